This is an optimization exercise on Yosys and OpenROAD, whose aim is small area, a short achievable clock period and few clock cycles per item, not a production implementation.
At most, simulation tests tie the RTL to the original design; equivalence was not proved.
Runs are listed by start time; runs that overlapped did not see each other's results, and the first one shown may already differ from the original design.
Some runs may be left out. An edit can pass the tests and still lose a function that they never use.
For runs 4 and 5, only the layout was checked, not whether the RTL still works.

$ cat design/flow/config.mk
export PLATFORM = sky130hd
export DESIGN_NAME = tree_group_shrink_top
export DESIGN_NICKNAME = tree_group_shrink_top
export VERILOG_FILES = /design/flow/design.v
export SDC_FILE = /design/flow/constraint.sdc
export NUM_CORES = 8
export LEC_CHECK = 0
export CAP_MARGIN = 20
export CORE_MARGIN = 2
export CORE_UTILIZATION = 40
export SLEW_MARGIN = 20
$ cat design/flow/constraint.sdc
create_clock -name core_clock -period 18.0 [get_ports {clk_i}]
set_input_delay 3.6000 -clock core_clock [delete_from_list [all_inputs] [get_ports {clk_i}]]
set_output_delay 3.6000 -clock core_clock [all_outputs]
set_load 0.01 [all_outputs]
$ cat design/flow/design.v
`timescale 1ns / 1ps
`default_nettype none
package tgs_pkg;
  localparam int unsigned MaxLenDefault = 64;
  localparam int unsigned MaxGroupsDefault = 64;
  localparam logic [6:0] LenReset = 7'd64;
  localparam logic [1:0] OpLoadElem = 2'd0;
  localparam logic [1:0] OpLoadGroup = 2'd1;
  localparam logic [1:0] OpRun = 2'd2;
  localparam logic [1:0] OpUnused = 2'd3;
  localparam logic [1:0] StatOk = 2'd0;
  localparam logic [1:0] StatBadRoot = 2'd1;
  localparam logic [1:0] StatBadRange = 2'd2;
  typedef struct packed {
    logic [1:0] op;
    logic [5:0] elem_index;
    logic signed [31:0] elem_value;
    logic [5:0] group_slot;
    logic signed [7:0] group_start;
    logic signed [7:0] group_end;
    logic [30:0] group_weight;
    logic [6:0] group_count;
  } in_word_t;
  typedef struct packed {
    logic signed [31:0] out_value;
    logic [5:0] out_index;
    logic last;
    logic [1:0] status;
  } out_word_t;
  typedef struct packed {
    logic start;
    logic is_div;
    logic [69:0] a;
    logic [36:0] b;
  } alu_cmd_t;
endpackage
`default_nettype wire
`timescale 1ns / 1ps
`default_nettype none
import tgs_pkg::*;
module tgs_alu (
  input  wire logic clk_i,
  input  wire logic rst_ni,
  input  tgs_pkg::alu_cmd_t cmd_i,
  output logic done_o,
  output logic [36:0] res_o
);
  logic [37:0] rem_q, rem_d;
  logic [69:0] src_q, src_d;
  logic [36:0] root_q, root_d, div_q;
  logic [5:0] cnt_q, cnt_d;
  logic busy_q, busy_d, div_mode_q, div_mode_d, done_d;
  logic [39:0] trial;
  logic [37:0] dtrial;
  always_comb begin
    rem_d = rem_q;
    src_d = src_q;
    root_d = root_q;
    cnt_d = cnt_q;
    busy_d = busy_q;
    div_mode_d = div_mode_q;
    done_d = 1'b0;
    trial = '0;
    dtrial = '0;
    if (cmd_i.start) begin
      busy_d = 1'b1;
      div_mode_d = cmd_i.is_div;
      src_d = cmd_i.a;
      rem_d = cmd_i.is_div ? {1'b0, cmd_i.a[36:0]} : '0;
      root_d = '0;
      cnt_d = cmd_i.is_div ? 6'd32 : 6'd35;
    end else if (busy_q) begin
      if (div_mode_q) begin
        dtrial = {rem_q[36:0], 1'b0};
        if (dtrial >= {1'b0, div_q}) begin
          rem_d = dtrial - {1'b0, div_q};
          root_d = {root_q[35:0], 1'b1};
        end else begin
          rem_d = dtrial;
          root_d = {root_q[35:0], 1'b0};
        end
      end else begin
        trial = {1'b0, rem_q[36:0], src_q[69:68]} - {3'd0, root_q[34:0], 2'b01};
        src_d = {src_q[67:0], 2'b00};
        if (!trial[39]) begin
          rem_d = trial[37:0];
          root_d = {root_q[35:0], 1'b1};
        end else begin
          rem_d = {rem_q[35:0], src_q[69:68]};
          root_d = {root_q[35:0], 1'b0};
        end
      end
      cnt_d = cnt_q - 6'd1;
      if (cnt_q == 6'd1) begin
        busy_d = 1'b0;
        done_d = 1'b1;
      end
    end
  end
  always_ff @(posedge clk_i or negedge rst_ni) begin
    if (!rst_ni) begin
      busy_q <= 1'b0;
      done_o <= 1'b0;
    end else begin
      busy_q <= busy_d;
      done_o <= done_d;
    end
  end
  always_ff @(posedge clk_i) begin
    rem_q <= rem_d;
    src_q <= src_d;
    root_q <= root_d;
    cnt_q <= cnt_d;
    div_mode_q <= div_mode_d;
    if (cmd_i.start) div_q <= cmd_i.b;
  end
  assign res_o = root_q;
endmodule
`default_nettype wire
`timescale 1ns / 1ps
`default_nettype none
import tgs_pkg::*;
module tree_group_shrink_top #(
  parameter int unsigned MaxLen = tgs_pkg::MaxLenDefault,
  parameter int unsigned MaxGroups = tgs_pkg::MaxGroupsDefault
) (
  input  wire logic clk_i,
  input  wire logic rst_ni,
  input  wire logic start,
  output logic busy,
  input  tgs_pkg::in_word_t in_word_i,
  input  wire logic cfg_valid_i,
  output logic cfg_ready_o,
  input  wire logic [6:0] cfg_data_i,
  output logic out_valid_o,
  output tgs_pkg::out_word_t out_word_o
);
  localparam int unsigned LW = $clog2(MaxLen);
  localparam int unsigned GW = (MaxGroups > 1) ? $clog2(MaxGroups) : 1;
  typedef enum logic [3:0] {
    S_IDLE, S_CHK_RD, S_CHK, S_ROOT_RD, S_ROOT, S_GRP_RD, S_GRP, S_SUM_RD, S_SUM,
    S_SQRT, S_DIV, S_SCL_RD, S_SCL, S_EMIT_RD, S_EMIT
  } state_e;
  state_e state_q;
  logic [6:0] len_q;
  logic [7:0] n_q, cnt_q;
  logic [8:0] gi_q;
  logic first_q;
  logic [6:0] j_q;
  logic signed [7:0] s_q, e_q;
  logic [30:0] lam_q;
  logic [69:0] acc_q;
  logic [32:0] ratio_q;
  logic scale_q;
  logic [1:0] err_q;
  logic [31:0] vmem [MaxLen];
  logic [31:0] xmem [MaxLen];
  logic [7:0] smem [MaxGroups];
  logic [7:0] emem [MaxGroups];
  logic [30:0] wmem [MaxGroups];
  logic [31:0] vrd_q, xrd_q;
  logic [7:0] srd_q, erd_q;
  logic [30:0] wrd_q;
  logic [LW-1:0] vra;
  logic [GW-1:0] gra;
  logic [GW-1:0] gwa;
  logic vwe;
  logic [LW-1:0] vwa;
  logic [31:0] vwd;
  logic xwe;
  logic [31:0] xwd;
  tgs_pkg::alu_cmd_t cmd;
  logic alu_done;
  logic [36:0] alu_res;
  tgs_alu u_alu (.clk_i, .rst_ni, .cmd_i(cmd), .done_o(alu_done), .res_o(alu_res));
  assign cfg_ready_o = (state_q == S_IDLE);
  assign busy = (state_q != S_IDLE);
  logic signed [32:0] v33;
  logic [31:0] mag;
  logic [63:0] sq;
  logic signed [33:0] thr_val;
  logic [63:0] prod;
  logic [31:0] scaled;
  logic [31:0] soft_res;
  logic [61:0] lam_sq;
  logic grp_big;
  logic sum_end;
  assign v33 = {vrd_q[31], vrd_q};
  assign mag = xrd_q[31] ? (32'd0 - xrd_q) : xrd_q;
  assign sq = mag * mag;
  assign prod = mag * ratio_q;
  assign scaled = xrd_q[31] ? (32'd0 - prod[63:32]) : prod[63:32];
  assign lam_sq = lam_q * lam_q;
  assign grp_big = (acc_q > {8'd0, lam_sq});
  assign sum_end = (j_q > 7'(e_q) - 7'd1);
  always_comb begin
    thr_val = '0;
    if (v33 > $signed({2'b0, lam_q})) thr_val = v33 - $signed({2'b0, lam_q});
    else if (v33 < -$signed({2'b0, lam_q})) thr_val = v33 + $signed({2'b0, lam_q});
    if (thr_val > 34'sd2147483647) soft_res = 32'h7fffffff;
    else if (thr_val < -34'sd2147483648) soft_res = 32'h80000000;
    else soft_res = thr_val[31:0];
  end
  logic bad_range;
  logic signed [8:0] sx, ex;
  assign sx = {srd_q[7], srd_q};
  assign ex = {erd_q[7], erd_q};
  assign bad_range = (sx <= ex) && ((sx < 9'sd1) || (ex > $signed({1'b0, n_q})));
  assign vwa = in_word_i.elem_index[LW-1:0];
  assign vwd = in_word_i.elem_value;
  assign gwa = GW'(in_word_i.group_slot);
  always_comb begin
    vra = j_q[LW-1:0];
    gra = gi_q[GW-1:0];
    vwe = (state_q == S_IDLE) && start && (in_word_i.op == OpLoadElem) &&
          ({2'b0, in_word_i.elem_index} < 8'(MaxLen));
    xwe = 1'b0;
    xwd = vrd_q;
    if (state_q == S_ROOT) begin
      xwe = 1'b1;
      xwd = first_q ? soft_res : vrd_q;
    end else if (state_q == S_SCL) begin
      xwe = 1'b1;
      xwd = scale_q ? scaled : 32'd0;
    end
  end
  always_ff @(posedge clk_i) begin
    if (vwe) vmem[vwa] <= vwd;
    if (xwe) xmem[vra] <= xwd;
    if (state_q == S_IDLE && start && in_word_i.op == OpLoadGroup &&
        {3'b0, in_word_i.group_slot} < 9'(MaxGroups)) begin
      smem[gwa] <= in_word_i.group_start;
      emem[gwa] <= in_word_i.group_end;
      wmem[gwa] <= in_word_i.group_weight;
    end
    vrd_q <= vmem[vra];
    xrd_q <= xmem[vra];
    srd_q <= smem[gra];
    erd_q <= emem[gra];
    wrd_q <= wmem[gra];
  end
  always_comb begin
    cmd = '0;
    if (state_q == S_SUM && sum_end && grp_big) begin
      cmd.start = 1'b1;
      cmd.a = acc_q;
    end else if (state_q == S_SQRT && alu_done) begin
      cmd.start = 1'b1;
      cmd.is_div = 1'b1;
      cmd.a = {33'd0, alu_res - {6'd0, lam_q}};
      cmd.b = alu_res;
    end
  end
  always_ff @(posedge clk_i or negedge rst_ni) begin
    if (!rst_ni) begin
      state_q <= S_IDLE;
      len_q <= LenReset;
      out_valid_o <= 1'b0;
      out_word_o <= '0;
      n_q <= '0;
      cnt_q <= '0;
      gi_q <= '0;
      first_q <= 1'b0;
      j_q <= '0;
      s_q <= '0;
      e_q <= '0;
      lam_q <= '0;
      acc_q <= '0;
      ratio_q <= '0;
      scale_q <= 1'b0;
      err_q <= StatOk;
    end else begin
      out_valid_o <= 1'b0;
      unique case (state_q)
        S_IDLE: begin
          if (cfg_valid_i) len_q <= cfg_data_i;
          if (start && in_word_i.op == OpRun) begin
            n_q <= (len_q == 7'd0) ? 8'd1 : ((len_q > 7'(MaxLen)) ? 8'(MaxLen) : {1'b0, len_q});
            cnt_q <= (9'(in_word_i.group_count) > 9'(MaxGroups)) ? 8'(MaxGroups)
                     : {1'b0, in_word_i.group_count};
            gi_q <= '0;
            first_q <= 1'b0;
            err_q <= StatOk;
            state_q <= S_CHK_RD;
          end
        end
        S_CHK_RD: begin
          if ({1'b0, gi_q} >= {2'b0, cnt_q}) begin
            gi_q <= first_q ? 9'd1 : 9'd0;
            j_q <= '0;
            state_q <= S_ROOT_RD;
          end else state_q <= S_CHK;
        end
        S_CHK: begin
          if (gi_q == 9'd0 && srd_q == 8'hff) begin
            if (erd_q != 8'hff) begin
              err_q <= StatBadRoot;
              state_q <= S_EMIT;
            end else begin
              first_q <= 1'b1;
              gi_q <= gi_q + 9'd1;
              state_q <= S_CHK_RD;
            end
          end else if (bad_range) begin
            err_q <= StatBadRange;
            state_q <= S_EMIT;
          end else begin
            gi_q <= gi_q + 9'd1;
            state_q <= S_CHK_RD;
          end
          if (gi_q == 9'd0) lam_q <= wrd_q;
        end
        S_ROOT_RD: state_q <= S_ROOT;
        S_ROOT: begin
          if (j_q + 7'd1 >= n_q[6:0]) state_q <= S_GRP_RD;
          else state_q <= S_ROOT_RD;
          j_q <= j_q + 7'd1;
        end
        S_GRP_RD: begin
          if ({1'b0, gi_q} >= {2'b0, cnt_q}) begin
            j_q <= '0;
            state_q <= S_EMIT_RD;
          end else state_q <= S_GRP;
        end
        S_GRP: begin
          s_q <= srd_q;
          e_q <= erd_q;
          lam_q <= wrd_q;
          acc_q <= '0;
          if ($signed(srd_q) > $signed(erd_q)) begin
            gi_q <= gi_q + 9'd1;
            state_q <= S_GRP_RD;
          end else begin
            j_q <= 7'(srd_q) - 7'd1;
            state_q <= S_SUM_RD;
          end
        end
        S_SUM_RD: state_q <= S_SUM;
        S_SUM: begin
          if (sum_end) begin
            if (grp_big) begin
              state_q <= S_SQRT;
            end else begin
              ratio_q <= '0;
              scale_q <= 1'b0;
              j_q <= 7'(s_q) - 7'd1;
              state_q <= S_SCL_RD;
            end
          end else begin
            acc_q <= acc_q + {6'd0, sq};
            j_q <= j_q + 7'd1;
            state_q <= (j_q + 7'd1 > 7'(e_q) - 7'd1) ? S_SUM : S_SUM_RD;
          end
        end
        S_SQRT: if (alu_done) begin
          state_q <= S_DIV;
        end
        S_DIV: if (alu_done) begin
          ratio_q <= (lam_q == 31'd0) ? 33'h1_0000_0000 : alu_res[32:0];
          scale_q <= 1'b1;
          j_q <= 7'(s_q) - 7'd1;
          state_q <= S_SCL_RD;
        end
        S_SCL_RD: state_q <= S_SCL;
        S_SCL: begin
          j_q <= j_q + 7'd1;
          if (j_q + 7'd1 > 7'(e_q) - 7'd1) begin
            gi_q <= gi_q + 9'd1;
            state_q <= S_GRP_RD;
          end else state_q <= S_SCL_RD;
        end
        S_EMIT_RD: state_q <= S_EMIT;
        S_EMIT: begin
          out_valid_o <= 1'b1;
          if (err_q != StatOk) begin
            out_word_o <= {32'd0, 6'd0, 1'b1, err_q};
            state_q <= S_IDLE;
          end else begin
            out_word_o <= {xrd_q, j_q[5:0], (j_q + 7'd1 == n_q[6:0]), StatOk};
            j_q <= j_q + 7'd1;
            state_q <= (j_q + 7'd1 == n_q[6:0]) ? S_IDLE : S_EMIT_RD;
          end
        end
        default: state_q <= S_IDLE;
      endcase
    end
  end
endmodule
`default_nettype wire
$ cat design/flow/run.sh
#!/bin/bash
# synth_recipe.tcl (not shown) runs the flow's synth.tcl, then flattens the netlist and writes it again
# the make line also repeats each setting of config.mk as NAME=value (left out here)
make -C /OpenROAD-flow-scripts/flow DESIGN_CONFIG=/design/flow/config.mk WORK_HOME=/design/flow/orfs CLKGATE_MAP_FILE= SYNTH_SCRIPT=/design/flow/synth_recipe.tcl finish
==> results.py, run 1 <==
metrics = {
    "min_path": {
        "hold_class": "reg2reg",
    },
    "route": {
        "first_iter_violations": 30600,
        "postRouteWirelength_um": 1250000,
        "antenna_violating_nets_post_route": 0,
        "route.vias.total": 234000,
        "drcViolationCount": 0,
        "detail_route.first_pass.iterations": 8,
        "avgViaCountPerCell": 5.89,
        "wl_per_cell_um": 31.3,
    },
    "clock_network": {
        "clock_sink_count": 7640,
        "clk_buf_depth": 5,
        "postCtsResizedCells": 0,
        "number_of_h_tree_levels": 6,
        "post-cts-setup-buffer-count": 0,
        "tritoncts": "built",
        "cts_made_buffers": 793,
        "clk_root_buffer_cell": "sky130_fd_sc_hd__clkbuf_16",
        "clk_pin_slew_worst_paths_ps": 60,
        "cts_hold_buffers": 0,
        "clock_insertion_delay_worst_skew_ps": 1160,
    },
    "critical_path": {
        "critical_path_arrival_ps": 16460,
        "worst_path_largest_cell_delay_ps": 880,
        "data_required_time_at_the_worst_endpoint_ps": 18740,
        "critical_path_start_end_classification": "reg2reg",
        "buffers_and_inverters_on_the_worst_path": 5,
        "critPathMostFrequentCell": "sky130_fd_sc_hd__fa_1",
        "crit_path_max_fanout": 64,
        "critical-path-top-delay-family": "simple AND/OR/NAND/NOR gates",
        "cp-end-kind": "flip-flop",
        "timing.critical_path.slowest_stage_cell": "sky130_fd_sc_hd__a221oi_1",
        "worstSetupStartpointType": "flip-flop",
    },
    "floorplan": {
        "die_area_um2": 969000,
        "ioPinCount": 155,
        "initial_core_util": 0.401,
        "rows": 360,
        "floorplan.die.width_um": 985,
        "die_height_um": 985,
        "area_of_the_core_um2": 960000,
    },
    "timing": {
        "finalHoldViolations": 0,
        "worst-slew-pin-transition_ps": 1270,
        "final.setup_skew_ps": 152,
        "rsz_0062_raised_after_global_routing": "false",
        "fin_crit_sh": 0.873,
        "worst_slew_margin_rel": 0.145,
        "fmaxAchievable_mhz": 63.6,
        "finalSetupViolations": 0,
        "fin_setup_tns_ps": 0,
        "final_period_minus_worst_setup_slack_ps": 15710,
        "slew_violations": 0,
    },
    "final_layout": {
        "drive_gt1_frac": 0.124,
        "layout.nets": 29900,
        "synthToLayoutAreaGrowth_pct": 12.0,
        "nFillCells": 83900,
    },
    "yosys": {
        "post_synth_num_cell_types": 98,
        "synth-edff-count": 7255,
        "synth_async_sr_flop_share": 0.0310,
        "synth_top_area_cell": "sky130_fd_sc_hd__edfxtp_1",
        "syn_avg_cell_area_um2": 14.9,
        "synth-warning-count": 2,
        "ys_seq_area_frac": 0.590,
        "yosys-top-cells-area": "sky130_fd_sc_hd__edfxtp_1 (57%), sky130_fd_sc_hd__fa_1 (13%), sky130_fd_sc_hd__mux4_2 (5.8%)",
        "ys.flop_type": "sky130_fd_sc_hd__edfxtp_1",
        "ys_top_cells_by_count": "sky130_fd_sc_hd__edfxtp_1 (7255), sky130_fd_sc_hd__inv_1 (3131), sky130_fd_sc_hd__fa_1 (2548)",
        "most_frequent_cell_after_synthesis": "sky130_fd_sc_hd__edfxtp_1",
        "yosys.area.top_type_share": 0.566,
        "register_bit_total_from_synthesis": 7640,
        "syn-cell-area_um2": 385000,
        "synthesis.instances": 25800,
    },
    "global_routing": {
        "grt_max_degree": 113,
        "grt_antenna_before_repair": 104,
        "grt_util_all_layers": 0.253,
        "overflow": 0,
        "first_pass_grt_wire_length_um": 1760000,
        "number_of_global_route_vias_before_repair": 236000,
    },
    "place": {
        "gpl.final_weighted_congestion": 0.914,
        "port-buffer-count": 154,
        "dp_hpwl_um": 772000,
    },
    "run_status": {
        "status": "timing/DRC/antenna clean",
    },
    "flow_run": {
        "drv.max_cap_violation_count": 0,
    },
}
-- final cells by class --
cell class              count  area [um2]  area share
diodes                    131         328    0.000761
clock buffers             993       21200      0.0491
clock inverters           442        3990     0.00927
inverters                3162       11900      0.0276
multi-input cells       13700      143000       0.333
flip-flops and latches   7640      227000       0.526
well taps               12900       16100      0.0373
repair buffers            879        7320      0.0170
-- layer usage --
metal / up-vias / share of wire / track usage
li1: 95400 / - / -
met1: 124000 / 0.40 / 0.351
met2: 12800 / 0.46 / 0.402
met3: 2186 / 0.10 / 0.0507
met4: 60 / 0.038 / 0.0836
met5: - / 0.00041 / 0
-- through the flow --
step	util	setup WS [ps]	area (um2)	hold slack [ps]	cells
after CTS	0.448	2350	430000	370	39600
final	0.449	2290	431000	381	39800
after global placement	0.422	2480	405000	419	38200
after detailed placement	0.422	2440	405000	424	38200
after floorplan	-	3430	385000	410	25800
after global routing	0.449	1780	431000	407	39700
-- layout by cell type (no fill, tap or decap), types with 247 or more instances in the layout --
cell	count
sky130_fd_sc_hd__ha_1	1099
sky130_fd_sc_hd__clkbuf_16	804
sky130_fd_sc_hd__buf_4	708
sky130_fd_sc_hd__nor2_1	812
sky130_fd_sc_hd__a31oi_1	394
sky130_fd_sc_hd__a22oi_1	1314
sky130_fd_sc_hd__nand2_1	1833
sky130_fd_sc_hd__a21o_1	247
sky130_fd_sc_hd__a221oi_1	391
sky130_fd_sc_hd__a21oi_1	579
sky130_fd_sc_hd__inv_1	3122
sky130_fd_sc_hd__fa_1	2548
sky130_fd_sc_hd__o21ai_0	450
sky130_fd_sc_hd__edfxtp_1	7255
sky130_fd_sc_hd__mux4_2	987
sky130_fd_sc_hd__and2_1	336
sky130_fd_sc_hd__nand3_1	251
sky130_fd_sc_hd__a22o_1	425
-- worst min-delay path: cells and delay by family (launching register included) --
kind | cells | cell delay [ps]
AND/OR/NAND/NOR | 1 | 40
flip-flops | 1 | 300
AO/OA/AOI/OAI | 1 | 60
-- sequential cells by signal (all words and copies together) (netlist names), 9 cells and up --
signal / flops
out_word_o: 41
gi_q: 9
lam_q: 31
u_alu.div_q: 37
xmem: 2048
wrd_q: 31
u_alu.root_q: 37
u_alu.src_q: 70
vmem: 2048
ratio_q: 33
smem: 512
emem: 512
xrd_q: 32
wmem: 1984
u_alu.rem_q: 37
vrd_q: 32
acc_q: 70
-- worst paths after layout --
check,from,to,slack (ps),cells past startpoint
max,xrd_q[0],xmem[51][23],2290,36
min,wrd_q[24],lam_q[24],380,2
max reg2reg,xrd_q[0],xmem[51][23],2290,36
min reg2reg,wrd_q[24],lam_q[24],380,2
max in group asynchronous,rst_ni,gi_q[3],13360,3
min in group asynchronous,rst_ni,acc_q[17],2420,1
-- kinds of logic (layout without fill, tap and decap cells) --
logic type,Yosys count,count (layout),share of synthesized area
DFF,7640,7640,0.590
adders and majority gates,3647,3647,0.168
AOI/OAI and AO/OA,4346,4346,0.0806
xor gates and xnor gates,378,378,0.00865
muxes,1057,1057,0.0597
buffers and inverters,4515,5476,0.0441
and+or+nand+nor,4199,4199,0.0491
other,2,156,0.0000195
Testbench counts, summed over its fixed seeds: cycles 177,052, runs 96.
Power of run 1 is left out: the tool's default activity adds up to more than one toggle a clock period on the data nets, which glitch-free logic cannot reach.
==> run 2, diff against run 1 <==
==> design/flow/design.v (replaced) <==
`timescale 1ns / 1ps
`default_nettype none
package tgs_pkg;
  localparam int unsigned MaxLenDefault = 64;
  localparam int unsigned MaxGroupsDefault = 64;
  localparam logic [6:0] LenReset = 7'd64;
  localparam logic [1:0] OpLoadElem = 2'd0;
  localparam logic [1:0] OpLoadGroup = 2'd1;
  localparam logic [1:0] OpRun = 2'd2;
  localparam logic [1:0] OpUnused = 2'd3;
  localparam logic [1:0] StatOk = 2'd0;
  localparam logic [1:0] StatBadRoot = 2'd1;
  localparam logic [1:0] StatBadRange = 2'd2;
  typedef struct packed {
    logic [1:0] op;
    logic [5:0] elem_index;
    logic signed [31:0] elem_value;
    logic [5:0] group_slot;
    logic signed [7:0] group_start;
    logic signed [7:0] group_end;
    logic [30:0] group_weight;
    logic [6:0] group_count;
  } in_word_t;
  typedef struct packed {
    logic signed [31:0] out_value;
    logic [5:0] out_index;
    logic last;
    logic [1:0] status;
  } out_word_t;
  typedef struct packed {
    logic start;
    logic is_div;
    logic [69:0] a;
    logic [36:0] b;
  } alu_cmd_t;
endpackage
`default_nettype wire
`timescale 1ns / 1ps
`default_nettype none
module tgs_sqrt (
  input  wire logic        clk_i,
  input  wire logic        rst_ni,
  input  wire logic        kill_i,
  input  wire logic        load_i,
  input  wire logic [68:0] s_i,
  input  wire logic [30:0] l_i,
  output logic             busy_o,    
  output logic             done_o,    
  input  wire logic        take_i,    
  output logic [35:0]      r_o,
  output logic [30:0]      l_o
);
  logic [71:0] src_q;
  logic [37:0] rem_q;
  logic [35:0] root_q;
  logic [37:0] r3p_q;      
  logic [4:0]  cnt_q;
  logic        run_q, done_q;
  logic [30:0] l_q;
  logic [71:0] s72;
  logic [3:0]  nb;
  assign s72 = {3'b000, s_i};
  always_comb begin
    nb = 4'd0;
    for (int k = 0; k < 9; k++) if (s72[8*k +: 8] != 8'd0) nb = 4'(k + 1);
  end
  function automatic void step(input logic [37:0] rem, input logic [35:0] root,
                               input logic [37:0] r3p, input logic [3:0] u,
                               output logic [37:0] rem_n, output logic [35:0] root_n,
                               output logic [37:0] r3p_n);
    logic [42:0] t, d1, d2, d3;
    t  = {1'b0, rem, u};
    d1 = t - {4'd0, root, 3'b001};
    d2 = t - {3'd0, root, 4'b0100};
    d3 = t - {2'd0, r3p, 3'b001};
    if (!d3[42]) begin
      rem_n = d3[37:0]; root_n = {root[33:0], 2'd3}; r3p_n = {r3p[35:0], 2'b00} + 38'd6;
    end else if (!d2[42]) begin
      rem_n = d2[37:0]; root_n = {root[33:0], 2'd2}; r3p_n = {r3p[35:0], 2'b11};
    end else if (!d1[42]) begin
      rem_n = d1[37:0]; root_n = {root[33:0], 2'd1}; r3p_n = {r3p[35:0], 2'b00};
    end else begin
      rem_n = t[37:0];  root_n = {root[33:0], 2'd0}; r3p_n = {r3p[35:0], 2'b00} - 38'd3;
    end
  endfunction
  logic [37:0] rem1, rem2, r3p1, r3p2;
  logic [35:0] root1, root2;
  always_comb begin
    step(rem_q, root_q, r3p_q, src_q[71:68], rem1, root1, r3p1);
  end
  always_ff @(posedge clk_i or negedge rst_ni) begin
    if (!rst_ni) begin
      run_q <= 1'b0;
      done_q <= 1'b0;
    end else if (kill_i) begin
      run_q <= 1'b0;
      done_q <= 1'b0;
    end else begin
      if (load_i) begin
        run_q <= 1'b1;
        done_q <= 1'b0;
      end else if (run_q && cnt_q == 5'd1) begin
        run_q <= 1'b0;
        done_q <= 1'b1;
      end else if (take_i) begin
        done_q <= 1'b0;
      end
    end
  end
  always_ff @(posedge clk_i) begin
    if (load_i) begin
      src_q <= s72 << (8 * (9 - nb));
      cnt_q <= {nb, 1'b0};
      rem_q <= '0;
      root_q <= '0;
      r3p_q <= 38'd1;
      l_q <= l_i;
    end else if (run_q) begin
      src_q <= {src_q[67:0], 4'd0};
      cnt_q <= cnt_q - 5'd1;
      rem_q <= rem1;
      root_q <= root1;
      r3p_q <= r3p1;
    end
  end
  assign busy_o = run_q | done_q;
  assign done_o = done_q;
  assign r_o = root_q;
  assign l_o = l_q;
endmodule
module tgs_div (
  input  wire logic        clk_i,
  input  wire logic        rst_ni,
  input  wire logic        kill_i,
  input  wire logic        load_i,
  input  wire logic [35:0] r_i,
  input  wire logic [30:0] l_i,
  output logic             busy_o,
  output logic             done_o,
  input  wire logic        take_i,
  output logic [31:0]      q_o
);
  logic [35:0] r_q, rem_q;
  logic [37:0] r3_q;
  logic [31:0] q_q;
  logic [3:0]  cnt_q;
  logic        run_q, done_q;
  function automatic void step(input logic [35:0] rem, input logic [35:0] r,
                               input logic [37:0] r3, output logic [35:0] rem_n,
                               output logic [1:0] d);
    logic [38:0] t, c1, c2, c3;
    t  = {1'b0, rem, 2'b00};
    c1 = t - {3'd0, r};
    c2 = t - {2'd0, r, 1'b0};
    c3 = t - {1'b0, r3};
    if (!c3[38]) begin rem_n = c3[35:0]; d = 2'd3; end
    else if (!c2[38]) begin rem_n = c2[35:0]; d = 2'd2; end
    else if (!c1[38]) begin rem_n = c1[35:0]; d = 2'd1; end
    else begin rem_n = t[35:0]; d = 2'd0; end
  endfunction
  logic [35:0] rem1, rem2;
  logic [1:0] d1, d2;
  always_comb begin
    step(rem_q, r_q, r3_q, rem1, d1);
  end
  always_ff @(posedge clk_i or negedge rst_ni) begin
    if (!rst_ni) begin
      run_q <= 1'b0;
      done_q <= 1'b0;
    end else if (kill_i) begin
      run_q <= 1'b0;
      done_q <= 1'b0;
    end else begin
      if (load_i) begin
        run_q <= 1'b1;
        done_q <= 1'b0;
      end else if (run_q && cnt_q == 4'd1) begin
        run_q <= 1'b0;
        done_q <= 1'b1;
      end else if (take_i) begin
        done_q <= 1'b0;
      end
    end
  end
  always_ff @(posedge clk_i) begin
    if (load_i) begin
      r_q <= r_i;
      r3_q <= {2'b00, r_i} + {1'b0, r_i, 1'b0};
      rem_q <= r_i - {5'd0, l_i};
      cnt_q <= 4'd0;
    end else if (run_q) begin
      rem_q <= rem1;
      q_q <= {q_q[29:0], d1};
      cnt_q <= cnt_q - 4'd1;
    end
  end
  assign busy_o = run_q | done_q;
  assign done_o = done_q;
  assign q_o = q_q;
endmodule
`default_nettype wire
`timescale 1ns / 1ps
`default_nettype none
module tree_group_shrink_top (
  input  wire logic        clk_i,
  input  wire logic        rst_ni,
  input  wire logic        start,
  output logic             busy,
  input  wire logic [99:0] in_word_i,
  input  wire logic        cfg_valid_i,
  output logic             cfg_ready_o,
  input  wire logic [6:0]  cfg_data_i,
  output logic             out_valid_o,
  output logic [40:0]      out_word_o
);
  localparam logic [1:0] E_IDLE = 2'd0, E_COMP = 2'd1, E_FIN = 2'd2, E_ERR = 2'd3;
  localparam logic [1:0] T_SUM = 2'd0, T_SCL = 2'd1, T_FIN = 2'd2;
  localparam logic [1:0] G_SUMW = 2'd0, G_SUMI = 2'd1, G_INB = 2'd2, G_QRDY = 2'd3;
  localparam logic [1:0] M_SCL = 2'd0, M_ZERO = 2'd1, M_KEEP = 2'd2;
  logic        busy_q, rdy_q;
  logic        cv_q;
  logic [99:0] cw_q;
  logic [6:0]  len_q;
  logic        acc_cmd, acc_run;
  assign acc_cmd = start & ~busy_q;
  assign acc_run = acc_cmd & (in_word_i[99:98] == 2'd2);
  assign busy = busy_q;
  assign cfg_ready_o = rdy_q;
  always_ff @(posedge clk_i) cw_q <= in_word_i;
  logic [1:0]  c_op;
  logic [5:0]  c_eidx, c_slot;
  logic [31:0] c_eval;
  logic [7:0]  c_s, c_e;
  logic [30:0] c_w;
  logic [6:0]  c_cnt;
  assign c_op = cw_q[99:98];
  assign c_eidx = cw_q[97:92];
  assign c_eval = cw_q[91:60];
  assign c_slot = cw_q[59:54];
  assign c_s = cw_q[53:46];
  assign c_e = cw_q[45:38];
  assign c_w = cw_q[37:7];
  assign c_cnt = cw_q[6:0];
  logic cv_elem, cv_grp, cv_run;
  assign cv_elem = cv_q && c_op == 2'd0;
  assign cv_grp = cv_q && c_op == 2'd1;
  assign cv_run = cv_q && c_op == 2'd2;
  logic [31:0] vmem [64];
  logic [31:0] xmem [64];
  logic [43:0] tmem [64];    
  logic [63:0] ne_q;         
  logic        root0_q, broot0_q;
  logic [30:0] w0_q;
  logic        g_ne, g_bad;
  logic [5:0]  g_a, g_b;
  assign g_ne = $signed(c_s) <= $signed(c_e);
  assign g_bad = ($signed(c_s) < 8'sd1) || ($signed(c_e) > 8'sd64);
  assign g_a = c_s[5:0] - 6'd1;
  assign g_b = c_e[5:0] - 6'd1;
  always_ff @(posedge clk_i) begin
    if (cv_elem) vmem[c_eidx] <= c_eval;
    if (cv_grp) begin
      tmem[c_slot] <= {g_bad, g_a, g_b, c_w};
      ne_q[c_slot] <= g_ne;
      if (c_slot == 6'd0) begin
        root0_q <= (c_s == 8'hff) && (c_e == 8'hff);
        broot0_q <= (c_s == 8'hff) && (c_e != 8'hff);
        w0_q <= c_w;
      end
    end
  end
  logic [1:0]  est_q;
  logic        rq_q;
  logic [6:0]  runc_q;
  logic [6:0]  n_q;
  logic [5:0]  nm1_q;
  logic        root_q;
  logic [30:0] lam_q;
  logic [5:0]  last_q, gi_q;
  logic        scan_q;
  logic [1:0]  errst_q;
  logic [63:0] raw_q, zero_q, pend_q;
  logic        s0;
  logic [6:0]  s_n, s_c;
  logic        s_root, s_broot;
  logic [63:0] s_m;
  logic [5:0]  s_last;
  logic        s_any;
  assign s0 = rq_q && est_q == E_IDLE;
  always_comb begin
    s_n = (len_q == 7'd0) ? 7'd1 : ((len_q > 7'd64) ? 7'd64 : len_q);
    s_c = (runc_q > 7'd64) ? 7'd64 : runc_q;
    s_root = (s_c != 7'd0) && root0_q;
    s_broot = (s_c != 7'd0) && broot0_q;
    for (int i = 0; i < 64; i++) s_m[i] = ne_q[i] && (7'(i) < s_c) && !(i == 0 && s_root);
    s_last = '0;
    for (int i = 0; i < 64; i++) if (s_m[i]) s_last = 6'(i);
    s_any = |s_m;
  end
  logic        fv_q, fne_q, fbad_q, flast_q;
  logic [5:0]  fa_q, fb_q;
  logic [30:0] fl_q;
  logic        f_err, f_drop, f_load, f_take;
  logic [43:0] t_rd;
  assign t_rd = tmem[gi_q];
  logic [1:0]  gv_q;
  logic [1:0]  gst_q [2];
  logic [5:0]  ga_q [2];
  logic [5:0]  gb_q [2];
  logic [30:0] gl_q [2];
  logic [1:0]  glast_q;
  logic [1:0]  gmode_q [2];
  logic        hd_q;
  logic        pv_q, pl2_q, pnr_q;
  logic [1:0]  pt_q, pm_q;
  logic [5:0]  pj_q, pe_q, pa_q, pb_q;
  logic [31:0] pq_q;
  logic        b1_v, b1_l2, b1_last, b1_inr, b1_raw, b1_zero;
  logic [1:0]  b1_t, b1_m;
  logic [5:0]  b1_j;
  logic [31:0] b1_q, b1_val;
  logic        b2_v, b2_l2, b2_last, b2_sign, b2_inc, b2_zout;
  logic [1:0]  b2_t;
  logic [5:0]  b2_j;
  logic [31:0] b2_mag, b2_opb;
  logic        b3_v, b3_l2, b3_last, b3_sign, b3_inc, b3_zout;
  logic [1:0]  b3_t;
  logic [5:0]  b3_j;
  logic [39:0] b3_pp [4];
  logic        b4_v, b4_last, b4_sign, b4_inc, b4_zout;
  logic [1:0]  b4_t;
  logic [5:0]  b4_j;
  logic [31:0] b4_p;
  logic [69:0] acc_q;
  logic [61:0] l2_q;
  logic        sv_q, sinf_q;
  logic        sq_load, sq_busy, sq_done, sq_take;
  logic [35:0] sq_r;
  logic [30:0] sq_l;
  logic        dv_load, dv_busy, dv_done, dv_take;
  logic [31:0] dv_q;
  logic        kill;
  logic        h, nn;
  assign h = hd_q;
  assign nn = ~hd_q;
  logic        ow;
  logic        big, dec_zero, dec_keep, dec_b, consume;
  assign ow = (gv_q[h] && gst_q[h] == G_SUMI) ? h : nn;
  assign big = acc_q > {8'd0, l2_q};
  assign dec_zero = sv_q && !big;
  assign dec_keep = sv_q && big && gl_q[ow] == 31'd0;
  assign dec_b = sv_q && big && gl_q[ow] != 31'd0;
  assign consume = dec_zero || dec_keep || (dec_b && !sq_busy);
  assign sq_load = dec_b && !sq_busy;
  logic        zm_en;
  logic [63:0] zmask;
  assign zm_en = dec_zero && !glast_q[ow];
  always_comb for (int j = 0; j < 64; j++)
    zmask[j] = zm_en && (6'(j) >= ga_q[ow]) && (6'(j) <= gb_q[ow]);
  logic        stall, beat, beat_el, lastbeat, a_free, sum_free;
  logic        iss_scl, iss_sumh, iss_sumn, iss_fin0, disj;
  assign stall = pend_q[pj_q];
  assign beat = pv_q && (pl2_q || !stall);
  assign beat_el = pv_q && !pl2_q && !stall;
  assign lastbeat = beat_el && pj_q == pe_q;
  assign a_free = !pv_q || lastbeat;
  assign sum_free = !sinf_q || consume;
  assign disj = (gb_q[nn] < ga_q[h]) || (ga_q[nn] > gb_q[h]);
  assign iss_scl = est_q == E_COMP && a_free && gv_q[h] &&
                   ((gst_q[h] == G_INB && dv_done) || gst_q[h] == G_QRDY);
  assign iss_sumh = est_q == E_COMP && a_free && !iss_scl && gv_q[h] && gst_q[h] == G_SUMW &&
                    sum_free;
  assign iss_sumn = est_q == E_COMP && a_free && !iss_scl && gv_q[h] && gst_q[h] != G_SUMW &&
                    gv_q[nn] && gst_q[nn] == G_SUMW && sum_free && disj;
  assign iss_fin0 = s0 && !s_broot && !s_any;
  assign dv_take = iss_scl && gst_q[h] == G_INB;
  assign f_err = est_q == E_COMP && fv_q && fne_q && (fbad_q || {1'b0, fb_q} >= n_q);
  assign f_drop = fv_q && !fne_q;
  logic        ld_slot;    
  logic        ld_ok;
  assign ld_ok = !gv_q[h] || !gv_q[nn];
  assign ld_slot = !gv_q[h] ? h : nn;
  assign f_load = est_q == E_COMP && fv_q && fne_q && !f_err && ld_ok;
  assign f_take = f_drop || f_load;
  assign kill = f_err;
  assign dv_load = sq_done && !dv_busy;
  assign sq_take = dv_load;
  tgs_sqrt u_sqrt (
    .clk_i, .rst_ni, .kill_i(kill), .load_i(sq_load), .s_i(acc_q[68:0]), .l_i(gl_q[ow]),
    .busy_o(sq_busy), .done_o(sq_done), .take_i(sq_take), .r_o(sq_r), .l_o(sq_l)
  );
  tgs_div u_div (
    .clk_i, .rst_ni, .kill_i(kill), .load_i(dv_load), .r_i(sq_r), .l_i(sq_l),
    .busy_o(dv_busy), .done_o(dv_done), .take_i(dv_take), .q_o(dv_q)
  );
  logic fin_inflight;
  assign fin_inflight = (b1_v && b1_t == T_FIN) || (b2_v && b2_t == T_FIN) ||
                        (b3_v && b3_t == T_FIN) || (b4_v && b4_t == T_FIN);
  logic [1:0] est_n;
  logic       rq_n;
  logic       fin_done;
  assign fin_done = est_q == E_FIN && lastbeat;
  always_comb begin
    est_n = est_q;
    rq_n = rq_q;
    if (cv_run) rq_n = 1'b1;
    if (s0) begin
      rq_n = 1'b0;
      if (s_broot) est_n = E_ERR;
      else if (!s_any) est_n = E_FIN;
      else est_n = E_COMP;
    end
    if (est_q == E_COMP) begin
      if (f_err) est_n = E_ERR;
      else if (iss_scl && glast_q[h]) est_n = E_FIN;
    end
    if (fin_done) est_n = E_IDLE;
    if (est_q == E_ERR && !fin_inflight) est_n = E_IDLE;
  end
  logic busy_d;
  assign busy_d = acc_run || cv_run || rq_n || est_n == E_COMP || est_n == E_ERR ||
                  (est_n == E_FIN && (s0 || (|raw_q)));
  always_ff @(posedge clk_i or negedge rst_ni) begin
    if (!rst_ni) begin
      busy_q <= 1'b0;
      rdy_q <= 1'b1;
      cv_q <= 1'b0;
      len_q <= 7'd64;
      est_q <= E_IDLE;
      rq_q <= 1'b0;
    end else begin
      busy_q <= busy_d;
      rdy_q <= ~busy_d;
      cv_q <= acc_cmd;
      if (cfg_valid_i && rdy_q) len_q <= cfg_data_i;
      est_q <= est_n;
      rq_q <= rq_n;
    end
  end
  always_ff @(posedge clk_i) begin
    if (cv_run) runc_q <= c_cnt;
    if (s0) begin
      n_q <= s_n;
      nm1_q <= 6'(s_n - 7'd1);
      root_q <= s_root;
      lam_q <= w0_q;
      last_q <= s_last;
      errst_q <= 2'd1;
    end
    if (f_err) errst_q <= 2'd2;
  end
  always_ff @(posedge clk_i or negedge rst_ni) begin
    if (!rst_ni) begin
      scan_q <= 1'b0;
      fv_q <= 1'b0;
    end else if (kill) begin
      scan_q <= 1'b0;
      fv_q <= 1'b0;
    end else if (s0) begin
      scan_q <= !s_broot && s_any;
      fv_q <= 1'b0;
    end else begin
      if (f_take) fv_q <= 1'b0;
      if (scan_q && (!fv_q || f_take)) begin
        fv_q <= 1'b1;
        if (gi_q == last_q) scan_q <= 1'b0;
      end
    end
  end
  always_ff @(posedge clk_i) begin
    if (s0) gi_q <= s_root ? 6'd1 : 6'd0;
    else if (scan_q && (!fv_q || f_take)) begin
      gi_q <= gi_q + 6'd1;
      fne_q <= ne_q[gi_q];
      {fbad_q, fa_q, fb_q, fl_q} <= t_rd;
      flast_q <= gi_q == last_q;
    end
  end
  always_ff @(posedge clk_i or negedge rst_ni) begin
    if (!rst_ni) begin
      gv_q <= '0;
      hd_q <= 1'b0;
    end else if (kill || s0) begin
      gv_q <= '0;
      hd_q <= 1'b0;
    end else begin
      logic [1:0] v;
      v = gv_q;
      if (iss_scl) v[h] = 1'b0;
      if (consume && (dec_zero || dec_keep) && !glast_q[ow]) v[ow] = 1'b0;
      if (f_load) v[ld_slot] = 1'b1;
      gv_q <= v;
      if (!v[h] && v[nn]) hd_q <= nn;
    end
  end
  always_ff @(posedge clk_i) begin
    if (f_load) begin
      gst_q[ld_slot] <= G_SUMW;
      ga_q[ld_slot] <= fa_q;
      gb_q[ld_slot] <= fb_q;
      gl_q[ld_slot] <= fl_q;
      glast_q[ld_slot] <= flast_q;
    end
    if (iss_sumh) gst_q[h] <= G_SUMI;
    if (iss_sumn) gst_q[nn] <= G_SUMI;
    if (consume) begin
      if (dec_b) begin
        gst_q[ow] <= G_INB;
        gmode_q[ow] <= M_SCL;
      end else begin
        gst_q[ow] <= G_QRDY;
        gmode_q[ow] <= dec_zero ? M_ZERO : M_KEEP;
      end
    end
  end
  always_ff @(posedge clk_i or negedge rst_ni) begin
    if (!rst_ni) begin
      pv_q <= 1'b0;
      sinf_q <= 1'b0;
    end else begin
      if (lastbeat) pv_q <= 1'b0;
      if (iss_scl || iss_sumh || iss_sumn || iss_fin0) pv_q <= 1'b1;
      if (kill) pv_q <= 1'b0;
      if (consume) sinf_q <= 1'b0;
      if (iss_sumh || iss_sumn) sinf_q <= 1'b1;
      if (kill) sinf_q <= 1'b0;
    end
  end
  always_ff @(posedge clk_i) begin
    if (beat) begin
      pl2_q <= 1'b0;
      if (beat_el) pj_q <= pj_q + 6'd1;
    end
    if (iss_sumh || iss_sumn) begin
      pt_q <= T_SUM;
      pl2_q <= 1'b1;
      pj_q <= iss_sumh ? ga_q[h] : ga_q[nn];
      pe_q <= iss_sumh ? gb_q[h] : gb_q[nn];
      pq_q <= {1'b0, iss_sumh ? gl_q[h] : gl_q[nn]};
    end
    if (iss_scl) begin
      pl2_q <= 1'b0;
      pq_q <= dv_q;
      pm_q <= gst_q[h] == G_INB ? M_SCL : gmode_q[h];
      pa_q <= ga_q[h];
      pb_q <= gb_q[h];
      pnr_q <= 1'b0;
      if (glast_q[h]) begin
        pt_q <= T_FIN;
        pj_q <= 6'd0;
        pe_q <= nm1_q;
      end else begin
        pt_q <= T_SCL;
        pj_q <= ga_q[h];
        pe_q <= gb_q[h];
      end
    end
    if (iss_fin0) begin
      pl2_q <= 1'b0;
      pt_q <= T_FIN;
      pm_q <= M_KEEP;
      pnr_q <= 1'b1;
      pj_q <= 6'd0;
      pe_q <= 6'(s_n - 7'd1);
    end
  end
  logic        wr_en;
  always_ff @(posedge clk_i or negedge rst_ni) begin
    if (!rst_ni) begin
      pend_q <= '0;
    end else if (kill) begin
      pend_q <= '0;
    end else begin
      for (int j = 0; j < 64; j++) begin
        if (beat_el && pt_q == T_SCL && pj_q == 6'(j)) pend_q[j] <= 1'b1;
        else if (wr_en && b4_j == 6'(j)) pend_q[j] <= 1'b0;
      end
    end
  end
  always_ff @(posedge clk_i) begin
    for (int j = 0; j < 64; j++) begin
      if (s0) begin
        raw_q[j] <= 7'(j) < s_n;
        zero_q[j] <= 1'b0;
      end else if (wr_en && b4_j == 6'(j)) begin
        raw_q[j] <= 1'b0;
        zero_q[j] <= 1'b0;
      end else if (zmask[j]) begin
        raw_q[j] <= 1'b0;
        zero_q[j] <= 1'b1;
      end
    end
  end
  always_ff @(posedge clk_i or negedge rst_ni) begin
    if (!rst_ni) begin
      b1_v <= 1'b0;
      b2_v <= 1'b0;
      b3_v <= 1'b0;
      b4_v <= 1'b0;
    end else begin
      b1_v <= beat && !(kill && pt_q != T_FIN);
      b2_v <= b1_v && !(kill && b1_t != T_FIN);
      b3_v <= b2_v && !(kill && b2_t != T_FIN);
      b4_v <= b3_v && !(kill && b3_t != T_FIN);
    end
  end
  always_ff @(posedge clk_i) begin
    b1_t <= pt_q;
    b1_l2 <= pl2_q;
    b1_j <= pj_q;
    b1_last <= lastbeat;
    b1_m <= pm_q;
    b1_inr <= !pnr_q && pj_q >= pa_q && pj_q <= pb_q;
    b1_q <= pq_q;
    b1_raw <= raw_q[pj_q];
    b1_zero <= zero_q[pj_q];
    b1_val <= raw_q[pj_q] ? vmem[pj_q] : xmem[pj_q];
  end
  logic [31:0] absv, mag0;
  logic        byp;
  always_comb begin
    absv = b1_val[31] ? (32'd0 - b1_val) : b1_val;
    if (b1_zero) mag0 = '0;
    else if (b1_raw && root_q) mag0 = (absv > {1'b0, lam_q}) ? absv - {1'b0, lam_q} : 32'd0;
    else mag0 = absv;
    byp = b1_t == T_FIN && !(b1_inr && b1_m == M_SCL);
  end
  always_ff @(posedge clk_i) begin
    b2_t <= b1_t;
    b2_l2 <= b1_l2;
    b2_j <= b1_j;
    b2_last <= b1_last;
    b2_sign <= b1_val[31];
    b2_zout <= b1_t == T_FIN && b1_inr && b1_m == M_ZERO;
    b2_inc <= byp && mag0 != 32'd0;
    if (b1_l2) begin
      b2_mag <= b1_q;
      b2_opb <= b1_q;
    end else begin
      b2_mag <= mag0;
      b2_opb <= (b1_t == T_SUM) ? mag0 : (byp ? 32'hffff_ffff : b1_q);
    end
  end
  always_ff @(posedge clk_i) begin
    b3_t <= b2_t;
    b3_l2 <= b2_l2;
    b3_j <= b2_j;
    b3_last <= b2_last;
    b3_sign <= b2_sign;
    b3_inc <= b2_inc;
    b3_zout <= b2_zout;
    for (int k = 0; k < 4; k++) b3_pp[k] <= b2_mag * b2_opb[8*k +: 8];
  end
  logic [69:0] addend, psum;
  assign addend = (b3_t == T_SUM && !b3_l2) ? acc_q : 70'd0;
  assign psum = addend + {30'd0, b3_pp[0]} + {22'd0, b3_pp[1], 8'd0} +
                {14'd0, b3_pp[2], 16'd0} + {6'd0, b3_pp[3], 24'd0};
  always_ff @(posedge clk_i) begin
    b4_t <= b3_t;
    b4_j <= b3_j;
    b4_last <= b3_last;
    b4_sign <= b3_sign;
    b4_inc <= b3_inc;
    b4_zout <= b3_zout;
    b4_p <= psum[63:32];
    if (b3_v && b3_t == T_SUM) begin
      if (b3_l2) begin
        l2_q <= psum[61:0];
        acc_q <= '0;
      end else begin
        acc_q <= psum;
      end
    end
  end
  always_ff @(posedge clk_i or negedge rst_ni) begin
    if (!rst_ni) sv_q <= 1'b0;
    else if (kill) sv_q <= 1'b0;
    else if (b3_v && b3_t == T_SUM && b3_last) sv_q <= 1'b1;
    else if (consume) sv_q <= 1'b0;
  end
  logic [31:0] res, wval;
  assign res = b4_zout ? 32'd0 : (b4_p + {31'd0, b4_inc});
  assign wval = b4_sign ? (32'd0 - res) : res;
  assign wr_en = b4_v && b4_t == T_SCL;
  always_ff @(posedge clk_i) begin
    if (wr_en) xmem[b4_j] <= wval;
  end
  always_ff @(posedge clk_i or negedge rst_ni) begin
    if (!rst_ni) begin
      out_valid_o <= 1'b0;
      out_word_o <= '0;
    end else begin
      out_valid_o <= 1'b0;
      if (b4_v && b4_t == T_FIN) begin
        out_valid_o <= 1'b1;
        out_word_o <= {wval, b4_j, b4_last, 2'b00};
      end else if (est_q == E_ERR && !fin_inflight) begin
        out_valid_o <= 1'b1;
        out_word_o <= {32'd0, 6'd0, 1'b1, errst_q};
      end
    end
  end
endmodule
`default_nettype wire
==> run 2 against run 1 <==
Worst hold slack worse by 82 ps. Clock skew up 41 ps. Synthesized area down 0.48%. First-iteration DRC count down 14%. Count of clock-buffer cells in the layout up 118. Die area down 0.48%. Maximum frequency up 100%.
==> results.py, run 2 <==
metrics = {
    "min_path": {
        "hold_class": "reg2reg",
        "worstHoldEndpoint": "b1_q[13]",
        "worst_hold_path.num_cells": 0,
        "hold_path_startpoint": "pq_q[13]",
    },
    "floorplan": {
        "rows": 359,
        "die_height_um": 982,
        "ioPinCount": 155,
        "die_area_um2": 965000,
        "initial_core_util": 0.401,
        "area_of_the_core_um2": 955000,
        "floorplan.die.width_um": 982,
    },
    "critical_path": {
        "rr_endpoint": "acc_q[66]",
        "cp-end-kind": "flip-flop",
        "r2r_start": "b3_l2",
        "rr_worst_depth": 20,
        "data_required_time_at_the_worst_endpoint_ps": 18790,
        "critical_path_arrival_ps": 8570,
        "crit_path_max_fanout": 70,
        "worstSetupStartpointType": "flip-flop",
        "critical_path_start_end_classification": "reg2reg",
        "r2r_setup_slack_ps": 10210,
    },
    "yosys": {
        "syn_avg_cell_area_um2": 16.9,
        "ys.flop_type": "sky130_fd_sc_hd__edfxtp_1",
        "synth-warning-count": 5,
        "ys_seq_area_frac": 0.649,
        "synth_top_area_cell": "sky130_fd_sc_hd__edfxtp_1",
        "yosys-top-cells-area": "sky130_fd_sc_hd__edfxtp_1 (60%), sky130_fd_sc_hd__mux4_2 (14%), sky130_fd_sc_hd__fa_1 (4.3%)",
        "yosys.area.top_type_share": 0.605,
        "synth_async_sr_flop_share": 0.0159,
        "register_bit_total_from_synthesis": 8517,
        "ys_top_cells_by_count": "sky130_fd_sc_hd__edfxtp_1 (7707), sky130_fd_sc_hd__mux4_2 (2352), sky130_fd_sc_hd__nand2_1 (1672)",
        "post_synth_num_cell_types": 101,
        "synthesis.instances": 22700,
        "syn-cell-area_um2": 383000,
        "synth-edff-count": 7707,
        "most_frequent_cell_after_synthesis": "sky130_fd_sc_hd__edfxtp_1",
    },
    "clock_network": {
        "post-cts-setup-buffer-count": 0,
        "clock_sink_count": 8517,
        "cts_made_buffers": 894,
        "number_of_h_tree_levels": 6,
        "clk_buf_depth": 5,
        "cts_hold_buffers": 0,
        "tritoncts": "built",
        "clk_pin_slew_worst_paths_ps": 60,
        "postCtsResizedCells": 0,
        "clock_insertion_delay_worst_skew_ps": 1200,
        "clk_root_buffer_cell": "sky130_fd_sc_hd__clkbuf_16",
    },
    "global_routing": {
        "first_pass_grt_wire_length_um": 1570000,
        "number_of_global_route_vias_before_repair": 212000,
        "grt_antenna_before_repair": 129,
        "overflow": 0,
        "grt_max_degree": 124,
        "grt_util_all_layers": 0.225,
    },
    "route": {
        "detail_route.first_pass.iterations": 8,
        "postRouteWirelength_um": 1110000,
        "wl_per_cell_um": 30.2,
        "first_iter_violations": 26400,
        "drcViolationCount": 0,
        "avgViaCountPerCell": 5.87,
        "route.vias.total": 216000,
        "antenna_violating_nets_post_route": 0,
    },
    "timing": {
        "finalSetupViolations": 0,
        "finalHoldViolations": 0,
        "fmaxAchievable_mhz": 128,
        "fin_setup_tns_ps": 0,
        "rsz_0062_raised_after_global_routing": "false",
        "worst_slew_margin_rel": 0.212,
        "final.setup_skew_ps": 193,
        "slew_violations": 0,
        "final_period_minus_worst_setup_slack_ps": 7790,
        "fin_crit_sh": 0.433,
        "worst-slew-pin-transition_ps": 1170,
    },
    "final_layout": {
        "reg.largest.list": "tmem (2816), vmem (2048), xmem (2048)",
        "top_register": "tmem",
        "mostFrequentLayoutCells": "sky130_fd_sc_hd__edfxtp_1 (7707), sky130_fd_sc_hd__mux4_2 (2351), sky130_fd_sc_hd__nand2_1 (1672)",
        "drive_gt1_frac": 0.200,
        "layout.nets": 25000,
        "synthToLayoutAreaGrowth_pct": 13.1,
        "most_common_cell_after_layout_fill_and_taps_aside": "sky130_fd_sc_hd__edfxtp_1",
        "largest_reg_flops": 2816,
    },
    "flow_run": {
        "drv.max_cap_violation_count": 0,
    },
    "run_status": {
        "status": "timing/DRC/antenna clean",
    },
    "place": {
        "gpl.final_weighted_congestion": 0.920,
        "dp_hpwl_um": 678000,
        "port-buffer-count": 154,
    },
}
## run 2: logic make-up after synthesis
logic type,Yosys count,share of synthesized area
simple gates,4405,0.0545
compound gates,2715,0.0459
buf+inv,2197,0.0218
mux,2610,0.145
fa+ha+maj,1668,0.0706
xor+xnor,568,0.0130
flops,8517,0.649
## run 2: worst max-delay path by stage
stage / startpoint / end / cells past startpoint
global route: b3_l2 / acc_q[66] / 20
CTS: b3_l2 / acc_q[66] / 20
global placement: b3_l2 / acc_q[66] / 20
floorplan: b4_inc / xmem[0][25] / 14
detailed placement: b3_l2 / acc_q[66] / 20
finish: b3_l2 / acc_q[66] / 20
## run 2: worst max-delay path, cell delays in order, from the launching register on
cell,delay (ps)
sky130_fd_sc_hd__dfxtp_2,520
sky130_fd_sc_hd__nor3_2,200
sky130_fd_sc_hd__buf_4,570
sky130_fd_sc_hd__and2_1,250
sky130_fd_sc_hd__fa_1,430
sky130_fd_sc_hd__fa_1,510
sky130_fd_sc_hd__fa_1,420
sky130_fd_sc_hd__ha_1,440
sky130_fd_sc_hd__nand4_1,250
sky130_fd_sc_hd__a2111o_1,480
sky130_fd_sc_hd__nor4b_1,290
sky130_fd_sc_hd__o311ai_0,340
sky130_fd_sc_hd__a21oi_1,340
sky130_fd_sc_hd__nor3_1,230
sky130_fd_sc_hd__o211a_1,330
sky130_fd_sc_hd__o41ai_1,710
sky130_fd_sc_hd__nand4_1,160
sky130_fd_sc_hd__a21boi_0,260
sky130_fd_sc_hd__o21ai_0,200
sky130_fd_sc_hd__a21oi_1,200
sky130_fd_sc_hd__mux2_2,350
## run 2: final cells by class
| cell class | count | area, um2 |
|---|---|---|
| diodes | 137 | 343 |
| repair buffers | 739 | 6220 |
| multi-input cells | 12000 | 128000 |
| clock buffers | 1111 | 23800 |
| inverters | 1112 | 4200 |
| fillers | 81300 | 522000 |
| well taps | 12600 | 15800 |
| flip-flops and latches | 8517 | 249000 |
| clock inverters | 545 | 5980 |
## run 2: layer usage
layer	wire length, um	up-vias	global-route usage
met1	478000	115000	0.332
met3	98100	1443	0.0419
met2	502000	10000	0.345
met5	701	-	0
li1	-	89500	-
met4	31800	50	0.0599
## run 2: per-stage QoR
| stage | area [um2] | worst slack [ps] | std cells | util | hold slack, ps |
|---|---|---|---|---|---|
| finish | 433000 | 10210 | 36800 | 0.454 | 299 |
| global route | 433000 | 9810 | 36700 | 0.453 | 300 |
| CTS | 432000 | 10360 | 36600 | 0.453 | 301 |
| detailed placement | 403000 | 10410 | 35000 | 0.422 | 312 |
| global placement | 402000 | 10440 | 35000 | 0.422 | 310 |
| floorplan | 383000 | 11430 | 22700 | - | 310 |
Testbench counts for the RTL of run 2, summed over its fixed seeds: cycles 45,285, runs 96.
Power of run 2 is left out for the same reason.
--- run 3: outline of the changes from run 2 ---
design/flow/design.v: 704 -> 4432 lines; modules unchanged: 2
  tgs_mul: new, 3417 lines, shown in part
  tree_group_shrink_top: edited, 500 -> 808 lines
  code outside the modules changed too, not shown
==> module tgs_mul as of run 3, first 110 of 3417 lines <==
module tgs_mul (
  input  wire logic [31:0] a,
  input  wire logic [16:0] one,
  input  wire logic [16:0] two,
  input  wire logic [16:0] neg,
  output logic [69:0] s_o,
  output logic [69:0] c_o
);
  logic pp0_0;
  logic pp0_1;
  logic pp0_2;
  logic pp0_3;
  logic pp0_4;
  logic pp0_5;
  logic pp0_6;
  logic pp0_7;
  logic pp0_8;
  logic pp0_9;
  logic pp0_10;
  logic pp0_11;
  logic pp0_12;
  logic pp0_13;
  logic pp0_14;
  logic pp0_15;
  logic pp0_16;
  logic pp0_17;
  logic pp0_18;
  logic pp0_19;
  logic pp0_20;
  logic pp0_21;
  logic pp0_22;
  logic pp0_23;
  logic pp0_24;
  logic pp0_25;
  logic pp0_26;
  logic pp0_27;
  logic pp0_28;
  logic pp0_29;
  logic pp0_30;
  logic pp0_31;
  logic pp0_32;
  logic ns0;
  logic pp1_0;
  logic pp1_1;
  logic pp1_2;
  logic pp1_3;
  logic pp1_4;
  logic pp1_5;
  logic pp1_6;
  logic pp1_7;
  logic pp1_8;
  logic pp1_9;
  logic pp1_10;
  logic pp1_11;
  logic pp1_12;
  logic pp1_13;
  logic pp1_14;
  logic pp1_15;
  logic pp1_16;
  logic pp1_17;
  logic pp1_18;
  logic pp1_19;
  logic pp1_20;
  logic pp1_21;
  logic pp1_22;
  logic pp1_23;
  logic pp1_24;
  logic pp1_25;
  logic pp1_26;
  logic pp1_27;
  logic pp1_28;
  logic pp1_29;
  logic pp1_30;
  logic pp1_31;
  logic pp1_32;
  logic ns1;
  logic pp2_0;
  logic pp2_1;
  logic pp2_2;
  logic pp2_3;
  logic pp2_4;
  logic pp2_5;
  logic pp2_6;
  logic pp2_7;
  logic pp2_8;
  logic pp2_9;
  logic pp2_10;
  logic pp2_11;
  logic pp2_12;
  logic pp2_13;
  logic pp2_14;
  logic pp2_15;
  logic pp2_16;
  logic pp2_17;
  logic pp2_18;
  logic pp2_19;
  logic pp2_20;
  logic pp2_21;
  logic pp2_22;
  logic pp2_23;
  logic pp2_24;
  logic pp2_25;
  logic pp2_26;
  logic pp2_27;
  logic pp2_28;
  logic pp2_29;
  logic pp2_30;
  logic pp2_31;
  logic pp2_32;
  logic ns2;
==> module tree_group_shrink_top as of run 3 <==
module tree_group_shrink_top (
  input  wire logic        clk_i,
  input  wire logic        rst_ni,
  input  wire logic        start,
  output logic             busy,
  input  wire logic [99:0] in_word_i,
  input  wire logic        cfg_valid_i,
  output logic             cfg_ready_o,
  input  wire logic [6:0]  cfg_data_i,
  output logic             out_valid_o,
  output logic [40:0]      out_word_o
);
  localparam int K = 8;                  
  localparam int KW = 3;
  localparam bit SUM_FIRST = 1'b1;       
  localparam int NB = 2;                 
  localparam int CW = 3;                 
  localparam logic [1:0] E_IDLE = 2'd0, E_COMP = 2'd1, E_ERR = 2'd3;
  localparam logic [1:0] T_SUM = 2'd0, T_SCL = 2'd1, T_FIN = 2'd2;
  localparam logic [2:0] G_SUMW = 3'd0, G_SUMI = 3'd1, G_INB = 3'd2, G_QRDY = 3'd3,
                         G_DONE = 3'd4;
  localparam logic [1:0] M_SCL = 2'd0, M_ZERO = 2'd1, M_KEEP = 2'd2;
  logic        busy_q, rdy_q;
  logic        cv_q;
  logic [99:0] cw_q;
  logic [6:0]  len_q;
  logic        acc_cmd, acc_run;
  assign acc_cmd = start & ~busy_q;
  assign acc_run = acc_cmd & (in_word_i[99:98] == 2'd2);
  assign busy = busy_q;
  assign cfg_ready_o = rdy_q;
  always_ff @(posedge clk_i) cw_q <= in_word_i;
  logic [1:0]  c_op;
  logic [5:0]  c_eidx, c_slot;
  logic [31:0] c_eval;
  logic [7:0]  c_s, c_e;
  logic [30:0] c_w;
  logic [6:0]  c_cnt;
  assign c_op = cw_q[99:98];
  assign c_eidx = cw_q[97:92];
  assign c_eval = cw_q[91:60];
  assign c_slot = cw_q[59:54];
  assign c_s = cw_q[53:46];
  assign c_e = cw_q[45:38];
  assign c_w = cw_q[37:7];
  assign c_cnt = cw_q[6:0];
  logic cv_elem, cv_grp, cv_run;
  assign cv_elem = cv_q && c_op == 2'd0;
  assign cv_grp = cv_q && c_op == 2'd1;
  assign cv_run = cv_q && c_op == 2'd2;
  logic [31:0] vmem [64];
  logic [31:0] xmem [64];
  logic [43:0] tmem [64];    
  logic [63:0] ne_q;         
  logic        root0_q, broot0_q;
  logic [30:0] w0_q;
  logic        g_ne, g_bad;
  logic [5:0]  g_a, g_b;
  assign g_ne = $signed(c_s) <= $signed(c_e);
  assign g_bad = ($signed(c_s) < 8'sd1) || ($signed(c_e) > 8'sd64);
  assign g_a = c_s[5:0] - 6'd1;
  assign g_b = c_e[5:0] - 6'd1;
  always_ff @(posedge clk_i) begin
    if (cv_elem) vmem[c_eidx] <= c_eval;
    if (cv_grp) begin
      tmem[c_slot] <= {g_bad, g_a, g_b, c_w};
      ne_q[c_slot] <= g_ne;
      if (c_slot == 6'd0) begin
        root0_q <= (c_s == 8'hff) && (c_e == 8'hff);
        broot0_q <= (c_s == 8'hff) && (c_e != 8'hff);
        w0_q <= c_w;
      end
    end
  end
  logic [1:0]  est_q;
  logic        rq_q;
  logic [6:0]  runc_q;
  logic [6:0]  n_q;
  logic [5:0]  nm1_q, pnm1_q;
  logic        root_q;
  logic [30:0] lam_q;
  logic [5:0]  last_q, gi_q;
  logic        scan_q;
  logic [1:0]  errst_q;
  logic [63:0] raw_q, pend_q;
  logic [63:0] zb_q [2];     
  logic        rb_q;         
  logic        s0;
  logic [6:0]  s_n, s_c;
  logic        s_root, s_broot;
  logic [63:0] s_m;
  logic [5:0]  s_last;
  logic        s_any;
  assign tail_ok = est_q == E_COMP && !scan_q && !fv_q && cnt_q == (KW+1)'(1) && ev_q[hd] &&
                   elast_q[hd] && !tail_act && est_e[hd] != G_SUMW && !pv_q && !xv_q &&
                   raw_q == '0;
  assign s0 = rq_q && pend_q == '0 &&
              ((est_q == E_IDLE && (!xv_q || (xro_q && s_any && !s_broot))) ||
               (tail_ok && s_any && !s_broot));
  always_comb begin
    s_n = (len_q == 7'd0) ? 7'd1 : ((len_q > 7'd64) ? 7'd64 : len_q);
    s_c = (runc_q > 7'd64) ? 7'd64 : runc_q;
    s_root = (s_c != 7'd0) && root0_q;
    s_broot = (s_c != 7'd0) && broot0_q;
    for (int i = 0; i < 64; i++) s_m[i] = ne_q[i] && (7'(i) < s_c) && !(i == 0 && s_root);
    s_last = '0;
    for (int i = 0; i < 64; i++) if (s_m[i]) s_last = 6'(i);
    s_any = |s_m;
  end
  logic        fv_q, fne_q, fbad_q, flast_q;
  logic [5:0]  fa_q, fb_q;
  logic [30:0] fl_q;
  logic        f_err, f_drop, f_load, f_take;
  logic [43:0] t_rd;
  logic        t_ne;
  logic [63:0] goh_q;        
  always_comb begin
    t_rd = '0;
    t_ne = 1'b0;
    for (int i = 0; i < 64; i++) begin
      t_rd = t_rd | (tmem[i] & {44{goh_q[i]}});
      t_ne = t_ne | (ne_q[i] & goh_q[i]);
    end
  end
  logic [K-1:0]  ev_q;
  logic [2:0]    est_e [K];
  logic [5:0]    ea_q [K];
  logic [5:0]    eb_q [K];
  logic [30:0]   el_q [K];
  logic [K-1:0]  elast_q;
  logic [K-1:0]  etag_q;       
  logic [1:0]    emode_q [K];
  logic [KW-1:0] hd_q, tl_q, sidx_q, didx_q;
  logic [KW:0]   cnt_q, nsum_q;
  logic [CW-1:0] cred_q;
  logic        pv_q, pl2_q, pfirst_q;
  logic [1:0]  pl2l_q;       
  logic [1:0]  pt_q;
  logic [4:0]  pp_q, pe_q;
  logic [5:0]  plo_q, phi_q;
  logic        xv_q, xnr_q, xgap_q, xro_q, xbk_q;
  logic [1:0]  xm_q;
  logic [4:0]  xpp_q, xpe_q;
  logic [5:0]  xhi_q, xa_q, xb_q;
  logic [31:0] xq_q;
  logic [31:0] xoh_q;
  logic [31:0] pq_q;
  logic [31:0] poh_q;        
  logic        b1_v, b1_l2, b1_last, b1_first;
  logic [1:0]  b1_l2in;
  logic [1:0]  b1_t, b1_m, b1_act, b1_inr, b1_rr;
  logic [4:0]  b1_p;
  logic [31:0] b1_q;
  logic [31:0] b1_val [2];
  logic        b2_v, b2_l2, b2_last, b2_first;
  logic [1:0]  b2_l2in;
  logic [1:0]  b2_t, b2_act, b2_sign, b2_inc, b2_zout;
  logic [4:0]  b2_p;
  logic [31:0] b2_mag [2];
  logic [16:0] b2_one [2];
  logic [16:0] b2_two [2];
  logic [16:0] b2_neg [2];
  logic        b3_v, b3_l2, b3_last, b3_first;
  logic [1:0]  b3_l2in;
  logic [1:0]  b3_t, b3_act, b3_sign, b3_inc, b3_zout;
  logic [4:0]  b3_p;
  logic [69:0] b3_s [2];
  logic [69:0] b3_c [2];
  logic        b4_v, b4_last;
  logic [1:0]  b4_t, b4_act, b4_sign, b4_inc, b4_zout;
  logic [4:0]  b4_p;
  logic [31:0] b4_r [2];
  logic [69:0] acs_q, acc_q;    
  logic [69:0] sum_q;           
  logic [61:0] l2_q, l2d_q;
  logic        sv_q, sd_q;      
  logic        h_v, h_last;
  logic [5:0]  h_j;
  logic [31:0] h_val;
  logic [1:0]  bf_v;
  logic [68:0] bf_s [2];
  logic [30:0] bf_l [2];
  logic [5:0]  bf_k [2];
  logic        sq_load, sq_busy, dv_done, dv_take, dv_busy;
  assign dv_busy = 1'b0;
  logic [31:0] dv_q;
  logic [CW-1:0] n_take;
  logic        kill;
  logic [KW-1:0] hd, sc;
  assign hd = hd_q;
  assign sc = sidx_q;
  logic        big, dec_zero, dec_keep, dec_b, dec_zk;
  assign big = sum_q > {8'd0, l2d_q};
  assign dec_zero = sd_q && !big;
  assign dec_keep = sd_q && big && el_q[didx_q] == 31'd0;
  assign dec_b = sd_q && big && el_q[didx_q] != 31'd0;
  assign dec_zk = dec_zero || dec_keep;
  logic        zm_en;
  logic [63:0] zmask;
  assign zm_en = dec_zero && !elast_q[didx_q];
  always_comb for (int j = 0; j < 64; j++)
    zmask[j] = zm_en && (6'(j) >= ea_q[didx_q]) && (6'(j) <= eb_q[didx_q]);
  logic        stall, beat, beat_el, lastbeat, a_free;
  logic        xstall, xbeat, xlast;
  logic        scl_rdy, sum_rdy, iss_scl, iss_sum, iss_fin0, iss_fin, blocked, retire;
  logic [1:0]  act, xact;
  logic        pend_e, pend_o, xpend_e, xpend_o;
  logic [31:0] roh;
  always_comb begin
    pend_e = 1'b0;
    pend_o = 1'b0;
    xpend_e = 1'b0;
    xpend_o = 1'b0;
    for (int p = 0; p < 32; p++) begin
      pend_e = pend_e | (poh_q[p] & pend_q[2*p]);
      pend_o = pend_o | (poh_q[p] & pend_q[2*p+1]);
      xpend_e = xpend_e | (xoh_q[p] & pend_q[2*p]);
      xpend_o = xpend_o | (xoh_q[p] & pend_q[2*p+1]);
    end
  end
  assign xact[0] = 1'b1;
  assign xact[1] = {xpp_q, 1'b1} <= xhi_q;
  assign xstall = xpend_e | (xpend_o & xact[1]) | xgap_q;
  assign xbeat = xv_q && !xstall;
  assign xlast = xbeat && xpp_q == xpe_q;
  assign act[0] = {pp_q, 1'b0} >= plo_q;
  assign act[1] = {pp_q, 1'b1} <= phi_q;
  assign stall = (pend_e & act[0]) | (pend_o & act[1]) | xbeat;
  assign beat = pv_q && (pl2_q || !stall) && !xbeat;
  assign beat_el = pv_q && !pl2_q && !stall;
  assign lastbeat = beat_el && pp_q == pe_q;
  assign a_free = !pv_q || lastbeat;
  assign roh = xbeat ? xoh_q : poh_q;
  always_comb begin
    blocked = 1'b0;
    for (int j = 0; j < K; j++)
      if (ev_q[j] && etag_q[j] == etag_q[sc] &&
          (est_e[j] == G_SUMI || est_e[j] == G_INB || est_e[j] == G_QRDY) &&
          !(eb_q[j] < ea_q[sc] || ea_q[j] > eb_q[sc]))
        blocked = 1'b1;
  end
  assign scl_rdy = est_q == E_COMP && ev_q[hd] &&
                   ((est_e[hd] == G_INB && dv_done) || est_e[hd] == G_QRDY);
  assign sum_rdy = est_q == E_COMP && nsum_q != '0 && !blocked && cred_q != '0;
  assign iss_sum = a_free && sum_rdy && (SUM_FIRST || !scl_rdy || elast_q[hd]);
  logic        tail_act, tail_ok;
  assign tail_act = ev_q[hd] && etag_q[hd] != rb_q;
  assign iss_fin = scl_rdy && elast_q[hd] && !xv_q && (tail_act || (a_free && !iss_sum));
  assign iss_scl = a_free && scl_rdy && !elast_q[hd] && !iss_sum &&
                   (!xv_q || eb_q[hd] < {xpp_q, 1'b0});
  assign iss_fin0 = s0 && !s_broot && !s_any;
  assign dv_take = (iss_scl || iss_fin) && est_e[hd] == G_INB;
  assign retire = ev_q[hd] && (iss_scl || iss_fin || est_e[hd] == G_DONE);
  logic f_bad;
  assign f_bad = fv_q && fne_q && (fbad_q || {1'b0, fb_q} >= n_q);
  assign f_err = est_q == E_COMP && f_bad && !tail_act;
  assign f_drop = fv_q && !fne_q;
  assign f_load = est_q == E_COMP && fv_q && fne_q && !f_bad && cnt_q != (KW+1)'(K);
  assign f_take = f_drop || f_load;
  assign kill = f_err;
  logic [68:0] sq_s;
  logic [30:0] sq_l;
  logic [5:0]  sq_k, dk;
  assign sq_load = (bf_v[0] || dec_b) && !sq_busy;
  assign sq_s = bf_v[0] ? bf_s[0] : sum_q[68:0];
  assign sq_l = bf_v[0] ? bf_l[0] : el_q[didx_q];
  assign sq_k = bf_v[0] ? bf_k[0] : dk;
  logic [NB-1:0] l_sqb, l_sqd, l_dvb, l_dvd, l_dvl;
  logic [35:0]   l_r [NB];
  logic [30:0]   l_l [NB];
  logic [31:0]   l_q [NB];
  localparam int NBW = (NB > 1) ? $clog2(NB) : 1;
  logic [NBW-1:0] bl_in_q, bl_out_q;
  assign sq_busy = l_sqb[bl_in_q];
  assign dv_done = l_dvd[bl_out_q];
  assign dv_q = l_q[bl_out_q];
  always_comb begin
    n_take = '0;
    for (int u = 0; u < NB; u++) n_take = n_take + CW'(l_dvl[u]);
  end
  always_ff @(posedge clk_i or negedge rst_ni) begin
    if (!rst_ni) begin
      bl_in_q <= '0;
      bl_out_q <= '0;
    end else if (kill) begin
      bl_in_q <= '0;
      bl_out_q <= '0;
    end else begin
      if (sq_load) bl_in_q <= (bl_in_q == NB - 1) ? '0 : bl_in_q + 1'b1;
      if (dv_take) bl_out_q <= (bl_out_q == NB - 1) ? '0 : bl_out_q + 1'b1;
    end
  end
  for (genvar u = 0; u < NB; u++) begin : g_bl
    assign l_dvl[u] = l_sqd[u] && !l_dvb[u];
    tgs_sqrt u_sqrt (
      .clk_i, .rst_ni, .kill_i(kill), .load_i(sq_load && bl_in_q == u), .s_i(sq_s), .l_i(sq_l),
      .busy_o(l_sqb[u]), .done_o(l_sqd[u]), .take_i(l_dvl[u]), .r_o(l_r[u]), .l_o(l_l[u])
    );
    tgs_div u_div (
      .clk_i, .rst_ni, .kill_i(kill), .load_i(l_dvl[u]), .r_i(l_r[u]), .l_i(l_l[u]),
      .busy_o(l_dvb[u]), .done_o(l_dvd[u]), .take_i(dv_take && bl_out_q == u), .q_o(l_q[u])
    );
  end
  logic fin_inflight;
  assign fin_inflight = (b1_v && b1_t == T_FIN) || (b2_v && b2_t == T_FIN) ||
                        (b3_v && b3_t == T_FIN) || (b4_v && b4_t == T_FIN) || h_v;
  logic [1:0] est_n;
  logic       rq_n;
  always_comb begin
    est_n = est_q;
    rq_n = rq_q;
    if (cv_run) rq_n = 1'b1;
    if (est_q == E_COMP && iss_fin && !tail_act) est_n = E_IDLE;
    if (s0) begin
      rq_n = 1'b0;
      if (s_broot) est_n = E_ERR;
      else if (!s_any) est_n = E_IDLE;
      else est_n = E_COMP;
    end
    if (est_q == E_COMP) begin
      if (f_err) est_n = E_ERR;
    end
    if (est_q == E_ERR && !xv_q && !fin_inflight) est_n = E_IDLE;
  end
  logic busy_d, xv_n, xro_n, take_ok;
  assign xv_n = (xv_q && !xlast) || iss_fin || iss_fin0;
  assign xro_n = (iss_fin || iss_fin0) ? (iss_fin && raw_q == '0) : xro_q;
  assign take_ok = (est_n == E_IDLE && !(xv_n && !xro_n)) ||
                   (est_n == E_COMP && !s0 && raw_q == '0 && !scan_q && !fv_q);
  assign busy_d = acc_run || cv_run || rq_n || !take_ok;
  always_ff @(posedge clk_i or negedge rst_ni) begin
    if (!rst_ni) begin
      busy_q <= 1'b0;
      rdy_q <= 1'b1;
      cv_q <= 1'b0;
      len_q <= 7'd64;
      est_q <= E_IDLE;
      rq_q <= 1'b0;
    end else begin
      busy_q <= busy_d;
      rdy_q <= ~busy_d;
      cv_q <= acc_cmd;
      if (cfg_valid_i && rdy_q) len_q <= cfg_data_i;
      est_q <= est_n;
      rq_q <= rq_n;
    end
  end
  always_ff @(posedge clk_i) begin
    if (cv_run) runc_q <= c_cnt;
    if (s0) begin
      n_q <= s_n;
      nm1_q <= 6'(s_n - 7'd1);
      pnm1_q <= nm1_q;
      root_q <= s_root;
      lam_q <= w0_q;
      last_q <= s_last;
      errst_q <= 2'd1;
    end
    if (f_err) errst_q <= 2'd2;
  end
  always_ff @(posedge clk_i or negedge rst_ni) begin
    if (!rst_ni) begin
      scan_q <= 1'b0;
      fv_q <= 1'b0;
    end else if (kill) begin
      scan_q <= 1'b0;
      fv_q <= 1'b0;
    end else if (s0) begin
      scan_q <= !s_broot && s_any;
      fv_q <= 1'b0;
    end else begin
      if (f_take) fv_q <= 1'b0;
      if (scan_q && (!fv_q || f_take)) begin
        fv_q <= 1'b1;
        if (gi_q == last_q) scan_q <= 1'b0;
      end
    end
  end
  always_ff @(posedge clk_i) begin
    if (s0) begin
      gi_q <= s_root ? 6'd1 : 6'd0;
      goh_q <= s_root ? 64'd2 : 64'd1;
    end else if (scan_q && (!fv_q || f_take)) begin
      gi_q <= gi_q + 6'd1;
      goh_q <= {goh_q[62:0], 1'b0};
      fne_q <= t_ne;
      {fbad_q, fa_q, fb_q, fl_q} <= t_rd;
      flast_q <= gi_q == last_q;
    end
  end
  always_ff @(posedge clk_i or negedge rst_ni) begin
    if (!rst_ni) begin
      ev_q <= '0;
      hd_q <= '0;
      tl_q <= '0;
      sidx_q <= '0;
      didx_q <= '0;
      cnt_q <= '0;
      nsum_q <= '0;
      cred_q <= CW'(2);
    end else if (kill) begin
      ev_q <= '0;
      hd_q <= '0;
      tl_q <= '0;
      sidx_q <= '0;
      didx_q <= '0;
      cnt_q <= '0;
      nsum_q <= '0;
      cred_q <= CW'(2);
    end else begin
      if (retire) begin
        ev_q[hd] <= 1'b0;
        hd_q <= hd_q + 1'b1;
      end
      if (f_load) begin
        ev_q[tl_q] <= 1'b1;
        tl_q <= tl_q + 1'b1;
      end
      cnt_q <= cnt_q + (KW+1)'(f_load) - (KW+1)'(retire);
      nsum_q <= nsum_q + (KW+1)'(f_load) - (KW+1)'(iss_sum);
      if (iss_sum) sidx_q <= sidx_q + 1'b1;
      if (sd_q) didx_q <= didx_q + 1'b1;
      cred_q <= cred_q - CW'(iss_sum) + CW'(dec_zk) + CW'(sq_load);
    end
  end
  always_ff @(posedge clk_i) begin
    if (f_load) begin
      est_e[tl_q] <= G_SUMW;
      ea_q[tl_q] <= fa_q;
      eb_q[tl_q] <= fb_q;
      el_q[tl_q] <= fl_q;
      elast_q[tl_q] <= flast_q;
      etag_q[tl_q] <= rb_q;
    end
    if (iss_sum) est_e[sc] <= G_SUMI;
    if (sd_q) begin
      if (dec_b) begin
        est_e[didx_q] <= G_INB;
      end else if (elast_q[didx_q]) begin
        est_e[didx_q] <= G_QRDY;
        emode_q[didx_q] <= dec_zero ? M_ZERO : M_KEEP;
      end else begin
        est_e[didx_q] <= G_DONE;
      end
    end
  end
  always_ff @(posedge clk_i or negedge rst_ni) begin
    if (!rst_ni) bf_v <= '0;
    else if (kill) bf_v <= '0;
    else begin
      logic       pop, push;
      logic [1:0] v;
      pop = sq_load && bf_v[0];
      push = dec_b && !(sq_load && !bf_v[0]);
      v = bf_v;
      if (pop) v = {1'b0, v[1]};
      if (push) begin
        if (!v[0]) v[0] = 1'b1;
        else v[1] = 1'b1;
      end
      bf_v <= v;
    end
  end
  always_ff @(posedge clk_i) begin
    logic pop;
    pop = sq_load && bf_v[0];
    if (pop) begin
      bf_s[0] <= bf_s[1];
      bf_l[0] <= bf_l[1];
      bf_k[0] <= bf_k[1];
    end
    if (dec_b) begin
      if ((pop ? bf_v[1] : bf_v[0])) begin
        bf_s[1] <= sum_q[68:0];
        bf_l[1] <= el_q[didx_q];
        bf_k[1] <= dk;
      end else begin
        bf_s[0] <= sum_q[68:0];
        bf_l[0] <= el_q[didx_q];
        bf_k[0] <= dk;
      end
    end
  end
  always_ff @(posedge clk_i or negedge rst_ni) begin
    if (!rst_ni) begin
      pv_q <= 1'b0;
      xv_q <= 1'b0;
      xgap_q <= 1'b0;
    end else begin
      if (lastbeat) pv_q <= 1'b0;
      if (iss_scl || iss_sum) pv_q <= 1'b1;
      if (kill) pv_q <= 1'b0;
      xv_q <= xv_n;
      xgap_q <= xbeat && !xlast;
    end
  end
  always_ff @(posedge clk_i) begin
    if (beat) begin
      pl2_q <= 1'b0;
      if (beat_el) pfirst_q <= 1'b0;
      if (beat_el) begin
        pp_q <= pp_q + 5'd1;
        poh_q <= {poh_q[30:0], 1'b0};
      end
    end
    if (iss_sum) begin
      pt_q <= T_SUM;
      pfirst_q <= 1'b1;
      pl2_q <= !ea_q[sc][0] && eb_q[sc][0];
      pl2l_q <= {!ea_q[sc][0] && !eb_q[sc][0], ea_q[sc][0]};
      pp_q <= ea_q[sc][5:1];
      poh_q <= 32'd1 << ea_q[sc][5:1];
      pe_q <= eb_q[sc][5:1];
      plo_q <= ea_q[sc];
      phi_q <= eb_q[sc];
      pq_q <= {1'b0, el_q[sc]};
    end
    if (iss_scl) begin
      pl2_q <= 1'b0;
      pl2l_q <= 2'b00;
      pq_q <= dv_q;
      pt_q <= T_SCL;
      pp_q <= ea_q[hd][5:1];
      poh_q <= 32'd1 << ea_q[hd][5:1];
      pe_q <= eb_q[hd][5:1];
      plo_q <= ea_q[hd];
      phi_q <= eb_q[hd];
    end
    if (xbeat) begin
      xpp_q <= xpp_q + 5'd1;
      xoh_q <= {xoh_q[30:0], 1'b0};
    end
    if (iss_fin) begin
      xq_q <= dv_q;
      xm_q <= est_e[hd] == G_INB ? M_SCL : emode_q[hd];
      xa_q <= ea_q[hd];
      xb_q <= eb_q[hd];
      xnr_q <= 1'b0;
      xpp_q <= 5'd0;
      xoh_q <= 32'd1;
      xpe_q <= tail_act ? pnm1_q[5:1] : nm1_q[5:1];
      xhi_q <= tail_act ? pnm1_q : nm1_q;
      xro_q <= tail_act || raw_q == '0;
      xbk_q <= etag_q[hd];
    end
    if (iss_fin0) begin
      xm_q <= M_KEEP;
      xnr_q <= 1'b1;
      xpp_q <= 5'd0;
      xoh_q <= 32'd1;
      xpe_q <= 5'((s_n - 7'd1) >> 1);
      xhi_q <= 6'(s_n - 7'd1);
      xro_q <= 1'b0;
      xbk_q <= ~rb_q;
    end
  end
  logic [1:0]  wr_en;
  always_ff @(posedge clk_i or negedge rst_ni) begin
    if (!rst_ni) begin
      pend_q <= '0;
    end else if (kill) begin
      pend_q <= '0;
    end else begin
      for (int j = 0; j < 64; j++) begin
        if (beat_el && pt_q == T_SCL && poh_q[j/2] && act[j%2]) pend_q[j] <= 1'b1;
        else if (wr_en[j%2] && b4_p == 5'(j/2)) pend_q[j] <= 1'b0;
      end
    end
  end
  always_ff @(posedge clk_i or negedge rst_ni) begin
    if (!rst_ni) rb_q <= 1'b0;
    else if (s0) rb_q <= ~rb_q;
  end
  always_ff @(posedge clk_i) begin
    for (int j = 0; j < 64; j++) begin
      if (s0) begin
        raw_q[j] <= 7'(j) < s_n;
        zb_q[~rb_q][j] <= 1'b0;
      end else if (wr_en[j%2] && b4_p == 5'(j/2)) begin
        raw_q[j] <= 1'b0;
        zb_q[rb_q][j] <= 1'b0;
      end else if (zmask[j]) begin
        raw_q[j] <= 1'b0;
        zb_q[rb_q][j] <= 1'b1;
      end
    end
  end
  always_ff @(posedge clk_i or negedge rst_ni) begin
    if (!rst_ni) begin
      b1_v <= 1'b0;
      b2_v <= 1'b0;
      b3_v <= 1'b0;
      b4_v <= 1'b0;
    end else begin
      b1_v <= xbeat || (beat && !kill);
      b2_v <= b1_v && !(kill && b1_t != T_FIN);
      b3_v <= b2_v && !(kill && b2_t != T_FIN);
      b4_v <= b3_v && !(kill && b3_t != T_FIN);
    end
  end
  logic [31:0] rd_val [2];
  logic [1:0]  rd_raw;
  logic [63:0] zsel, rsel;
  always_comb begin
    for (int j = 0; j < 64; j++) begin
      zsel[j] = (xbeat ? xbk_q : rb_q) ? zb_q[1][j] : zb_q[0][j];
      rsel[j] = raw_q[j] && !(xbeat && xro_q);
    end
    for (int l = 0; l < 2; l++) begin
      rd_val[l] = '0;
      rd_raw[l] = 1'b0;
      for (int p = 0; p < 32; p++) begin
        rd_val[l] = rd_val[l] | (vmem[2*p+l] & {32{roh[p] & rsel[2*p+l]}}) |
                    (xmem[2*p+l] & {32{roh[p] & ~rsel[2*p+l] & ~zsel[2*p+l]}});
        rd_raw[l] = rd_raw[l] | (roh[p] & rsel[2*p+l]);
      end
    end
  end
  always_ff @(posedge clk_i) begin
    b1_t <= xbeat ? T_FIN : pt_q;
    b1_l2 <= pl2_q && !xbeat;
    b1_first <= pfirst_q;
    b1_l2in <= {pl2l_q[1] && !pl2_q && pp_q == pe_q, pl2l_q[0] && !pl2_q && pfirst_q} &
               {2{!xbeat}};
    b1_p <= xbeat ? xpp_q : pp_q;
    b1_last <= xbeat ? xlast : lastbeat;
    b1_m <= xm_q;
    b1_act <= xbeat ? xact : (pl2_q ? 2'b01 : act);
    b1_inr[0] <= !xnr_q && {xpp_q, 1'b0} >= xa_q && {xpp_q, 1'b0} <= xb_q;
    b1_inr[1] <= !xnr_q && {xpp_q, 1'b1} >= xa_q && {xpp_q, 1'b1} <= xb_q;
    b1_q <= xbeat ? xq_q : pq_q;
    b1_rr <= rd_raw & {2{root_q}};
    b1_val[0] <= rd_val[0];
    b1_val[1] <= rd_val[1];
  end
  logic [30:0] leff [2];
  logic [32:0] sp [2];
  logic [32:0] sm [2];
  logic [31:0] mag0 [2];
  logic [31:0] opb [2];
  logic [34:0] be [2];
  logic [1:0]  byp;
  always_comb begin
    for (int l = 0; l < 2; l++) begin
      leff[l] = b1_rr[l] ? lam_q : 31'd0;
      sp[l] = {b1_val[l][31], b1_val[l]} - {2'b00, leff[l]};             
      sm[l] = {~b1_val[l][31], ~b1_val[l]} + 33'd1 - {2'b00, leff[l]};   
      if (!b1_act[l]) mag0[l] = 32'd0;
      else if (!b1_val[l][31]) mag0[l] = sp[l][32] ? 32'd0 : sp[l][31:0];
      else mag0[l] = sm[l][32] ? 32'd0 : sm[l][31:0];
      byp[l] = b1_t == T_FIN && !(b1_inr[l] && b1_m == M_SCL);
      if (b1_l2) opb[l] = (l == 0) ? b1_q : 32'd0;
      else if (b1_l2in[l]) opb[l] = b1_q;
      else if (b1_t == T_SUM) opb[l] = mag0[l];
      else if (byp[l]) opb[l] = 32'hffff_ffff;
      else opb[l] = b1_q;
      be[l] = {2'b00, opb[l], 1'b0};
    end
  end
  always_ff @(posedge clk_i) begin
    b2_t <= b1_t;
    b2_l2 <= b1_l2;
    b2_first <= b1_first;
    b2_l2in <= b1_l2in;
    b2_p <= b1_p;
    b2_last <= b1_last;
    b2_act <= b1_act;
    for (int l = 0; l < 2; l++) begin
      b2_sign[l] <= b1_val[l][31];
      b2_zout[l] <= b1_t == T_FIN && b1_inr[l] && b1_m == M_ZERO;
      b2_inc[l] <= byp[l] && mag0[l] != 32'd0;
      b2_mag[l] <= b1_l2 ? ((l == 0) ? b1_q : 32'd0) : (b1_l2in[l] ? b1_q : mag0[l]);
      for (int i = 0; i < 17; i++) begin
        b2_one[l][i] <= be[l][2*i+1] ^ be[l][2*i];
        b2_two[l][i] <= (be[l][2*i+2] & ~be[l][2*i+1] & ~be[l][2*i]) |
                        (~be[l][2*i+2] & be[l][2*i+1] & be[l][2*i]);
        b2_neg[l][i] <= be[l][2*i+2];
      end
    end
  end
  logic [69:0] m_s [2];
  logic [69:0] m_c [2];
  for (genvar l = 0; l < 2; l++) begin : g_mul
    tgs_mul u_mul (.a(b2_mag[l]), .one(b2_one[l]), .two(b2_two[l]), .neg(b2_neg[l]),
                   .s_o(m_s[l]), .c_o(m_c[l]));
  end
  always_ff @(posedge clk_i) begin
    b3_t <= b2_t;
    b3_l2 <= b2_l2;
    b3_first <= b2_first;
    b3_l2in <= b2_l2in;
    b3_p <= b2_p;
    b3_last <= b2_last;
    b3_act <= b2_act;
    b3_sign <= b2_sign;
    b3_inc <= b2_inc;
    b3_zout <= b2_zout;
    for (int l = 0; l < 2; l++) begin
      b3_s[l] <= m_s[l];
      b3_c[l] <= m_c[l];
    end
  end
  logic        t_sum, in1;
  logic [69:0] ad_s, ad_c, l1_s, l1_c, x1, y1, x2, y2, x3, y3, x4, y4;
  logic [69:0] p0sum, p1sum;
  assign t_sum = b3_t == T_SUM;
  assign in1 = t_sum && b3_l2in == 2'b00;
  always_comb begin
    ad_s = (t_sum && !b3_l2 && !b3_first) ? acs_q : 70'd0;
    ad_c = (t_sum && !b3_l2 && !b3_first) ? acc_q : 70'd0;
    l1_s = in1 ? b3_s[1] : 70'd0;
    l1_c = in1 ? b3_c[1] : 70'd0;
    x1 = ad_s ^ ad_c ^ b3_s[0];
    y1 = {(ad_s[68:0] & ad_c[68:0]) | (ad_s[68:0] & b3_s[0][68:0]) |
          (ad_c[68:0] & b3_s[0][68:0]), 1'b0};
    x2 = b3_c[0] ^ l1_s ^ l1_c;
    y2 = {(b3_c[0][68:0] & l1_s[68:0]) | (b3_c[0][68:0] & l1_c[68:0]) |
          (l1_s[68:0] & l1_c[68:0]), 1'b0};
    x3 = x1 ^ y1 ^ x2;
    y3 = {(x1[68:0] & y1[68:0]) | (x1[68:0] & x2[68:0]) | (y1[68:0] & x2[68:0]), 1'b0};
    x4 = x3 ^ y3 ^ y2;
    y4 = {(x3[68:0] & y3[68:0]) | (x3[68:0] & y2[68:0]) | (y3[68:0] & y2[68:0]), 1'b0};
  end
  assign p0sum = b3_s[0] + b3_c[0];
  assign p1sum = b3_s[1] + b3_c[1];
  always_ff @(posedge clk_i) begin
    b4_t <= b3_t;
    b4_p <= b3_p;
    b4_last <= b3_last;
    b4_act <= b3_act;
    b4_sign <= b3_sign;
    b4_inc <= b3_inc;
    b4_zout <= b3_zout;
    b4_r[0] <= p0sum[63:32];
    b4_r[1] <= p1sum[63:32];
    if (b3_v && t_sum) begin
      if (b3_l2) begin
        l2_q <= p0sum[61:0];
        acs_q <= '0;
        acc_q <= '0;
      end else if (b3_l2in[0]) begin
        l2_q <= p0sum[61:0];
        acs_q <= b3_s[1];
        acc_q <= b3_c[1];
      end else begin
        acs_q <= x4;
        acc_q <= y4;
        if (b3_l2in[1]) l2_q <= p1sum[61:0];
      end
    end
    if (sv_q) begin
      sum_q <= acs_q + acc_q;
      l2d_q <= l2_q;
    end
  end
  always_ff @(posedge clk_i or negedge rst_ni) begin
    if (!rst_ni) begin
      sv_q <= 1'b0;
      sd_q <= 1'b0;
    end else if (kill) begin
      sv_q <= 1'b0;
      sd_q <= 1'b0;
    end else begin
      sv_q <= b3_v && t_sum && b3_last;
      sd_q <= sv_q;
    end
  end
  logic [31:0] res [2];
  logic [31:0] wval [2];
  always_comb begin
    for (int l = 0; l < 2; l++) begin
      res[l] = b4_zout[l] ? 32'd0 : (b4_r[l] + {31'd0, b4_inc[l]});
      wval[l] = b4_sign[l] ? (32'd0 - res[l]) : res[l];
    end
  end
  assign wr_en = {2{b4_v && b4_t == T_SCL}} & b4_act;
  always_ff @(posedge clk_i) begin
    if (wr_en[0]) xmem[{b4_p, 1'b0}] <= wval[0];
    if (wr_en[1]) xmem[{b4_p, 1'b1}] <= wval[1];
  end
  logic fin4;
  assign fin4 = b4_v && b4_t == T_FIN;
  always_ff @(posedge clk_i or negedge rst_ni) begin
    if (!rst_ni) begin
      out_valid_o <= 1'b0;
      out_word_o <= '0;
      h_v <= 1'b0;
    end else begin
      out_valid_o <= 1'b0;
      h_v <= fin4 && b4_act[1];
      if (fin4) begin
        out_valid_o <= 1'b1;
        out_word_o <= {wval[0], b4_p, 1'b0, b4_last && !b4_act[1], 2'b00};
      end else if (h_v) begin
        out_valid_o <= 1'b1;
        out_word_o <= {h_val, h_j, h_last, 2'b00};
      end else if (est_q == E_ERR && !xv_q && !fin_inflight) begin
        out_valid_o <= 1'b1;
        out_word_o <= {32'd0, 6'd0, 1'b1, errst_q};
      end
    end
  end
  always_ff @(posedge clk_i) begin
    h_val <= wval[1];
    h_j <= {b4_p, 1'b1};
    h_last <= b4_last;
  end
endmodule
removed: design/flow/run.sh
==> design/flow/flow/run.sh (new file) <==
#!/bin/bash
# Layout flow: the standard flow (standard.sh: ORFS synthesis through finish, then the final
# DEF), with the timing repair steps asked to keep this much setup slack on the design's own
# clock, so that they keep working on paths well inside the clock period.
set -euo pipefail
export SETUP_SLACK_MARGIN=12.5
bash standard.sh > standard_flow.log 2>&1
==> design/flow/standard.sh (new file) <==
#!/bin/bash
# synth_recipe.tcl (not shown) runs the flow's synth.tcl, then flattens the netlist and writes it again
# the make line also repeats each setting of config.mk as NAME=value (left out here)
make -C /OpenROAD-flow-scripts/flow DESIGN_CONFIG=/design/flow/config.mk WORK_HOME=/design/flow/orfs CLKGATE_MAP_FILE= SYNTH_SCRIPT=/design/flow/synth_recipe.tcl "${@:-finish}"
--- a/design/flow/config.mk
+++ b/design/flow/config.mk
@@ -9,3 +9,4 @@
 export CORE_MARGIN = 2
-export CORE_UTILIZATION = 40
+export CORE_UTILIZATION = 50
+export CTS_CLUSTER_SIZE = 30
 export SLEW_MARGIN = 20
==> run 3 against run 2 <==
Critical endpoint is now b1_val[1][30]. Worst hold slack better by 9.1 ps. Non-clock buffer count is 769 higher. Cell area is 25% higher. Maximum frequency is 37% higher. Die area hardly changed. Worst setup slack better by 2100 ps. Core utilization is 11 points higher. Count of clock-buffer cells in the layout is 352 higher. Register-to-register slack better by 2100 ps. Cell count is 36% higher. Sequential share of layout area is 3.2 points lower.
==> results.py, run 3 <==
metrics = {
    "yosys": {
        "synth-warning-count": 48,
        "synthesis.instances": 36000,
        "synth_top_area_cell": "sky130_fd_sc_hd__edfxtp_1",
        "synth-edff-count": 8842,
        "syn_avg_cell_area_um2": 13.3,
        "ys_seq_area_frac": 0.613,
        "post_synth_num_cell_types": 120,
        "register_bit_total_from_synthesis": 10200,
        "synth_async_sr_flop_share": 0.0172,
        "yosys.area.top_type_share": 0.555,
        "ys_top_cells_by_count": "sky130_fd_sc_hd__edfxtp_1 (8842), sky130_fd_sc_hd__a22oi_1 (2440), sky130_fd_sc_hd__nand2_1 (2281)",
        "yosys-top-cells-area": "sky130_fd_sc_hd__edfxtp_1 (56%), sky130_fd_sc_hd__fa_1 (4.9%), sky130_fd_sc_hd__dfxtp_1 (4.9%)",
        "ys.flop_type": "sky130_fd_sc_hd__edfxtp_1",
        "most_frequent_cell_after_synthesis": "sky130_fd_sc_hd__edfxtp_1",
        "syn-cell-area_um2": 478000,
    },
    "global_routing": {
        "first_pass_grt_wire_length_um": 2690000,
        "grt_util_all_layers": 0.400,
        "groute.layer.met2.usage": 0.599,
        "overflow": 0,
        "globalRouteMet1Util": 0.533,
        "grt.busiest_layer": "met2",
        "grt_max_degree": 141,
        "grt_use_met3": 0.106,
        "grt_antenna_before_repair": 182,
        "number_of_global_route_vias_before_repair": 327000,
    },
    "critical_path": {
        "critical_path_start_end_classification": "reg2reg",
        "critical_path.startpoint": "pend_q[6]",
        "crit_path_max_fanout": 32,
        "r2r_start": "pend_q[6]",
        "r2r_setup_slack_ps": 12320,
        "worstSetupStartpointType": "flip-flop",
        "rr_endpoint": "b1_val[1][30]",
        "data_required_time_at_the_worst_endpoint_ps": 18690,
        "cp-end-kind": "flip-flop",
        "timing.critical_path.to": "b1_val[1][30]",
        "rr_worst_depth": 16,
        "critical_path_arrival_ps": 6370,
    },
    "floorplan": {
        "rows": 359,
        "area_of_the_core_um2": 955000,
        "floorplan.die.width_um": 982,
        "die_height_um": 982,
        "die_area_um2": 964000,
        "ioPinCount": 155,
        "initial_core_util": 0.501,
    },
    "final_layout": {
        "largest_reg_flops": 2816,
        "top_register": "tmem",
        "reg.largest.list": "tmem (2816), vmem (2048), xmem (2048)",
        "layout.nets": 39100,
        "final_core_util": 0.567,
        "synthToLayoutAreaGrowth_pct": 13.3,
        "most_common_cell_after_layout_fill_and_taps_aside": "sky130_fd_sc_hd__edfxtp_1",
        "drive_gt1_frac": 0.118,
        "mostFrequentLayoutCells": "sky130_fd_sc_hd__edfxtp_1 (8842), sky130_fd_sc_hd__a22oi_1 (2432), sky130_fd_sc_hd__nand2_1 (2217)",
    },
    "timing": {
        "finalSetupViolations": 0,
        "rsz_0062_raised_after_global_routing": "true",
        "worst-slew-pin-transition_ps": 1290,
        "finalHoldViolations": 0,
        "fin_crit_sh": 0.316,
        "worst_slew_margin_rel": 0.135,
        "fin_setup_tns_ps": 0,
        "slew_violations": 0,
        "final_period_minus_worst_setup_slack_ps": 5680,
        "fmaxAchievable_mhz": 176,
        "final.setup_skew_ps": 160,
    },
    "route": {
        "avgViaCountPerCell": 6.91,
        "postRouteWirelength_um": 1990000,
        "detail_route.first_pass.iterations": 10,
        "first_iter_violations": 59300,
        "wl_per_cell_um": 39.8,
        "antenna_violating_nets_post_route": 0,
        "route.vias.total": 347000,
        "drcViolationCount": 0,
    },
    "place": {
        "port-buffer-count": 154,
        "dp_hpwl_um": 1240000,
        "gpl.final_weighted_congestion": 0.997,
    },
    "run_status": {
        "status": "timing/DRC/antenna clean",
    },
    "min_path": {
        "hold_class": "reg2reg",
    },
    "clock_network": {
        "tritoncts": "built",
        "cts_hold_buffers": 0,
        "cts_made_buffers": 1110,
        "clk_buf_depth": 5,
        "clk_root_buffer_cell": "sky130_fd_sc_hd__clkbuf_16",
        "clock_insertion_delay_worst_skew_ps": 1230,
        "clk_pin_slew_worst_paths_ps": 60,
        "number_of_h_tree_levels": 7,
        "clock_sink_count": 10200,
    },
    "flow_run": {
        "drv.max_cap_violation_count": 0,
    },
}
==> run 3: kinds of logic (layout without fill, tap and decap cells) <==
kind of cell               Yosys count  in the layout  synth area share
other                                0            138                 0
adders and majority gates         2523           2523            0.0846
buffers and inverters             3811           5179            0.0304
muxes                              731            731            0.0175
xor gates and xnor gates          2111           2111            0.0387
AOI/OAI and AO/OA                 9562           9562             0.145
DFF                              10200          10200             0.613
and+or+nand+nor                   7046           7052            0.0709
==> run 3: cell type report <==
| class | instances | area, um2 |
|---|---|---|
| tap | 12600 | 15800 |
| clock buffer | 1463 | 30400 |
| inverter | 1664 | 6350 |
| timing repair buffer | 1508 | 14000 |
| multi-input combinational | 22000 | 176000 |
| antenna | 138 | 345 |
| sequential | 10200 | 294000 |
| timing repair inverter | 4 | 27.5 |
| clock inverter | 540 | 5370 |
| fill | 76500 | 413000 |
==> run 3: worst min-delay path by stage <==
stage / from / endpoint / slack [ps] / cells after the start
finish: b3_p[4] / b4_p[4] / 310 / 0
floorplan: b1_first / b2_first / 310 / 0
global placement: b3_inc[0] / b4_inc[0] / 310 / 0
detailed placement: b3_p[4] / b4_p[4] / 310 / 0
global route: b3_p[2] / b4_p[2] / 320 / 0
CTS: b3_p[4] / b4_p[4] / 300 / 0
==> run 3: what timing repair did <==
item                       in CTS  in global routing
pin swaps                      52                 61
setup buffers                 127                 69
gates resized for setup       588                302
gates cloned                   31                 13
setup endpoints to repair    2041               1244
==> run 3: critical path, cell delays in order (launching register included) <==
cell and delay (ps):
sky130_fd_sc_hd__dfrtp_2 470, sky130_fd_sc_hd__a22o_1 300, sky130_fd_sc_hd__a221oi_1 240, sky130_fd_sc_hd__and3_4 260, sky130_fd_sc_hd__nand3_2 110, sky130_fd_sc_hd__or4_4 660
sky130_fd_sc_hd__buf_16 220, sky130_fd_sc_hd__nand2_4 200, sky130_fd_sc_hd__a21oi_4 70, sky130_fd_sc_hd__buf_6 200, sky130_fd_sc_hd__buf_16 220, sky130_fd_sc_hd__a22o_1 210
sky130_fd_sc_hd__a221oi_2 190, sky130_fd_sc_hd__nand4_1 380, sky130_fd_sc_hd__nor4_2 430, sky130_fd_sc_hd__buf_4 190, sky130_fd_sc_hd__nand4_1 710
==> run 3: per-stage QoR <==
step	std cells	instance area [um2]	worst slack (ps)	hold slack (ps)
floorplan	36000	478000	11590	310
global placement	47700	499000	9420	311
detailed placement	47700	499000	9370	312
CTS	49900	539000	12290	296
global route	50000	541000	12300	321
finish	50100	542000	12320	308
==> run 3: routing by layer <==
metal  share of wire  vias to the layer above
met4           0.071                       78
met2            0.43                    26600
met5         0.00029                        -
li1                -                   139000
met1            0.37                   175000
met3            0.13                     5491
Testbench counts for the RTL of run 3, summed over its fixed seeds: cycles 21,979, runs 96.
Power of run 3 is not shown: the default activity estimate is doubtful for this run.
==> run 4, diff against run 3 <==
--- a/design/flow/design.v
+++ b/design/flow/design.v
@@ -66,25 +66,27 @@
   end
-  function automatic void step(input logic [37:0] rem, input logic [35:0] root,
-                               input logic [37:0] r3p, input logic [3:0] u,
-                               output logic [37:0] rem_n, output logic [35:0] root_n,
-                               output logic [37:0] r3p_n);
-    logic [42:0] t, d1, d2, d3;
-    t  = {1'b0, rem, u};
-    d1 = t - {4'd0, root, 3'b001};
-    d2 = t - {3'd0, root, 4'b0100};
-    d3 = t - {2'd0, r3p, 3'b001};
+  logic [42:0] t, d1, d2, d3;
+  logic [37:0] rem1, r3p1;
+  logic [35:0] root1;
+  always_comb begin
+    t  = {1'b0, rem_q, src_q[71:68]};
+    d1 = t - {4'd0, root_q, 3'b001};
+    d2 = t - {3'd0, root_q, 4'b0100};
+    d3 = t - {2'd0, r3p_q, 3'b001};
     if (!d3[42]) begin
-      rem_n = d3[37:0]; root_n = {root[33:0], 2'd3}; r3p_n = {r3p[35:0], 2'b00} + 38'd6;
+      rem1 = d3[37:0];
+      root1 = {root_q[33:0], 2'd3};
+      r3p1 = {r3p_q[35:0], 2'b00} + 38'd6;
     end else if (!d2[42]) begin
-      rem_n = d2[37:0]; root_n = {root[33:0], 2'd2}; r3p_n = {r3p[35:0], 2'b11};
+      rem1 = d2[37:0];
+      root1 = {root_q[33:0], 2'd2};
+      r3p1 = {r3p_q[35:0], 2'b11};
     end else if (!d1[42]) begin
-      rem_n = d1[37:0]; root_n = {root[33:0], 2'd1}; r3p_n = {r3p[35:0], 2'b00};
+      rem1 = d1[37:0];
+      root1 = {root_q[33:0], 2'd1};
+      r3p1 = {r3p_q[35:0], 2'b00};
     end else begin
-      rem_n = t[37:0];  root_n = {root[33:0], 2'd0}; r3p_n = {r3p[35:0], 2'b00} - 38'd3;
+      rem1 = t[37:0];
+      root1 = {root_q[33:0], 2'd0};
+      r3p1 = {r3p_q[35:0], 2'b00} - 38'd3;
     end
-  endfunction
-  logic [37:0] rem1, rem2, r3p1, r3p2;
-  logic [35:0] root1, root2;
-  always_comb begin
-    step(rem_q, root_q, r3p_q, src_q[71:68], rem1, root1, r3p1);
   end
@@ -145,21 +147,25 @@
   logic [31:0] q_q;
-  logic [3:0]  cnt_q;
+  logic [4:0]  cnt_q;
   logic        run_q, done_q;
-  function automatic void step(input logic [35:0] rem, input logic [35:0] r,
-                               input logic [37:0] r3, output logic [35:0] rem_n,
-                               output logic [1:0] d);
-    logic [38:0] t, c1, c2, c3;
-    t  = {1'b0, rem, 2'b00};
-    c1 = t - {3'd0, r};
-    c2 = t - {2'd0, r, 1'b0};
-    c3 = t - {1'b0, r3};
-    if (!c3[38]) begin rem_n = c3[35:0]; d = 2'd3; end
-    else if (!c2[38]) begin rem_n = c2[35:0]; d = 2'd2; end
-    else if (!c1[38]) begin rem_n = c1[35:0]; d = 2'd1; end
-    else begin rem_n = t[35:0]; d = 2'd0; end
-  endfunction
-  logic [35:0] rem1, rem2;
-  logic [1:0] d1, d2;
+  logic [38:0] t, c1, c2, c3;
+  logic [35:0] rem1;
+  logic [1:0]  dg;
   always_comb begin
-    step(rem_q, r_q, r3_q, rem1, d1);
+    t  = {1'b0, rem_q, 2'b00};
+    c1 = t - {3'd0, r_q};
+    c2 = t - {2'd0, r_q, 1'b0};
+    c3 = t - {1'b0, r3_q};
+    if (!c3[38]) begin
+      rem1 = c3[35:0];
+      dg = 2'd3;
+    end else if (!c2[38]) begin
+      rem1 = c2[35:0];
+      dg = 2'd2;
+    end else if (!c1[38]) begin
+      rem1 = c1[35:0];
+      dg = 2'd1;
+    end else begin
+      rem1 = t[35:0];
+      dg = 2'd0;
+    end
   end
@@ -176,3 +182,3 @@
         done_q <= 1'b0;
-      end else if (run_q && cnt_q == 4'd1) begin
+      end else if (run_q && cnt_q == 5'd1) begin
         run_q <= 1'b0;
@@ -189,7 +195,7 @@
       rem_q <= r_i - {5'd0, l_i};
-      cnt_q <= 4'd0;
+      cnt_q <= 5'd16;
     end else if (run_q) begin
       rem_q <= rem1;
-      q_q <= {q_q[29:0], d1};
-      cnt_q <= cnt_q - 4'd1;
+      q_q <= {q_q[29:0], dg};
+      cnt_q <= cnt_q - 5'd1;
     end
@@ -3640,2 +3646,3 @@
   localparam int CW = 3;                 
+  localparam int NF = 3;                 
   localparam logic [1:0] E_IDLE = 2'd0, E_COMP = 2'd1, E_ERR = 2'd3;
@@ -3703,3 +3710,2 @@
   logic        root_q;
-  logic [30:0] lam_q;
   logic [5:0]  last_q, gi_q;
@@ -3716,8 +3722,2 @@
   logic        s_any;
-  assign tail_ok = est_q == E_COMP && !scan_q && !fv_q && cnt_q == (KW+1)'(1) && ev_q[hd] &&
-                   elast_q[hd] && !tail_act && est_e[hd] != G_SUMW && !pv_q && !xv_q &&
-                   raw_q == '0;
-  assign s0 = rq_q && pend_q == '0 &&
-              ((est_q == E_IDLE && (!xv_q || (xro_q && s_any && !s_broot))) ||
-               (tail_ok && s_any && !s_broot));
   always_comb begin
@@ -3738,3 +3738,3 @@
   logic        t_ne;
-  logic [63:0] goh_q;        
+  logic [63:0] goh;          
   always_comb begin
@@ -3742,5 +3742,6 @@
     t_ne = 1'b0;
+    goh = 64'd1 << gi_q;
     for (int i = 0; i < 64; i++) begin
-      t_rd = t_rd | (tmem[i] & {44{goh_q[i]}});
-      t_ne = t_ne | (ne_q[i] & goh_q[i]);
+      t_rd = t_rd | (tmem[i] & {44{goh[i]}});
+      t_ne = t_ne | (ne_q[i] & goh[i]);
     end
@@ -3763,2 +3764,9 @@
   logic [5:0]  plo_q, phi_q;
+  logic        stag_q;       
+  logic [KW-1:0] spidx_q;    
+  logic        kv_q;
+  logic [4:0]  kpp_q, kpe_q;
+  logic [5:0]  klo_q, khi_q;
+  logic [31:0] kq_q;
+  logic [31:0] koh_q;
   logic        xv_q, xnr_q, xgap_q, xro_q, xbk_q;
@@ -3773,3 +3781,3 @@
   logic [1:0]  b1_l2in;
-  logic [1:0]  b1_t, b1_m, b1_act, b1_inr, b1_rr;
+  logic [1:0]  b1_t, b1_m, b1_act, b1_inr, b1_rr, b1_cp;
   logic [4:0]  b1_p;
@@ -3779,3 +3787,3 @@
   logic [1:0]  b2_l2in;
-  logic [1:0]  b2_t, b2_act, b2_sign, b2_inc, b2_zout;
+  logic [1:0]  b2_t, b2_act, b2_sign, b2_inc, b2_zout, b2_cp;
   logic [4:0]  b2_p;
@@ -3787,3 +3795,4 @@
   logic [1:0]  b3_l2in;
-  logic [1:0]  b3_t, b3_act, b3_sign, b3_inc, b3_zout;
+  logic [1:0]  b3_t, b3_act, b3_sign, b3_inc, b3_zout, b3_cp;
+  logic [31:0] b3_mag [2];
   logic [4:0]  b3_p;
@@ -3792,3 +3801,4 @@
   logic        b4_v, b4_last;
-  logic [1:0]  b4_t, b4_act, b4_sign, b4_inc, b4_zout;
+  logic [1:0]  b4_t, b4_act, b4_sign, b4_inc, b4_zout, b4_cp;
+  logic [31:0] b4_mag [2];
   logic [4:0]  b4_p;
@@ -3802,6 +3812,5 @@
   logic [31:0] h_val;
-  logic [1:0]  bf_v;
-  logic [68:0] bf_s [2];
-  logic [30:0] bf_l [2];
-  logic [5:0]  bf_k [2];
+  logic [NF-1:0] bf_v;
+  logic [68:0] bf_s [NF];
+  logic [30:0] bf_l [NF];
   logic        sq_load, sq_busy, dv_done, dv_take, dv_busy;
@@ -3826,6 +3835,7 @@
   logic        stall, beat, beat_el, lastbeat, a_free;
+  logic        kstall, kbeat, klast, k_free;
   logic        xstall, xbeat, xlast;
-  logic        scl_rdy, sum_rdy, iss_scl, iss_sum, iss_fin0, iss_fin, blocked, retire;
-  logic [1:0]  act, xact;
-  logic        pend_e, pend_o, xpend_e, xpend_o;
+  logic        scl_rdy, iss_scl, iss_sum, iss_fin0, iss_fin, blocked, retire;
+  logic [1:0]  act, xact, kact, own;
+  logic        pend_e, pend_o, xpend_e, xpend_o, kpend_e, kpend_o;
   logic [31:0] roh;
@@ -3836,2 +3846,4 @@
     xpend_o = 1'b0;
+    kpend_e = 1'b0;
+    kpend_o = 1'b0;
     for (int p = 0; p < 32; p++) begin
@@ -3841,2 +3853,4 @@
       xpend_o = xpend_o | (xoh_q[p] & pend_q[2*p+1]);
+      kpend_e = kpend_e | (koh_q[p] & pend_q[2*p]);
+      kpend_o = kpend_o | (koh_q[p] & pend_q[2*p+1]);
     end
@@ -3848,27 +3862,36 @@
   assign xlast = xbeat && xpp_q == xpe_q;
+  assign kact[0] = {kpp_q, 1'b0} >= klo_q;
+  assign kact[1] = {kpp_q, 1'b1} <= khi_q;
+  assign kstall = (kpend_e & kact[0]) | (kpend_o & kact[1]);
+  assign kbeat = kv_q && !kstall && !xbeat;
+  assign klast = kbeat && kpp_q == kpe_q;
+  assign k_free = !kv_q || klast;
   assign act[0] = {pp_q, 1'b0} >= plo_q;
   assign act[1] = {pp_q, 1'b1} <= phi_q;
-  assign stall = (pend_e & act[0]) | (pend_o & act[1]) | xbeat;
-  assign beat = pv_q && (pl2_q || !stall) && !xbeat;
-  assign beat_el = pv_q && !pl2_q && !stall;
-  assign lastbeat = beat_el && pp_q == pe_q;
-  assign a_free = !pv_q || lastbeat;
-  assign roh = xbeat ? xoh_q : poh_q;
   always_comb begin
-    blocked = 1'b0;
-    for (int j = 0; j < K; j++)
-      if (ev_q[j] && etag_q[j] == etag_q[sc] &&
-          (est_e[j] == G_SUMI || est_e[j] == G_INB || est_e[j] == G_QRDY) &&
-          !(eb_q[j] < ea_q[sc] || ea_q[j] > eb_q[sc]))
-        blocked = 1'b1;
+    for (int l = 0; l < 2; l++) begin
+      logic [5:0] e;
+      e = {pp_q, 1'(l)};
+      own[l] = kv_q && e >= klo_q && e <= khi_q && pp_q >= kpp_q;
+      for (int j = 0; j < K; j++)
+        if (ev_q[j] && etag_q[j] == stag_q && KW'(j) != spidx_q &&
+            (est_e[j] == G_SUMI || est_e[j] == G_INB || est_e[j] == G_QRDY) &&
+            e >= ea_q[j] && e <= eb_q[j])
+          own[l] = 1'b1;
+    end
   end
+  assign stall = ((pend_e | own[0]) & act[0]) | ((pend_o | own[1]) & act[1]);
+  assign beat = pv_q && (pl2_q || !stall) && !xbeat && !kbeat;
+  assign beat_el = pv_q && !pl2_q && !stall && !xbeat && !kbeat;
+  assign lastbeat = beat_el && pp_q == pe_q;
+  assign a_free = !pv_q || lastbeat;
+  assign roh = xbeat ? xoh_q : (kbeat ? koh_q : poh_q);
+  assign blocked = 1'b0;
   assign scl_rdy = est_q == E_COMP && ev_q[hd] &&
                    ((est_e[hd] == G_INB && dv_done) || est_e[hd] == G_QRDY);
-  assign sum_rdy = est_q == E_COMP && nsum_q != '0 && !blocked && cred_q != '0;
-  assign iss_sum = a_free && sum_rdy && (SUM_FIRST || !scl_rdy || elast_q[hd]);
+  assign iss_sum = a_free && est_q == E_COMP && nsum_q != '0 && cred_q != '0;
   logic        tail_act, tail_ok;
   assign tail_act = ev_q[hd] && etag_q[hd] != rb_q;
-  assign iss_fin = scl_rdy && elast_q[hd] && !xv_q && (tail_act || (a_free && !iss_sum));
-  assign iss_scl = a_free && scl_rdy && !elast_q[hd] && !iss_sum &&
-                   (!xv_q || eb_q[hd] < {xpp_q, 1'b0});
+  assign iss_fin = scl_rdy && elast_q[hd] && !xv_q && k_free;
+  assign iss_scl = k_free && scl_rdy && !elast_q[hd] && (!xv_q || eb_q[hd] < {xpp_q, 1'b0});
   assign iss_fin0 = s0 && !s_broot && !s_any;
@@ -3889,3 +3912,3 @@
   assign sq_l = bf_v[0] ? bf_l[0] : el_q[didx_q];
-  assign sq_k = bf_v[0] ? bf_k[0] : dk;
+  assign sq_k = dk;
   logic [NB-1:0] l_sqb, l_sqd, l_dvb, l_dvd, l_dvl;
@@ -3929,2 +3952,8 @@
                         (b3_v && b3_t == T_FIN) || (b4_v && b4_t == T_FIN) || h_v;
+  assign tail_ok = est_q == E_COMP && !scan_q && !fv_q && cnt_q == (KW+1)'(1) && ev_q[hd] &&
+                   elast_q[hd] && !tail_act && est_e[hd] != G_SUMW && !pv_q && !kv_q && !xv_q &&
+                   raw_q == '0;
+  assign s0 = rq_q && pend_q == '0 &&
+              ((est_q == E_IDLE && (!xv_q || (xro_q && s_any && !s_broot))) ||
+               (tail_ok && s_any && !s_broot));
   logic [1:0] est_n;
@@ -3956,3 +3985,3 @@
       busy_q <= 1'b0;
-      rdy_q <= 1'b1;
+      rdy_q <= 1'b0;
       cv_q <= 1'b0;
@@ -3977,3 +4006,2 @@
       root_q <= s_root;
-      lam_q <= w0_q;
       last_q <= s_last;
@@ -4004,6 +4032,4 @@
       gi_q <= s_root ? 6'd1 : 6'd0;
-      goh_q <= s_root ? 64'd2 : 64'd1;
     end else if (scan_q && (!fv_q || f_take)) begin
       gi_q <= gi_q + 6'd1;
-      goh_q <= {goh_q[62:0], 1'b0};
       fne_q <= t_ne;
@@ -4022,3 +4048,3 @@
       nsum_q <= '0;
-      cred_q <= CW'(2);
+      cred_q <= CW'(NF);
     end else if (kill) begin
@@ -4031,3 +4057,3 @@
       nsum_q <= '0;
-      cred_q <= CW'(2);
+      cred_q <= CW'(NF);
     end else begin
@@ -4073,12 +4099,8 @@
     else begin
-      logic       pop, push;
-      logic [1:0] v;
+      logic pop, push;
+      logic [NF-1:0] v;
       pop = sq_load && bf_v[0];
       push = dec_b && !(sq_load && !bf_v[0]);
-      v = bf_v;
-      if (pop) v = {1'b0, v[1]};
-      if (push) begin
-        if (!v[0]) v[0] = 1'b1;
-        else v[1] = 1'b1;
-      end
+      v = pop ? (bf_v >> 1) : bf_v;
+      if (push) v = {v[NF-2:0], 1'b1};
       bf_v <= v;
@@ -4088,17 +4110,13 @@
     logic pop;
+    logic [NF-1:0] v, vp;
     pop = sq_load && bf_v[0];
-    if (pop) begin
-      bf_s[0] <= bf_s[1];
-      bf_l[0] <= bf_l[1];
-      bf_k[0] <= bf_k[1];
-    end
-    if (dec_b) begin
-      if ((pop ? bf_v[1] : bf_v[0])) begin
-        bf_s[1] <= sum_q[68:0];
-        bf_l[1] <= el_q[didx_q];
-        bf_k[1] <= dk;
-      end else begin
-        bf_s[0] <= sum_q[68:0];
-        bf_l[0] <= el_q[didx_q];
-        bf_k[0] <= dk;
+    v = pop ? (bf_v >> 1) : bf_v;
+    vp = {v[NF-2:0], 1'b1};           
+    for (int i = 0; i < NF; i++) begin
+      if (dec_b && !v[i] && vp[i]) begin
+        bf_s[i] <= sum_q[68:0];
+        bf_l[i] <= el_q[didx_q];
+      end else if (pop && i < NF - 1) begin
+        bf_s[i] <= bf_s[i+1];
+        bf_l[i] <= bf_l[i+1];
       end
@@ -4109,2 +4127,3 @@
       pv_q <= 1'b0;
+      kv_q <= 1'b0;
       xv_q <= 1'b0;
@@ -4113,4 +4132,7 @@
       if (lastbeat) pv_q <= 1'b0;
-      if (iss_scl || iss_sum) pv_q <= 1'b1;
+      if (iss_sum) pv_q <= 1'b1;
       if (kill) pv_q <= 1'b0;
+      if (klast) kv_q <= 1'b0;
+      if (iss_scl) kv_q <= 1'b1;
+      if (kill) kv_q <= 1'b0;
       xv_q <= xv_n;
@@ -4139,13 +4161,16 @@
       pq_q <= {1'b0, el_q[sc]};
+      stag_q <= etag_q[sc];
+      spidx_q <= sc;
+    end
+    if (kbeat) begin
+      kpp_q <= kpp_q + 5'd1;
+      koh_q <= {koh_q[30:0], 1'b0};
     end
     if (iss_scl) begin
-      pl2_q <= 1'b0;
-      pl2l_q <= 2'b00;
-      pq_q <= dv_q;
-      pt_q <= T_SCL;
-      pp_q <= ea_q[hd][5:1];
-      poh_q <= 32'd1 << ea_q[hd][5:1];
-      pe_q <= eb_q[hd][5:1];
-      plo_q <= ea_q[hd];
-      phi_q <= eb_q[hd];
+      kq_q <= dv_q;
+      kpp_q <= ea_q[hd][5:1];
+      koh_q <= 32'd1 << ea_q[hd][5:1];
+      kpe_q <= eb_q[hd][5:1];
+      klo_q <= ea_q[hd];
+      khi_q <= eb_q[hd];
     end
@@ -4187,3 +4212,3 @@
       for (int j = 0; j < 64; j++) begin
-        if (beat_el && pt_q == T_SCL && poh_q[j/2] && act[j%2]) pend_q[j] <= 1'b1;
+        if (kbeat && koh_q[j/2] && kact[j%2]) pend_q[j] <= 1'b1;
         else if (wr_en[j%2] && b4_p == 5'(j/2)) pend_q[j] <= 1'b0;
@@ -4217,3 +4242,3 @@
     end else begin
-      b1_v <= xbeat || (beat && !kill);
+      b1_v <= xbeat || ((kbeat || beat) && !kill);
       b2_v <= b1_v && !(kill && b1_t != T_FIN);
@@ -4242,15 +4267,17 @@
   always_ff @(posedge clk_i) begin
-    b1_t <= xbeat ? T_FIN : pt_q;
-    b1_l2 <= pl2_q && !xbeat;
+    b1_t <= xbeat ? T_FIN : (kbeat ? T_SCL : T_SUM);
+    b1_l2 <= pl2_q && !xbeat && !kbeat;
     b1_first <= pfirst_q;
     b1_l2in <= {pl2l_q[1] && !pl2_q && pp_q == pe_q, pl2l_q[0] && !pl2_q && pfirst_q} &
-               {2{!xbeat}};
-    b1_p <= xbeat ? xpp_q : pp_q;
-    b1_last <= xbeat ? xlast : lastbeat;
+               {2{!xbeat && !kbeat}};
+    b1_p <= xbeat ? xpp_q : (kbeat ? kpp_q : pp_q);
+    b1_last <= xbeat ? xlast : (kbeat ? klast : lastbeat);
     b1_m <= xm_q;
-    b1_act <= xbeat ? xact : (pl2_q ? 2'b01 : act);
+    b1_act <= xbeat ? xact : (kbeat ? kact : (pl2_q ? 2'b01 : act));
     b1_inr[0] <= !xnr_q && {xpp_q, 1'b0} >= xa_q && {xpp_q, 1'b0} <= xb_q;
     b1_inr[1] <= !xnr_q && {xpp_q, 1'b1} >= xa_q && {xpp_q, 1'b1} <= xb_q;
-    b1_q <= xbeat ? xq_q : pq_q;
+    b1_q <= xbeat ? xq_q : (kbeat ? kq_q : pq_q);
     b1_rr <= rd_raw & {2{root_q}};
+    b1_cp <= rd_raw & act & {2{!xbeat && !kbeat && !pl2_q && !tail_act &&
+                               (!xv_q || xbk_q == rb_q || pp_q < xpp_q)}};
     b1_val[0] <= rd_val[0];
@@ -4267,3 +4294,3 @@
     for (int l = 0; l < 2; l++) begin
-      leff[l] = b1_rr[l] ? lam_q : 31'd0;
+      leff[l] = b1_rr[l] ? w0_q : 31'd0;
       sp[l] = {b1_val[l][31], b1_val[l]} - {2'b00, leff[l]};             
@@ -4292,2 +4319,3 @@
       b2_sign[l] <= b1_val[l][31];
+      b2_cp[l] <= b1_cp[l] && !b1_l2in[l];
       b2_zout[l] <= b1_t == T_FIN && b1_inr[l] && b1_m == M_ZERO;
@@ -4318,2 +4346,5 @@
     b3_sign <= b2_sign;
+    b3_cp <= b2_cp;
+    b3_mag[0] <= b2_mag[0];
+    b3_mag[1] <= b2_mag[1];
     b3_inc <= b2_inc;
@@ -4354,2 +4385,5 @@
     b4_sign <= b3_sign;
+    b4_cp <= b3_cp;
+    b4_mag[0] <= b3_mag[0];
+    b4_mag[1] <= b3_mag[1];
     b4_inc <= b3_inc;
@@ -4394,3 +4428,4 @@
     for (int l = 0; l < 2; l++) begin
-      res[l] = b4_zout[l] ? 32'd0 : (b4_r[l] + {31'd0, b4_inc[l]});
+      if (b4_cp[l]) res[l] = b4_mag[l];
+      else res[l] = b4_zout[l] ? 32'd0 : (b4_r[l] + {31'd0, b4_inc[l]});
       wval[l] = b4_sign[l] ? (32'd0 - res[l]) : res[l];
@@ -4398,3 +4433,3 @@
   end
-  assign wr_en = {2{b4_v && b4_t == T_SCL}} & b4_act;
+  assign wr_en = ({2{b4_v && b4_t == T_SCL}} & b4_act) | ({2{b4_v && b4_t == T_SUM}} & b4_cp);
   always_ff @(posedge clk_i) begin
@@ -4405,2 +4440,4 @@
   assign fin4 = b4_v && b4_t == T_FIN;
+  logic err_emit;
+  assign err_emit = est_q == E_ERR && !xv_q && !fin_inflight;
   always_ff @(posedge clk_i or negedge rst_ni) begin
@@ -4408,19 +4445,13 @@
       out_valid_o <= 1'b0;
-      out_word_o <= '0;
       h_v <= 1'b0;
     end else begin
-      out_valid_o <= 1'b0;
+      out_valid_o <= fin4 || h_v || err_emit;
       h_v <= fin4 && b4_act[1];
-      if (fin4) begin
-        out_valid_o <= 1'b1;
-        out_word_o <= {wval[0], b4_p, 1'b0, b4_last && !b4_act[1], 2'b00};
-      end else if (h_v) begin
-        out_valid_o <= 1'b1;
-        out_word_o <= {h_val, h_j, h_last, 2'b00};
-      end else if (est_q == E_ERR && !xv_q && !fin_inflight) begin
-        out_valid_o <= 1'b1;
-        out_word_o <= {32'd0, 6'd0, 1'b1, errst_q};
-      end
     end
   end
+  always_ff @(posedge clk_i) begin
+    if (fin4) out_word_o <= {wval[0], b4_p, 1'b0, b4_last && !b4_act[1], 2'b00};
+    else if (h_v) out_word_o <= {h_val, h_j, h_last, 2'b00};
+    else out_word_o <= {32'd0, 6'd0, 1'b1, errst_q};
+  end
   always_ff @(posedge clk_i) begin
--- a/design/flow/flow/run.sh
+++ b/design/flow/flow/run.sh
@@ -5,3 +5,3 @@
 set -euo pipefail
-export SETUP_SLACK_MARGIN=12.5
+export SETUP_SLACK_MARGIN=13.0
 bash standard.sh > standard_flow.log 2>&1
--- a/design/flow/config.mk
+++ b/design/flow/config.mk
@@ -9,4 +9,6 @@
 export CORE_MARGIN = 2
-export CORE_UTILIZATION = 50
-export CTS_CLUSTER_SIZE = 30
+export CORE_UTILIZATION = 45
+export CTS_CLUSTER_DIAMETER = 180
+export CTS_CLUSTER_SIZE = 16
+export PLACE_DENSITY = 0.5
 export SLEW_MARGIN = 20
==> run 4 against run 3 <==
The layout now fails its checks (capacitance limit, slew limit). Worst setup slack better by 120 ps. Sequential cell count is 227 higher. Worst hold slack worse by 61 ps. Synthesized area is 2.0% higher. Via count is 4.5% higher. Die area is 13% higher. Critical path type unchanged. Critical endpoint is now zb_q[0][7].
==> results.py, run 4 <==
metrics = {
    "run_status": {
        "status": "failed layout checks",
        "so.violations": "capacitance limit, slew limit",
    },
    "critical_path": {
        "worstSetupStartpointType": "flip-flop",
        "crit_path_max_fanout": 6,
        "critical_path_arrival_ps": 6470,
        "cp-end-kind": "flip-flop",
        "data_required_time_at_the_worst_endpoint_ps": 18910,
        "critical_path_start_end_classification": "reg2reg",
    },
    "yosys": {
        "most_frequent_cell_after_synthesis": "sky130_fd_sc_hd__edfxtp_1",
        "synth-warning-count": 50,
        "ys.flop_type": "sky130_fd_sc_hd__edfxtp_1",
        "ys_seq_area_frac": 0.614,
        "synth_top_area_cell": "sky130_fd_sc_hd__edfxtp_1",
        "post_synth_num_cell_types": 108,
        "syn-cell-area_um2": 488000,
        "yosys.area.top_type_share": 0.556,
        "yosys-top-cells-area": "sky130_fd_sc_hd__edfxtp_1 (56%), sky130_fd_sc_hd__dfxtp_1 (5.1%), sky130_fd_sc_hd__fa_1 (4.9%)",
        "synthesis.instances": 36300,
        "ys_top_cells_by_count": "sky130_fd_sc_hd__edfxtp_1 (9033), sky130_fd_sc_hd__nand2_1 (2025), sky130_fd_sc_hd__clkbuf_1 (1875)",
        "synth-edff-count": 9033,
        "synth_async_sr_flop_share": 0.0131,
        "register_bit_total_from_synthesis": 10400,
        "syn_avg_cell_area_um2": 13.4,
    },
    "final_layout": {
        "most_common_cell_after_layout_fill_and_taps_aside": "sky130_fd_sc_hd__edfxtp_1",
        "synthToLayoutAreaGrowth_pct": 14.1,
        "top_register": "tmem",
        "largest_reg_flops": 2816,
        "reg.largest.list": "tmem (2816), vmem (2048), xmem (2048)",
        "layout.nets": 39800,
        "mostFrequentLayoutCells": "sky130_fd_sc_hd__edfxtp_1 (9033), sky130_fd_sc_hd__nand2_1 (1981), sky130_fd_sc_hd__a22oi_1 (1747)",
        "nFillCells": 92500,
        "drive_gt1_frac": 0.141,
        "final_standard_cell_area_without_fillers_um2": 557000,
    },
    "global_routing": {
        "overflow": 0,
        "grt_antenna_before_repair": 266,
        "first_pass_grt_wire_length_um": 3060000,
        "number_of_global_route_vias_before_repair": 337000,
        "grt_util_all_layers": 0.411,
        "grt_max_degree": 101,
    },
    "clock_network": {
        "cts_made_buffers": 731,
        "clk_buf_depth": 5,
        "clk_root_buffer_cell": "sky130_fd_sc_hd__clkbuf_16",
        "clock_insertion_delay_worst_skew_ps": 1310,
        "clock_sink_count": 10400,
        "clk_pin_slew_worst_paths_ps": 90,
        "cts_hold_buffers": 0,
        "tritoncts": "built",
        "number_of_h_tree_levels": 6,
    },
    "floorplan": {
        "die_area_um2": 1090000,
        "initial_core_util": 0.451,
        "die_height_um": 1050,
        "floorplan.die.width_um": 1050,
        "ioPinCount": 155,
        "area_of_the_core_um2": 1080000,
        "rows": 382,
    },
    "timing": {
        "fin_setup_tns_ps": 0,
        "finalHoldViolations": 0,
        "fmaxAchievable_mhz": 180,
        "final_period_minus_worst_setup_slack_ps": 5560,
        "finalSetupViolations": 0,
        "rsz_0062_raised_after_global_routing": "true",
        "worst-slew-pin-transition_ps": 1670,
        "worst_slew_margin_rel": -0.117,
        "slew_violations": 11,
        "fin_crit_sh": 0.309,
        "final.setup_skew_ps": 202,
        "holdWs_ps": 247,
    },
    "route": {
        "wl_per_cell_um": 44.7,
        "antenna_violating_nets_post_route": 0,
        "avgViaCountPerCell": 6.91,
        "first_iter_violations": 62700,
        "drcViolationCount": 0,
        "postRouteWirelength_um": 2340000,
        "route.vias.total": 362000,
        "detail_route.first_pass.iterations": 8,
    },
    "flow_run": {
        "drv.max_cap_violation_count": 1,
    },
    "place": {
        "dpl_cell_area_um2": 513000,
        "gpl.final_weighted_congestion": 0.978,
        "dp_hpwl_um": 1420000,
        "port-buffer-count": 154,
    },
    "min_path": {
        "hold_class": "reg2reg",
    },
}
run 4: changes by cell type in the layout (fill, tap and decap cells not counted), sizes merged, moves of 192 or more:
cell,previous run,this run
clkinv,409,48
nand2,2283,2044
a22oi,2440,1765
a221oi,1234,1586
buf,1338,2003
diode,138,330
a22o,1300,1607
run 4: repair_timing:
action                      CTS  global route
pin swaps                   175           199
setup buffers               388           241
resized for setup          1831           804
setup endpoints to repair  3011          2395
gates cloned                 75           100
run 4: worst max-delay path, stage by stage, from the launching register on:
cell,delay (ps)
sky130_fd_sc_hd__edfxtp_1,460
sky130_fd_sc_hd__ha_4,300
sky130_fd_sc_hd__nand4_1,210
sky130_fd_sc_hd__nor4_4,430
sky130_fd_sc_hd__nand4_1,190
sky130_fd_sc_hd__or2_4,280
sky130_fd_sc_hd__a2111oi_4,380
sky130_fd_sc_hd__nor3_4,90
sky130_fd_sc_hd__buf_12,170
sky130_fd_sc_hd__or2_4,280
sky130_fd_sc_hd__buf_12,130
sky130_fd_sc_hd__buf_6,100
sky130_fd_sc_hd__buf_12,130
sky130_fd_sc_hd__buf_6,120
sky130_fd_sc_hd__a31o_2,190
sky130_fd_sc_hd__or4b_4,560
sky130_fd_sc_hd__nor4_4,300
sky130_fd_sc_hd__a31oi_4,180
sky130_fd_sc_hd__nor2_4,290
sky130_fd_sc_hd__buf_6,170
sky130_fd_sc_hd__buf_12,100
sky130_fd_sc_hd__buf_16,140
sky130_fd_sc_hd__o31ai_4,60
run 4: routing by layer:
metal,up-vias,part of all wire,global-route usage
met5,-,0.00035,0.000261
met4,92,0.074,0.233
met3,5835,0.12,0.105
met2,27600,0.43,0.618
met1,187000,0.37,0.545
li1,141000,-,-
run 4: worst paths after layout:
check	start	end	slack, ps	depth (start not counted)
max	sum_q[39]	zb_q[0][7]	12440	22
min	b3_mag[1][18]	b4_mag[1][18]	250	0
max reg2reg	sum_q[39]	zb_q[0][7]	12440	22
min reg2reg	b3_mag[1][18]	b4_mag[1][18]	250	0
max in group asynchronous	rst_ni	pend_q[13]	13460	3
min in group asynchronous	rst_ni	g_bl[0].u_sqrt.done_q	2400	1
run 4: cell families (layout without fill, tap and decap cells):
kind of cell | Yosys count | count (layout) | synth area share
other cells | 0 | 330 | 0
fa+ha+maj | 2569 | 2569 | 0.0841
buf+inv | 3949 | 5273 | 0.0306
compound gates | 9592 | 9593 | 0.144
xor+xnor | 2102 | 2103 | 0.0377
simple gates | 6799 | 6829 | 0.0680
flops | 10400 | 10400 | 0.614
mux | 892 | 892 | 0.0216
run 4: metrics by stage:
stage / utilization / cells / setup WS [ps]
floorplan: - / 36300 / 12030
global placement: 0.474 / 50000 / 9730
detailed placement: 0.475 / 50000 / 9700
CTS: 0.507 / 51700 / 12430
global route: 0.515 / 52300 / 12270
finish: 0.515 / 52400 / 12440
run 4: layout make-up:
class / count / area (um2) / area share
clock buffer: 1216 / 20200 / 0.0364
multi-input combinational: 22000 / 185000 / 0.332
timing repair buffer: 2206 / 24900 / 0.0447
antenna: 330 / 826 / 0.00148
clock inverter: 51 / 1080 / 0.00195
timing repair inverter: 3 / 43.8 / 0.0000787
sequential: 10400 / 300000 / 0.539
inverter: 1797 / 6870 / 0.0123
tap: 14400 / 18000 / 0.0324
Power of run 4 is not shown: the default activity estimate is doubtful for this run.
==> run 5, diff against run 4 <==
--- a/design/flow/flow/run.sh
+++ b/design/flow/flow/run.sh
@@ -5,3 +5,3 @@
 set -euo pipefail
-export SETUP_SLACK_MARGIN=13.0
+export SETUP_SLACK_MARGIN=12.5
 bash standard.sh > standard_flow.log 2>&1
==> run 5 against run 4 <==
Now clean on timing, DRC and antenna. Sequential cell count is the same. Wire length shrank 2.5%. First-iteration DRC count shrank 3.0%. Critical path depth shrank 7. Synthesized area is the same. Cell count shrank 1.2%. Maximum frequency shrank 1.7%. Core utilization shrank 1.5 points. Sequential share of layout area grew 1.6 points. Worst hold slack gained 57 ps. Non-clock buffer count shrank 605. Global-route usage shrank 0.69 points. Highest routed layer unchanged.
==> results.py, run 5 <==
metrics = {
    "yosys": {
        "post_synth_num_cell_types": 108,
        "syn-cell-area_um2": 488000,
        "yosys.area.top_type_share": 0.556,
        "synth-warning-count": 50,
        "synthesis.instances": 36300,
        "syn_avg_cell_area_um2": 13.4,
        "synth_async_sr_flop_share": 0.0131,
        "ys.flop_type": "sky130_fd_sc_hd__edfxtp_1",
        "synth-edff-count": 9033,
        "ys_top_cells_by_count": "sky130_fd_sc_hd__edfxtp_1 (9033), sky130_fd_sc_hd__nand2_1 (2025), sky130_fd_sc_hd__clkbuf_1 (1875)",
        "most_frequent_cell_after_synthesis": "sky130_fd_sc_hd__edfxtp_1",
        "synth_top_area_cell": "sky130_fd_sc_hd__edfxtp_1",
        "ys_seq_area_frac": 0.614,
        "register_bit_total_from_synthesis": 10400,
        "yosys-top-cells-area": "sky130_fd_sc_hd__edfxtp_1 (56%), sky130_fd_sc_hd__dfxtp_1 (5.1%), sky130_fd_sc_hd__fa_1 (4.9%)",
    },
    "route": {
        "wl_per_cell_um": 44.1,
        "postRouteWirelength_um": 2280000,
        "detail_route.first_pass.iterations": 7,
        "drcViolationCount": 0,
        "first_iter_violations": 60800,
        "avgViaCountPerCell": 6.89,
        "antenna_violating_nets_post_route": 0,
        "route.vias.total": 356000,
    },
    "clock_network": {
        "clk_pin_slew_worst_paths_ps": 80,
        "clk_root_buffer_cell": "sky130_fd_sc_hd__clkbuf_16",
        "clk_buf_depth": 5,
        "number_of_h_tree_levels": 6,
        "clock_insertion_delay_worst_skew_ps": 1250,
        "cts_hold_buffers": 0,
        "cts_made_buffers": 729,
        "clock_sink_count": 10400,
        "tritoncts": "built",
    },
    "floorplan": {
        "initial_core_util": 0.451,
        "ioPinCount": 155,
        "floorplan.die.width_um": 1050,
        "rows": 382,
        "die_height_um": 1050,
        "die_area_um2": 1090000,
        "area_of_the_core_um2": 1080000,
    },
    "critical_path": {
        "critPathMostFrequentCell": "sky130_fd_sc_hd__nand4_1",
        "path_cells": "a22oi_1, nand4_1, o41a_1, buf_4, nor2_4, mux2i_4, buf_12, bufbuf_16, mux2i_1, and3_4, buf_6, a22o_1, a221oi_1, nand4_1, or4_1",
        "critical-path-top-delay-family": "simple AND/OR/NAND/NOR gates",
        "buffers_and_inverters_on_the_worst_path": 4,
        "r2r_setup_slack_ps": 12340,
        "critical_path_start_end_classification": "reg2reg",
        "worstSetupStartpointType": "flip-flop",
        "cp-end-kind": "flip-flop",
        "critical_path_arrival_ps": 6700,
        "data_required_time_at_the_worst_endpoint_ps": 19040,
        "crit_path_max_fanout": 18,
        "worst_path_largest_cell_delay_ps": 780,
        "timing.critical_path.slowest_stage_cell": "sky130_fd_sc_hd__and3_4",
    },
    "timing": {
        "final.setup_skew_ps": 166,
        "rsz_0062_raised_after_global_routing": "true",
        "final_period_minus_worst_setup_slack_ps": 5660,
        "slew_violations": 0,
        "worst_slew_margin_rel": 0.0927,
        "finalHoldViolations": 0,
        "worst-slew-pin-transition_ps": 1360,
        "fin_crit_sh": 0.314,
        "finalSetupViolations": 0,
        "fmaxAchievable_mhz": 177,
        "fin_setup_tns_ps": 0,
    },
    "final_layout": {
        "largest_reg_flops": 2816,
        "synthToLayoutAreaGrowth_pct": 10.7,
        "most_common_cell_after_layout_fill_and_taps_aside": "sky130_fd_sc_hd__edfxtp_1",
        "layoutNonFillerInstCount": 51800,
        "nFillCells": 93900,
        "final_core_util": 0.500,
        "reg.largest.list": "tmem (2816), vmem (2048), xmem (2048)",
        "drive_gt1_frac": 0.106,
        "layout.nets": 39200,
        "mostFrequentLayoutCells": "sky130_fd_sc_hd__edfxtp_1 (9033), sky130_fd_sc_hd__nand2_1 (2002), sky130_fd_sc_hd__a22oi_1 (1756)",
        "top_register": "tmem",
    },
    "global_routing": {
        "overflow": 0,
        "number_of_global_route_vias_before_repair": 334000,
        "grt_max_degree": 112,
        "first_pass_grt_wire_length_um": 3010000,
        "grt_util_all_layers": 0.404,
        "grt_antenna_before_repair": 272,
    },
    "place": {
        "dp_hpwl_um": 1410000,
        "gpl.final_weighted_congestion": 0.974,
        "dp.cells": 50000,
        "port-buffer-count": 154,
    },
    "min_path": {
        "hold_class": "reg2reg",
    },
    "run_status": {
        "status": "timing/DRC/antenna clean",
    },
    "flow_run": {
        "drv.max_cap_violation_count": 0,
    },
}
==> run 5: cell count changes in the layout (fill, tap and decap cells not counted), sizes merged, moves of 4 or more <==
cell,delta
buf,-570
bufbuf,-14
clkbuf,-98
clkdlybuf4s15,+4
clkinv,-15
diode,+40
dlygate4sd2,+36
inv,+6
nand2,-15
==> run 5: cell type report <==
type                    instances  area (um2)  share of cell area
clock inverters                41         693             0.00128
flip-flops and latches      10400      300000               0.555
multi-input cells           22000      179000               0.332
well taps                   14400       18000              0.0334
inverters                    1797        6840              0.0127
repair inverters                2        16.3           0.0000301
repair buffers               1601       14200              0.0263
diodes                        370         926             0.00171
clock buffers                1179       20200              0.0375
==> run 5: cell families after synthesis <==
family | Yosys count | synth area share
buffers and inverters | 3949 | 0.0306
AOI/OAI and AO/OA | 9592 | 0.144
adders and majority gates | 2569 | 0.0841
DFF | 10400 | 0.614
muxes | 892 | 0.0216
and+or+nand+nor | 6799 | 0.0680
xor gates and xnor gates | 2102 | 0.0377
==> run 5: per-stage QoR <==
step,hold WS [ps],area (um2),setup slack (ps)
floorplan,310,488000,12030
global placement,310,513000,9490
detailed placement,312,513000,9500
CTS,295,537000,12360
global route,305,540000,12390
finish,304,540000,12340
==> run 5: path summary, 6_finish.rpt <==
path	end	startpoint	cells past startpoint
max in group asynchronous	pend_q[13]	rst_ni	3
worst max register to register	b1_val[0][16]	pend_q[35]	15
worst min register to register	b4_mag[0][27]	b3_mag[0][27]	0
worst max-delay path	b1_val[0][16]	pend_q[35]	15
min in group asynchronous	len_q[4]	rst_ni	1
worst min-delay path	b4_mag[0][27]	b3_mag[0][27]	0
==> run 5: layer usage <==
layer  GRT usage  wire length (um)  vias up
met5           0              1090        -
met1       0.537            852000   184000
met4       0.231            161000       94
li1            -                 -   140000
met3       0.101            280000     5581
met2       0.607            990000    26500
==> run 5: timing repair <==
action / in CTS / in global routing
cloned: 15 / 9
pin swaps: 38 / 42
setup buffers: 121 / 59
setup endpoints to repair: 2217 / 1549
gates resized for setup: 512 / 255
Power of run 5 is not shown: the default activity estimate is doubtful for this run.
==> run 6, diff against run 5 <==
--- a/design/flow/design.v
+++ b/design/flow/design.v
@@ -3682,3 +3682,3 @@
   logic [31:0] xmem [64];
-  logic [43:0] tmem [64];    
+  logic [42:0] tmem [64];    
   logic [63:0] ne_q;         
@@ -3695,3 +3695,3 @@
     if (cv_grp) begin
-      tmem[c_slot] <= {g_bad, g_a, g_b, c_w};
+      tmem[c_slot] <= g_bad ? {6'd1, 6'd0, c_w} : {g_a, g_b, c_w};
       ne_q[c_slot] <= g_ne;
@@ -3732,3 +3732,3 @@
   end
-  logic        fv_q, fne_q, fbad_q, flast_q;
+  logic        fv_q, fne_q, flast_q;
   logic [5:0]  fa_q, fb_q;
@@ -3736,3 +3736,3 @@
   logic        f_err, f_drop, f_load, f_take;
-  logic [43:0] t_rd;
+  logic [42:0] t_rd;
   logic        t_ne;
@@ -3744,3 +3744,3 @@
     for (int i = 0; i < 64; i++) begin
-      t_rd = t_rd | (tmem[i] & {44{goh[i]}});
+      t_rd = t_rd | (tmem[i] & {43{goh[i]}});
       t_ne = t_ne | (ne_q[i] & goh[i]);
@@ -3860,3 +3860,6 @@
   assign xstall = xpend_e | (xpend_o & xact[1]) | xgap_q;
-  assign xbeat = xv_q && !xstall;
+  logic        xsel, ksel;
+  assign xsel = xv_q && !xgap_q;
+  assign ksel = kv_q && !xsel;
+  assign xbeat = xsel && !xstall;
   assign xlast = xbeat && xpp_q == xpe_q;
@@ -3865,3 +3868,3 @@
   assign kstall = (kpend_e & kact[0]) | (kpend_o & kact[1]);
-  assign kbeat = kv_q && !kstall && !xbeat;
+  assign kbeat = ksel && !kstall;
   assign klast = kbeat && kpp_q == kpe_q;
@@ -3883,7 +3886,7 @@
   assign stall = ((pend_e | own[0]) & act[0]) | ((pend_o | own[1]) & act[1]);
-  assign beat = pv_q && (pl2_q || !stall) && !xbeat && !kbeat;
-  assign beat_el = pv_q && !pl2_q && !stall && !xbeat && !kbeat;
+  assign beat = pv_q && (pl2_q || !stall) && !xsel && !ksel;
+  assign beat_el = pv_q && !pl2_q && !stall && !xsel && !ksel;
   assign lastbeat = beat_el && pp_q == pe_q;
   assign a_free = !pv_q || lastbeat;
-  assign roh = xbeat ? xoh_q : (kbeat ? koh_q : poh_q);
+  assign roh = xsel ? xoh_q : (ksel ? koh_q : poh_q);
   assign blocked = 1'b0;
@@ -3900,3 +3903,3 @@
   logic f_bad;
-  assign f_bad = fv_q && fne_q && (fbad_q || {1'b0, fb_q} >= n_q);
+  assign f_bad = fv_q && fne_q && (fa_q > fb_q || {1'b0, fb_q} >= n_q);
   assign f_err = est_q == E_COMP && f_bad && !tail_act;
@@ -4035,3 +4038,3 @@
       fne_q <= t_ne;
-      {fbad_q, fa_q, fb_q, fl_q} <= t_rd;
+      {fa_q, fb_q, fl_q} <= t_rd;
       flast_q <= gi_q == last_q;
@@ -4253,4 +4256,4 @@
     for (int j = 0; j < 64; j++) begin
-      zsel[j] = (xbeat ? xbk_q : rb_q) ? zb_q[1][j] : zb_q[0][j];
-      rsel[j] = raw_q[j] && !(xbeat && xro_q);
+      zsel[j] = (xsel ? xbk_q : rb_q) ? zb_q[1][j] : zb_q[0][j];
+      rsel[j] = raw_q[j] && !(xsel && xro_q);
     end
@@ -4267,16 +4270,16 @@
   always_ff @(posedge clk_i) begin
-    b1_t <= xbeat ? T_FIN : (kbeat ? T_SCL : T_SUM);
-    b1_l2 <= pl2_q && !xbeat && !kbeat;
+    b1_t <= xsel ? T_FIN : (ksel ? T_SCL : T_SUM);
+    b1_l2 <= pl2_q && !xsel && !ksel;
     b1_first <= pfirst_q;
     b1_l2in <= {pl2l_q[1] && !pl2_q && pp_q == pe_q, pl2l_q[0] && !pl2_q && pfirst_q} &
-               {2{!xbeat && !kbeat}};
-    b1_p <= xbeat ? xpp_q : (kbeat ? kpp_q : pp_q);
-    b1_last <= xbeat ? xlast : (kbeat ? klast : lastbeat);
+               {2{!xsel && !ksel}};
+    b1_p <= xsel ? xpp_q : (ksel ? kpp_q : pp_q);
+    b1_last <= xsel ? xlast : (ksel ? klast : lastbeat);
     b1_m <= xm_q;
-    b1_act <= xbeat ? xact : (kbeat ? kact : (pl2_q ? 2'b01 : act));
+    b1_act <= xsel ? xact : (ksel ? kact : (pl2_q ? 2'b01 : act));
     b1_inr[0] <= !xnr_q && {xpp_q, 1'b0} >= xa_q && {xpp_q, 1'b0} <= xb_q;
     b1_inr[1] <= !xnr_q && {xpp_q, 1'b1} >= xa_q && {xpp_q, 1'b1} <= xb_q;
-    b1_q <= xbeat ? xq_q : (kbeat ? kq_q : pq_q);
+    b1_q <= xsel ? xq_q : (ksel ? kq_q : pq_q);
     b1_rr <= rd_raw & {2{root_q}};
-    b1_cp <= rd_raw & act & {2{!xbeat && !kbeat && !pl2_q && !tail_act &&
+    b1_cp <= rd_raw & act & {2{!xsel && !ksel && !pl2_q && !tail_act &&
                                (!xv_q || xbk_q == rb_q || pp_q < xpp_q)}};
==> run 6 against run 5 <==
Still clean. Non-clock buffer count is 8 lower. First-iteration DRC count down 14%. Worst hold slack worse by 1.8 ps. Register-to-register slack better by 70 ps. Core utilization decreased by 0.052 points. Global-route usage decreased by 2.7 points. Worst setup slack gained 65 ps. Synthesized area decreased by 0.28%. Synthesized cell count up 0.62%. Maximum frequency up 1.2%. Largest cell class unchanged.
==> results.py, run 6 <==
metrics = {
    "route": {
        "drcViolationCount": 0,
        "postRouteWirelength_um": 2120000,
        "first_iter_violations": 52200,
        "wl_per_cell_um": 41.0,
        "antenna_violating_nets_post_route": 0,
        "route.vias.total": 345000,
        "avgViaCountPerCell": 6.66,
        "detail_route.first_pass.iterations": 7,
    },
    "yosys": {
        "synthesis.instances": 36500,
        "yosys.area.top_type_share": 0.554,
        "ys_top_cells_by_count": "sky130_fd_sc_hd__edfxtp_1 (8968), sky130_fd_sc_hd__a22oi_1 (2979), sky130_fd_sc_hd__nand2_1 (2086)",
        "ys_seq_area_frac": 0.612,
        "yosys-top-cells-area": "sky130_fd_sc_hd__edfxtp_1 (55%), sky130_fd_sc_hd__dfxtp_1 (5.1%), sky130_fd_sc_hd__fa_1 (4.9%)",
        "post_synth_num_cell_types": 110,
        "synth-edff-count": 8968,
        "synth-warning-count": 50,
        "ys.flop_type": "sky130_fd_sc_hd__edfxtp_1",
        "syn-cell-area_um2": 486000,
        "most_frequent_cell_after_synthesis": "sky130_fd_sc_hd__edfxtp_1",
        "synth_top_area_cell": "sky130_fd_sc_hd__edfxtp_1",
        "syn_avg_cell_area_um2": 13.3,
        "synth_async_sr_flop_share": 0.0131,
        "register_bit_total_from_synthesis": 10300,
    },
    "final_layout": {
        "final_core_util": 0.499,
        "drive_gt1_frac": 0.106,
        "largest_reg_flops": 2752,
        "synthToLayoutAreaGrowth_pct": 10.5,
        "layout.nets": 39400,
        "most_common_cell_after_layout_fill_and_taps_aside": "sky130_fd_sc_hd__edfxtp_1",
        "mostFrequentLayoutCells": "sky130_fd_sc_hd__edfxtp_1 (8968), sky130_fd_sc_hd__a22oi_1 (2973), sky130_fd_sc_hd__nand2_1 (2072)",
        "nFillCells": 93100,
        "reg.largest.list": "tmem (2752), vmem (2048), xmem (2048)",
        "top_register": "tmem",
        "layoutNonFillerInstCount": 51800,
    },
    "critical_path": {
        "critical_path.startpoint": "didx_q[2]",
        "r2r_start": "didx_q[2]",
        "r2r_setup_slack_ps": 12410,
        "cp-end-kind": "flip-flop",
        "worstSetupStartpointType": "flip-flop",
        "critical_path_arrival_ps": 6430,
        "timing.critical_path.to": "zb_q[0][42]",
        "rr_worst_depth": 21,
        "crit_path_max_fanout": 13,
        "critical_path_start_end_classification": "reg2reg",
        "rr_endpoint": "zb_q[0][42]",
        "data_required_time_at_the_worst_endpoint_ps": 18840,
    },
    "floorplan": {
        "die_height_um": 1040,
        "area_of_the_core_um2": 1080000,
        "rows": 381,
        "floorplan.die.width_um": 1040,
        "die_area_um2": 1090000,
        "ioPinCount": 155,
        "initial_core_util": 0.452,
    },
    "clock_network": {
        "number_of_h_tree_levels": 6,
        "clk_buf_depth": 5,
        "clock_insertion_delay_worst_skew_ps": 1220,
        "cts_made_buffers": 725,
        "tritoncts": "built",
        "clk_pin_slew_worst_paths_ps": 90,
        "clk_root_buffer_cell": "sky130_fd_sc_hd__clkbuf_16",
        "clock_sink_count": 10300,
    },
    "place": {
        "dp.cells": 50200,
        "dp_hpwl_um": 1360000,
        "gpl.final_weighted_congestion": 0.977,
        "port-buffer-count": 154,
    },
    "timing": {
        "holdWs_ps": 302,
        "fin_setup_tns_ps": 0,
        "fmaxAchievable_mhz": 179,
        "worst_slew_margin_rel": 0.112,
        "slew_violations": 0,
        "worst-slew-pin-transition_ps": 1320,
        "rsz_0062_raised_after_global_routing": "true",
        "final_period_minus_worst_setup_slack_ps": 5590,
        "final.setup_skew_ps": 126,
        "fin_crit_sh": 0.311,
        "finalSetupViolations": 0,
        "finalHoldViolations": 0,
    },
    "run_status": {
        "status": "timing/DRC/antenna clean",
    },
    "global_routing": {
        "grt_util_all_layers": 0.377,
        "number_of_global_route_vias_before_repair": 325000,
        "grt_antenna_before_repair": 205,
        "overflow": 0,
        "first_pass_grt_wire_length_um": 2840000,
        "grt_max_degree": 101,
    },
    "flow_run": {
        "drv.max_cap_violation_count": 0,
    },
    "min_path": {
        "hold_class": "reg2reg",
    },
}
==> run 6: changes by cell type in the layout (fill, tap and decap cells not counted), sizes merged, moves of 56 or more <==
cell / previous run / this run
a21o: 399 / 467
a221oi: 1586 / 976
a22o: 1607 / 979
a22oi: 1765 / 2981
diode: 370 / 184
edfxtp: 9033 / 8968
nand2: 2029 / 2088
nand3: 418 / 323
nand4: 640 / 823
nor2: 1575 / 1719
o21ai: 1212 / 1155
or4: 132 / 76
==> run 6: cell type report <==
cell class              count  area, um2  share of cell area
inverters                1781       6770              0.0126
multi-input cells       22300     180000               0.334
repair buffers           1593      13900              0.0259
clock buffers            1166      19900              0.0370
diodes                    184        460            0.000857
well taps               14400      18000              0.0334
clock inverters            47        873             0.00163
flip-flops and latches  10300     298000               0.554
==> run 6: worst min-delay path by stage <==
stage	from	to	slack, ps	cells past startpoint
after global routing	b2_l2in[1]	b3_l2in[1]	300	0
after global placement	b2_l2	b3_l2	310	0
after floorplan	b1_first	b2_first	310	0
after CTS	b2_l2in[1]	b3_l2in[1]	300	0
final	b3_mag[0][28]	b4_mag[0][28]	300	0
after detailed placement	b2_l2	b3_l2	310	0
==> run 6: kinds of logic (layout without fill, tap and decap cells) <==
family	Yosys count	in the layout	share of synthesized area
xor+xnor	2098	2098	0.0378
simple gates	7103	7109	0.0712
mux	948	948	0.0226
fa+ha+maj	2574	2574	0.0844
buf+inv	3899	4587	0.0305
compound gates	9571	9572	0.142
other cells	0	184	0
flops	10300	10300	0.612
==> run 6: repair_timing <==
item,in CTS,in global routing
hold buffers,0,0
pin swaps,41,46
setup endpoints to repair,2236,1188
resized for setup,386,300
gates cloned,12,16
setup buffers,105,63
==> run 6: per-stage QoR <==
stage	cell area, um2	worst slack, ps
CTS	535000	12350
finish	537000	12410
global route	537000	12350
global placement	511000	9480
detailed placement	511000	9580
floorplan	487000	11640
==> run 6: per-layer routing <==
layer,track usage,vias up,part of all wire
li1,-,140000,-
met1,0.518,179000,0.40
met2,0.570,21500,0.44
met3,0.0798,4029,0.11
met4,0.186,82,0.061
met5,0.00131,-,0.00031
==> run 6: critical path: stages, from the launching register on <==
cell	delay, ps
sky130_fd_sc_hd__dfrtp_4	550
sky130_fd_sc_hd__buf_12	180
sky130_fd_sc_hd__buf_12	150
sky130_fd_sc_hd__buf_4	130
sky130_fd_sc_hd__mux2i_1	190
sky130_fd_sc_hd__o221ai_2	180
sky130_fd_sc_hd__a22oi_2	290
sky130_fd_sc_hd__buf_12	210
sky130_fd_sc_hd__nand3_4	120
sky130_fd_sc_hd__o211ai_1	300
sky130_fd_sc_hd__buf_4	190
sky130_fd_sc_hd__nand3_2	60
sky130_fd_sc_hd__or4_1	500
sky130_fd_sc_hd__or4_4	450
sky130_fd_sc_hd__a21oi_4	180
sky130_fd_sc_hd__nand4_1	200
sky130_fd_sc_hd__nor4_4	460
sky130_fd_sc_hd__a31oi_4	190
sky130_fd_sc_hd__a21boi_4	270
sky130_fd_sc_hd__buf_8	200
sky130_fd_sc_hd__buf_12	200
sky130_fd_sc_hd__a21oi_4	40
Testbench counts for the RTL of run 6, summed over its fixed seeds: cycles 18,662, runs 96.
Power of run 6 is not shown: the default activity estimate is doubtful for this run.
==> run 7, diff against run 6 <==
--- a/design/flow/config.mk
+++ b/design/flow/config.mk
@@ -9,6 +9,6 @@
 export CORE_MARGIN = 2
-export CORE_UTILIZATION = 45
+export CORE_UTILIZATION = 52
 export CTS_CLUSTER_DIAMETER = 180
 export CTS_CLUSTER_SIZE = 16
-export PLACE_DENSITY = 0.5
+export PLACE_DENSITY = 0.58
 export SLEW_MARGIN = 20
==> run 7 against run 6 <==
Core utilization rose by 7.2 points. Worst hold slack got worse by 4.9 ps. Sequential cell count did not move. Largest cell class unchanged. Highest routed layer unchanged.
==> results.py, run 7 <==
metrics = {
    "clock_network": {
        "clk_pin_slew_worst_paths_ps": 80,
        "clock_sink_count": 10300,
        "tritoncts": "built",
        "cts_made_buffers": 734,
        "clk_buf_depth": 5,
        "clock_insertion_delay_worst_skew_ps": 1210,
        "number_of_h_tree_levels": 6,
        "clk_root_buffer_cell": "sky130_fd_sc_hd__clkbuf_16",
    },
    "global_routing": {
        "grt_util_all_layers": 0.410,
        "overflow": 0,
        "grt_max_degree": 113,
        "first_pass_grt_wire_length_um": 2690000,
        "number_of_global_route_vias_before_repair": 325000,
        "grt_antenna_before_repair": 190,
    },
    "timing": {
        "finalHoldViolations": 0,
        "worst_slew_margin_rel": 0.111,
        "rsz_0062_raised_after_global_routing": "true",
        "slew_violations": 0,
        "fin_setup_tns_ps": 0,
        "worst-slew-pin-transition_ps": 1320,
        "final.setup_skew_ps": 157,
        "final_period_minus_worst_setup_slack_ps": 5710,
        "fin_crit_sh": 0.317,
        "fmaxAchievable_mhz": 175,
        "finalSetupViolations": 0,
    },
    "yosys": {
        "synth-edff-count": 8968,
        "ys_top_cells_by_count": "sky130_fd_sc_hd__edfxtp_1 (8968), sky130_fd_sc_hd__a22oi_1 (2979), sky130_fd_sc_hd__nand2_1 (2086)",
        "synth_async_sr_flop_share": 0.0131,
        "register_bit_total_from_synthesis": 10300,
        "syn-cell-area_um2": 486000,
        "synth_top_area_cell": "sky130_fd_sc_hd__edfxtp_1",
        "most_frequent_cell_after_synthesis": "sky130_fd_sc_hd__edfxtp_1",
        "ys_seq_area_frac": 0.612,
        "yosys-top-cells-area": "sky130_fd_sc_hd__edfxtp_1 (55%), sky130_fd_sc_hd__dfxtp_1 (5.1%), sky130_fd_sc_hd__fa_1 (4.9%)",
        "syn_avg_cell_area_um2": 13.3,
        "ys.flop_type": "sky130_fd_sc_hd__edfxtp_1",
        "yosys.area.top_type_share": 0.554,
        "synth-warning-count": 50,
        "synthesis.instances": 36500,
        "post_synth_num_cell_types": 110,
    },
    "critical_path": {
        "data_required_time_at_the_worst_endpoint_ps": 18910,
        "timing.critical_path.slowest_stage_cell": "sky130_fd_sc_hd__nor4_1",
        "critical_path_arrival_ps": 6620,
        "cp-end-kind": "flip-flop",
        "worstSetupStartpointType": "flip-flop",
        "critPathMostFrequentCell": "sky130_fd_sc_hd__nand4_1",
        "path_cells": "buf_6, mux2i_1, nor2_1, a21oi_2, nor2_4, buf_4, buf_4, a22oi_1, nand4_1, nor2_1, nand4_1, nor4_1, nand4_1",
        "worst_path_largest_cell_delay_ps": 1030,
        "critical_path_start_end_classification": "reg2reg",
        "crit_path_max_fanout": 45,
    },
    "min_path": {
        "hold_class": "reg2reg",
    },
    "floorplan": {
        "initial_core_util": 0.521,
        "rows": 355,
        "die_area_um2": 943000,
        "die_height_um": 971,
        "floorplan.die.width_um": 971,
        "ioPinCount": 155,
        "area_of_the_core_um2": 933000,
    },
    "final_layout": {
        "largest_reg_flops": 2752,
        "mostFrequentLayoutCells": "sky130_fd_sc_hd__edfxtp_1 (8968), sky130_fd_sc_hd__a22oi_1 (2975), sky130_fd_sc_hd__nand2_1 (2073)",
        "top_register": "tmem",
        "layout.nets": 39300,
        "nFillCells": 75300,
        "drive_gt1_frac": 0.0993,
        "reg.largest.list": "tmem (2752), vmem (2048), xmem (2048)",
        "synthToLayoutAreaGrowth_pct": 9.57,
        "most_common_cell_after_layout_fill_and_taps_aside": "sky130_fd_sc_hd__edfxtp_1",
    },
    "route": {
        "route.vias.total": 346000,
        "drcViolationCount": 0,
        "postRouteWirelength_um": 1990000,
        "detail_route.first_pass.iterations": 9,
        "first_iter_violations": 55600,
        "antenna_violating_nets_post_route": 0,
        "wl_per_cell_um": 40.0,
        "avgViaCountPerCell": 6.95,
    },
    "flow_run": {
        "drv.max_cap_violation_count": 0,
    },
    "place": {
        "port-buffer-count": 154,
        "gpl.final_weighted_congestion": 1.01,
        "dp_hpwl_um": 1260000,
    },
    "run_status": {
        "status": "timing/DRC/antenna clean",
    },
}
[run 7: final timing paths]
kind	slack (ps)	from	end	depth (start not counted)
setup / recovery	12290	kv_q	b1_val[0][20]	13
hold / removal	300	b1_last	b2_last	0
setup reg to reg	12290	kv_q	b1_val[0][20]	13
hold reg to reg	300	b1_last	b2_last	0
max in group asynchronous	13980	rst_ni	out_valid_o	2
min in group asynchronous	2460	rst_ni	bf_v[0]	1
[run 7: worst max-delay path: cells and delay by family (launching register included)]
family                 cells  cell delay, ps
and+or+nand+nor            7            2140
buffers and inverters      3            1100
AOI/OAI and AO/OA          2             950
DFF                        1             700
muxes                      1             460
[run 7: repair_timing]
| item | in CTS | in global routing |
|---|---|---|
| hold buffers | 0 | 0 |
| resized for setup | 266 | 190 |
| endpoints found under the setup margin | 1941 | 1128 |
| pin swaps | 26 | 31 |
| setup buffers | 67 | 50 |
| cloned | 9 | 14 |
[run 7: logic make-up (layout without fill, tap and decap cells)]
| logic type | after synthesis | after routing | synth area share |
|---|---|---|---|
| xor+xnor | 2098 | 2098 | 0.0378 |
| mux | 948 | 948 | 0.0226 |
| compound gates | 9571 | 9575 | 0.142 |
| simple gates | 7103 | 7107 | 0.0712 |
| other cells | 0 | 204 | 0 |
| fa+ha+maj | 2574 | 2574 | 0.0844 |
| buf+inv | 3899 | 4426 | 0.0305 |
| flops | 10300 | 10300 | 0.612 |
[run 7: per-layer routing]
layer / vias to the layer above / routed length, um / GRT usage
met5: - / 834 / 0.00101
met4: 106 / 143000 / 0.237
met3: 5009 / 251000 / 0.106
met2: 24900 / 857000 / 0.606
met1: 176000 / 741000 / 0.554
li1: 140000 / - / -
[run 7: area by class of cell]
cell class | count | area [um2] | share of cell area
repair buffers | 1445 | 12600 | 0.0236
flip-flops and latches | 10300 | 298000 | 0.559
diodes | 204 | 510 | 0.000958
inverters | 1781 | 6770 | 0.0127
well taps | 12500 | 15600 | 0.0293
clock buffers | 1158 | 20100 | 0.0378
multi-input cells | 22300 | 179000 | 0.335
clock inverters | 42 | 713 | 0.00134
[run 7: stage by stage]
step / util / cell area, um2 / instances / hold slack, ps / setup slack [ps]
finish: 0.571 / 533000 / 49800 / 297 / 12290
global route: 0.571 / 533000 / 49700 / 289 / 12420
CTS: 0.569 / 531000 / 49500 / 278 / 12390
detailed placement: 0.544 / 508000 / 48200 / 312 / 9460
global placement: 0.544 / 508000 / 48200 / 310 / 9430
floorplan: - / 487000 / 36500 / 310 / 11640
Power of run 7 is not shown: the default activity estimate is doubtful for this run.
==> run 8, diff against run 7 <==
--- a/design/flow/design.v
+++ b/design/flow/design.v
@@ -184,3 +184,3 @@
         run_q <= 1'b0;
-        done_q <= 1'b1;
+        done_q <= !take_i;
       end else if (take_i) begin
@@ -203,4 +203,4 @@
   assign busy_o = run_q | done_q;
-  assign done_o = done_q;
-  assign q_o = q_q;
+  assign done_o = done_q || (run_q && cnt_q == 5'd1);
+  assign q_o = done_q ? q_q : {q_q[29:0], dg};
 endmodule
@@ -3643,3 +3643,2 @@
   localparam int KW = 3;
-  localparam bit SUM_FIRST = 1'b1;       
   localparam int NB = 2;                 
@@ -3761,3 +3760,2 @@
   logic [1:0]  pl2l_q;       
-  logic [1:0]  pt_q;
   logic [4:0]  pp_q, pe_q;
@@ -3806,5 +3804,5 @@
   logic [69:0] acs_q, acc_q;    
-  logic [69:0] sum_q;           
-  logic [61:0] l2_q, l2d_q;
-  logic        sv_q, sd_q;      
+  logic [69:0] ssum;            
+  logic [61:0] l2_q;
+  logic        sv_q;            
   logic        h_v, h_last;
@@ -3818,3 +3816,2 @@
   logic [31:0] dv_q;
-  logic [CW-1:0] n_take;
   logic        kill;
@@ -3824,6 +3821,7 @@
   logic        big, dec_zero, dec_keep, dec_b, dec_zk;
-  assign big = sum_q > {8'd0, l2d_q};
-  assign dec_zero = sd_q && !big;
-  assign dec_keep = sd_q && big && el_q[didx_q] == 31'd0;
-  assign dec_b = sd_q && big && el_q[didx_q] != 31'd0;
+  assign ssum = acs_q + acc_q;
+  assign big = ssum > {8'd0, l2_q};
+  assign dec_zero = sv_q && !big;
+  assign dec_keep = sv_q && big && el_q[didx_q] == 31'd0;
+  assign dec_b = sv_q && big && el_q[didx_q] != 31'd0;
   assign dec_zk = dec_zero || dec_keep;
@@ -3837,3 +3835,3 @@
   logic        xstall, xbeat, xlast;
-  logic        scl_rdy, iss_scl, iss_sum, iss_fin0, iss_fin, blocked, retire;
+  logic        scl_rdy, iss_scl, iss_sum, iss_fin0, iss_fin, retire;
   logic [1:0]  act, xact, kact, own;
@@ -3891,3 +3889,2 @@
   assign roh = xsel ? xoh_q : (ksel ? koh_q : poh_q);
-  assign blocked = 1'b0;
   assign scl_rdy = est_q == E_COMP && ev_q[hd] &&
@@ -3911,7 +3908,5 @@
   logic [30:0] sq_l;
-  logic [5:0]  sq_k, dk;
-  assign sq_load = (bf_v[0] || dec_b) && !sq_busy;
-  assign sq_s = bf_v[0] ? bf_s[0] : sum_q[68:0];
-  assign sq_l = bf_v[0] ? bf_l[0] : el_q[didx_q];
-  assign sq_k = dk;
+  assign sq_load = bf_v[0] && !sq_busy;
+  assign sq_s = bf_s[0];
+  assign sq_l = bf_l[0];
   logic [NB-1:0] l_sqb, l_sqd, l_dvb, l_dvd, l_dvl;
@@ -3925,6 +3920,2 @@
   assign dv_q = l_q[bl_out_q];
-  always_comb begin
-    n_take = '0;
-    for (int u = 0; u < NB; u++) n_take = n_take + CW'(l_dvl[u]);
-  end
   always_ff @(posedge clk_i or negedge rst_ni) begin
@@ -4073,3 +4064,3 @@
       if (iss_sum) sidx_q <= sidx_q + 1'b1;
-      if (sd_q) didx_q <= didx_q + 1'b1;
+      if (sv_q) didx_q <= didx_q + 1'b1;
       cred_q <= cred_q - CW'(iss_sum) + CW'(dec_zk) + CW'(sq_load);
@@ -4087,3 +4078,3 @@
     if (iss_sum) est_e[sc] <= G_SUMI;
-    if (sd_q) begin
+    if (sv_q) begin
       if (dec_b) begin
@@ -4104,4 +4095,4 @@
       logic [NF-1:0] v;
-      pop = sq_load && bf_v[0];
-      push = dec_b && !(sq_load && !bf_v[0]);
+      pop = sq_load;
+      push = dec_b;
       v = pop ? (bf_v >> 1) : bf_v;
@@ -4119,3 +4110,3 @@
       if (dec_b && !v[i] && vp[i]) begin
-        bf_s[i] <= sum_q[68:0];
+        bf_s[i] <= ssum[68:0];
         bf_l[i] <= el_q[didx_q];
@@ -4154,3 +4145,2 @@
     if (iss_sum) begin
-      pt_q <= T_SUM;
       pfirst_q <= 1'b1;
@@ -4229,5 +4219,2 @@
         zb_q[~rb_q][j] <= 1'b0;
-      end else if (wr_en[j%2] && b4_p == 5'(j/2)) begin
-        raw_q[j] <= 1'b0;
-        zb_q[rb_q][j] <= 1'b0;
       end else if (zmask[j]) begin
@@ -4235,2 +4222,5 @@
         zb_q[rb_q][j] <= 1'b1;
+      end else if (wr_en[j%2] && b4_p == 5'(j/2)) begin
+        raw_q[j] <= 1'b0;
+        zb_q[rb_q][j] <= 1'b0;
       end
@@ -4410,6 +4400,2 @@
     end
-    if (sv_q) begin
-      sum_q <= acs_q + acc_q;
-      l2d_q <= l2_q;
-    end
   end
@@ -4418,9 +4404,6 @@
       sv_q <= 1'b0;
-      sd_q <= 1'b0;
     end else if (kill) begin
       sv_q <= 1'b0;
-      sd_q <= 1'b0;
     end else begin
       sv_q <= b3_v && t_sum && b3_last;
-      sd_q <= sv_q;
     end
==> run 8 against run 7 <==
Now fails the layout checks on capacitance limit. Non-clock buffer count is 304 higher. Critical path depth is 23 higher. Via count is 0.32% higher. Register-to-register slack worse by 2200 ps. Wire length is 2.0% higher. Die area is 1.5% lower. Synthesized area is 1.5% lower. Maximum frequency is 28% lower. Sequential cell count is 133 lower. Sequential share of layout area is 0.78 points lower. Core utilization is 0.94 points higher. Count of clock-buffer cells in the layout is 30 lower.
==> results.py, run 8 <==
metrics = {
    "flow_run": {
        "drv.max_cap_violation_count": 1,
    },
    "route": {
        "avgViaCountPerCell": 7.03,
        "antenna_violating_nets_post_route": 0,
        "postRouteWirelength_um": 2030000,
        "first_iter_violations": 57800,
        "drcViolationCount": 0,
        "wl_per_cell_um": 41.2,
        "route.vias.total": 347000,
        "detail_route.first_pass.iterations": 7,
    },
    "timing": {
        "fin_crit_sh": 0.442,
        "rsz_0062_raised_after_global_routing": "true",
        "fmaxAchievable_mhz": 126,
        "finalHoldViolations": 0,
        "final.setup_skew_ps": 139,
        "slew_violations": 0,
        "final_period_minus_worst_setup_slack_ps": 7950,
        "worst_slew_margin_rel": 0.00925,
        "fin_setup_tns_ps": 0,
        "final_critical_path_setup_slack_ps": 10050,
        "worst-slew-pin-transition_ps": 1440,
        "finalSetupViolations": 0,
    },
    "yosys": {
        "post_synth_num_cell_types": 128,
        "synth-warning-count": 50,
        "yosys-top-cells-area": "sky130_fd_sc_hd__edfxtp_1 (55%), sky130_fd_sc_hd__dfxtp_1 (5.2%), sky130_fd_sc_hd__fa_1 (4.9%)",
        "syn-cell-area_um2": 479000,
        "synth_top_area_cell": "sky130_fd_sc_hd__edfxtp_1",
        "yosys.area.top_type_share": 0.554,
        "register_bit_total_from_synthesis": 10200,
        "syn_avg_cell_area_um2": 13.2,
        "ys_top_cells_by_count": "sky130_fd_sc_hd__edfxtp_1 (8836), sky130_fd_sc_hd__a22oi_1 (3109), sky130_fd_sc_hd__nand2_1 (2109)",
        "most_frequent_cell_after_synthesis": "sky130_fd_sc_hd__edfxtp_1",
        "ys.flop_type": "sky130_fd_sc_hd__edfxtp_1",
        "synth-edff-count": 8836,
        "synth_async_sr_flop_share": 0.0132,
        "ys_seq_area_frac": 0.613,
        "synthesis.instances": 36200,
    },
    "global_routing": {
        "grt_antenna_before_repair": 165,
        "first_pass_grt_wire_length_um": 2720000,
        "globalRouteMet1Util": 0.571,
        "grt_use_met3": 0.117,
        "overflow": 0,
        "grt_max_degree": 142,
        "groute.layer.met2.usage": 0.618,
        "number_of_global_route_vias_before_repair": 325000,
        "grt_util_all_layers": 0.422,
        "grt.busiest_layer": "met2",
    },
    "critical_path": {
        "cp-end-kind": "flip-flop",
        "rr_worst_depth": 36,
        "timing.critical_path.slowest_stage_cell": "sky130_fd_sc_hd__o211ai_1",
        "r2r_start": "acc_q[34]",
        "critical_path_start_end_classification": "reg2reg",
        "crit_path_max_fanout": 6,
        "r2r_setup_slack_ps": 10050,
        "critical_path_arrival_ps": 8760,
        "rr_endpoint": "zb_q[0][56]",
        "worst_path_largest_cell_delay_ps": 470,
        "data_required_time_at_the_worst_endpoint_ps": 18800,
        "worstSetupStartpointType": "flip-flop",
    },
    "final_layout": {
        "most_common_cell_after_layout_fill_and_taps_aside": "sky130_fd_sc_hd__edfxtp_1",
        "multi_input_comb_area_um2": 179000,
        "synthToLayoutAreaGrowth_pct": 11.3,
        "top_register": "tmem",
        "register_area_um2": 294000,
        "layout.nets": 39300,
        "reg.largest.list": "tmem (2752), vmem (2048), xmem (2048)",
        "mostFrequentLayoutCells": "sky130_fd_sc_hd__edfxtp_1 (8836), sky130_fd_sc_hd__a22oi_1 (3068), sky130_fd_sc_hd__nand2_1 (2053)",
        "nFillCells": 73600,
        "drive_gt1_frac": 0.116,
        "largest_reg_flops": 2752,
    },
    "floorplan": {
        "initial_core_util": 0.522,
        "area_of_the_core_um2": 919000,
        "ioPinCount": 155,
        "die_area_um2": 929000,
        "floorplan.die.width_um": 964,
        "rows": 352,
        "die_height_um": 964,
    },
    "place": {
        "dp_hpwl_um": 1250000,
        "port-buffer-count": 154,
        "gpl.final_weighted_congestion": 1.01,
        "place_ws_ps": 8040,
    },
    "min_path": {
        "worstHoldEndpoint": "b2_p[3]",
        "hold_path_startpoint": "b1_p[3]",
        "hold_class": "reg2reg",
        "worst_hold_path.num_cells": 0,
    },
    "clock_network": {
        "clk_buf_depth": 5,
        "number_of_h_tree_levels": 6,
        "clock_sink_count": 10200,
        "cts_made_buffers": 724,
        "tritoncts": "built",
        "clk_root_buffer_cell": "sky130_fd_sc_hd__clkbuf_16",
        "cts_hold_buffers": 0,
        "clock_insertion_delay_worst_skew_ps": 1200,
        "clk_pin_slew_worst_paths_ps": 80,
    },
    "run_status": {
        "so.violations": "capacitance limit",
        "status": "failed layout checks",
    },
}
==> run 8: changes by cell type after synthesis, sizes merged, moves of 62 or more <==
cell / before / now
a21oi: 1293 / 1147
a21o: 467 / 343
nand3: 323 / 433
a22oi: 2981 / 3109
a211oi: 180 / 242
edfxtp: 8968 / 8836
mux2: 375 / 232
o211ai: 168 / 104
==> run 8: logic make-up (layout without fill, tap and decap cells) <==
family,Yosys count,count (layout),synth area share
AO/OA/AOI/OAI,9391,9393,0.141
XOR/XNOR,2092,2093,0.0383
adder cells (fa/ha/maj),2574,2574,0.0857
buffers and inverters,3914,4708,0.0310
flip-flops,10200,10200,0.613
multiplexers,730,730,0.0169
other,0,146,0
AND/OR/NAND/NOR,7269,7295,0.0743
==> run 8: worst max-delay path by stage <==
stage / start / to / slack (ps) / depth (start not counted)
after floorplan: acc_q[22] / bf_l[2][0] / 11410 / 31
after global placement: acs_q[29] / bf_s[1][51] / 7870 / 31
after detailed placement: acc_q[29] / bf_s[1][53] / 8040 / 31
after CTS: acc_q[28] / zb_q[0][50] / 10110 / 36
after global routing: acc_q[0] / zb_q[0][50] / 9870 / 43
final: acc_q[34] / zb_q[0][56] / 10050 / 36
==> run 8: area by class of cell <==
cell class / instances / area share
antenna: 146 / 0.000685
clock buffer: 1128 / 0.0372
clock inverter: 32 / 0.00102
inverter: 1799 / 0.0128
multi-input combinational: 22100 / 0.336
sequential: 10200 / 0.551
tap: 12200 / 0.0286
timing repair buffer: 1749 / 0.0324
==> run 8: layer usage <==
layer  wire length (um)  up-vias
met3             271000     5228
met5                695        -
li1                   -   139000
met4             146000       66
met1             751000   177000
met2             863000    26100
==> run 8: what timing repair did <==
item                                    4_1_cts  5_1_grt
gates cloned                                 64       41
pin swaps                                   222      182
gates resized for setup                     832      577
endpoints found under the setup margin     2245     2004
setup buffers                               220      177
==> run 8: through the flow <==
step                std cells   util  cell area, um2  hold slack [ps]
CTS                     49000  0.575          528000              293
floorplan               36200      -          480000              310
global route            49300  0.580          533000              311
detailed placement      47500  0.545          501000              312
finish                  49400  0.581          533000              291
global placement        47500  0.545          500000              310
==> run 8: worst max-delay path, delay by kind of cell (launching register included) <==
family | cells | cell delay [ps]
simple gates | 12 | 2220
buf+inv | 5 | 780
flops | 1 | 430
xor+xnor | 1 | 160
fa+ha+maj | 2 | 750
compound gates | 16 | 3250
Testbench counts for the RTL of run 8, summed over its fixed seeds: cycles 18,355, runs 96.
Power of run 8 is not shown: the default activity estimate is doubtful for this run.
==> run 9, diff against run 8 <==
--- a/design/flow/config.mk
+++ b/design/flow/config.mk
@@ -9,6 +9,6 @@
 export CORE_MARGIN = 2
-export CORE_UTILIZATION = 52
+export CORE_UTILIZATION = 58
 export CTS_CLUSTER_DIAMETER = 180
 export CTS_CLUSTER_SIZE = 16
-export PLACE_DENSITY = 0.58
+export PLACE_DENSITY = 0.64
 export SLEW_MARGIN = 20
==> run 9 against run 8 <==
Cell area down 0.41%. Register-to-register slack worse by 70 ps. Critical path depth up 5. Die area down 10%. Now clean on timing, DRC and antenna. Count of clock-buffer cells in the layout down 20. Sequential share of layout area up 0.22 points. Worst setup slack worse by 69 ps. Cell count down 2.6%. Maximum frequency down 0.87%. Sequential cell count unchanged. Core utilization up 6.5 points. Worst hold slack worse by 8.9 ps.
==> results.py, run 9 <==
metrics = {
    "final_layout": {
        "top_register": "tmem",
        "drive_gt1_frac": 0.114,
        "synthToLayoutAreaGrowth_pct": 10.8,
        "reg.largest.list": "tmem (2752), vmem (2048), xmem (2048)",
        "largest_reg_flops": 2752,
        "most_common_cell_after_layout_fill_and_taps_aside": "sky130_fd_sc_hd__edfxtp_1",
        "nFillCells": 60300,
        "mostFrequentLayoutCells": "sky130_fd_sc_hd__edfxtp_1 (8836), sky130_fd_sc_hd__a22oi_1 (3069), sky130_fd_sc_hd__nand2_1 (2051)",
        "layout.nets": 39200,
    },
    "global_routing": {
        "first_pass_grt_wire_length_um": 2650000,
        "grt_util_all_layers": 0.454,
        "grt_max_degree": 142,
        "number_of_global_route_vias_before_repair": 329000,
        "grt_antenna_before_repair": 169,
        "overflow": 0,
    },
    "clock_network": {
        "clock_sink_count": 10200,
        "clock_insertion_delay_worst_skew_ps": 1250,
        "cts_hold_buffers": 0,
        "clk_pin_slew_worst_paths_ps": 90,
        "cts_made_buffers": 709,
        "clk_buf_depth": 4,
        "number_of_h_tree_levels": 6,
        "clk_root_buffer_cell": "sky130_fd_sc_hd__clkbuf_16",
        "tritoncts": "built",
    },
    "timing": {
        "slew_violations": 0,
        "finalHoldViolations": 0,
        "fin_setup_tns_ps": 0,
        "final.setup_skew_ps": 153,
        "finalSetupViolations": 0,
        "worst_slew_margin_rel": 0.0707,
        "final_period_minus_worst_setup_slack_ps": 8020,
        "fmaxAchievable_mhz": 125,
        "fin_crit_sh": 0.446,
        "worst-slew-pin-transition_ps": 1390,
        "rsz_0062_raised_after_global_routing": "true",
    },
    "floorplan": {
        "floorplan.die.width_um": 913,
        "area_of_the_core_um2": 823000,
        "die_height_um": 913,
        "die_area_um2": 834000,
        "rows": 333,
        "ioPinCount": 155,
        "initial_core_util": 0.582,
    },
    "critical_path": {
        "cp-end-kind": "flip-flop",
        "worstSetupStartpointType": "flip-flop",
        "critical_path_start_end_classification": "reg2reg",
        "critical_path_arrival_ps": 8940,
        "data_required_time_at_the_worst_endpoint_ps": 18920,
        "worst_path_largest_cell_delay_ps": 680,
        "timing.critical_path.slowest_stage_cell": "sky130_fd_sc_hd__or4_4",
        "crit_path_max_fanout": 7,
    },
    "yosys": {
        "ys_seq_area_frac": 0.613,
        "ys.flop_type": "sky130_fd_sc_hd__edfxtp_1",
        "post_synth_num_cell_types": 128,
        "synthesis.instances": 36200,
        "syn_avg_cell_area_um2": 13.2,
        "yosys.area.top_type_share": 0.554,
        "most_frequent_cell_after_synthesis": "sky130_fd_sc_hd__edfxtp_1",
        "synth_top_area_cell": "sky130_fd_sc_hd__edfxtp_1",
        "synth-warning-count": 50,
        "register_bit_total_from_synthesis": 10200,
        "synth-edff-count": 8836,
        "ys_top_cells_by_count": "sky130_fd_sc_hd__edfxtp_1 (8836), sky130_fd_sc_hd__a22oi_1 (3109), sky130_fd_sc_hd__nand2_1 (2109)",
        "yosys-top-cells-area": "sky130_fd_sc_hd__edfxtp_1 (55%), sky130_fd_sc_hd__dfxtp_1 (5.2%), sky130_fd_sc_hd__fa_1 (4.9%)",
        "synth_async_sr_flop_share": 0.0132,
        "syn-cell-area_um2": 479000,
    },
    "route": {
        "antenna_violating_nets_post_route": 0,
        "first_iter_violations": 62900,
        "avgViaCountPerCell": 7.29,
        "detail_route.first_pass.iterations": 10,
        "route.vias.total": 350000,
        "drcViolationCount": 0,
        "wl_per_cell_um": 40.7,
        "postRouteWirelength_um": 1960000,
    },
    "place": {
        "port-buffer-count": 154,
        "dp_hpwl_um": 1210000,
        "gpl.final_weighted_congestion": 1.01,
    },
    "min_path": {
        "hold_class": "reg2reg",
    },
    "flow_run": {
        "drv.max_cap_violation_count": 0,
    },
    "run_status": {
        "status": "timing/DRC/antenna clean",
    },
}
## run 9: cell counts after synthesis
Identical to the previous run, type by type.
## run 9: final cells by class
| class | count | area (um2) | area share |
|---|---|---|---|
| timing repair inverter | 1 | 8.76 | 0.0000165 |
| clock buffer | 1108 | 19400 | 0.0365 |
| multi-input combinational | 22100 | 179000 | 0.337 |
| clock inverter | 55 | 1220 | 0.00230 |
| antenna | 204 | 510 | 0.000961 |
| tap | 10900 | 13600 | 0.0256 |
| timing repair buffer | 1717 | 16700 | 0.0313 |
| inverter | 1799 | 6850 | 0.0129 |
| sequential | 10200 | 294000 | 0.553 |
## run 9: final timing paths
check,start,to,slack (ps),cells after the start
setup / recovery,acc_q[0],zb_q[0][0],9980,41
hold / removal,b3_p[2],b4_p[2],280,0
setup reg to reg,acc_q[0],zb_q[0][0],9980,41
hold reg to reg,b3_p[2],b4_p[2],280,0
max in group asynchronous,rst_ni,len_q[4],13370,3
min in group asynchronous,rst_ni,sidx_q[1],2450,1
## run 9: worst max-delay path: cells and delay by family, from the launching register on
family | cells | cell delay [ps]
AND/OR/NAND/NOR | 13 | 2560
adder cells (fa/ha/maj) | 3 | 730
AO/OA/AOI/OAI | 15 | 2530
XOR/XNOR | 1 | 130
flip-flops | 1 | 400
buffers and inverters | 9 | 1420
## run 9: cell families (layout without fill, tap and decap cells)
logic type      count (synthesis)  count (layout)  share of synthesized area
compound gates               9391            9392                      0.141
other cells                     0             204                          0
buf+inv                      3914            4680                     0.0310
mux                           730             730                     0.0169
fa+ha+maj                    2574            2574                     0.0857
flops                       10200           10200                      0.613
xor+xnor                     2092            2094                     0.0383
simple gates                 7269            7283                     0.0743
## run 9: repair_timing
action	4_1_cts	5_1_grt
pin swaps	169	164
gates cloned	78	10
setup endpoints to repair	2333	1745
setup buffers	239	126
gates resized for setup	870	471
## run 9: per-layer routing
layer	up-vias	track usage	wire length (um)
li1	139000	-	-
met1	174000	0.595	675000
met2	30100	0.660	825000
met3	6757	0.138	289000
met4	91	0.294	166000
met5	-	0.00120	879
## run 9: per-stage QoR
| stage | instances | setup slack (ps) | hold slack (ps) | instance area, um2 | util |
|---|---|---|---|---|---|
| after global routing | 47900 | 9760 | 306 | 531000 | 0.645 |
| after detailed placement | 46200 | 8160 | 312 | 499000 | 0.606 |
| final | 48100 | 9980 | 282 | 531000 | 0.646 |
| after global placement | 46200 | 8000 | 310 | 499000 | 0.606 |
| after floorplan | 36200 | 11410 | 310 | 480000 | - |
| after CTS | 47700 | 10120 | 258 | 527000 | 0.640 |
Power of run 9 is not shown: the default activity estimate is doubtful for this run.
==> run 10, diff against run 9 <==
--- a/design/flow/design.v
+++ b/design/flow/design.v
@@ -3804,5 +3804,5 @@
   logic [69:0] acs_q, acc_q;    
-  logic [69:0] ssum;            
-  logic [61:0] l2_q;
-  logic        sv_q;            
+  logic [69:0] sum_q;           
+  logic [61:0] l2_q, l2d_q;
+  logic        sv_q, sd_q;      
   logic        h_v, h_last;
@@ -3821,7 +3821,6 @@
   logic        big, dec_zero, dec_keep, dec_b, dec_zk;
-  assign ssum = acs_q + acc_q;
-  assign big = ssum > {8'd0, l2_q};
-  assign dec_zero = sv_q && !big;
-  assign dec_keep = sv_q && big && el_q[didx_q] == 31'd0;
-  assign dec_b = sv_q && big && el_q[didx_q] != 31'd0;
+  assign big = sum_q > {8'd0, l2d_q};
+  assign dec_zero = sd_q && !big;
+  assign dec_keep = sd_q && big && el_q[didx_q] == 31'd0;
+  assign dec_b = sd_q && big && el_q[didx_q] != 31'd0;
   assign dec_zk = dec_zero || dec_keep;
@@ -3908,5 +3907,5 @@
   logic [30:0] sq_l;
-  assign sq_load = bf_v[0] && !sq_busy;
-  assign sq_s = bf_s[0];
-  assign sq_l = bf_l[0];
+  assign sq_load = (bf_v[0] || dec_b) && !sq_busy;
+  assign sq_s = bf_v[0] ? bf_s[0] : sum_q[68:0];
+  assign sq_l = bf_v[0] ? bf_l[0] : el_q[didx_q];
   logic [NB-1:0] l_sqb, l_sqd, l_dvb, l_dvd, l_dvl;
@@ -4064,3 +4063,3 @@
       if (iss_sum) sidx_q <= sidx_q + 1'b1;
-      if (sv_q) didx_q <= didx_q + 1'b1;
+      if (sd_q) didx_q <= didx_q + 1'b1;
       cred_q <= cred_q - CW'(iss_sum) + CW'(dec_zk) + CW'(sq_load);
@@ -4078,3 +4077,3 @@
     if (iss_sum) est_e[sc] <= G_SUMI;
-    if (sv_q) begin
+    if (sd_q) begin
       if (dec_b) begin
@@ -4095,4 +4094,4 @@
       logic [NF-1:0] v;
-      pop = sq_load;
-      push = dec_b;
+      pop = sq_load && bf_v[0];
+      push = dec_b && !(sq_load && !bf_v[0]);
       v = pop ? (bf_v >> 1) : bf_v;
@@ -4110,3 +4109,3 @@
       if (dec_b && !v[i] && vp[i]) begin
-        bf_s[i] <= ssum[68:0];
+        bf_s[i] <= sum_q[68:0];
         bf_l[i] <= el_q[didx_q];
@@ -4219,5 +4218,2 @@
         zb_q[~rb_q][j] <= 1'b0;
-      end else if (zmask[j]) begin
-        raw_q[j] <= 1'b0;
-        zb_q[rb_q][j] <= 1'b1;
       end else if (wr_en[j%2] && b4_p == 5'(j/2)) begin
@@ -4225,2 +4221,5 @@
         zb_q[rb_q][j] <= 1'b0;
+      end else if (zmask[j]) begin
+        raw_q[j] <= 1'b0;
+        zb_q[rb_q][j] <= 1'b1;
       end
@@ -4400,2 +4399,6 @@
     end
+    if (sv_q) begin
+      sum_q <= acs_q + acc_q;
+      l2d_q <= l2_q;
+    end
   end
@@ -4404,6 +4407,9 @@
       sv_q <= 1'b0;
+      sd_q <= 1'b0;
     end else if (kill) begin
       sv_q <= 1'b0;
+      sd_q <= 1'b0;
     end else begin
       sv_q <= b3_v && t_sum && b3_last;
+      sd_q <= sv_q;
     end
--- a/design/flow/config.mk
+++ b/design/flow/config.mk
@@ -7,8 +7,8 @@
 export LEC_CHECK = 0
-export CAP_MARGIN = 20
+export CAP_MARGIN = 30
 export CORE_MARGIN = 2
-export CORE_UTILIZATION = 58
+export CORE_UTILIZATION = 52
 export CTS_CLUSTER_DIAMETER = 180
 export CTS_CLUSTER_SIZE = 16
-export PLACE_DENSITY = 0.64
-export SLEW_MARGIN = 20
+export PLACE_DENSITY = 0.58
+export SLEW_MARGIN = 30
==> run 10 against run 9 <==
Register-to-register slack gained 2400 ps. Via count shrank 1.5%. Sequential share of layout area grew 0.65 points. Maximum frequency grew 42%.
==> results.py, run 10 <==
metrics = {
    "run_status": {
        "status": "timing/DRC/antenna clean",
    },
    "final_layout": {
        "mostFrequentLayoutCells": "sky130_fd_sc_hd__edfxtp_1 (8968), sky130_fd_sc_hd__a22oi_1 (3012), sky130_fd_sc_hd__nand2_1 (2013)",
        "top_register": "tmem",
        "largest_reg_flops": 2752,
        "drive_gt1_frac": 0.0985,
        "layout.nets": 39200,
        "reg.largest.list": "tmem (2752), vmem (2048), xmem (2048)",
        "register_area_um2": 298000,
        "multi_input_comb_area_um2": 178000,
        "synthToLayoutAreaGrowth_pct": 9.69,
        "most_common_cell_after_layout_fill_and_taps_aside": "sky130_fd_sc_hd__edfxtp_1",
        "final_core_util": 0.573,
        "nFillCells": 74700,
    },
    "clock_network": {
        "clk_pin_slew_worst_paths_ps": 80,
        "clk_buf_depth": 5,
        "clock_insertion_delay_worst_skew_ps": 1180,
        "number_of_h_tree_levels": 6,
        "clock_sink_count": 10300,
        "cts_hold_buffers": 0,
        "clk_root_buffer_cell": "sky130_fd_sc_hd__clkbuf_16",
        "tritoncts": "built",
        "cts_made_buffers": 733,
    },
    "critical_path": {
        "buffers_and_inverters_on_the_worst_path": 4,
        "cp-end-kind": "flip-flop",
        "critical_path_start_end_classification": "reg2reg",
        "data_required_time_at_the_worst_endpoint_ps": 18920,
        "path_cells": "nor2b_4, buf_8, nand2_2, buf_4, nand2_1, nor2b_4, buf_4, buf_4, a22oi_1, nand4_1, nor2_1, nand4_1, nor4_1, nand4_1",
        "r2r_setup_slack_ps": 12350,
        "critical_path_arrival_ps": 6570,
        "crit_path_max_fanout": 69,
        "worst_path_largest_cell_delay_ps": 750,
        "critical_path.startpoint": "xv_q",
        "critical-path-top-delay-family": "simple AND/OR/NAND/NOR gates",
        "r2r_start": "xv_q",
        "worstSetupStartpointType": "flip-flop",
        "timing.critical_path.slowest_stage_cell": "sky130_fd_sc_hd__nor2_1",
    },
    "global_routing": {
        "grt_max_degree": 108,
        "first_pass_grt_wire_length_um": 2700000,
        "number_of_global_route_vias_before_repair": 325000,
        "grt_antenna_before_repair": 233,
        "overflow": 0,
        "grt_util_all_layers": 0.413,
    },
    "timing": {
        "holdWs_ps": 278,
        "final.setup_skew_ps": 150,
        "fin_crit_sh": 0.314,
        "worst-slew-pin-transition_ps": 1170,
        "rsz_0062_raised_after_global_routing": "true",
        "finalSetupViolations": 0,
        "fin_setup_tns_ps": 0,
        "final_critical_path_setup_slack_ps": 12350,
        "final_period_minus_worst_setup_slack_ps": 5650,
        "worst_slew_margin_rel": 0.216,
        "fmaxAchievable_mhz": 177,
        "slew_violations": 0,
        "finalHoldViolations": 0,
    },
    "floorplan": {
        "area_of_the_core_um2": 930000,
        "floorplan.die.width_um": 970,
        "ioPinCount": 155,
        "die_area_um2": 941000,
        "die_height_um": 970,
        "rows": 354,
        "initial_core_util": 0.522,
    },
    "yosys": {
        "synthesis.instances": 36400,
        "register_bit_total_from_synthesis": 10300,
        "syn-cell-area_um2": 485000,
        "ys_seq_area_frac": 0.613,
        "most_frequent_cell_after_synthesis": "sky130_fd_sc_hd__edfxtp_1",
        "yosys-top-cells-area": "sky130_fd_sc_hd__edfxtp_1 (55%), sky130_fd_sc_hd__dfxtp_1 (5.1%), sky130_fd_sc_hd__fa_1 (4.9%)",
        "synth-warning-count": 50,
        "synth_async_sr_flop_share": 0.0131,
        "synth-edff-count": 8968,
        "post_synth_num_cell_types": 109,
        "ys_top_cells_by_count": "sky130_fd_sc_hd__edfxtp_1 (8968), sky130_fd_sc_hd__a22oi_1 (3014), sky130_fd_sc_hd__nand2_1 (2034)",
        "synth_top_area_cell": "sky130_fd_sc_hd__edfxtp_1",
        "ys.flop_type": "sky130_fd_sc_hd__edfxtp_1",
        "syn_avg_cell_area_um2": 13.3,
        "yosys.area.top_type_share": 0.555,
    },
    "place": {
        "dp_hpwl_um": 1260000,
        "port-buffer-count": 154,
        "place_ws_ps": 10140,
        "gpl.final_weighted_congestion": 0.996,
    },
    "route": {
        "postRouteWirelength_um": 2000000,
        "route.vias.total": 345000,
        "drcViolationCount": 0,
        "wl_per_cell_um": 40.5,
        "antenna_violating_nets_post_route": 0,
        "avgViaCountPerCell": 6.97,
        "detail_route.first_pass.iterations": 8,
        "first_iter_violations": 56200,
    },
    "flow_run": {
        "drv.max_cap_violation_count": 0,
    },
    "min_path": {
        "hold_path_startpoint": "b3_mag[1][16]",
        "hold_class": "reg2reg",
    },
}
[run 10: cell types whose count changed after synthesis, sizes merged, moves of 76 or more]
cell / before / now
nand3: 433 / 344
a21o: 343 / 466
nand2: 2110 / 2034
clkbuf: 1905 / 1823
edfxtp: 8836 / 8968
mux2: 232 / 338
a21oi: 1147 / 1371
a22oi: 3109 / 3014
[run 10: area by class of cell]
| type | instances | share of cell area |
|---|---|---|
| clock inverter | 31 | 0.000884 |
| multi-input combinational | 22200 | 0.335 |
| timing repair buffer | 1443 | 0.0239 |
| clock buffer | 1149 | 0.0379 |
| antenna | 230 | 0.00108 |
| sequential | 10300 | 0.560 |
| tap | 12300 | 0.0289 |
| inverter | 1755 | 0.0125 |
[run 10: per-stage QoR]
step / area (um2) / cells
3_3_place_gp: 507000 / 47900
4_1_cts: 530000 / 49200
2_1_floorplan: 485000 / 36400
6_report: 532000 / 49500
5_1_grt: 532000 / 49400
3_5_place_dp: 508000 / 47900
[run 10: worst paths after layout]
| path | end | cells after the start |
|---|---|---|
| worst max-delay path | b1_val[1][5] | 14 |
| worst min-delay path | b4_mag[1][16] | 0 |
| worst max register to register | b1_val[1][5] | 14 |
| worst min register to register | b4_mag[1][16] | 0 |
| max in group asynchronous | out_valid_o | 3 |
| min in group asynchronous | g_bl[0].u_div.run_q | 1 |
[run 10: repair_timing]
action	4_1_cts	5_1_grt
setup buffers	71	43
cloned	10	3
pin swaps	19	27
gates resized for setup	280	220
endpoints found under the setup margin	2408	1378
[run 10: worst register-to-register path: stages, from the launching register on]
cell                      delay [ps]
sky130_fd_sc_hd__dfrtp_1         540
sky130_fd_sc_hd__nor2b_4         300
sky130_fd_sc_hd__buf_8           380
sky130_fd_sc_hd__nand2_2         550
sky130_fd_sc_hd__buf_4           490
sky130_fd_sc_hd__nand2_1         240
sky130_fd_sc_hd__nor2b_4          50
sky130_fd_sc_hd__buf_4           250
sky130_fd_sc_hd__buf_4           380
sky130_fd_sc_hd__a22oi_1         240
sky130_fd_sc_hd__nand4_1         210
sky130_fd_sc_hd__nor2_1          750
sky130_fd_sc_hd__nand4_1         340
sky130_fd_sc_hd__nor4_1          640
sky130_fd_sc_hd__nand4_1         140
[run 10: cells by family (layout without fill, tap and decap cells)]
family	count (synthesis)	after routing	share of synthesized area
AND/OR/NAND/NOR	6993	6998	0.0706
AO/OA/AOI/OAI	9610	9616	0.141
adder cells (fa/ha/maj)	2573	2573	0.0846
multiplexers	935	935	0.0222
XOR/XNOR	2104	2104	0.0380
other	0	230	0
buffers and inverters	3854	4378	0.0303
flip-flops	10300	10300	0.613
[run 10: metal layers]
metal,GRT usage,share of wire
met1,0.553,0.37
met2,0.617,0.43
met3,0.105,0.13
met4,0.241,0.074
met5,0.000553,0.00032
Testbench counts for the RTL of run 10, summed over its fixed seeds: cycles 18,360, runs 96.
Power of run 10 is not shown: the default activity estimate is doubtful for this run.
==> run 11, diff against run 10 <==
--- a/design/flow/flow/run.sh
+++ b/design/flow/flow/run.sh
@@ -5,3 +5,3 @@
 set -euo pipefail
-export SETUP_SLACK_MARGIN=12.5
+export SETUP_SLACK_MARGIN=12.75
 bash standard.sh > standard_flow.log 2>&1
==> run 11 against run 10 <==
Cell count up 0.22%. Still clean. Synthesized cell count unchanged. Largest cell class unchanged. Sequential cell count unchanged. Critical path type is now reg2out. Synthesized area stayed put.
==> results.py, run 11 <==
metrics = {
    "run_status": {
        "status": "timing/DRC/antenna clean",
    },
    "flow_run": {
        "drv.max_cap_violation_count": 0,
    },
    "place": {
        "dp_hpwl_um": 1270000,
        "dpl_cell_area_um2": 508000,
        "place_ws_ps": 10580,
        "gpl.final_weighted_congestion": 0.994,
        "port-buffer-count": 154,
    },
    "floorplan": {
        "rows": 354,
        "initial_core_util": 0.522,
        "die_height_um": 970,
        "ioPinCount": 155,
        "floorplan.die.width_um": 970,
        "area_of_the_core_um2": 930000,
        "die_area_um2": 941000,
    },
    "yosys": {
        "most_frequent_cell_after_synthesis": "sky130_fd_sc_hd__edfxtp_1",
        "ys_top_cells_by_count": "sky130_fd_sc_hd__edfxtp_1 (8968), sky130_fd_sc_hd__a22oi_1 (3014), sky130_fd_sc_hd__nand2_1 (2034)",
        "post_synth_num_cell_types": 109,
        "syn_avg_cell_area_um2": 13.3,
        "synthesis.instances": 36400,
        "yosys.area.top_type_share": 0.555,
        "synth_async_sr_flop_share": 0.0131,
        "synth_top_area_cell": "sky130_fd_sc_hd__edfxtp_1",
        "register_bit_total_from_synthesis": 10300,
        "synth-edff-count": 8968,
        "yosys-top-cells-area": "sky130_fd_sc_hd__edfxtp_1 (55%), sky130_fd_sc_hd__dfxtp_1 (5.1%), sky130_fd_sc_hd__fa_1 (4.9%)",
        "ys_seq_area_frac": 0.613,
        "synth-warning-count": 50,
        "syn-cell-area_um2": 485000,
        "ys.flop_type": "sky130_fd_sc_hd__edfxtp_1",
    },
    "clock_network": {
        "tritoncts": "built",
        "cts_made_buffers": 733,
        "clk_buf_depth": 5,
        "clock_insertion_delay_worst_skew_ps": 1210,
        "cts_hold_buffers": 0,
        "clk_pin_slew_worst_paths_ps": 70,
        "number_of_h_tree_levels": 6,
        "clock_sink_count": 10300,
        "clk_root_buffer_cell": "sky130_fd_sc_hd__clkbuf_16",
    },
    "route": {
        "detail_route.first_pass.iterations": 7,
        "wl_per_cell_um": 40.6,
        "postRouteWirelength_um": 2010000,
        "route.vias.total": 347000,
        "first_iter_violations": 56000,
        "antenna_violating_nets_post_route": 0,
        "drcViolationCount": 0,
        "avgViaCountPerCell": 6.99,
    },
    "final_layout": {
        "mostFrequentLayoutCells": "sky130_fd_sc_hd__edfxtp_1 (8968), sky130_fd_sc_hd__a22oi_1 (3009), sky130_fd_sc_hd__nand2_1 (2008)",
        "reg.largest.list": "tmem (2752), vmem (2048), xmem (2048)",
        "most_common_cell_after_layout_fill_and_taps_aside": "sky130_fd_sc_hd__edfxtp_1",
        "final_standard_cell_area_without_fillers_um2": 535000,
        "largest_reg_flops": 2752,
        "synthToLayoutAreaGrowth_pct": 10.2,
        "top_register": "tmem",
        "layout.nets": 39300,
        "drive_gt1_frac": 0.106,
    },
    "global_routing": {
        "number_of_global_route_vias_before_repair": 325000,
        "overflow": 0,
        "first_pass_grt_wire_length_um": 2710000,
        "grt_antenna_before_repair": 212,
        "grt_max_degree": 128,
        "grt_util_all_layers": 0.414,
    },
    "timing": {
        "final.setup_skew_ps": 174,
        "finalHoldViolations": 0,
        "fin_crit_sh": 0.309,
        "worst_slew_margin_rel": 0.213,
        "slew_violations": 0,
        "fmaxAchievable_mhz": 180,
        "worst-slew-pin-transition_ps": 1180,
        "final_critical_path_setup_slack_ps": 12450,
        "finalSetupViolations": 0,
        "rsz_0062_raised_after_global_routing": "true",
        "fin_setup_tns_ps": 0,
        "final_period_minus_worst_setup_slack_ps": 5550,
    },
    "critical_path": {
        "data_required_time_at_the_worst_endpoint_ps": 14400,
        "timing.critical_path.slowest_stage_cell": "sky130_fd_sc_hd__dfrtp_4",
        "cp-end-kind": "output port",
        "buffers_and_inverters_on_the_worst_path": 1,
        "path_cells": "buf_6",
        "critical_path_arrival_ps": 1950,
        "critical_path_start_end_classification": "reg2out",
        "worstSetupStartpointType": "flip-flop",
        "critical-path-top-delay-family": "flip-flops",
        "crit_path_max_fanout": 2,
        "worst_path_largest_cell_delay_ps": 610,
    },
    "min_path": {
        "hold_class": "reg2reg",
    },
}
[run 11: changes by cell type in the layout (fill, tap and decap cells not counted), sizes merged, moves of 5 or more]
cell	delta
buf	+106
clkbuf	+20
diode	+11
dlygate4sd2	-41
clkinvlp	+5
[run 11: final cells by class]
type | count | area (um2)
Inverter | 1755 | 6690
Timing Repair inverter | 2 | 16.3
Timing Repair Buffer | 1521 | 13900
Clock buffer | 1158 | 20200
Clock inverter | 35 | 646
Antenna cell | 241 | 603
Sequential cell | 10300 | 298000
Multi-Input combinational cell | 22200 | 179000
Fill cell | 74200 | 395000
Tap cell | 12300 | 15400
[run 11: metrics by stage]
step / cells / hold slack, ps / util
final: 49600 / 279 / 0.575
after global routing: 49500 / 301 / 0.575
after CTS: 49300 / 286 / 0.572
after detailed placement: 47900 / 312 / 0.546
after global placement: 47900 / 310 / 0.545
after floorplan: 36400 / 310 / -
[run 11: metal layers]
metal	routed length, um	GRT usage
met1	745000	0.559
met5	482	0.000654
met3	258000	0.111
met2	868000	0.614
met4	139000	0.228
[run 11: worst reg2reg max path: stages (launching register included)]
cell and delay [ps]:
sky130_fd_sc_hd__edfxtp_1 560, sky130_fd_sc_hd__nand3b_1 810, sky130_fd_sc_hd__nor2_4 520, sky130_fd_sc_hd__buf_4 410
sky130_fd_sc_hd__buf_4 470, sky130_fd_sc_hd__buf_4 680, sky130_fd_sc_hd__a22o_1 330, sky130_fd_sc_hd__a221oi_1 70
sky130_fd_sc_hd__nand4_1 190, sky130_fd_sc_hd__or4_1 800
[run 11: worst paths after layout]
kind	from	end	slack (ps)	cells after the start
max	rdy_q	cfg_ready_o	12450	1
min	b3_mag[1][20]	b4_mag[1][20]	280	0
max reg2reg	gi_q[3]	fl_q[7]	12710	9
min reg2reg	b3_mag[1][20]	b4_mag[1][20]	280	0
max in group asynchronous	rst_ni	len_q[2]	13470	3
min in group asynchronous	rst_ni	bf_v[0]	2480	1
[run 11: kinds of logic after synthesis]
kind of cell | after synthesis | synth area share
mux | 935 | 0.0222
buf+inv | 3854 | 0.0303
fa+ha+maj | 2573 | 0.0846
xor+xnor | 2104 | 0.0380
flops | 10300 | 0.613
compound gates | 9610 | 0.141
simple gates | 6993 | 0.0706
[run 11: repair_timing]
item | in CTS | in global routing
pin swaps | 43 | 47
setup buffers | 99 | 56
gates cloned | 19 | 12
gates resized for setup | 598 | 306
setup endpoints to repair | 2665 | 1472
Power of run 11 is not shown: the default activity estimate is doubtful for this run.
==> run 12, diff against run 11 <==
--- a/design/flow/flow/run.sh
+++ b/design/flow/flow/run.sh
@@ -5,3 +5,3 @@
 set -euo pipefail
-export SETUP_SLACK_MARGIN=12.75
+export SETUP_SLACK_MARGIN=13.0
 bash standard.sh > standard_flow.log 2>&1
==> run 12 against run 11 <==
Maximum frequency down 0.50%. Non-clock buffer count increased by 249. Critical path depth stayed put. Critical endpoint unchanged. Wire length hardly changed. Worst hold slack improved by 18 ps. Worst setup slack worse by 28 ps. Via count rose by 0.23%. Largest cell class unchanged. Cell count increased by 0.40%. Clock skew rose by 1.2 ps. Critical path type unchanged.
==> results.py, run 12 <==
metrics = {
    "run_status": {
        "status": "timing/DRC/antenna clean",
    },
    "timing": {
        "worst_slew_margin_rel": 0.211,
        "final.setup_skew_ps": 175,
        "fmaxAchievable_mhz": 179,
        "final_period_minus_worst_setup_slack_ps": 5580,
        "finalSetupViolations": 0,
        "finalHoldViolations": 0,
        "worst-slew-pin-transition_ps": 1180,
        "fin_setup_tns_ps": 0,
        "fin_crit_sh": 0.310,
        "slew_violations": 0,
        "rsz_0062_raised_after_global_routing": "true",
    },
    "yosys": {
        "yosys-top-cells-area": "sky130_fd_sc_hd__edfxtp_1 (55%), sky130_fd_sc_hd__dfxtp_1 (5.1%), sky130_fd_sc_hd__fa_1 (4.9%)",
        "syn-cell-area_um2": 485000,
        "synth_top_area_cell": "sky130_fd_sc_hd__edfxtp_1",
        "synthesis.instances": 36400,
        "synth_async_sr_flop_share": 0.0131,
        "ys_seq_area_frac": 0.613,
        "post_synth_num_cell_types": 109,
        "synth-warning-count": 50,
        "syn_avg_cell_area_um2": 13.3,
        "yosys.area.top_type_share": 0.555,
        "synth-edff-count": 8968,
        "register_bit_total_from_synthesis": 10300,
        "ys.flop_type": "sky130_fd_sc_hd__edfxtp_1",
        "most_frequent_cell_after_synthesis": "sky130_fd_sc_hd__edfxtp_1",
        "ys_top_cells_by_count": "sky130_fd_sc_hd__edfxtp_1 (8968), sky130_fd_sc_hd__a22oi_1 (3014), sky130_fd_sc_hd__nand2_1 (2034)",
    },
    "route": {
        "route.vias.total": 347000,
        "first_iter_violations": 55800,
        "detail_route.first_pass.iterations": 7,
        "avgViaCountPerCell": 6.98,
        "wl_per_cell_um": 40.4,
        "drcViolationCount": 0,
        "postRouteWirelength_um": 2010000,
        "antenna_violating_nets_post_route": 0,
    },
    "critical_path": {
        "worstSetupStartpointType": "flip-flop",
        "crit_path_max_fanout": 2,
        "cp-end-kind": "output port",
        "timing.critical_path.slowest_stage_cell": "sky130_fd_sc_hd__dfrtp_4",
        "data_required_time_at_the_worst_endpoint_ps": 14400,
        "worst_path_largest_cell_delay_ps": 640,
        "buffers_and_inverters_on_the_worst_path": 1,
        "critical-path-top-delay-family": "flip-flops",
        "path_cells": "buf_6",
        "critical_path_start_end_classification": "reg2out",
        "critical_path_arrival_ps": 1980,
    },
    "floorplan": {
        "die_area_um2": 941000,
        "initial_core_util": 0.522,
        "die_height_um": 970,
        "area_of_the_core_um2": 930000,
        "rows": 354,
        "floorplan.die.width_um": 970,
        "ioPinCount": 155,
    },
    "min_path": {
        "hold_class": "reg2reg",
    },
    "place": {
        "dpl_cell_area_um2": 508000,
        "dp.cells": 47900,
        "dp_hpwl_um": 1250000,
        "port-buffer-count": 154,
        "gpl.final_weighted_congestion": 0.990,
    },
    "flow_run": {
        "drv.max_cap_violation_count": 0,
    },
    "global_routing": {
        "first_pass_grt_wire_length_um": 2710000,
        "grt_util_all_layers": 0.414,
        "overflow": 0,
        "grt_antenna_before_repair": 193,
        "grt_max_degree": 151,
        "number_of_global_route_vias_before_repair": 326000,
    },
    "final_layout": {
        "reg.largest.list": "tmem (2752), vmem (2048), xmem (2048)",
        "synthToLayoutAreaGrowth_pct": 11.3,
        "largest_reg_flops": 2752,
        "mostFrequentLayoutCells": "sky130_fd_sc_hd__edfxtp_1 (8968), sky130_fd_sc_hd__a22oi_1 (3004), sky130_fd_sc_hd__nand2_1 (1978)",
        "top_register": "tmem",
        "final_standard_cell_area_without_fillers_um2": 540000,
        "layoutNonFillerInstCount": 49800,
        "layout.nets": 39500,
        "final_core_util": 0.581,
        "most_common_cell_after_layout_fill_and_taps_aside": "sky130_fd_sc_hd__edfxtp_1",
        "drive_gt1_frac": 0.121,
    },
    "clock_network": {
        "clk_pin_slew_worst_paths_ps": 90,
        "clk_buf_depth": 5,
        "number_of_h_tree_levels": 6,
        "cts_made_buffers": 733,
        "clock_sink_count": 10300,
        "tritoncts": "built",
        "clock_insertion_delay_worst_skew_ps": 1200,
        "clk_root_buffer_cell": "sky130_fd_sc_hd__clkbuf_16",
        "cts_hold_buffers": 0,
    },
}
## run 12: cell counts after synthesis
Identical to the previous run, type by type.
## run 12: cell type report
cell class	count	area, um2
fillers	74200	389000
flip-flops and latches	10300	298000
multi-input cells	22200	182000
clock buffers	1160	20300
repair buffers	1770	16900
well taps	12300	15400
inverters	1755	6710
clock inverters	31	588
diodes	189	473
## run 12: worst paths after layout
| path | cells past startpoint | from | endpoint | slack [ps] |
|---|---|---|---|---|
| max | 1 | rdy_q | cfg_ready_o | 12420 |
| min | 0 | b3_mag[0][28] | b4_mag[0][28] | 300 |
| max reg2reg | 21 | didx_q[1] | zb_q[1][46] | 12740 |
| min reg2reg | 0 | b3_mag[0][28] | b4_mag[0][28] | 300 |
| max in group asynchronous | 2 | rst_ni | len_q[3] | 14250 |
| min in group asynchronous | 1 | rst_ni | g_bl[1].u_div.run_q | 2460 |
## run 12: stage by stage
stage	hold slack (ps)	setup slack, ps
finish	297	12420
global route	299	12380
CTS	298	12390
detailed placement	312	9830
global placement	310	9490
floorplan	310	12030
## run 12: kinds of logic (layout without fill, tap and decap cells)
kind of cell / Yosys count / after routing / synth area share
XOR/XNOR: 2104 / 2105 / 0.0380
adder cells (fa/ha/maj): 2573 / 2573 / 0.0846
AND/OR/NAND/NOR: 6993 / 7000 / 0.0706
buffers and inverters: 3854 / 4716 / 0.0303
flip-flops: 10300 / 10300 / 0.613
AO/OA/AOI/OAI: 9610 / 9621 / 0.141
other: 0 / 189 / 0
multiplexers: 935 / 935 / 0.0222
## run 12: repair_timing
item / CTS / global route
setup buffers: 243 / 143
pin swaps: 108 / 128
endpoints found under the setup margin: 3024 / 1865
gates resized for setup: 977 / 612
gates cloned: 34 / 16
## run 12: per-layer routing
metal,vias to the layer above,wire (um),track usage,part of all wire
met5,-,443,0.000201,0.00022
met1,177000,745000,0.560,0.37
met2,25300,869000,0.618,0.43
li1,140000,-,-,-
met3,4998,255000,0.104,0.13
met4,60,143000,0.230,0.071
Power of run 12 is not shown: the default activity estimate is doubtful for this run.

-- what the ideal ports hide --
Ports are ideal in the flow. The routed layouts listed here were re-timed in OpenROAD.
Step 1 assumes that a clkbuf_16 drives the clock port and a buf_2 every other input.
Step 2 times the ports against the registers' clock, not the clock port: input delays grow and output delays shrink by t, the midpoint of the rising clock arrivals with the driver on.
Three values: no drivers, after step 1, after step 2; two values: the first two.
run | shift t [ns] | slack for setup (ns) | hold WS [ns] | slew at the worst register clock pin (ns) | worst slew at a driven data input, ns
run 1 | 1.248 | 2.285 / 2.285 / 2.285 | 0.381 / 0.381 / 0.381 | 0.08 / 0.08 | 0.27
run 2 | 1.249 | 10.213 / 10.213 / 10.213 | 0.299 / 0.299 / 0.299 | 0.07 / 0.07 | 0.11
run 3 | 1.299 | 12.318 / 12.177 / 11.500 | 0.308 / 0.308 / 0.308 | 0.07 / 0.07 | 0.16
run 4 | 1.385 | 12.441 / 12.319 / 12.082 | 0.247 / 0.247 / 0.247 | 0.10 / 0.10 | 0.16
run 5 | 1.341 | 12.342 / 12.252 / 12.092 | 0.304 / 0.304 / 0.304 | 0.10 / 0.10 | 0.42
run 6 | 1.363 | 12.407 / 12.238 / 11.858 | 0.302 / 0.302 / 0.302 | 0.11 / 0.11 | 0.25
run 7 | 1.292 | 12.289 / 12.282 / 12.289 | 0.297 / 0.297 / 0.297 | 0.10 / 0.10 | 0.13
run 8 | 1.300 | 10.049 / 10.049 / 10.049 | 0.291 / 0.291 / 0.291 | 0.11 / 0.11 | 0.24
run 9 | 1.353 | 9.979 / 9.979 / 9.979 | 0.282 / 0.282 / 0.282 | 0.10 / 0.10 | 0.22
run 10 | 1.256 | 12.350 / 12.265 / 12.350 | 0.278 / 0.278 / 0.278 | 0.10 / 0.10 | 0.07
run 11 | 1.308 | 12.445 / 12.256 / 12.140 | 0.279 / 0.279 / 0.279 | 0.10 / 0.10 | 0.20
run 12 | 1.267 | 12.417 / 12.261 / 12.297 | 0.297 / 0.297 / 0.297 | 0.10 / 0.10 | 0.07
The setup slack of run 3, which loses most, moves by -0.141 ns with the drivers and by -0.818 ns with both steps. Setup slack includes reset recovery checks.
